Background: an optimization exercise with open tools, aiming at small area, a short achievable clock period and few clock cycles. Do not read the settings as production practice. In this exercise RTL edits were held to simulation tests only and were not proved equivalent to the original. Order is by start time. A run may have started before the one above it ended, and the first run may already hold edits. Some runs may be left out. An edit can pass the tests and still lose a function that they never use. No activity file was given, so power comes from the tool's default toggle rates.

===== flow/run.sh =====
#!/bin/bash
# synth_recipe.tcl (not shown) runs the flow's synth.tcl, then flattens the netlist and writes it again
# the make line also repeats each setting of config.mk as NAME=value (left out here)
make -C /OpenROAD-flow-scripts/flow DESIGN_CONFIG=/design/flow/config.mk WORK_HOME=/design/flow/orfs CLKGATE_MAP_FILE= SYNTH_SCRIPT=/design/flow/synth_recipe.tcl finish

===== flow/config.mk =====
export PLATFORM = sky130hd
export DESIGN_NAME = integer_set_membership_table
export DESIGN_NICKNAME = integer_set_membership_table
export VERILOG_FILES = /design/flow/design.v
export SDC_FILE = /design/flow/constraint.sdc
export NUM_CORES = 4
export LEC_CHECK = 0
export CAP_MARGIN = 20
export CORE_MARGIN = 2
export CORE_UTILIZATION = 40
export SLEW_MARGIN = 20

===== flow/constraint.sdc =====
create_clock -name core_clock -period 6.0 [get_ports {clk}]
set_input_delay 1.2000 -clock core_clock [delete_from_list [all_inputs] [get_ports {clk}]]
set_output_delay 1.2000 -clock core_clock [all_outputs]
set_load 0.01 [all_outputs]

===== flow/design.v =====
package isms_pkg;
  localparam int CAPACITY  = 64;
  localparam int CNT_W     = $clog2(CAPACITY + 1);
  localparam int VAL_W     = 32;
  localparam int CNT_OUT_W = 7;
  localparam logic [1:0] OP_INSERT = 2'd0;
  localparam logic [1:0] OP_REMOVE = 2'd1;
  localparam logic [1:0] OP_QUERY  = 2'd2;
  localparam logic [1:0] OP_CLEAR  = 2'd3;
  localparam logic [1:0] STAT_DONE      = 2'd0;
  localparam logic [1:0] STAT_DUPLICATE = 2'd1;
  localparam logic [1:0] STAT_NOT_FOUND = 2'd2;
  localparam logic [1:0] STAT_FULL      = 2'd3;
  localparam int N_ENTRY = 8;
endpackage
import isms_pkg::*;
module integer_set_membership_table (
  input  logic                                clk,
  input  logic                                rst,
  input  logic                                in_valid,
  output logic                                in_ready,
  input  logic [1:0]                          op,
  input  logic signed [isms_pkg::VAL_W-1:0]   value,
  output logic                                out_valid,
  input  logic                                out_ready,
  output logic                                was_present,
  output logic [1:0]                          status,
  output logic [isms_pkg::CNT_OUT_W-1:0]      member_count
);
  localparam int N = CAPACITY;
  localparam int W = VAL_W;
  localparam int S = N / N_ENTRY;
  logic         rq_v;
  logic [1:0]   rq_op;
  logic [W-1:0] rq_key;
  logic [N-1:0][W-1:0] ring;
  logic [N-1:0]        ring_v;
  logic [W-1:0]        pend;
  logic                pend_v;
  logic [CNT_W-1:0]    count;
  logic [1:0] q_n;
  logic [9:0] q0, q1;
  logic [N-1:0] hit;
  logic         pend_hit;
  logic         present;
  for (genvar p = 0; p < N; p++) begin : g_cmp
    assign hit[p] = ring_v[p] && (ring[p] == rq_key);
  end
  assign pend_hit = pend_v && (pend == rq_key);
  assign present  = (|hit) || pend_hit;
  logic [N_ENTRY-1:0] hole;
  logic [N_ENTRY-1:0] take;
  logic               drain;
  for (genvar j = 0; j < N_ENTRY; j++) begin : g_hole
    assign hole[j] = !ring_v[(j * S + N - 1) % N];
  end
  always_comb begin
    take = '0;
    for (int j = N_ENTRY - 1; j >= 0; j--) begin
      if (hole[j]) take = N_ENTRY'(1) << j;
    end
  end
  assign drain = pend_v && (|hole);
  logic go, is_ins, is_rem, is_clr, full, ins_ok, rm;
  assign is_ins = (rq_op == OP_INSERT);
  assign is_rem = (rq_op == OP_REMOVE);
  assign is_clr = (rq_op == OP_CLEAR);
  assign go     = rq_v && !q_n[1] && !(is_ins && pend_v && !(|hole));
  assign full   = (count == CNT_W'(CAPACITY));
  assign ins_ok = go && is_ins && !present && !full;
  assign rm     = go && is_rem;
  assign in_ready = !rq_v || go;
  logic [1:0]       stat;
  logic [CNT_W-1:0] count_next;
  always_comb begin
    stat       = STAT_DONE;
    count_next = count;
    case (rq_op)
      OP_INSERT: begin
        if (present)   stat = STAT_DUPLICATE;
        else if (full) stat = STAT_FULL;
        else           count_next = count + CNT_W'(1);
      end
      OP_REMOVE: begin
        if (!present)  stat = STAT_NOT_FOUND;
        else           count_next = count - CNT_W'(1);
      end
      OP_CLEAR:        count_next = '0;
      default: ;
    endcase
  end
  logic [9:0] res;
  assign res = {present && !is_clr, stat, CNT_OUT_W'(count_next)};
  always_ff @(posedge clk) begin
    for (int p = 0; p < N; p++) begin
      if (p % S == 0 && take[p / S] && pend_v)
        ring[p] <= pend;
      else
        ring[p] <= ring[(p + N - 1) % N];
    end
  end
  always_ff @(posedge clk) begin
    if (rst) begin
      ring_v <= '0;
      pend_v <= 1'b0;
      count  <= '0;
    end else begin
      for (int p = 0; p < N; p++) begin
        if (p % S == 0 && take[p / S] && pend_v)
          ring_v[p] <= !(rm && pend_hit) && !(go && is_clr);
        else
          ring_v[p] <= ring_v[(p + N - 1) % N] && !(rm && hit[(p + N - 1) % N])
                       && !(go && is_clr);
      end
      if (go && is_clr)          pend_v <= 1'b0;
      else if (ins_ok)           pend_v <= 1'b1;
      else if (drain)            pend_v <= 1'b0;
      else if (rm && pend_hit)   pend_v <= 1'b0;
      if (go) count <= count_next;
    end
  end
  always_ff @(posedge clk) begin
    if (go && is_ins && (!pend_v || drain)) pend <= rq_key;
  end
  always_ff @(posedge clk) begin
    if (rst) begin
      rq_v <= 1'b0;
    end else begin
      if (in_valid && in_ready) rq_v <= 1'b1;
      else if (go)              rq_v <= 1'b0;
    end
  end
  always_ff @(posedge clk) begin
    if (in_ready) begin
      rq_op  <= op;
      rq_key <= value;
    end
  end
  logic pop;
  assign pop = q_n[0] && out_ready;
  always_ff @(posedge clk) begin
    if (rst) begin
      q_n <= 2'b00;
    end else begin
      case ({go, pop})
        2'b10:   q_n <= {q_n[0], 1'b1};
        2'b01:   q_n <= {1'b0, q_n[1]};
        default: ;
      endcase
    end
  end
  always_ff @(posedge clk) begin
    if (pop) begin
      q0 <= (go && !q_n[1]) ? res : q1;
      if (go) q1 <= res;
    end else if (go) begin
      if (!q_n[0]) q0 <= res;
      else         q1 <= res;
    end
  end
  assign out_valid    = q_n[0];
  assign was_present  = q0[9];
  assign status       = q0[8:7];
  assign member_count = q0[6:0];
endmodule

==> results by group, run 1 <==
Status
  • Outcome: finished clean

Clocking
  • Hold buffer count at CTS: 0
  • Post-CTS setup buffer count: 0
  • # clock sinks: 2209
  • Clk pin slew, worst setup/hold paths: 0.06 ns
  • Clock latency on the worst-skew pair: 0.86 ns
  • Post-CTS sizing: 0
  • Root buffer cell: clkbuf_16
  • Longest Clk Path Bufs: 3
  • Inserted Clock Buffers: 210
  • H-Tree Depth: 4
  • CTS tree: built

Layout
  • Design Area, Final: 85930 um2
  • Final nets: 6175
  • Syn-to-layout area delta: 13.38%
  • Layout Utilization: 45.71%
  • Share of cells above drive strength 1: 12.68%

Logic synthesis
  • Synthesized Nets: 6075
  • Sequential fraction of the synthesis area: 59.48%
  • Synth warn: 1
  • Post-Syn Instances: 6033
  • Number of synthesized register bits: 2209
  • Synth Flop Type: dfxtp_1
  • Post-synth EDFFs: 86
  • Syn_area_per_cell: 12.56 um2
  • Ys async rst share: 0%
  • Synth cell types: 80
  • Cell area after synthesis: 75800 um2

Global route
  • Vias in the first global route: 47060
  • Largest net degree at the start of global routing: 68
  • Initial antenna violation count: 25
  • First-pass GRT wire length: 374.1 mm
  • Grt ovf: 0
  • All-Layer GR Usage: 27.70%

Floorplanning
  • Core area: 188000 um2
  • I/O pin count: 50
  • Die Span X: 439.3 um
  • Row cnt: 159
  • Full die area: 193000 um2
  • Initial Util: 40.32%
  • Die height: 439.3 um

Job
  • MaxCap Viol Count: 0

Detailed routing
  • Final wirelength: 273.0 mm
  • Post-DRT Antenna Nets: 0
  • WL per Instance: 30.83 um
  • Vias: 47030
  • Vias per inst: 5.311
  • Drt drc: 0
  • Initial DRC Count: 5290
  • DRT Pass-1 Iters: 6

STA
  • Slew HR: 22.04%
  • Clk_skew: 0.05714 ns
  • Finish-stage setup viols: 0
  • Slew Viols, Final: 0
  • Fin crit share: 84.34%
  • Fmax: 197.6 MHz
  • RSZ-0062 raised after global routing: no
  • Tightest Pin Transition: 1.169 ns
  • Total Neg Setup Slack: 0 ns
  • Final hold slack: 0.3264 ns
  • Final hold violations: 0
  • Post-layout min period: 5.060 ns

Worst setup path
  • CP Launch Point: ring_v[7]
  • Crit path kind: reg2out
  • Critical-path maximum fanout: 14
  • Critical Path Start Type: flop
  • Reg2Reg Depth: 13
  • CP Data Arrival Time: 3.86 ns
  • Worst R2R Start: rq_key[2]
  • Worst EP required: 4.80 ns
  • Setup crit end kind: primary output

Min path
  • Worst Hold Launch: ring[1192]
  • HP Class: reg2reg
  • Hold depth: 0

Place
  • Final Wtd Congestion: 0.9398
  • Post-detail-place hpwl: 183.2 mm
  • Area after DPL: 78520 um2
  • Port Buf Inserts: 49

Power
  • Pwr/cell area: 366.7 nW/um2
  • Max VDD drop: 0.0002924 V
  • Final Total Pwr: 31.51 mW
  • Pleak: 33.85 nW
==> cells by family after synthesis <==
logic type,share of synthesized area [%]
buffers and inverters,3.767
flip-flops,59.48
adder cells (fa/ha/maj),0.06603
multiplexers,3.973
XOR/XNOR,23.71
AND/OR/NAND/NOR,7.618
AO/OA/AOI/OAI,1.385
==> cells in the final DEF, fill, tap and decap left out, types with 7 or more instances in the layout <==
cell type,netlist,final
dfxtp_1,2123,2123
xor2_1,1312,1312
xnor2_1,738,738
nor4_1,333,333
mux2_2,261,261
clkbuf_16,0,216
nand4_1,214,214
buf_4,94,111
nand3_1,96,95
edfxtp_1,86,86
nor2_1,85,82
nand2_1,82,81
nor3_1,67,66
o21ai_0,58,57
clkbuf_8,0,54
clkdlybuf4s50_1,0,49
clkbuf_1,40,48
diode_2,0,45
buf_12,8,45
clkinv_2,0,34
or4_1,31,31
inv_1,27,27
nand2b_1,22,22
a21oi_1,21,20
and3_1,18,18
bufinv_16,0,15
or3_1,13,13
nor2b_1,13,11
o2111ai_1,9,9
o211a_1,7,7
inv_6,0,7
==> cell usage after synthesis, types with 3 or more instances <==
cell | count | share of area [%]
o21ai_0 | 58 | 0.38
o221ai_1 | 3 | 0.035
ha_1 | 4 | 0.066
nor2b_1 | 13 | 0.11
buf_1 | 38 | 0.19
mux2i_1 | 5 | 0.066
nand4_2 | 3 | 0.050
o2111ai_1 | 9 | 0.10
nand3_1 | 96 | 0.63
dfxtp_1 | 2123 | 56
or3_1 | 13 | 0.11
o21a_1 | 3 | 0.030
mux2_2 | 261 | 3.9
nand2_1 | 82 | 0.41
buf_4 | 94 | 0.93
and2_1 | 4 | 0.033
o31ai_1 | 3 | 0.030
o211a_1 | 7 | 0.092
clkbuf_1 | 40 | 0.20
buf_6 | 117 | 1.7
buf_8 | 16 | 0.32
xnor2_1 | 738 | 8.5
nor4_1 | 333 | 2.7
o22ai_1 | 3 | 0.025
nand2b_1 | 22 | 0.18
nor2_1 | 85 | 0.42
nor3_1 | 67 | 0.44
xor2_1 | 1312 | 15
a21oi_1 | 21 | 0.14
o211ai_1 | 4 | 0.040
or4_1 | 31 | 0.31
a2111oi_0 | 5 | 0.058
inv_1 | 27 | 0.13
edfxtp_1 | 86 | 3.4
buf_12 | 8 | 0.21
buf_2 | 4 | 0.026
and3_1 | 18 | 0.15
a2111o_1 | 3 | 0.045
nor3b_1 | 4 | 0.040
nand4_1 | 214 | 1.8
nor4_2 | 3 | 0.050
==> through the flow <==
| stage | std cells | worst slack, ns |
|---|---|---|
| after floorplan | 6033 | 2.509 |
| after global placement | 8414 | 1.077 |
| after detailed placement | 8416 | 1.204 |
| after CTS | 8810 | 0.9887 |
| after global routing | 8819 | 0.9078 |
| final | 8855 | 0.9397 |
==> critical path, cell delays in order (launching register included) <==
cell and delay (ns):
dfxtp_1 0.55, nand2_1 0.16, nor2_1 0.33, and3_1 0.29, and3_1 0.35, a31oi_1 0.13, buf_4 0.24, inv_1 0.08
buf_4 0.23, nand2_2 0.13, clkdlybuf4s50_1 0.50
==> final timing paths <==
kind                 to  slack [ns]
min          ring[1224]        0.33
min reg2reg  ring[1224]        0.33
max reg2reg       q0[4]        1.03
max            in_ready        0.94
==> layer usage <==
| metal | wire length [um] | global-route usage [%] | share of wire, % | vias to the layer above |
|---|---|---|---|---|
| li1 | - | - | - | 20330 |
| met1 | 114300 | 36.24 | 42 | 23550 |
| met2 | 121600 | 42.49 | 45 | 2475 |
| met3 | 22260 | 5.789 | 8.2 | 670 |
| met4 | 14840 | 15.62 | 5.4 | 4 |
| met5 | 41 | 0 | 0.015 | - |
==> final cells by class <==
| type | count | area (um2) |
|---|---|---|
| Inverter | 29 | 108.9 |
| Sequential cell | 2209 | 45080 |
| Clock buffer | 318 | 6329 |
| Multi-Input combinational cell | 3476 | 27930 |
| Antenna cell | 45 | 112.6 |
| Timing Repair Buffer | 207 | 2280 |
| Tap cell | 2495 | 3122 |
| Clock inverter | 76 | 972.2 |
| Fill cell | 16940 | 102100 |
==> where the power goes <==
group / internal, mW / switching, mW
registers: 15.0 / 0.213
clock network: 7.97 / 5.91
logic: 0.876 / 1.60
==> registers in the layout, indices dropped and copies added (netlist names) <==
name    count
rq_v        1
q_n         2
ring_v     64
ring     2048
pend_v      1
rq_key     32
q0         10
count       7
rq_op       2
pend       32
q1         10
Testbench counts, summed over its fixed seeds: cycles 5,622.
==> run 2, diff against run 1 <==
==> flow/design.v (replaced) <==
package isms_pkg;
  localparam int CAPACITY  = 64;
  localparam int CNT_W     = $clog2(CAPACITY + 1);
  localparam int VAL_W     = 32;
  localparam int CNT_OUT_W = 7;
  localparam logic [1:0] OP_INSERT = 2'd0;
  localparam logic [1:0] OP_REMOVE = 2'd1;
  localparam logic [1:0] OP_QUERY  = 2'd2;
  localparam logic [1:0] OP_CLEAR  = 2'd3;
  localparam logic [1:0] STAT_DONE      = 2'd0;
  localparam logic [1:0] STAT_DUPLICATE = 2'd1;
  localparam logic [1:0] STAT_NOT_FOUND = 2'd2;
  localparam logic [1:0] STAT_FULL      = 2'd3;
  localparam int N_ENTRY = 4;
endpackage
import isms_pkg::*;
module integer_set_membership_table (
  input  logic                                clk,
  input  logic                                rst,
  input  logic                                in_valid,
  output logic                                in_ready,
  input  logic [1:0]                          op,
  input  logic signed [isms_pkg::VAL_W-1:0]   value,
  output logic                                out_valid,
  input  logic                                out_ready,
  output logic                                was_present,
  output logic [1:0]                          status,
  output logic [isms_pkg::CNT_OUT_W-1:0]      member_count
);
  localparam int N = CAPACITY;
  localparam int W = VAL_W;
  localparam int S = N / N_ENTRY;
  logic         rq_v;
  logic [1:0]   rq_op;
  logic [W-1:0] rq_key;
  logic         ap_v;
  logic [1:0]   ap_op;
  logic [W-1:0] ap_key;
  logic [N-1:0] ap_hit;     
  logic         ap_phit;    
  logic [N-1:0][W-1:0] ring;
  logic [N-1:0]        ring_v;
  logic [W-1:0]        pend;
  logic                pend_v;
  logic [CNT_W-1:0]    count;
  logic [1:0] q_n;
  logic [9:0] q0, q1;
  logic [N_ENTRY-1:0] hole;
  logic [N_ENTRY-1:0] take;
  logic               drain;
  for (genvar j = 0; j < N_ENTRY; j++) begin : g_hole
    assign hole[j] = !ring_v[(j * S + N - 1) % N];
  end
  always_comb begin
    take = '0;
    for (int j = N_ENTRY - 1; j >= 0; j--) begin
      if (hole[j]) take = N_ENTRY'(1) << j;
    end
  end
  assign drain = pend_v && (|hole);
  logic go, is_ins, is_rem, is_clr, full, present, ins_ok, rm, clr;
  assign is_ins  = (ap_op == OP_INSERT);
  assign is_rem  = (ap_op == OP_REMOVE);
  assign is_clr  = (ap_op == OP_CLEAR);
  assign go      = ap_v && !q_n[1] && !(is_ins && pend_v && !(|hole));
  assign full    = (count == CNT_W'(CAPACITY));
  assign present = (|ap_hit) || (ap_phit && pend_v);
  assign ins_ok  = go && is_ins && !present && !full;
  assign rm      = go && is_rem;
  assign clr     = go && is_clr;
  logic [1:0]       stat;
  logic [CNT_W-1:0] count_next;
  always_comb begin
    stat       = STAT_DONE;
    count_next = count;
    case (ap_op)
      OP_INSERT: begin
        if (present)   stat = STAT_DUPLICATE;
        else if (full) stat = STAT_FULL;
        else           count_next = count + CNT_W'(1);
      end
      OP_REMOVE: begin
        if (!present)  stat = STAT_NOT_FOUND;
        else           count_next = count - CNT_W'(1);
      end
      OP_CLEAR:        count_next = '0;
      default: ;
    endcase
  end
  logic [9:0] res;
  assign res = {present && !is_clr, stat, CNT_OUT_W'(count_next)};
  logic [N-1:0] hit;
  logic         phit;
  logic         same;
  for (genvar p = 0; p < N; p++) begin : g_cmp
    assign hit[p] = ring_v[p] && (ring[p] == rq_key);
  end
  assign phit = pend_v && (pend == rq_key);
  assign same = (ap_key == rq_key);
  logic mv, kill, in_fire;
  assign mv       = rq_v && (!ap_v || go);
  assign in_fire  = in_valid && in_ready;
  assign kill     = go && (is_clr || (is_rem && same));
  logic [N-1:0] src_hit, nxt_hit;
  logic         src_phit;
  assign src_hit  = mv ? hit  : ap_hit;
  assign src_phit = mv ? phit : ap_phit;
  always_comb begin
    for (int p = 0; p < N; p++) begin
      if (p % S == 0 && take[p / S] && pend_v)
        nxt_hit[p] = src_phit;
      else
        nxt_hit[p] = src_hit[(p + N - 1) % N];
    end
  end
  logic [N-1:0] ring_v_n;
  logic         pend_v_n, rq_v_n, ap_v_n;
  logic [1:0]   ap_op_n, q_n_n;
  logic         pop;
  assign pop = q_n[0] && out_ready;
  always_comb begin
    for (int p = 0; p < N; p++) begin
      if (p % S == 0 && take[p / S] && pend_v)
        ring_v_n[p] = !(rm && ap_phit) && !clr;
      else
        ring_v_n[p] = ring_v[(p + N - 1) % N] && !(rm && ap_hit[(p + N - 1) % N])
                      && !clr;
    end
    if (clr)                   pend_v_n = 1'b0;
    else if (ins_ok)           pend_v_n = 1'b1;
    else if (drain)            pend_v_n = 1'b0;
    else if (rm && ap_phit)    pend_v_n = 1'b0;
    else                       pend_v_n = pend_v;
    rq_v_n  = in_fire || (rq_v && !mv);
    ap_v_n  = mv || (ap_v && !go);
    ap_op_n = mv ? rq_op : ap_op;
    case ({go, pop})
      2'b10:   q_n_n = {q_n[0], 1'b1};
      2'b01:   q_n_n = {1'b0, q_n[1]};
      default: q_n_n = q_n;
    endcase
  end
  logic hole_any_n, go_n;
  always_comb begin
    hole_any_n = 1'b0;
    for (int j = 0; j < N_ENTRY; j++) hole_any_n |= !ring_v_n[(j * S + N - 1) % N];
  end
  assign go_n = ap_v_n && !q_n_n[1] && !((ap_op_n == OP_INSERT) && pend_v_n && !hole_any_n);
  always_ff @(posedge clk) begin
    for (int p = 0; p < N; p++) begin
      if (p % S == 0 && take[p / S] && pend_v)
        ring[p] <= pend;
      else
        ring[p] <= ring[(p + N - 1) % N];
    end
  end
  always_ff @(posedge clk) begin
    if (rst) begin
      ring_v   <= '0;
      pend_v   <= 1'b0;
      count    <= '0;
      rq_v     <= 1'b0;
      ap_v     <= 1'b0;
      q_n      <= 2'b00;
      in_ready <= 1'b1;
    end else begin
      ring_v   <= ring_v_n;
      pend_v   <= pend_v_n;
      if (go) count <= count_next;
      rq_v     <= rq_v_n;
      ap_v     <= ap_v_n;
      q_n      <= q_n_n;
      in_ready <= !rq_v_n || !ap_v_n || go_n;
    end
  end
  always_ff @(posedge clk) begin
    if (go && is_ins) pend <= ap_key;
  end
  always_ff @(posedge clk) begin
    if (in_ready) begin
      rq_op  <= op;
      rq_key <= value;
    end
    if (mv) begin
      ap_op  <= rq_op;
      ap_key <= rq_key;
    end
    if (mv && kill) begin
      ap_hit  <= '0;
      ap_phit <= 1'b0;
    end else begin
      ap_hit  <= nxt_hit;
      ap_phit <= (src_phit && !drain) || (mv && go && is_ins && same);
    end
  end
  always_ff @(posedge clk) begin
    if (pop) begin
      q0 <= (go && !q_n[1]) ? res : q1;
      if (go) q1 <= res;
    end else if (go) begin
      if (!q_n[0]) q0 <= res;
      else         q1 <= res;
    end
  end
  assign out_valid    = q_n[0];
  assign was_present  = q0[9];
  assign status       = q0[8:7];
  assign member_count = q0[6:0];
endmodule
==> results by group, run 2 <==
Status
  • Outcome: finished clean (unchanged)

Power
  • Pwr/cell area: 359.9 nW/um2 (was 366.7 nW/um2)
  • Pleak: 32.72 nW (was 33.85 nW)
  • Final Total Pwr: 31.25 mW (was 31.51 mW)
  • Max VDD drop: 0.0002300 V (was 0.0002924 V)

Logic synthesis
  • Yosys top cell area share: 57.42% (was 56.07%)
  • Ys async rst share: 0% (unchanged)
  • Cell area after synthesis: 76420 um2 (was 75800 um2)
  • Synthesized Nets: 6212 (was 6075)
  • Top area cells in the synthesized netlist: dfxtp_1, xnor2_1, xor2_1 (was dfxtp_1, xor2_1, xnor2_1)
  • Synth warn: 1 (unchanged)
  • Syn_area_per_cell: 12.39 um2 (was 12.56 um2)
  • Number of synthesized register bits: 2310 (was 2209)
  • Post-Syn Instances: 6170 (was 6033)
  • Synth Flop Type: dfxtp_1 (unchanged)
  • Most common cell in the netlist: dfxtp_1 (unchanged)
  • Commonest cells in the netlist: dfxtp_1, xnor2_1, xor2_1, nand4_1, nor4_1 (was dfxtp_1, xor2_1, xnor2_1, nor4_1, mux2_2)
  • Sequential fraction of the synthesis area: 62.06% (was 59.48%)
  • Top cell type by total area after synthesis: dfxtp_1 (unchanged)
  • Synth cell types: 73 (was 80)
  • Post-synth EDFFs: 118 (was 86)

Clocking
  • Post-CTS setup buffer count: 0 (unchanged)
  • # clock sinks: 2310 (was 2209)
  • CTS tree: built (unchanged)
  • Root buffer cell: clkbuf_16 (unchanged)
  • Clock latency on the worst-skew pair: 0.87 ns (was 0.86 ns)
  • Longest Clk Path Bufs: 3 (unchanged)
  • H-Tree Depth: 4 (unchanged)
  • Clk pin slew, worst setup/hold paths: 0.06 ns (about the same)
  • Inserted Clock Buffers: 217 (was 210)
  • Hold buffer count at CTS: 0 (unchanged)
  • Post-CTS sizing: 0 (unchanged)

Floorplanning
  • Core area: 190000 um2 (was 188000 um2)
  • Row cnt: 160 (was 159)
  • Die Span X: 441.1 um (was 439.3 um)
  • Die height: 441.1 um (was 439.3 um)
  • Initial Util: 40.22% (was 40.32%)
  • I/O pin count: 50 (unchanged)
  • Full die area: 194600 um2 (was 193000 um2)

Detailed routing
  • Post-DRT Antenna Nets: 0 (unchanged)
  • DRT Pass-1 Iters: 8 (was 6)
  • WL per Instance: 27.56 um (was 30.83 um)
  • Drt drc: 0 (unchanged)
  • Initial DRC Count: 4501 (was 5290)
  • Vias per inst: 5.156 (was 5.311)
  • Vias: 46060 (was 47030)
  • Final wirelength: 246.1 mm (was 273.0 mm)

Min path
  • HP Class: reg2reg (unchanged)

Layout
  • Commonest cells after routing, fill and taps aside: dfxtp_1, xnor2_1, xor2_1, nand4_1, nor4_1 (was dfxtp_1, xor2_1, xnor2_1, nor4_1, mux2_2)
  • Most common library cell in the layout ignoring fill and taps: dfxtp_1 (unchanged)
  • Syn-to-layout area delta: 13.61% (was 13.38%)
  • Fillers: 17070 (was 16940)
  • Share of cells above drive strength 1: 8.850% (was 12.68%)
  • Final nets: 6281 (was 6175)
  • Reg area: 47430 um2 (was 45080 um2)
  • Max reg flops: 2048 (unchanged)
  • Most flops, register: ring (unchanged)
  • Multi-input gate area: 27350 um2 (was 27930 um2)
  • Largest regs: ring x2048, ap_hit x64, ring_v x64 (was ring x2048, ring_v x64)

Global route
  • GR Layer Usage met1: 33.84% (was 36.24%)
  • First-pass GRT wire length: 346.1 mm (was 374.1 mm)
  • Vias in the first global route: 47160 (was 47060)
  • Initial antenna violation count: 13 (was 25)
  • Grt ovf: 0 (unchanged)
  • Most used routing layer: met2 (unchanged)
  • All-Layer GR Usage: 24.91% (was 27.70%)
  • Met3 Use GR: 4.752% (was 5.789%)
  • GR Layer Usage met2: 39.43% (was 42.49%)
  • Largest net degree at the start of global routing: 138 (was 68)

Place
  • Port Buf Inserts: 49 (unchanged)
  • Post-detail-place hpwl: 168.8 mm (was 183.2 mm)
  • Final Wtd Congestion: 0.9338 (was 0.9398)

STA
  • Post-layout min period: 3.595 ns (was 5.060 ns)
  • RSZ-0062 raised after global routing: no (unchanged)
  • Final hold violations: 0 (unchanged)
  • Clk_skew: 0.05914 ns (was 0.05714 ns)
  • Fmax: 278.2 MHz (was 197.6 MHz)
  • Fin crit share: 59.91% (was 84.34%)
  • Slew Viols, Final: 0 (unchanged)
  • Total Neg Setup Slack: 0 ns (unchanged)
  • Finish-stage setup viols: 0 (unchanged)
  • Slew HR: 24.92% (was 22.04%)
  • Tightest Pin Transition: 1.126 ns (was 1.169 ns)

Job
  • MaxCap Viol Count: 0 (unchanged)

Worst setup path
  • CP Data Arrival Time: 2.39 ns (was 3.86 ns)
  • Critical-path maximum fanout: 36 (was 14)
  • Worst EP required: 4.80 ns (about the same)
  • Critical Path Start Type: flop (unchanged)
  • Setup crit end kind: primary output (unchanged)
  • Crit path kind: reg2out (unchanged)
==> run 2: critical path: stages, from the launching register on <==
cell	delay (ns)
dfxtp_2	0.32
buf_4	0.50
clkdlybuf4s50_1	0.67
==> run 2: final cells by class <==
class,count,area share [%]
clock buffer,334,7.421
inverter,27,0.1167
timing repair buffer,153,1.781
clock inverter,64,0.9180
sequential,2310,54.63
antenna,3,0.008647
multi-input combinational,3530,31.51
tap,2511,3.619
==> run 2: per-stage QoR <==
step | instances | hold WS [ns] | setup WS, ns | utilization (%) | instance area [um2]
floorplan | 6170 | 0.3308 | 3.714 | - | 76420
global placement | 8531 | 0.3420 | 1.845 | 41.87 | 79550
detailed placement | 8531 | 0.3383 | 2.446 | 41.88 | 79570
CTS | 8929 | 0.3314 | 2.313 | 45.69 | 86800
global route | 8930 | 0.3411 | 2.311 | 45.69 | 86810
finish | 8932 | 0.3307 | 2.405 | 45.70 | 86820
==> run 2: worst paths after layout <==
check | slack [ns] | depth (start not counted) | to | from
min | 0.33 | 0 | ring[369] | ring[337]
min reg2reg | 0.33 | 0 | ring[369] | ring[337]
max | 2.41 | 2 | in_ready | in_ready
max reg2reg | 2.42 | 6 | q0[4] | ap_hit[34]
==> run 2: cells by family (layout without fill, tap and decap cells) <==
kind of cell,count (synthesis),in the layout,share of synthesized area [%]
fa+ha+maj,5,5,0.07860
buf+inv,330,578,2.227
mux,101,101,1.485
other cells,0,3,0
compound gates,166,166,1.698
xor+xnor,2095,2095,24.01
simple gates,1163,1163,8.439
flops,2310,2310,62.06
==> run 2: where the power goes <==
group	switching (mW)	total, mW	internal [mW]
Clock	6.00	13.8	7.85
Combinational	1.02	1.60	0.583
Sequential	0.189	15.8	15.6
Total	7.21	31.2	24.0
==> run 2: metal layers <==
| metal | vias up | part of all wire [%] |
|---|---|---|
| li1 | 20780 | - |
| met1 | 22900 | 44 |
| met2 | 1918 | 45 |
| met3 | 461 | 7.5 |
| met4 | 2 | 3.7 |
| met5 | - | 0.0045 |
Testbench counts for the RTL of run 2, summed over its fixed seeds: cycles 5,663.
==> run 3, diff against run 2 <==
--- a/flow/config.mk
+++ b/flow/config.mk
@@ -7,5 +7,6 @@
 export LEC_CHECK = 0
 export CAP_MARGIN = 20
 export CORE_MARGIN = 2
-export CORE_UTILIZATION = 40
+export CORE_UTILIZATION = 55
+export SETUP_SLACK_MARGIN = 3.5
 export SLEW_MARGIN = 20
==> results by group, run 3 <==
Floorplanning
  • Initial Util: 55.51% (was 40.22%)
  • Full die area: 141900 um2 (was 194600 um2)
  • Core area: 137700 um2 (was 190000 um2)
  • Die Span X: 376.7 um (was 441.1 um)
  • Die height: 376.7 um (was 441.1 um)
  • Row cnt: 136 (was 160)
  • I/O pin count: 50 (unchanged)

Power
  • Pwr/cell area: 354.0 nW/um2 (was 359.9 nW/um2)
  • Flop pwr share: 48.4% (was 50.6%)
  • Clk pwr share: 44.5% (was 44.3%)
  • Switch Pwr: 7.653 mW (was 7.207 mW)
  • Combinational Power Share: 7.0% (was 5.1%)
  • Max VDD drop: 0.0003034 V (was 0.0002300 V)
  • Pleak: 35.94 nW (was 32.72 nW)
  • Sw Ratio: 23.49% (was 23.07%)
  • Internal Power: 24.93 mW (was 24.04 mW)

Worst setup path
  • Crit path kind: reg2reg (was reg2out)
  • Max incr delay on CP: 0.59 ns (was 0.67 ns)
  • Critical path buffers and inverters: 0 (was 2)
  • Cell family with most CP delay: simple AND/OR/NAND/NOR gates (was buffers and inverters)
  • Setup crit end kind: flop (was primary output)
  • Crit path cell chain: xor2_1, nor4_1, nand4_1, or4_4, o211ai_1, o211a_1 (was buf_4, clkdlybuf4s50_1)
  • Critical-path maximum fanout: 5 (was 36)
  • R2R Setup Slk: 3.30 ns (was 2.42 ns)
  • CP Data Arrival Time: 3.49 ns (was 2.39 ns)
  • Slowest-stage cell, CP: edfxtp_1 (was clkdlybuf4s50_1)
  • Worst EP required: 6.79 ns (was 4.80 ns)
  • Critical Path Start Type: flop (unchanged)

STA
  • Clk_skew: 0.02664 ns (was 0.05914 ns)
  • Final hold violations: 0 (unchanged)
  • Tightest Pin Transition: 1.026 ns (was 1.126 ns)
  • Fin crit share: 44.96% (was 59.91%)
  • Finish-stage setup viols: 0 (unchanged)
  • Post-layout min period: 2.698 ns (was 3.595 ns)
  • Slew Viols, Final: 0 (unchanged)
  • RSZ-0062 raised after global routing: yes (was no)
  • Fmax: 370.7 MHz (was 278.2 MHz)
  • Final hold slack: 0.3478 ns (was 0.3307 ns)
  • Slew HR: 31.63% (was 24.92%)
  • Total Neg Setup Slack: 0 ns (unchanged)

Clocking
  • Inserted Clock Buffers: 222 (was 217)
  • CTS tree: built (unchanged)
  • Longest Clk Path Bufs: 3 (unchanged)
  • Clock latency on the worst-skew pair: 0.86 ns (was 0.87 ns)
  • H-Tree Depth: 4 (unchanged)
  • Clk pin slew, worst setup/hold paths: 0.07 ns (was 0.06 ns)
  • # clock sinks: 2310 (unchanged)
  • Root buffer cell: clkbuf_16 (unchanged)

Global route
  • All-Layer GR Usage: 42.28% (was 24.91%)
  • Grt ovf: 0 (unchanged)
  • Initial antenna violation count: 12 (was 13)
  • First-pass GRT wire length: 407.9 mm (was 346.1 mm)
  • Vias in the first global route: 48750 (was 47160)
  • Largest net degree at the start of global routing: 74 (was 138)

Min path
  • HP Class: reg2reg (unchanged)

Logic synthesis
  • Post-synth EDFFs: 118 (unchanged)
  • Top area cells in the synthesized netlist: dfxtp_1, xnor2_1, xor2_1 (unchanged)
  • Sequential fraction of the synthesis area: 62.06% (unchanged)
  • Synth Flop Type: dfxtp_1 (unchanged)
  • Commonest cells in the netlist: dfxtp_1, xnor2_1, xor2_1, nand4_1, nor4_1 (unchanged)
  • Post-Syn Instances: 6170 (unchanged)
  • Most common cell in the netlist: dfxtp_1 (unchanged)
  • Cell area after synthesis: 76420 um2 (unchanged)
  • Synthesized Nets: 6212 (unchanged)
  • Synth warn: 1 (unchanged)
  • Top cell type by total area after synthesis: dfxtp_1 (unchanged)
  • Syn_area_per_cell: 12.39 um2 (unchanged)
  • Number of synthesized register bits: 2310 (unchanged)
  • Synth cell types: 73 (unchanged)
  • Ys async rst share: 0% (unchanged)
  • Yosys top cell area share: 57.42% (unchanged)

Layout
  • Layout Cells excl Fill: 8476 (was 8932)
  • Max reg flops: 2048 (unchanged)
  • Most common library cell in the layout ignoring fill and taps: dfxtp_1 (unchanged)
  • Largest regs: ring x2048, ap_hit x64, ring_v x64 (unchanged)
  • Layout Utilization: 66.86% (was 45.70%)
  • Final nets: 6532 (was 6281)
  • Share of cells above drive strength 1: 15.45% (was 8.850%)
  • Syn-to-layout area delta: 20.45% (was 13.61%)
  • Most flops, register: ring (unchanged)
  • Commonest cells after routing, fill and taps aside: dfxtp_1, xnor2_1, xor2_1, nand4_1, nand2_1 (was dfxtp_1, xnor2_1, xor2_1, nand4_1, nor4_1)

Detailed routing
  • Post-DRT Antenna Nets: 0 (unchanged)
  • Vias: 50510 (was 46060)
  • Initial DRC Count: 6550 (was 4501)
  • Drt drc: 0 (unchanged)
  • Vias per inst: 5.959 (was 5.156)
  • WL per Instance: 36.32 um (was 27.56 um)
  • DRT Pass-1 Iters: 10 (was 8)
  • Final wirelength: 307.9 mm (was 246.1 mm)

Place
  • Final Wtd Congestion: 0.9695 (was 0.9338)
  • Cell total after placement: 7794 (was 8531)
  • Port Buf Inserts: 49 (unchanged)
  • Post-detail-place hpwl: 162.3 mm (was 168.8 mm)

Status
  • Outcome: finished clean (unchanged)

Job
  • MaxCap Viol Count: 0 (unchanged)
==> run 3: worst reg2reg max path, delay by kind of cell, from the launching register on <==
| family | cells | cell delay, ns |
|---|---|---|
| xor gates and xnor gates | 1 | 0.26 |
| DFF | 1 | 0.59 |
| and+or+nand+nor | 3 | 1.18 |
| AOI/OAI and AO/OA | 2 | 0.62 |
==> run 3: cells by family after synthesis <==
family                     synth area share (%)
buffers and inverters                     2.227
and+or+nand+nor                           8.439
DFF                                       62.06
xor gates and xnor gates                  24.01
AOI/OAI and AO/OA                         1.698
adders and majority gates               0.07860
muxes                                     1.485
==> run 3: cell type report <==
class / count / area (um2)
Clock inverter: 73 / 883.3
Fill cell: 10260 / 45620
Multi-Input combinational cell: 3535 / 28760
Antenna cell: 4 / 10.01
Sequential cell: 2310 / 47440
Clock buffer: 339 / 6794
Timing Repair Buffer: 394 / 5808
Tap cell: 1794 / 2245
Inverter: 27 / 101.3
==> run 3: metal layers <==
layer | vias up | track usage (%) | wire [um]
li1 | 21320 | - | -
met1 | 25180 | 54.40 | 122000
met3 | 897 | 12.58 | 32660
met5 | - | 0.5832 | 142
met4 | 6 | 23.39 | 21130
met2 | 3111 | 63.64 | 132000
==> run 3: power by group through the flow <==
stage          registers [mW]  clock network (mW)  logic, mW
6_report                 15.8                14.5       2.30
5_1_grt                  15.8                15.2       2.33
4_1_cts                  15.8                14.5       2.12
3_5_place_dp             16.1                   0       1.58
3_3_place_gp             16.1                   0       1.58
2_1_floorplan            16.0                   0       1.09
==> run 3: final timing paths <==
path | end | depth (start not counted) | startpoint
min | ring[670] | 0 | ring[638]
min reg2reg | ring[670] | 0 | ring[638]
max reg2reg | ap_hit[48] | 6 | pend[12]
max | ap_hit[48] | 6 | pend[12]
==> run 3: repair_timing <==
item / in CTS / in global routing
gates cloned: 59 / 6
hold buffers: 0 / 0
resized for setup: 266 / 183
setup endpoints to repair: 229 / 130
pin swaps: 38 / 107
setup buffers: 141 / 60
==> run 3: metrics by stage <==
step | worst slack [ns] | instance area [um2] | total power [mW]
after CTS | 3.314 | 90310 | 32.40
after global routing | 3.274 | 92030 | 33.26
after floorplan | 3.714 | 76420 | 17.12
after global placement | 2.094 | 78540 | 17.69
after detailed placement | 2.178 | 78540 | 17.70
final | 3.302 | 92040 | 32.58
==> run 4, diff against run 3 <==
--- a/flow/design.v
+++ b/flow/design.v
@@ -30,9 +30,6 @@
   localparam int N = CAPACITY;
   localparam int W = VAL_W;
   localparam int S = N / N_ENTRY;
-  logic         rq_v;
-  logic [1:0]   rq_op;
-  logic [W-1:0] rq_key;
   logic         ap_v;
   logic [1:0]   ap_op;
   logic [W-1:0] ap_key;
@@ -93,18 +90,18 @@
   logic         phit;
   logic         same;
   for (genvar p = 0; p < N; p++) begin : g_cmp
-    assign hit[p] = ring_v[p] && (ring[p] == rq_key);
+    assign hit[p] = ring_v[p] && (ring[p] == value);
   end
-  assign phit = pend_v && (pend == rq_key);
-  assign same = (ap_key == rq_key);
+  assign phit = pend_v && (pend == value);
+  assign same = (ap_key == value);
   logic mv, kill, in_fire;
-  assign mv       = rq_v && (!ap_v || go);
   assign in_fire  = in_valid && in_ready;
+  assign mv       = in_fire;
   assign kill     = go && (is_clr || (is_rem && same));
   logic [N-1:0] src_hit, nxt_hit;
   logic         src_phit;
-  assign src_hit  = mv ? hit  : ap_hit;
-  assign src_phit = mv ? phit : ap_phit;
+  assign src_hit  = in_ready ? hit  : ap_hit;
+  assign src_phit = in_ready ? phit : ap_phit;
   always_comb begin
     for (int p = 0; p < N; p++) begin
       if (p % S == 0 && take[p / S] && pend_v)
@@ -114,7 +111,7 @@
     end
   end
   logic [N-1:0] ring_v_n;
-  logic         pend_v_n, rq_v_n, ap_v_n;
+  logic         pend_v_n, ap_v_n;
   logic [1:0]   ap_op_n, q_n_n;
   logic         pop;
   assign pop = q_n[0] && out_ready;
@@ -131,9 +128,8 @@
     else if (drain)            pend_v_n = 1'b0;
     else if (rm && ap_phit)    pend_v_n = 1'b0;
     else                       pend_v_n = pend_v;
-    rq_v_n  = in_fire || (rq_v && !mv);
     ap_v_n  = mv || (ap_v && !go);
-    ap_op_n = mv ? rq_op : ap_op;
+    ap_op_n = mv ? op : ap_op;
     case ({go, pop})
       2'b10:   q_n_n = {q_n[0], 1'b1};
       2'b01:   q_n_n = {1'b0, q_n[1]};
@@ -159,7 +155,6 @@
       ring_v   <= '0;
       pend_v   <= 1'b0;
       count    <= '0;
-      rq_v     <= 1'b0;
       ap_v     <= 1'b0;
       q_n      <= 2'b00;
       in_ready <= 1'b1;
@@ -167,10 +162,9 @@
       ring_v   <= ring_v_n;
       pend_v   <= pend_v_n;
       if (go) count <= count_next;
-      rq_v     <= rq_v_n;
       ap_v     <= ap_v_n;
       q_n      <= q_n_n;
-      in_ready <= !rq_v_n || !ap_v_n || go_n;
+      in_ready <= !ap_v_n || go_n;
     end
   end
   always_ff @(posedge clk) begin
@@ -178,19 +172,15 @@
   end
   always_ff @(posedge clk) begin
     if (in_ready) begin
-      rq_op  <= op;
-      rq_key <= value;
+      ap_op  <= op;
+      ap_key <= value;
     end
-    if (mv) begin
-      ap_op  <= rq_op;
-      ap_key <= rq_key;
-    end
-    if (mv && kill) begin
+    if (in_ready && kill) begin
       ap_hit  <= '0;
       ap_phit <= 1'b0;
     end else begin
       ap_hit  <= nxt_hit;
-      ap_phit <= (src_phit && !drain) || (mv && go && is_ins && same);
+      ap_phit <= (src_phit && !drain) || (in_ready && go && is_ins && same);
     end
   end
   always_ff @(posedge clk) begin
==> results by group, run 4 <==
Power
  • Pleak: 34.42 nW (was 35.94 nW)
  • Pwr/cell area: 351.7 nW/um2 (was 354.0 nW/um2)
  • Max VDD drop: 0.0002601 V (was 0.0003034 V)

Layout
  • Commonest cells after routing, fill and taps aside: dfxtp_1, xor2_1, xnor2_1, nand4_1, nor4_1 (was dfxtp_1, xnor2_1, xor2_1, nand4_1, nand2_1)
  • Share of cells above drive strength 1: 13.19% (was 15.45%)
  • Fillers: 10370 (was 10260)
  • Final nets: 6347 (was 6532)
  • Most flops, register: ring (unchanged)
  • Largest regs: ring x2048, ap_hit x64, ring_v x64 (unchanged)
  • Layout Cells excl Fill: 8269 (was 8476)
  • Max reg flops: 2048 (unchanged)
  • Syn-to-layout area delta: 17.38% (was 20.45%)
  • Most common library cell in the layout ignoring fill and taps: dfxtp_1 (unchanged)

Clocking
  • Longest Clk Path Bufs: 3 (unchanged)
  • CTS tree: built (unchanged)
  • H-Tree Depth: 4 (unchanged)
  • Inserted Clock Buffers: 215 (was 222)
  • Clock latency on the worst-skew pair: 0.84 ns (was 0.86 ns)
  • Root buffer cell: clkbuf_16 (unchanged)
  • Hold buffer count at CTS: 0 (unchanged)
  • # clock sinks: 2275 (was 2310)
  • Clk pin slew, worst setup/hold paths: 0.07 ns (about the same)

Logic synthesis
  • Post-synth EDFFs: 86 (was 118)
  • Number of synthesized register bits: 2275 (was 2310)
  • Post-Syn Instances: 6143 (was 6170)
  • Syn_area_per_cell: 12.21 um2 (was 12.39 um2)
  • Cell area after synthesis: 75020 um2 (was 76420 um2)
  • Compound-Gate Fraction of Synth Area: 1.394% (was 1.698%)
  • Synth warn: 1 (unchanged)
  • Synth Flop Type: dfxtp_1 (unchanged)
  • Synthesized Nets: 6185 (was 6212)
  • Top cell type by total area after synthesis: dfxtp_1 (unchanged)
  • Xor/xnor share of the synthesized area: 24.36% (was 24.01%)
  • Top area cells in the synthesized netlist: dfxtp_1, xor2_1, xnor2_1 (was dfxtp_1, xnor2_1, xor2_1)
  • Ys async rst share: 0% (unchanged)
  • Sequential fraction of the synthesis area: 61.85% (was 62.06%)
  • Largest family of logic cells by synthesized area: XOR/XNOR gates (unchanged)
  • Mux cell area share after synthesis: 1.501% (was 1.485%)
  • Simple-Gate Fraction of Synth Area: 8.877% (was 8.439%)
  • Synth cell types: 63 (was 73)
  • Most common cell in the netlist: dfxtp_1 (unchanged)
  • Post-synthesis adder-cell area fraction: 0.06671% (was 0.07859%)
  • Commonest cells in the netlist: dfxtp_1, xor2_1, xnor2_1, nor4_1, nand4_1 (was dfxtp_1, xnor2_1, xor2_1, nand4_1, nor4_1)
  • Yosys top cell area share: 58.41% (was 57.42%)

Worst setup path
  • CP Data Arrival Time: 3.46 ns (was 3.49 ns)
  • R2R Setup Slk: 3.12 ns (was 3.30 ns)
  • Cell family with most CP delay: simple AND/OR/NAND/NOR gates (unchanged)
  • Critical path buffers and inverters: 0 (unchanged)
  • Max incr delay on CP: 0.66 ns (was 0.59 ns)
  • Critical Path Start Type: flop (unchanged)
  • Crit path cell chain: nor4_4, nand3_4, or4_4, or4_4, a32oi_4, a31oi_1 (was xor2_1, nor4_1, nand4_1, or4_4, o211ai_1, o211a_1)
  • Crit path kind: reg2reg (unchanged)
  • Setup crit end kind: flop (unchanged)
  • Most used cell, CP: or4_4
  • Worst EP required: 6.58 ns (was 6.79 ns)
  • Slowest-stage cell, CP: or4_4 (was edfxtp_1)
  • Critical-path maximum fanout: 4 (was 5)

Detailed routing
  • Post-DRT Antenna Nets: 0 (unchanged)
  • Vias: 47680 (was 50510)
  • DRT Pass-1 Iters: 6 (was 10)
  • Vias per inst: 5.766 (was 5.959)
  • Initial DRC Count: 5307 (was 6550)
  • WL per Instance: 33.65 um (was 36.32 um)
  • Final wirelength: 278.3 mm (was 307.9 mm)
  • Drt drc: 0 (unchanged)

Place
  • Post-detail-place hpwl: 175.1 mm (was 162.3 mm)
  • Port Buf Inserts: 49 (unchanged)
  • Setup Slack @ Placement: 2.047 ns (was 2.178 ns)
  • Final Wtd Congestion: 1.053 (was 0.9695)
  • Cell total after placement: 7751 (was 7794)

STA
  • Final WS setup: 3.116 ns (was 3.302 ns)
  • Slew HR: 20.13% (was 31.63%)
  • RSZ-0062 raised after global routing: yes (unchanged)
  • Fin crit share: 48.07% (was 44.96%)
  • Total Neg Setup Slack: 0 ns (unchanged)
  • Post-layout min period: 2.884 ns (was 2.698 ns)
  • Tightest Pin Transition: 1.198 ns (was 1.026 ns)
  • Final hold violations: 0 (unchanged)
  • Slew Viols, Final: 0 (unchanged)
  • Finish-stage setup viols: 0 (unchanged)
  • Fmax: 346.7 MHz (was 370.7 MHz)
  • Clk_skew: 0.03287 ns (was 0.02664 ns)

Global route
  • Grt ovf: 0 (unchanged)
  • Initial antenna violation count: 4 (was 12)
  • Vias in the first global route: 47330 (was 48750)
  • All-Layer GR Usage: 37.10% (was 42.28%)
  • First-pass GRT wire length: 364.5 mm (was 407.9 mm)
  • Largest net degree at the start of global routing: 54 (was 74)

Floorplanning
  • Row cnt: 135 (was 136)
  • Core area: 135500 um2 (was 137700 um2)
  • Die height: 373.3 um (was 376.7 um)
  • Initial Util: 55.38% (was 55.51%)
  • I/O pin count: 50 (unchanged)
  • Full die area: 139400 um2 (was 141900 um2)
  • Die Span X: 373.3 um (was 376.7 um)

Status
  • Outcome: finished clean (unchanged)

Min path
  • HP Class: reg2reg (unchanged)

Job
  • MaxCap Viol Count: 0 (unchanged)
-- run 4: cell count changes after synthesis, sizes merged, moves of 41 or more --
cell and delta:
clkbuf +50, xor2 +166, nand3 -49, o41ai -41, nand2 -64, nor4 +92, xnor2 -174, nand2b +56
a21oi +55
-- run 4: repair_timing --
item | in CTS | in global routing
gates resized for setup | 261 | 149
cloned | 13 | 26
setup buffers | 22 | 57
pin swaps | 24 | 34
setup endpoints to repair | 186 | 123
-- run 4: where the power goes --
| part | internal, mW | switching [mW] | leakage [nW] |
|---|---|---|---|
| registers | 15.3 | 0.160 | 18.5 |
| clock network | 7.63 | 5.91 | 3.49 |
| logic | 0.734 | 1.19 | 12.4 |
| total | 23.7 | 7.27 | 34.4 |
-- run 4: final timing paths --
kind / startpoint / end / cells after the start
setup / recovery: ap_hit[62] / q0[3] / 6
hold / removal: ring[428] / ring[460] / 0
setup reg to reg: ap_hit[62] / q0[3] / 6
hold reg to reg: ring[428] / ring[460] / 0
-- run 4: final cells by class --
type	instances	area, um2	share of cell area, %
antenna	5	12.51	0.01421
clock buffer	335	6404	7.272
clock inverter	60	696.9	0.7914
inverter	31	117.6	0.1336
multi-input combinational	3518	28160	31.98
sequential	2275	46420	52.71
tap	1781	2228	2.530
timing repair buffer	264	4025	4.571
-- run 4: logic make-up (layout without fill, tap and decap cells) --
kind of cell    Yosys count  after routing
mux                     100            100
flops                  2275           2275
fa+ha+maj                 4              4
buf+inv                 353            690
xor+xnor               2087           2087
compound gates          163            164
simple gates           1161           1163
other cells               0              5
-- run 4: per-layer routing --
layer  track usage, %  vias to the layer above  share of wire (%)
met5                0                        -             0.0047
met1            49.76                    23610                 42
met2            57.98                     2532                 44
met4            17.96                        2                5.6
li1                 -                    20860                  -
met3            6.780                      672                8.7
-- run 4: worst register-to-register path: stages, from the launching register on --
cell and delay [ns]:
dfxtp_1 0.44, nor4_4 0.44, nand3_4 0.24, or4_4 0.67
or4_4 0.47, a32oi_4 0.26, a31oi_1 0.11
-- run 4: stage by stage --
step                      hold slack, ns  area, um2  utilization [%]  total power, mW
after floorplan                   0.3308      75590                -            16.84
after global placement            0.3374      77540            57.24            17.43
after detailed placement          0.3431      77540            57.24            17.43
after CTS                         0.3514      86120            63.57            30.82
after global routing              0.3507      88050            65.00            31.71
final                             0.3543      88060            65.01            30.97
Testbench counts for the RTL of run 4, summed over its fixed seeds: cycles 5,655.
==> run 5, diff against run 4 <==
--- a/flow/config.mk
+++ b/flow/config.mk
@@ -7,6 +7,6 @@
 export LEC_CHECK = 0
 export CAP_MARGIN = 20
 export CORE_MARGIN = 2
-export CORE_UTILIZATION = 55
+export CORE_UTILIZATION = 70
 export SETUP_SLACK_MARGIN = 3.5
 export SLEW_MARGIN = 20
==> results by group, run 5 <==
STA
  • Post-layout min period: 2.880 ns (was 2.884 ns)
  • Fin crit share: 48.00% (was 48.07%)
  • Final WS setup: 3.120 ns (was 3.116 ns)
  • RSZ-0062 raised after global routing: yes (unchanged)
  • Tightest Pin Transition: 1.119 ns (was 1.198 ns)
  • Clk_skew: 0.02310 ns (was 0.03287 ns)
  • Final hold violations: 0 (unchanged)
  • Finish-stage setup viols: 0 (unchanged)
  • Slew Viols, Final: 0 (unchanged)
  • Slew HR: 25.29% (was 20.13%)
  • Fmax: 347.2 MHz (was 346.7 MHz)
  • Total Neg Setup Slack: 0 ns (unchanged)

Layout
  • Max reg flops: 2048 (unchanged)
  • Syn-to-layout area delta: 16.73% (was 17.38%)
  • Largest regs: ring x2048, ap_hit x64, ring_v x64 (unchanged)
  • Final nets: 6319 (was 6347)
  • Reg area: 46420 um2 (about the same)
  • Commonest cells after routing, fill and taps aside: dfxtp_1, xor2_1, xnor2_1, nand4_1, nor4_1 (unchanged)
  • Multi-input gate area: 28070 um2 (was 28160 um2)
  • Share of cells above drive strength 1: 13.09% (was 13.19%)
  • Most common library cell in the layout ignoring fill and taps: dfxtp_1 (unchanged)
  • Most flops, register: ring (unchanged)
  • Fillers: 5852 (was 10370)

Logic synthesis
  • Largest family of logic cells by synthesized area: XOR/XNOR gates (unchanged)
  • Post-synth EDFFs: 86 (unchanged)
  • Ys async rst share: 0% (unchanged)
  • Compound-Gate Fraction of Synth Area: 1.394% (unchanged)
  • Syn_area_per_cell: 12.21 um2 (unchanged)
  • Synth Flop Type: dfxtp_1 (unchanged)
  • Post-Syn Instances: 6143 (unchanged)
  • Commonest cells in the netlist: dfxtp_1, xor2_1, xnor2_1, nor4_1, nand4_1 (unchanged)
  • Synthesized Nets: 6185 (unchanged)
  • Synth cell types: 63 (unchanged)
  • Top area cells in the synthesized netlist: dfxtp_1, xor2_1, xnor2_1 (unchanged)
  • Sequential fraction of the synthesis area: 61.85% (unchanged)
  • Most common cell in the netlist: dfxtp_1 (unchanged)
  • Xor/xnor share of the synthesized area: 24.36% (unchanged)
  • Number of synthesized register bits: 2275 (unchanged)
  • Yosys top cell area share: 58.41% (unchanged)
  • Simple-Gate Fraction of Synth Area: 8.877% (unchanged)
  • Post-synthesis adder-cell area fraction: 0.06671% (unchanged)
  • Top cell type by total area after synthesis: dfxtp_1 (unchanged)
  • Mux cell area share after synthesis: 1.501% (unchanged)
  • Cell area after synthesis: 75020 um2 (unchanged)
  • Synth warn: 1 (unchanged)

Floorplanning
  • I/O pin count: 50 (unchanged)
  • Row cnt: 120 (was 135)
  • Core area: 106800 um2 (was 135500 um2)
  • Die height: 331.4 um (was 373.3 um)
  • Die Span X: 331.4 um (was 373.3 um)
  • Initial Util: 70.28% (was 55.38%)
  • Full die area: 109800 um2 (was 139400 um2)

Global route
  • Grt ovf: 0 (unchanged)
  • First-pass GRT wire length: 368.0 mm (was 364.5 mm)
  • Initial antenna violation count: 18 (was 4)
  • Largest net degree at the start of global routing: 52 (was 54)
  • Vias in the first global route: 50200 (was 47330)
  • All-Layer GR Usage: 47.49% (was 37.10%)

Worst setup path
  • CP Data Arrival Time: 3.43 ns (was 3.46 ns)
  • Reg2Reg Depth: 6 (unchanged)
  • Critical Path Start Type: flop (unchanged)
  • Max incr delay on CP: 0.68 ns (was 0.66 ns)
  • Setup crit end kind: flop (unchanged)
  • Worst EP required: 6.55 ns (was 6.58 ns)
  • Critical-path maximum fanout: 6 (was 4)
  • Slowest-stage cell, CP: or4_4 (unchanged)
  • Critical path buffers and inverters: 0 (unchanged)
  • Cell family with most CP delay: simple AND/OR/NAND/NOR gates (unchanged)
  • Instance count on the critical path: 6 (unchanged)
  • Crit path kind: reg2reg (unchanged)
  • Crit path cell chain: nor4_1, nand3_4, or4_4, or4_4, a32oi_4, a31oi_1 (was nor4_4, nand3_4, or4_4, or4_4, a32oi_4, a31oi_1)
  • Most used cell, CP: or4_4 (unchanged)

Clocking
  • Longest Clk Path Bufs: 3 (unchanged)
  • Hold buffer count at CTS: 0 (unchanged)
  • Inserted Clock Buffers: 204 (was 215)
  • Root buffer cell: clkbuf_16 (unchanged)
  • H-Tree Depth: 4 (unchanged)
  • CTS tree: built (unchanged)
  • Clk pin slew, worst setup/hold paths: 0.07 ns (about the same)
  • # clock sinks: 2275 (unchanged)
  • Clock latency on the worst-skew pair: 0.83 ns (was 0.84 ns)

Detailed routing
  • Vias: 51100 (was 47680)
  • Vias per inst: 6.493 (was 5.766)
  • Initial DRC Count: 7231 (was 5307)
  • Drt drc: 0 (unchanged)
  • WL per Instance: 35.93 um (was 33.65 um)
  • Post-DRT Antenna Nets: 0 (unchanged)
  • Final wirelength: 282.8 mm (was 278.3 mm)
  • DRT Pass-1 Iters: 7 (was 6)

Place
  • Final Wtd Congestion: 1.022 (was 1.053)
  • Post-detail-place hpwl: 158.2 mm (was 175.1 mm)
  • Port Buf Inserts: 49 (unchanged)
  • Setup Slack @ Placement: 1.696 ns (was 2.047 ns)

Power
  • Final Total Pwr: 31.27 mW (was 30.97 mW)
  • Pleak: 34.44 nW (was 34.42 nW)
  • Pwr/cell area: 357.1 nW/um2 (was 351.7 nW/um2)
  • Max VDD drop: 0.0003294 V (was 0.0002601 V)

Job
  • MaxCap Viol Count: 0 (unchanged)

Min path
  • Hold depth: 0 (unchanged)
  • HP Class: reg2reg (unchanged)

Status
  • Outcome: finished clean (unchanged)
[run 5: cell counts after synthesis]
No cell type changed its count.
[run 5: timing repair]
action	in CTS	in global routing
setup endpoints to repair	196	153
setup buffers	32	57
pin swaps	30	26
cloned	20	29
gates resized for setup	244	183
hold endpoints to repair	0	0
[run 5: cell families (layout without fill, tap and decap cells)]
kind of cell | count (synthesis) | count (layout)
AND/OR/NAND/NOR | 1161 | 1162
XOR/XNOR | 2087 | 2087
multiplexers | 100 | 100
flip-flops | 2275 | 2275
adder cells (fa/ha/maj) | 4 | 4
buffers and inverters | 353 | 664
AO/OA/AOI/OAI | 163 | 164
other | 0 | 12
[run 5: routing by layer]
metal  part of all wire [%]  track usage, %  vias to the layer above
met4                    8.6           31.23                       12
li1                       -               -                    20790
met1                     36           59.54                    24990
met3                     13           14.48                     1236
met5                  0.059               0                        -
met2                     42           71.27                     4073
[run 5: path summary, 6_finish.rpt]
kind | startpoint | to | slack, ns
setup / recovery | ap_hit[52] | q0[3] | 3.12
hold / removal | ring[1429] | ring[1461] | 0.35
setup reg to reg | ap_hit[52] | q0[3] | 3.12
hold reg to reg | ring[1429] | ring[1461] | 0.35
[run 5: layout make-up]
type,instances,share of cell area [%]
Timing Repair Buffer,248,4.595
Tap cell,1403,2.005
Multi-Input combinational cell,3517,32.06
Sequential cell,2275,53.01
Clock inverter,86,1.190
Inverter,31,0.1372
Clock buffer,299,6.970
Antenna cell,12,0.03429
[run 5: worst register-to-register path, cell delays in order (launching register included)]
cell	delay [ns]
dfxtp_1	0.41
nor4_1	0.40
nand3_4	0.29
or4_4	0.69
or4_4	0.46
a32oi_4	0.25
a31oi_1	0.11
[run 5: through the flow]
step | hold WS, ns | instances | instance area (um2) | utilization (%)
6_report | 0.3521 | 7871 | 87570 | 82.03
4_1_cts | 0.3456 | 7773 | 85560 | 80.15
3_5_place_dp | 0.3399 | 7336 | 76660 | 71.81
5_1_grt | 0.3515 | 7861 | 87550 | 82.01
3_3_place_gp | 0.3369 | 7336 | 76660 | 71.81
2_1_floorplan | 0.3308 | 6143 | 75590 | -
[run 5: power breakdown]
group | internal, mW | total [mW] | switching (mW)
Combinational | 0.736 | 2.03 | 1.30
Clock | 7.88 | 13.7 | 5.86
Sequential | 15.3 | 15.5 | 0.159
Total | 24.0 | 31.3 | 7.32
==> run 6, diff against run 5 <==
--- a/flow/design.v
+++ b/flow/design.v
@@ -34,17 +34,14 @@
   logic [1:0]   ap_op;
   logic [W-1:0] ap_key;
   logic [N-1:0] ap_hit;     
-  logic         ap_phit;    
+  logic         ap_any;     
   logic [N-1:0][W-1:0] ring;
   logic [N-1:0]        ring_v;
-  logic [W-1:0]        pend;
-  logic                pend_v;
   logic [CNT_W-1:0]    count;
   logic [1:0] q_n;
   logic [9:0] q0, q1;
   logic [N_ENTRY-1:0] hole;
   logic [N_ENTRY-1:0] take;
-  logic               drain;
   for (genvar j = 0; j < N_ENTRY; j++) begin : g_hole
     assign hole[j] = !ring_v[(j * S + N - 1) % N];
   end
@@ -54,14 +51,13 @@
       if (hole[j]) take = N_ENTRY'(1) << j;
     end
   end
-  assign drain = pend_v && (|hole);
   logic go, is_ins, is_rem, is_clr, full, present, ins_ok, rm, clr;
   assign is_ins  = (ap_op == OP_INSERT);
   assign is_rem  = (ap_op == OP_REMOVE);
   assign is_clr  = (ap_op == OP_CLEAR);
-  assign go      = ap_v && !q_n[1] && !(is_ins && pend_v && !(|hole));
   assign full    = (count == CNT_W'(CAPACITY));
-  assign present = (|ap_hit) || (ap_phit && pend_v);
+  assign go      = ap_v && !q_n[1] && !(is_ins && !full && !(|hole));
+  assign present = ap_any;
   assign ins_ok  = go && is_ins && !present && !full;
   assign rm      = go && is_rem;
   assign clr     = go && is_clr;
@@ -87,65 +83,57 @@
   logic [9:0] res;
   assign res = {present && !is_clr, stat, CNT_OUT_W'(count_next)};
   logic [N-1:0] hit;
-  logic         phit;
   logic         same;
   for (genvar p = 0; p < N; p++) begin : g_cmp
     assign hit[p] = ring_v[p] && (ring[p] == value);
   end
-  assign phit = pend_v && (pend == value);
   assign same = (ap_key == value);
-  logic mv, kill, in_fire;
-  assign in_fire  = in_valid && in_ready;
-  assign mv       = in_fire;
-  assign kill     = go && (is_clr || (is_rem && same));
+  logic kill, in_fire, put;
+  assign in_fire = in_valid && in_ready;
+  assign kill    = go && (is_clr || (is_rem && same));
+  assign put     = go && is_ins && !full && same;
   logic [N-1:0] src_hit, nxt_hit;
-  logic         src_phit;
-  assign src_hit  = in_ready ? hit  : ap_hit;
-  assign src_phit = in_ready ? phit : ap_phit;
+  assign src_hit = in_ready ? hit : ap_hit;
   always_comb begin
     for (int p = 0; p < N; p++) begin
-      if (p % S == 0 && take[p / S] && pend_v)
-        nxt_hit[p] = src_phit;
+      if (p % S == 0 && take[p / S])
+        nxt_hit[p] = in_ready && put;
       else
         nxt_hit[p] = src_hit[(p + N - 1) % N];
     end
   end
   logic [N-1:0] ring_v_n;
-  logic         pend_v_n, ap_v_n;
+  logic         ap_v_n;
   logic [1:0]   ap_op_n, q_n_n;
   logic         pop;
   assign pop = q_n[0] && out_ready;
   always_comb begin
     for (int p = 0; p < N; p++) begin
-      if (p % S == 0 && take[p / S] && pend_v)
-        ring_v_n[p] = !(rm && ap_phit) && !clr;
+      if (p % S == 0 && take[p / S])
+        ring_v_n[p] = ins_ok;
       else
         ring_v_n[p] = ring_v[(p + N - 1) % N] && !(rm && ap_hit[(p + N - 1) % N])
                       && !clr;
     end
-    if (clr)                   pend_v_n = 1'b0;
-    else if (ins_ok)           pend_v_n = 1'b1;
-    else if (drain)            pend_v_n = 1'b0;
-    else if (rm && ap_phit)    pend_v_n = 1'b0;
-    else                       pend_v_n = pend_v;
-    ap_v_n  = mv || (ap_v && !go);
-    ap_op_n = mv ? op : ap_op;
+    ap_v_n  = in_fire || (ap_v && !go);
+    ap_op_n = in_fire ? op : ap_op;
     case ({go, pop})
       2'b10:   q_n_n = {q_n[0], 1'b1};
       2'b01:   q_n_n = {1'b0, q_n[1]};
       default: q_n_n = q_n;
     endcase
   end
-  logic hole_any_n, go_n;
+  logic hole_any_n, full_n, go_n;
   always_comb begin
     hole_any_n = 1'b0;
     for (int j = 0; j < N_ENTRY; j++) hole_any_n |= !ring_v_n[(j * S + N - 1) % N];
   end
-  assign go_n = ap_v_n && !q_n_n[1] && !((ap_op_n == OP_INSERT) && pend_v_n && !hole_any_n);
+  assign full_n = go ? (count_next == CNT_W'(CAPACITY)) : full;
+  assign go_n   = ap_v_n && !q_n_n[1] && !((ap_op_n == OP_INSERT) && !full_n && !hole_any_n);
   always_ff @(posedge clk) begin
     for (int p = 0; p < N; p++) begin
-      if (p % S == 0 && take[p / S] && pend_v)
-        ring[p] <= pend;
+      if (p % S == 0 && take[p / S])
+        ring[p] <= ap_key;
       else
         ring[p] <= ring[(p + N - 1) % N];
     end
@@ -153,14 +141,12 @@
   always_ff @(posedge clk) begin
     if (rst) begin
       ring_v   <= '0;
-      pend_v   <= 1'b0;
       count    <= '0;
       ap_v     <= 1'b0;
       q_n      <= 2'b00;
       in_ready <= 1'b1;
     end else begin
       ring_v   <= ring_v_n;
-      pend_v   <= pend_v_n;
       if (go) count <= count_next;
       ap_v     <= ap_v_n;
       q_n      <= q_n_n;
@@ -168,20 +154,13 @@
     end
   end
   always_ff @(posedge clk) begin
-    if (go && is_ins) pend <= ap_key;
-  end
-  always_ff @(posedge clk) begin
     if (in_ready) begin
       ap_op  <= op;
       ap_key <= value;
     end
-    if (in_ready && kill) begin
-      ap_hit  <= '0;
-      ap_phit <= 1'b0;
-    end else begin
-      ap_hit  <= nxt_hit;
-      ap_phit <= (src_phit && !drain) || (in_ready && go && is_ins && same);
-    end
+    if (in_ready && kill) ap_hit <= '0;
+    else                  ap_hit <= nxt_hit;
+    if (in_ready)         ap_any <= !kill && ((|hit) || put);
   end
   always_ff @(posedge clk) begin
     if (pop) begin
--- a/flow/config.mk
+++ b/flow/config.mk
@@ -7,6 +7,6 @@
 export LEC_CHECK = 0
 export CAP_MARGIN = 20
 export CORE_MARGIN = 2
-export CORE_UTILIZATION = 70
+export CORE_UTILIZATION = 55
 export SETUP_SLACK_MARGIN = 3.5
 export SLEW_MARGIN = 20
==> results by group, run 6 <==
Layout
  • Most common library cell in the layout ignoring fill and taps: dfxtp_1 (unchanged)
  • Largest regs: ring x2048, ap_hit x64, ring_v x64 (unchanged)
  • Commonest cells after routing, fill and taps aside: dfxtp_1, xnor2_1, xor2_1, nand4_1, buf_4 (was dfxtp_1, xor2_1, xnor2_1, nand4_1, nor4_1)
  • Share of cells above drive strength 1: 17.15% (was 13.09%)
  • Final nets: 6481 (was 6319)
  • Max reg flops: 2048 (unchanged)
  • Most flops, register: ring (unchanged)
  • Syn-to-layout area delta: 21.30% (was 16.73%)

Logic synthesis
  • Cell area after synthesis: 74310 um2 (was 75020 um2)
  • Synth cell types: 65 (was 63)
  • Number of synthesized register bits: 2242 (was 2275)
  • Synth warn: 1 (unchanged)
  • Top area cells in the synthesized netlist: dfxtp_1, xnor2_1, xor2_1 (was dfxtp_1, xor2_1, xnor2_1)
  • Synthesized Nets: 6062 (was 6185)
  • Xor/xnor share of the synthesized area: 24.36% (about the same)
  • Post-synthesis adder-cell area fraction: 0.06735% (was 0.06671%)
  • Compound-Gate Fraction of Synth Area: 1.632% (was 1.394%)
  • Sequential fraction of the synthesis area: 61.14% (was 61.85%)
  • Largest family of logic cells by synthesized area: XOR/XNOR gates (unchanged)
  • Top cell type by total area after synthesis: dfxtp_1 (unchanged)
  • Synth Flop Type: dfxtp_1 (unchanged)
  • Commonest cells in the netlist: dfxtp_1, xnor2_1, xor2_1, nand4_1, nor4_1 (was dfxtp_1, xor2_1, xnor2_1, nor4_1, nand4_1)
  • Post-Syn Instances: 6020 (was 6143)
  • Most common cell in the netlist: dfxtp_1 (unchanged)
  • Syn_area_per_cell: 12.34 um2 (was 12.21 um2)
  • Ys async rst share: 0% (unchanged)
  • Yosys top cell area share: 58.92% (was 58.41%)
  • Mux cell area share after synthesis: 1.576% (was 1.501%)
  • Simple-Gate Fraction of Synth Area: 8.414% (was 8.877%)
  • Post-synth EDFFs: 55 (was 86)

Place
  • Post-detail-place hpwl: 173.5 mm (was 158.2 mm)
  • Final Wtd Congestion: 0.9756 (was 1.022)
  • Port Buf Inserts: 49 (unchanged)

Power
  • Combinational Power Share: 8.5% (was 6.5%)
  • Clk pwr share: 42.5% (was 43.9%)
  • Flop pwr share: 49.0% (was 49.6%)
  • Pleak: 35.37 nW (was 34.44 nW)
  • Max VDD drop: 0.0003035 V (was 0.0003294 V)
  • Switch Pwr: 8.050 mW (was 7.317 mW)
  • Sw Ratio: 24.49% (was 23.40%)
  • Internal Power: 24.82 mW (was 23.95 mW)
  • Pwr/cell area: 364.7 nW/um2 (was 357.1 nW/um2)

STA
  • Slew Viols, Final: 0 (unchanged)
  • Final hold violations: 0 (unchanged)
  • Final hold slack: 0.3532 ns (was 0.3521 ns)
  • Post-layout min period: 2.763 ns (was 2.880 ns)
  • Fin crit share: 46.05% (was 48.00%)
  • Finish-stage setup viols: 0 (unchanged)
  • RSZ-0062 raised after global routing: yes (unchanged)
  • Fmax: 361.9 MHz (was 347.2 MHz)
  • Total Neg Setup Slack: 0 ns (unchanged)
  • Tightest Pin Transition: 0.9568 ns (was 1.119 ns)
  • Slew HR: 36.21% (was 25.29%)
  • Clk_skew: 0.03545 ns (was 0.02310 ns)

Global route
  • Vias in the first global route: 47910 (was 50200)
  • Largest net degree at the start of global routing: 63 (was 52)
  • All-Layer GR Usage: 41.66% (was 47.49%)
  • Initial antenna violation count: 22 (was 18)
  • Most used routing layer: met2 (unchanged)
  • First-pass GRT wire length: 391.9 mm (was 368.0 mm)
  • GR Layer Usage met2: 62.90% (was 71.27%)
  • Grt ovf: 0 (unchanged)
  • Met3 Use GR: 11.49% (was 14.48%)
  • GR Layer Usage met1: 53.63% (was 59.54%)

Clocking
  • Inserted Clock Buffers: 213 (was 204)
  • Clk pin slew, worst setup/hold paths: 0.06 ns (was 0.07 ns)
  • Clock latency on the worst-skew pair: 0.86 ns (was 0.83 ns)
  • # clock sinks: 2242 (was 2275)
  • Longest Clk Path Bufs: 3 (unchanged)
  • Root buffer cell: clkbuf_16 (unchanged)
  • Hold buffer count at CTS: 0 (unchanged)
  • H-Tree Depth: 4 (unchanged)
  • CTS tree: built (unchanged)

Floorplanning
  • Die Span X: 371.6 um (was 331.4 um)
  • Initial Util: 55.54% (was 70.28%)
  • Core area: 133800 um2 (was 106800 um2)
  • Full die area: 138100 um2 (was 109800 um2)
  • Row cnt: 134 (was 120)
  • I/O pin count: 50 (unchanged)
  • Die height: 371.6 um (was 331.4 um)

Worst setup path
  • Worst EP required: 6.70 ns (was 6.55 ns)
  • Cell family with most CP delay: simple AND/OR/NAND/NOR gates (unchanged)
  • Crit path cell chain: buf_16, bufbuf_16, buf_4, xnor2_1, nand2_1, or4_4, nand4_1, nor4_2, nand4_1, o21a_1 (was nor4_1, nand3_4, or4_4, or4_4, a32oi_4, a31oi_1)
  • Critical-path maximum fanout: 11 (was 6)
  • CP Data Arrival Time: 3.46 ns (was 3.43 ns)
  • Critical Path Start Type: input pin (was flop)
  • Crit path kind: in2reg (was reg2reg)
  • Slowest-stage cell, CP: or4_4 (unchanged)
  • CP Launch Point: value[15] (was ap_hit[52])
  • Most used cell, CP: nand4_1 (was or4_4)
  • Worst R2R Start: ap_key[2] (was ap_hit[52])
  • Max incr delay on CP: 0.57 ns (was 0.68 ns)
  • Setup crit end kind: flop (unchanged)
  • Critical path buffers and inverters: 3 (was 0)

Detailed routing
  • DRT Pass-1 Iters: 7 (unchanged)
  • Final wirelength: 293.2 mm (was 282.8 mm)
  • Vias: 48920 (was 51100)
  • WL per Instance: 34.92 um (was 35.93 um)
  • Drt drc: 0 (unchanged)
  • Initial DRC Count: 6394 (was 7231)
  • Vias per inst: 5.826 (was 6.493)
  • Post-DRT Antenna Nets: 0 (unchanged)

Job
  • MaxCap Viol Count: 0 (unchanged)

Min path
  • HP Class: reg2reg (unchanged)
  • Worst Hold Launch: ring[391] (was ring[1429])

Status
  • Outcome: finished clean (unchanged)
## run 6: cell types whose count changed after synthesis, moves of 55 or more
cell,delta
xnor2_1,+300
nand2_1,+64
clkbuf_1,-55
xor2_1,-320
buf_4,+172
a21oi_1,-59
buf_1,-108
nor4_1,-109
buf_2,-64
## run 6: repair_timing
item / CTS / global route
resized for setup: 404 / 87
setup buffers: 170 / 103
endpoints found under the setup margin: 159 / 88
pin swaps: 63 / 43
gates cloned: 55 / 4
## run 6: stage by stage
stage               cells  utilization, %  power, mW  instance area [um2]  worst slack [ns]
floorplan            6020               -      17.68                74850             3.041
global placement     7659           57.05      18.51                76330             1.465
detailed placement   7660           57.08      18.50                76370             1.584
CTS                  8284           66.28      32.68                88680             3.378
global route         8392           67.36      33.60                90120             3.287
finish               8397           67.37      32.87                90140             3.237
## run 6: logic make-up (layout without fill, tap and decap cells)
kind of cell,Yosys count,count (layout)
muxes,104,104
adders and majority gates,4,4
and+or+nand+nor,1130,1130
AOI/OAI and AO/OA,150,150
xor gates and xnor gates,2067,2067
DFF,2242,2242
other,0,6
buffers and inverters,323,926
## run 6: layout make-up
cell class                      instances  area (um2)
Clock inverter                         79       969.7
Tap cell                             1768        2212
Sequential cell                      2242       45450
Inverter                               33       132.6
Timing Repair Buffer                  494        7183
Antenna cell                            6       15.01
Multi-Input combinational cell       3455       27820
Clock buffer                          320        6357
Fill cell                            9977       43660
## run 6: final timing paths
path	end	slack, ns	cells past startpoint
hold reg to reg	ring[423]	0.35	0
setup reg to reg	ap_hit[0]	3.48	8
setup / recovery	ap_any	3.24	10
hold / removal	ring[423]	0.35	0
## run 6: power by group through the flow
| stage | combinational (mW) | clock (mW) | sequential (mW) |
|---|---|---|---|
| after detailed placement | 2.07 | 0 | 16.4 |
| after CTS | 2.62 | 14.0 | 16.1 |
| final | 2.79 | 14.0 | 16.1 |
| after floorplan | 1.51 | 0 | 16.2 |
| after global placement | 2.08 | 0 | 16.4 |
| after global routing | 2.88 | 14.6 | 16.1 |
## run 6: layer usage
layer,vias up,wire [um]
li1,20900,-
met5,-,119
met1,24280,116900
met2,2862,126600
met3,868,30030
met4,14,19610
Testbench counts for the RTL of run 6, summed over its fixed seeds: cycles 5,720.
==> run 7, diff against run 6 <==
--- a/flow/config.mk
+++ b/flow/config.mk
@@ -8,5 +8,6 @@
 export CAP_MARGIN = 20
 export CORE_MARGIN = 2
 export CORE_UTILIZATION = 55
+export CTS_BUF_LIST = sky130_fd_sc_hd__clkbuf_8
 export SETUP_SLACK_MARGIN = 3.5
 export SLEW_MARGIN = 20
==> results by group, run 7 <==
Floorplanning
  • I/O pin count: 50 (unchanged)
  • Full die area: 138100 um2 (unchanged)
  • Row cnt: 134 (unchanged)
  • Core area: 133800 um2 (unchanged)
  • Die height: 371.6 um (unchanged)
  • Die Span X: 371.6 um (unchanged)
  • Initial Util: 55.54% (unchanged)

Clocking
  • Longest Clk Path Bufs: 4 (was 3)
  • CTS tree: built (unchanged)
  • Hold buffer count at CTS: 0 (unchanged)
  • H-Tree Depth: 5 (was 4)
  • # clock sinks: 2242 (unchanged)
  • Clock latency on the worst-skew pair: 1.06 ns (was 0.86 ns)
  • Clk pin slew, worst setup/hold paths: 0.06 ns (about the same)
  • Inserted Clock Buffers: 361 (was 213)
  • Root buffer cell: clkbuf_8 (was clkbuf_16)

Detailed routing
  • WL per Instance: 34.04 um (was 34.92 um)
  • Vias: 48580 (was 48920)
  • DRT Pass-1 Iters: 8 (was 7)
  • Drt drc: 0 (unchanged)
  • Vias per inst: 5.729 (was 5.826)
  • Post-DRT Antenna Nets: 0 (unchanged)
  • Final wirelength: 288.6 mm (was 293.2 mm)
  • Initial DRC Count: 5649 (was 6394)

Logic synthesis
  • Top area cells in the synthesized netlist: dfxtp_1, xnor2_1, xor2_1 (unchanged)
  • Number of synthesized register bits: 2242 (unchanged)
  • Most common cell in the netlist: dfxtp_1 (unchanged)
  • Yosys top cell area share: 58.92% (unchanged)
  • Synth Flop Type: dfxtp_1 (unchanged)
  • Cell area after synthesis: 74310 um2 (unchanged)
  • Commonest cells in the netlist: dfxtp_1, xnor2_1, xor2_1, nand4_1, nor4_1 (unchanged)
  • Syn_area_per_cell: 12.34 um2 (unchanged)
  • Sequential fraction of the synthesis area: 61.14% (unchanged)
  • Synth cell types: 65 (unchanged)
  • Top cell type by total area after synthesis: dfxtp_1 (unchanged)
  • Post-Syn Instances: 6020 (unchanged)
  • Synthesized Nets: 6062 (unchanged)
  • Post-synth EDFFs: 55 (unchanged)
  • Synth warn: 1 (unchanged)
  • Ys async rst share: 0% (unchanged)

Global route
  • Largest net degree at the start of global routing: 63 (unchanged)
  • Grt ovf: 0 (unchanged)
  • All-Layer GR Usage: 40.43% (was 41.66%)
  • Initial antenna violation count: 18 (was 22)
  • Vias in the first global route: 47950 (was 47910)
  • First-pass GRT wire length: 382.9 mm (was 391.9 mm)

Worst setup path
  • Crit path cell chain: buf_2 (was buf_16, bufbuf_16, buf_4, xnor2_1, nand2_1, or4_4, nand4_1, nor4_2, nand4_1, o21a_1)
  • Critical Path Start Type: flop (was input pin)
  • Reg2Reg Depth: 10 (was 8)
  • Instance count on the critical path: 1 (was 10)
  • Critical path buffers and inverters: 1 (was 3)
  • Max incr delay on CP: 0.37 ns (was 0.57 ns)
  • Critical-path maximum fanout: 1 (was 11)
  • Worst EP required: 4.80 ns (was 6.70 ns)
  • CP Data Arrival Time: 1.53 ns (was 3.46 ns)
  • Slowest-stage cell, CP: edfxtp_1 (was or4_4)
  • Cell family with most CP delay: flip-flops (was simple AND/OR/NAND/NOR gates)
  • Crit path kind: reg2out (was in2reg)
  • Setup crit end kind: primary output (was flop)

Min path
  • Hold depth: 0 (unchanged)
  • HP Class: reg2reg (unchanged)

Layout
  • Syn-to-layout area delta: 18.45% (was 21.30%)
  • Final nets: 6505 (was 6481)
  • Most flops, register: ring (unchanged)
  • Share of cells above drive strength 1: 16.80% (was 17.15%)
  • Largest regs: ring x2048, ap_hit x64, ring_v x64 (unchanged)
  • Max reg flops: 2048 (unchanged)
  • Layout Cells excl Fill: 8479 (was 8397)
  • Fillers: 10300 (was 9977)
  • Commonest cells after routing, fill and taps aside: dfxtp_1, xnor2_1, xor2_1, clkbuf_8, nand4_1 (was dfxtp_1, xnor2_1, xor2_1, nand4_1, buf_4)
  • Most common library cell in the layout ignoring fill and taps: dfxtp_1 (unchanged)

Status
  • Outcome: finished clean (unchanged)

Place
  • Setup Slack @ Placement: 1.584 ns (unchanged)
  • Port Buf Inserts: 49 (unchanged)
  • Cell total after placement: 7660 (unchanged)
  • Post-detail-place hpwl: 173.5 mm (unchanged)
  • Final Wtd Congestion: 0.9756 (unchanged)

STA
  • Fmax: 366.2 MHz (was 361.9 MHz)
  • Post-layout min period: 2.731 ns (was 2.763 ns)
  • Finish-stage setup viols: 0 (unchanged)
  • Final hold violations: 0 (unchanged)
  • Tightest Pin Transition: 0.9415 ns (was 0.9568 ns)
  • Fin crit share: 45.51% (was 46.05%)
  • Final WS setup: 3.269 ns (was 3.237 ns)
  • Slew HR: 37.23% (was 36.21%)
  • Slew Viols, Final: 0 (unchanged)
  • Clk_skew: 0.07588 ns (was 0.03545 ns)
  • RSZ-0062 raised after global routing: yes (unchanged)
  • Total Neg Setup Slack: 0 ns (unchanged)

Power
  • Max VDD drop: 0.0002180 V (was 0.0003035 V)
  • Pwr/cell area: 359.0 nW/um2 (was 364.7 nW/um2)
  • Pleak: 34.80 nW (was 35.37 nW)
  • Final Total Pwr: 31.59 mW (was 32.87 mW)

Job
  • MaxCap Viol Count: 0 (unchanged)
-- run 7: area by class of cell --
type / count / area [um2] / area share (%)
tap: 1768 / 2212 / 2.513
multi-input combinational: 3455 / 27650 / 31.42
inverter: 33 / 141.4 / 0.1606
clock buffer: 446 / 6138 / 6.974
antenna: 8 / 20.02 / 0.02275
timing repair buffer: 370 / 5593 / 6.354
sequential: 2242 / 45450 / 51.64
clock inverter: 157 / 805.8 / 0.9155
-- run 7: path summary, 6_finish.rpt --
kind | startpoint | end | slack [ns]
setup / recovery | q0[8] | status[1] | 3.27
hold / removal | ring[1682] | ring[1714] | 0.32
setup reg to reg | ring_v[15] | in_ready | 3.52
hold reg to reg | ring[1682] | ring[1714] | 0.32
-- run 7: repair_timing --
action | CTS | global route
gates cloned | 41 | 9
pin swaps | 28 | 28
endpoints found under the hold margin | 0 | 0
resized for setup | 335 | 80
setup endpoints to repair | 169 | 86
setup buffers | 74 | 84
-- run 7: logic make-up after synthesis --
| family | after synthesis | share of synthesized area [%] |
|---|---|---|
| buffers and inverters | 323 | 2.804 |
| multiplexers | 104 | 1.576 |
| adder cells (fa/ha/maj) | 4 | 0.06736 |
| AND/OR/NAND/NOR | 1130 | 8.414 |
| AO/OA/AOI/OAI | 150 | 1.632 |
| XOR/XNOR | 2067 | 24.36 |
| flip-flops | 2242 | 61.14 |
-- run 7: routing by layer --
metal / GRT usage [%] / part of all wire [%]
met5: 0 / 0.029
met4: 21.94 / 6.5
met3: 10.63 / 9.7
met2: 61.54 / 43
met1: 52.49 / 40
-- run 7: stage by stage --
| stage | hold WS [ns] | utilization, % | cell area (um2) |
|---|---|---|---|
| 2_1_floorplan | 0.3308 | - | 74850 |
| 3_3_place_gp | 0.3379 | 57.05 | 76330 |
| 3_5_place_dp | 0.3392 | 57.08 | 76370 |
| 4_1_cts | 0.3159 | 64.79 | 86680 |
| 5_1_grt | 0.3168 | 65.77 | 88000 |
| 6_report | 0.3241 | 65.78 | 88010 |
-- run 7: power breakdown --
part / switching, mW / total, mW / internal (mW)
Clock: 5.95 / 12.8 / 6.90
Sequential: 0.553 / 16.1 / 15.6
Combinational: 1.50 / 2.64 / 1.14
==> run 8, diff against run 7 <==
--- a/flow/design.v
+++ b/flow/design.v
@@ -34,7 +34,7 @@
   logic [1:0]   ap_op;
   logic [W-1:0] ap_key;
   logic [N-1:0] ap_hit;     
-  logic         ap_any;     
+  logic [3:0]   ap_any;     
   logic [N-1:0][W-1:0] ring;
   logic [N-1:0]        ring_v;
   logic [CNT_W-1:0]    count;
@@ -57,7 +57,7 @@
   assign is_clr  = (ap_op == OP_CLEAR);
   assign full    = (count == CNT_W'(CAPACITY));
   assign go      = ap_v && !q_n[1] && !(is_ins && !full && !(|hole));
-  assign present = ap_any;
+  assign present = |ap_any;
   assign ins_ok  = go && is_ins && !present && !full;
   assign rm      = go && is_rem;
   assign clr     = go && is_clr;
@@ -160,7 +160,10 @@
     end
     if (in_ready && kill) ap_hit <= '0;
     else                  ap_hit <= nxt_hit;
-    if (in_ready)         ap_any <= !kill && ((|hit) || put);
+    if (in_ready) begin
+      for (int g = 0; g < 4; g++)
+        ap_any[g] <= !kill && ((|hit[g * (N / 4) +: N / 4]) || (g == 0 && put));
+    end
   end
   always_ff @(posedge clk) begin
     if (pop) begin
--- a/flow/config.mk
+++ b/flow/config.mk
@@ -8,6 +8,5 @@
 export CAP_MARGIN = 20
 export CORE_MARGIN = 2
 export CORE_UTILIZATION = 55
-export CTS_BUF_LIST = sky130_fd_sc_hd__clkbuf_8
 export SETUP_SLACK_MARGIN = 3.5
 export SLEW_MARGIN = 20
==> results by group, run 8 <==
Status
  • Outcome: finished clean (unchanged)

Worst setup path
  • Setup crit end kind: primary output (unchanged)
  • Crit path cell chain: buf_6 (was buf_2)
  • Slowest-stage cell, CP: dfxtp_4 (was edfxtp_1)
  • Max incr delay on CP: 0.47 ns (was 0.37 ns)
  • CP Data Arrival Time: 1.42 ns (was 1.53 ns)
  • Critical Path Start Type: flop (unchanged)
  • Cell family with most CP delay: flip-flops (unchanged)
  • Crit path kind: reg2out (unchanged)
  • Critical-path maximum fanout: 2 (was 1)
  • Critical path buffers and inverters: 1 (unchanged)
  • R2R Setup Slk: 3.40 ns (was 3.52 ns)
  • Worst EP required: 4.80 ns (about the same)

Floorplanning
  • Initial Util: 55.37% (was 55.54%)
  • Core area: 133300 um2 (was 133800 um2)
  • Full die area: 137100 um2 (was 138100 um2)
  • Die height: 370.3 um (was 371.6 um)
  • Row cnt: 134 (unchanged)
  • I/O pin count: 50 (unchanged)
  • Die Span X: 370.3 um (was 371.6 um)

Detailed routing
  • Initial DRC Count: 5824 (was 5649)
  • Drt drc: 0 (unchanged)
  • Final wirelength: 288.7 mm (was 288.6 mm)
  • Vias: 48760 (was 48580)
  • Vias per inst: 5.776 (was 5.729)
  • Post-DRT Antenna Nets: 0 (unchanged)
  • DRT Pass-1 Iters: 7 (was 8)
  • WL per Instance: 34.20 um (was 34.04 um)

Layout
  • Fillers: 9922 (was 10300)
  • Most flops, register: ring (unchanged)
  • Multi-input gate area: 28280 um2 (was 27650 um2)
  • Commonest cells after routing, fill and taps aside: dfxtp_1, xnor2_1, xor2_1, nand4_1, buf_4 (was dfxtp_1, xnor2_1, xor2_1, clkbuf_8, nand4_1)
  • Layout Cells excl Fill: 8442 (was 8479)
  • Syn-to-layout area delta: 22.16% (was 18.45%)
  • Max reg flops: 2048 (unchanged)
  • Design Area, Final: 90160 um2 (was 88010 um2)
  • Share of cells above drive strength 1: 17.56% (was 16.80%)
  • Most common library cell in the layout ignoring fill and taps: dfxtp_1 (unchanged)
  • Final nets: 6535 (was 6505)
  • Layout Utilization: 67.64% (was 65.78%)
  • Largest regs: ring x2048, ap_hit x64, ring_v x64 (unchanged)
  • Reg area: 45540 um2 (was 45450 um2)

Clocking
  • Inserted Clock Buffers: 215 (was 361)
  • CTS tree: built (unchanged)
  • H-Tree Depth: 4 (was 5)
  • # clock sinks: 2245 (was 2242)
  • Clk pin slew, worst setup/hold paths: 0.06 ns (about the same)
  • Root buffer cell: clkbuf_16 (was clkbuf_8)
  • Hold buffer count at CTS: 0 (unchanged)
  • Clock latency on the worst-skew pair: 0.83 ns (was 1.06 ns)
  • Longest Clk Path Bufs: 3 (was 4)

Logic synthesis
  • Post-synth EDFFs: 58 (was 55)
  • Yosys top cell area share: 59.33% (was 58.92%)
  • Post-Syn Instances: 6044 (was 6020)
  • Number of synthesized register bits: 2245 (was 2242)
  • Cell area after synthesis: 73800 um2 (was 74310 um2)
  • Synth warn: 1 (unchanged)
  • Synthesized Nets: 6086 (was 6062)
  • Synth Flop Type: dfxtp_1 (unchanged)
  • Top cell type by total area after synthesis: dfxtp_1 (unchanged)
  • Sequential fraction of the synthesis area: 61.69% (was 61.14%)
  • Commonest cells in the netlist: dfxtp_1, xnor2_1, xor2_1, nand4_1, nor4_1 (unchanged)
  • Top area cells in the synthesized netlist: dfxtp_1, xnor2_1, xor2_1 (unchanged)
  • Most common cell in the netlist: dfxtp_1 (unchanged)
  • Syn_area_per_cell: 12.21 um2 (was 12.34 um2)
  • Ys async rst share: 0% (unchanged)
  • Synth cell types: 59 (was 65)

STA
  • Fmax: 381.1 MHz (was 366.2 MHz)
  • Clk_skew: 0.03595 ns (was 0.07588 ns)
  • Slew Viols, Final: 0 (unchanged)
  • RSZ-0062 raised after global routing: yes (unchanged)
  • Tightest Pin Transition: 1.256 ns (was 0.9415 ns)
  • Post-layout min period: 2.624 ns (was 2.731 ns)
  • Finish-stage setup viols: 0 (unchanged)
  • Total Neg Setup Slack: 0 ns (unchanged)
  • Slew HR: 16.18% (was 37.23%)
  • Fin crit share: 43.73% (was 45.51%)
  • Final hold violations: 0 (unchanged)

Place
  • Port Buf Inserts: 49 (unchanged)
  • Post-detail-place hpwl: 167.0 mm (was 173.5 mm)
  • Area after DPL: 76720 um2 (was 76370 um2)
  • Final Wtd Congestion: 0.9338 (was 0.9756)
  • Cell total after placement: 7683 (was 7660)

Power
  • Pleak: 35.13 nW (was 34.80 nW)
  • Pwr/cell area: 359.6 nW/um2 (was 359.0 nW/um2)
  • Max VDD drop: 0.0002721 V (was 0.0002180 V)

Global route
  • Vias in the first global route: 46690 (was 47950)
  • All-Layer GR Usage: 39.73% (was 40.43%)
  • First-pass GRT wire length: 375.2 mm (was 382.9 mm)
  • Largest net degree at the start of global routing: 77 (was 63)
  • Grt ovf: 0 (unchanged)
  • Initial antenna violation count: 17 (was 18)

Job
  • MaxCap Viol Count: 0 (unchanged)

Min path
  • HP Class: reg2reg (unchanged)
## run 8: cell types whose count changed in the layout (fill, tap and decap cells not counted), moves of 40 or more
cell / change
buf_4: +122
xnor2_2: +62
clkbuf_1: +56
xnor2_1: +99
clkbuf_16: +232
clkbuf_8: -388
nand4_1: +40
inv_1: -93
xor2_1: -161
## run 8: cell families after synthesis
kind of cell	Yosys count	share of synthesized area (%)
AO/OA/AOI/OAI	134	1.160
XOR/XNOR	2073	24.60
adder cells (fa/ha/maj)	4	0.06782
buffers and inverters	340	2.280
flip-flops	2245	61.69
multiplexers	106	1.616
AND/OR/NAND/NOR	1142	8.589
## run 8: final timing paths
check	start	to	depth (start not counted)
max	in_ready	in_ready	1
min	ring[1738]	ring[1770]	0
min reg2reg	ring[1738]	ring[1770]	0
max reg2reg	ap_key[16]	ap_any[0]	8
## run 8: area by class of cell
class | count | share of cell area [%]
Sequential cell | 2245 | 50.51
Tap cell | 1768 | 2.454
Inverter | 53 | 0.2345
Clock buffer | 334 | 7.225
Timing Repair Buffer | 518 | 7.671
Multi-Input combinational cell | 3460 | 31.36
Antenna cell | 12 | 0.03331
Clock inverter | 52 | 0.5052
## run 8: timing repair
item | in CTS | in global routing
pin swaps | 19 | 77
endpoints found under the setup margin | 148 | 55
gates cloned | 36 | 21
hold endpoints to repair | 0 | 0
setup buffers | 58 | 246
gates resized for setup | 301 | 164
## run 8: where the power goes
group          leakage (nW)  internal, mW  switching (mW)
Sequential             18.8          15.6           0.610
Clock                  3.46          7.70            5.74
Combinational          12.8          1.27            1.52
## run 8: layer usage
metal	global-route usage (%)	wire length, um	vias to the layer above
li1	-	-	20980
met1	53.73	118200	24200
met2	59.32	123100	2835
met3	10.30	30680	740
met4	18.84	16680	12
met5	0	81	-
## run 8: worst register-to-register path, stage by stage, from the launching register on
cell      delay (ns)
edfxtp_1        0.88
xnor2_1         0.20
nand4_1         0.18
nor4_4          0.38
nand4_1         0.18
buf_4           0.27
nand4_1         0.13
nor4_2          0.05
a31oi_1         0.16
## run 8: metrics by stage
step / hold WS (ns) / power (mW) / worst slack, ns
2_1_floorplan: 0.3463 / 17.81 / 3.263
4_1_cts: 0.3526 / 32.06 / 3.332
3_3_place_gp: 0.3509 / 18.60 / 1.696
5_1_grt: 0.3485 / 33.16 / 3.347
6_report: 0.3439 / 32.42 / 3.376
3_5_place_dp: 0.3530 / 18.58 / 1.697
Testbench counts for the RTL of run 8, summed over its fixed seeds: cycles 5,720.
==> run 9, diff against run 8 <==
--- a/flow/design.v
+++ b/flow/design.v
@@ -30,11 +30,11 @@
   localparam int N = CAPACITY;
   localparam int W = VAL_W;
   localparam int S = N / N_ENTRY;
+  localparam int G = 4;             
   logic         ap_v;
   logic [1:0]   ap_op;
   logic [W-1:0] ap_key;
-  logic [N-1:0] ap_hit;     
-  logic [3:0]   ap_any;     
+  logic [G-1:0] ap_any;     
   logic [N-1:0][W-1:0] ring;
   logic [N-1:0]        ring_v;
   logic [CNT_W-1:0]    count;
@@ -51,16 +51,13 @@
       if (hole[j]) take = N_ENTRY'(1) << j;
     end
   end
-  logic go, is_ins, is_rem, is_clr, full, present, ins_ok, rm, clr;
+  logic go, is_ins, is_clr, full, present, ins_ok;
   assign is_ins  = (ap_op == OP_INSERT);
-  assign is_rem  = (ap_op == OP_REMOVE);
   assign is_clr  = (ap_op == OP_CLEAR);
   assign full    = (count == CNT_W'(CAPACITY));
   assign go      = ap_v && !q_n[1] && !(is_ins && !full && !(|hole));
   assign present = |ap_any;
   assign ins_ok  = go && is_ins && !present && !full;
-  assign rm      = go && is_rem;
-  assign clr     = go && is_clr;
   logic [1:0]       stat;
   logic [CNT_W-1:0] count_next;
   always_comb begin
@@ -88,20 +85,11 @@
     assign hit[p] = ring_v[p] && (ring[p] == value);
   end
   assign same = (ap_key == value);
-  logic kill, in_fire, put;
+  logic in_fire, t_rem, t_clr, put;
   assign in_fire = in_valid && in_ready;
-  assign kill    = go && (is_clr || (is_rem && same));
+  assign t_rem   = in_fire && (op == OP_REMOVE);
+  assign t_clr   = in_fire && (op == OP_CLEAR);
   assign put     = go && is_ins && !full && same;
-  logic [N-1:0] src_hit, nxt_hit;
-  assign src_hit = in_ready ? hit : ap_hit;
-  always_comb begin
-    for (int p = 0; p < N; p++) begin
-      if (p % S == 0 && take[p / S])
-        nxt_hit[p] = in_ready && put;
-      else
-        nxt_hit[p] = src_hit[(p + N - 1) % N];
-    end
-  end
   logic [N-1:0] ring_v_n;
   logic         ap_v_n;
   logic [1:0]   ap_op_n, q_n_n;
@@ -110,10 +98,10 @@
   always_comb begin
     for (int p = 0; p < N; p++) begin
       if (p % S == 0 && take[p / S])
-        ring_v_n[p] = ins_ok;
+        ring_v_n[p] = ins_ok && !(t_rem && same) && !t_clr;
       else
-        ring_v_n[p] = ring_v[(p + N - 1) % N] && !(rm && ap_hit[(p + N - 1) % N])
-                      && !clr;
+        ring_v_n[p] = ring_v[(p + N - 1) % N] && !(t_rem && hit[(p + N - 1) % N])
+                      && !t_clr;
     end
     ap_v_n  = in_fire || (ap_v && !go);
     ap_op_n = in_fire ? op : ap_op;
@@ -125,8 +113,8 @@
   end
   logic hole_any_n, full_n, go_n;
   always_comb begin
-    hole_any_n = 1'b0;
-    for (int j = 0; j < N_ENTRY; j++) hole_any_n |= !ring_v_n[(j * S + N - 1) % N];
+    hole_any_n = t_clr;
+    for (int j = 0; j < N_ENTRY; j++) hole_any_n |= !ring_v[(j * S + N - 2) % N];
   end
   assign full_n = go ? (count_next == CNT_W'(CAPACITY)) : full;
   assign go_n   = ap_v_n && !q_n_n[1] && !((ap_op_n == OP_INSERT) && !full_n && !hole_any_n);
@@ -157,12 +145,8 @@
     if (in_ready) begin
       ap_op  <= op;
       ap_key <= value;
-    end
-    if (in_ready && kill) ap_hit <= '0;
-    else                  ap_hit <= nxt_hit;
-    if (in_ready) begin
-      for (int g = 0; g < 4; g++)
-        ap_any[g] <= !kill && ((|hit[g * (N / 4) +: N / 4]) || (g == 0 && put));
+      for (int g = 0; g < G; g++)
+        ap_any[g] <= (|hit[g * (N / G) +: N / G]) || (g == 0 && put);
     end
   end
   always_ff @(posedge clk) begin
==> results by group, run 9 <==
Logic synthesis
  • Syn_area_per_cell: 12.59 um2 (was 12.21 um2)
  • Xor/xnor share of the synthesized area: 25.28% (was 24.60%)
  • Ys async rst share: 0% (unchanged)
  • Sequential fraction of the synthesis area: 61.63% (was 61.69%)
  • Synthesized Nets: 5745 (was 6086)
  • Most common cell in the netlist: dfxtp_1 (unchanged)
  • Top cell type by total area after synthesis: dfxtp_1 (unchanged)
  • Synth Flop Type: dfxtp_1 (unchanged)
  • Number of synthesized register bits: 2181 (was 2245)
  • Compound-Gate Fraction of Synth Area: 1.074% (was 1.160%)
  • Synth cell types: 69 (was 59)
  • Post-synth EDFFs: 58 (unchanged)
  • Synth warn: 1 (unchanged)
  • Largest family of logic cells by synthesized area: XOR/XNOR gates (unchanged)
  • Post-synthesis adder-cell area fraction: 0.06972% (was 0.06782%)
  • Top area cells in the synthesized netlist: dfxtp_1, xnor2_1, xor2_1 (unchanged)
  • Commonest cells in the netlist: dfxtp_1, xnor2_1, xor2_1, nand4_1, nor4_1 (unchanged)
  • Post-Syn Instances: 5703 (was 6044)
  • Mux cell area share after synthesis: 2.132% (was 1.616%)
  • Yosys top cell area share: 59.21% (was 59.33%)
  • Simple-Gate Fraction of Synth Area: 7.352% (was 8.589%)
  • Cell area after synthesis: 71780 um2 (was 73800 um2)

STA
  • Post-layout min period: 2.599 ns (was 2.624 ns)
  • Slew Viols, Final: 0 (unchanged)
  • Fmax: 384.8 MHz (was 381.1 MHz)
  • Slew HR: 51.20% (was 16.18%)
  • Fin crit share: 43.32% (was 43.73%)
  • Finish-stage setup viols: 0 (unchanged)
  • RSZ-0062 raised after global routing: yes (unchanged)
  • Tightest Pin Transition: 0.7281 ns (was 1.256 ns)
  • Total Neg Setup Slack: 0 ns (unchanged)
  • Clk_skew: 0.02430 ns (was 0.03595 ns)
  • Final hold violations: 0 (unchanged)
  • Final hold slack: 0.3529 ns (was 0.3439 ns)
  • Final WS setup: 3.401 ns (was 3.376 ns)

Clocking
  • CTS tree: built (unchanged)
  • # clock sinks: 2181 (was 2245)
  • Clk pin slew, worst setup/hold paths: 0.06 ns (about the same)
  • Hold buffer count at CTS: 0 (unchanged)
  • Clock latency on the worst-skew pair: 0.84 ns (was 0.83 ns)
  • Root buffer cell: clkbuf_16 (unchanged)
  • Longest Clk Path Bufs: 3 (unchanged)
  • Inserted Clock Buffers: 210 (was 215)
  • H-Tree Depth: 4 (unchanged)

Worst setup path
  • Crit path kind: in2reg (was reg2out)
  • Slowest-stage cell, CP: nor4_4 (was dfxtp_4)
  • Cell family with most CP delay: simple AND/OR/NAND/NOR gates (was flip-flops)
  • Worst EP required: 6.69 ns (was 4.80 ns)
  • Max incr delay on CP: 0.40 ns (was 0.47 ns)
  • Critical path buffers and inverters: 3 (was 1)
  • CP Data Arrival Time: 3.29 ns (was 1.42 ns)
  • Most used cell, CP: nand4_1
  • Crit path cell chain: buf_16, buf_16, buf_12, xnor2_2, nand4_1, nor4_2, nand4_1, nor4_4, nor4_2, nand4_1 (was buf_6)
  • Critical-path maximum fanout: 18 (was 2)
  • Critical Path Start Type: input pin (was flop)
  • Setup crit end kind: flop (was primary output)

Layout
  • Syn-to-layout area delta: 18.41% (was 22.16%)
  • Fillers: 9934 (was 9922)
  • Share of cells above drive strength 1: 14.70% (was 17.56%)
  • Largest regs: ring x2048, ring_v x64, ap_key x32 (was ring x2048, ap_hit x64, ring_v x64)
  • Final nets: 5934 (was 6535)
  • Max reg flops: 2048 (unchanged)
  • Most common library cell in the layout ignoring fill and taps: dfxtp_1 (unchanged)
  • Most flops, register: ring (unchanged)
  • Commonest cells after routing, fill and taps aside: dfxtp_1, xnor2_1, xor2_1, nand4_1, clkbuf_16 (was dfxtp_1, xnor2_1, xor2_1, nand4_1, buf_4)
  • Layout Cells excl Fill: 7813 (was 8442)

Global route
  • Initial antenna violation count: 12 (was 17)
  • Vias in the first global route: 44080 (was 46690)
  • Largest net degree at the start of global routing: 54 (was 77)
  • All-Layer GR Usage: 37.85% (was 39.73%)
  • Most used routing layer: met2 (unchanged)
  • First-pass GRT wire length: 347.6 mm (was 375.2 mm)
  • Grt ovf: 0 (unchanged)
  • Met3 Use GR: 7.771% (was 10.30%)
  • GR Layer Usage met2: 59.22% (was 59.32%)
  • GR Layer Usage met1: 51.17% (was 53.73%)

Floorplanning
  • Core area: 129500 um2 (was 133300 um2)
  • Initial Util: 55.44% (was 55.37%)
  • Die height: 365.3 um (was 370.3 um)
  • Full die area: 133400 um2 (was 137100 um2)
  • Die Span X: 365.3 um (was 370.3 um)
  • I/O pin count: 50 (unchanged)
  • Row cnt: 132 (was 134)

Place
  • Cell total after placement: 7311 (was 7683)
  • Post-detail-place hpwl: 155.4 mm (was 167.0 mm)
  • Setup Slack @ Placement: 1.932 ns (was 1.697 ns)
  • Port Buf Inserts: 49 (unchanged)
  • Final Wtd Congestion: 0.8884 (was 0.9338)

Power
  • Pleak: 32.30 nW (was 35.13 nW)
  • Max VDD drop: 0.0003219 V (was 0.0002721 V)
  • Pwr/cell area: 377.3 nW/um2 (was 359.6 nW/um2)
  • Final Total Pwr: 32.07 mW (was 32.42 mW)

Job
  • MaxCap Viol Count: 0 (unchanged)

Detailed routing
  • Vias per inst: 5.722 (was 5.776)
  • WL per Instance: 34.66 um (was 34.20 um)
  • Post-DRT Antenna Nets: 0 (unchanged)
  • Vias: 44710 (was 48760)
  • Drt drc: 0 (unchanged)
  • Initial DRC Count: 5393 (was 5824)
  • Final wirelength: 270.8 mm (was 288.7 mm)
  • DRT Pass-1 Iters: 5 (was 7)

Status
  • Outcome: finished clean (unchanged)

Min path
  • HP Class: reg2reg (unchanged)
run 9: final timing paths:
kind	from	end	slack, ns	depth (start not counted)
min	ring[66]	ring[98]	0.35	0
max reg2reg	ap_key[23]	ap_any[0]	3.56	6
max	value[22]	ap_any[1]	3.40	10
min reg2reg	ring[66]	ring[98]	0.35	0
run 9: routing by layer:
| metal | wire length, um | up-vias |
|---|---|---|
| met5 | 200 | - |
| met1 | 110900 | 22150 |
| met2 | 119000 | 2466 |
| li1 | - | 19430 |
| met4 | 13880 | 12 |
| met3 | 26840 | 646 |
run 9: kinds of logic after synthesis:
| kind of cell | after synthesis |
|---|---|
| flip-flops | 2181 |
| XOR/XNOR | 2071 |
| AND/OR/NAND/NOR | 898 |
| buffers and inverters | 293 |
| multiplexers | 136 |
| AO/OA/AOI/OAI | 120 |
| adder cells (fa/ha/maj) | 4 |
run 9: cell type report:
class                           instances  area, um2  area share [%]
Clock inverter                         70      884.6           1.041
Tap cell                             1742       2180           2.564
Inverter                               25      106.4          0.1251
Sequential cell                      2181      44260           52.07
Timing Repair Buffer                  244       4205           4.948
Multi-Input combinational cell       3230      26990           31.76
Clock buffer                          320       6367           7.491
Antenna cell                            1      2.502        0.002944
run 9: repair_timing:
action,in CTS,in global routing
gates cloned,27,27
setup buffers,16,41
pin swaps,5,25
resized for setup,226,91
setup endpoints to repair,110,45
run 9: worst reg2reg max path, stage by stage (launching register included):
cell and delay [ns]:
edfxtp_1 0.68, xor2_1 0.27, nor4_1 0.32, nand4_1 0.18, nor2_1 0.31, nand3_1 0.32, nand4_1 0.19
run 9: report_power, final:
part | switching (mW) | internal (mW) | total, mW
combinational | 1.42 | 1.11 | 2.53
sequential | 0.614 | 15.1 | 15.8
clock | 5.73 | 8.05 | 13.8
run 9: per-stage QoR:
stage	utilization [%]	area, um2
global placement	57.39	74310
floorplan	-	73640
finish	65.64	85000
global route	65.64	85000
CTS	64.47	83480
detailed placement	57.39	74310
Testbench counts for the RTL of run 9, summed over its fixed seeds: cycles 5,720.
==> run 10, diff against run 9 <==
--- a/flow/config.mk
+++ b/flow/config.mk
@@ -8,5 +8,6 @@
 export CAP_MARGIN = 20
 export CORE_MARGIN = 2
 export CORE_UTILIZATION = 55
+export CTS_BUF_LIST = sky130_fd_sc_hd__clkbuf_8
 export SETUP_SLACK_MARGIN = 3.5
 export SLEW_MARGIN = 20
==> results by group, run 10 <==
Status
  • Outcome: finished clean (unchanged)

Detailed routing
  • Vias per inst: 5.495 (was 5.722)
  • Drt drc: 0 (unchanged)
  • Post-DRT Antenna Nets: 0 (unchanged)
  • Final wirelength: 244.3 mm (was 270.8 mm)
  • DRT Pass-1 Iters: 7 (was 5)
  • Vias: 43730 (was 44710)
  • Initial DRC Count: 4165 (was 5393)
  • WL per Instance: 30.70 um (was 34.66 um)

Floorplanning
  • Die height: 365.3 um (unchanged)
  • Row cnt: 132 (unchanged)
  • Core area: 129500 um2 (unchanged)
  • Full die area: 133400 um2 (unchanged)
  • Die Span X: 365.3 um (unchanged)
  • Initial Util: 55.44% (unchanged)
  • I/O pin count: 50 (unchanged)

Power
  • Internal Power: 22.77 mW (was 24.30 mW)
  • Pwr/cell area: 368.0 nW/um2 (was 377.3 nW/um2)
  • Sw Ratio: 25.07% (was 24.22%)
  • Max VDD drop: 0.0002484 V (was 0.0003219 V)
  • Switch Pwr: 7.616 mW (was 7.767 mW)
  • Pleak: 31.68 nW (was 32.30 nW)
  • Clk pwr share: 40.7% (was 43.0%)
  • Combinational Power Share: 7.4% (was 7.9%)
  • Flop pwr share: 51.9% (was 49.2%)

Global route
  • Initial antenna violation count: 11 (was 12)
  • First-pass GRT wire length: 327.5 mm (was 347.6 mm)
  • Vias in the first global route: 44580 (was 44080)
  • Grt ovf: 0 (unchanged)
  • Largest net degree at the start of global routing: 57 (was 54)
  • All-Layer GR Usage: 34.98% (was 37.85%)

Clocking
  • Root buffer cell: clkbuf_8 (was clkbuf_16)
  • Inserted Clock Buffers: 354 (was 210)
  • H-Tree Depth: 5 (was 4)
  • CTS tree: built (unchanged)
  • Longest Clk Path Bufs: 4 (was 3)
  • Clock latency on the worst-skew pair: 1.02 ns (was 0.84 ns)
  • Hold buffer count at CTS: 0 (unchanged)
  • Clk pin slew, worst setup/hold paths: 0.06 ns (about the same)
  • # clock sinks: 2181 (unchanged)

Logic synthesis
  • Synth warn: 1 (unchanged)
  • Synth Flop Type: dfxtp_1 (unchanged)
  • Commonest cells in the netlist: dfxtp_1, xnor2_1, xor2_1, nand4_1, nor4_1 (unchanged)
  • Most common cell in the netlist: dfxtp_1 (unchanged)
  • Synthesized Nets: 5745 (unchanged)
  • Ys async rst share: 0% (unchanged)
  • Cell area after synthesis: 71780 um2 (unchanged)
  • Sequential fraction of the synthesis area: 61.63% (unchanged)
  • Number of synthesized register bits: 2181 (unchanged)
  • Top cell type by total area after synthesis: dfxtp_1 (unchanged)
  • Post-Syn Instances: 5703 (unchanged)
  • Top area cells in the synthesized netlist: dfxtp_1, xnor2_1, xor2_1 (unchanged)
  • Post-synth EDFFs: 58 (unchanged)
  • Synth cell types: 69 (unchanged)
  • Syn_area_per_cell: 12.59 um2 (unchanged)
  • Yosys top cell area share: 59.21% (unchanged)

Min path
  • Hold depth: 0 (unchanged)
  • HP Class: reg2reg (unchanged)

Layout
  • Commonest cells after routing, fill and taps aside: dfxtp_1, xnor2_1, xor2_1, clkbuf_8, nand4_1 (was dfxtp_1, xnor2_1, xor2_1, nand4_1, clkbuf_16)
  • Share of cells above drive strength 1: 15.02% (was 14.70%)
  • Layout Cells excl Fill: 7958 (was 7813)
  • Multi-input gate area: 26770 um2 (was 26990 um2)
  • Syn-to-layout area delta: 15.02% (was 18.41%)
  • Final nets: 6007 (was 5934)
  • Most common library cell in the layout ignoring fill and taps: dfxtp_1 (unchanged)
  • Reg area: 44260 um2 (unchanged)
  • Fillers: 10330 (was 9934)
  • Max reg flops: 2048 (unchanged)
  • Largest regs: ring x2048, ring_v x64, ap_key x32 (unchanged)
  • Most flops, register: ring (unchanged)

STA
  • Final hold violations: 0 (unchanged)
  • Finish-stage setup viols: 0 (unchanged)
  • Slew HR: 51.65% (was 51.20%)
  • Tightest Pin Transition: 0.7253 ns (was 0.7281 ns)
  • Clk_skew: 0.04907 ns (was 0.02430 ns)
  • Post-layout min period: 2.716 ns (was 2.599 ns)
  • Total Neg Setup Slack: 0 ns (unchanged)
  • Fin crit share: 45.27% (was 43.32%)
  • Slew Viols, Final: 0 (unchanged)
  • RSZ-0062 raised after global routing: yes (unchanged)
  • Fmax: 368.2 MHz (was 384.8 MHz)

Place
  • Final Wtd Congestion: 0.8884 (unchanged)
  • Port Buf Inserts: 49 (unchanged)
  • Post-detail-place hpwl: 155.4 mm (unchanged)
  • Cell total after placement: 7311 (unchanged)

Worst setup path
  • Slowest-stage cell, CP: edfxtp_1 (was nor4_4)
  • Cell family with most CP delay: flip-flops (was simple AND/OR/NAND/NOR gates)
  • Critical path buffers and inverters: 1 (was 3)
  • Max incr delay on CP: 0.37 ns (was 0.40 ns)
  • Worst EP required: 4.80 ns (was 6.69 ns)
  • Crit path kind: reg2out (was in2reg)
  • Critical Path Start Type: flop (was input pin)
  • CP Data Arrival Time: 1.52 ns (was 3.29 ns)
  • Instance count on the critical path: 1 (was 10)
  • Reg2Reg Depth: 11 (was 6)
  • Setup crit end kind: primary output (was flop)
  • Crit path cell chain: buf_2 (was buf_16, buf_16, buf_12, xnor2_2, nand4_1, nor4_2, nand4_1, nor4_4, nor4_2, nand4_1)
  • Critical-path maximum fanout: 1 (was 18)

Job
  • MaxCap Viol Count: 0 (unchanged)
-- run 10: cell counts after synthesis --
No cell type changed its count.
-- run 10: path summary, 6_finish.rpt --
kind / startpoint / end / slack, ns
hold / removal: ring[1900] / ring[1932] / 0.35
hold reg to reg: ring[1900] / ring[1932] / 0.35
setup reg to reg: ring_v[63] / in_ready / 3.58
setup / recovery: q0[0] / member_count[0] / 3.28
-- run 10: layout make-up --
cell class	count	area share [%]
Sequential cell	2181	53.61
Multi-Input combinational cell	3230	32.42
Clock buffer	439	7.318
Timing Repair Buffer	173	2.991
Tap cell	1742	2.640
Clock inverter	163	0.8820
Inverter	25	0.1288
Antenna cell	5	0.01515
-- run 10: timing repair --
action,CTS,global route
setup buffers,15,9
pin swaps,2,6
resized for setup,150,75
gates cloned,3,13
endpoints found under the setup margin,101,60
-- run 10: power groups by stage --
stage | clock, mW | sequential [mW] | combinational, mW
after floorplan | 0 | 15.8 | 1.62
after global placement | 0 | 16.1 | 2.10
after detailed placement | 0 | 16.0 | 2.10
after CTS | 12.4 | 15.7 | 2.16
after global routing | 13.1 | 15.8 | 2.38
final | 12.4 | 15.8 | 2.26
-- run 10: per-stage QoR --
step | cell area, um2 | power [mW] | setup slack, ns | hold slack, ns | util (%)
after global placement | 74310 | 18.15 | 1.908 | 0.3513 | 57.39
after CTS | 81770 | 30.35 | 3.129 | 0.3444 | 63.15
after floorplan | 73640 | 17.39 | 3.275 | 0.3308 | -
after global routing | 82560 | 31.28 | 3.206 | 0.3488 | 63.76
after detailed placement | 74310 | 18.14 | 1.932 | 0.3398 | 57.39
final | 82570 | 30.38 | 3.284 | 0.3483 | 63.76
-- run 10: cell families after synthesis --
kind of cell / Yosys count / synth area share [%]
multiplexers: 136 / 2.132
adder cells (fa/ha/maj): 4 / 0.06972
AND/OR/NAND/NOR: 898 / 7.352
flip-flops: 2181 / 61.63
AO/OA/AOI/OAI: 120 / 1.074
XOR/XNOR: 2071 / 25.28
buffers and inverters: 293 / 2.459
-- run 10: per-layer routing --
| layer | wire length (um) | GRT usage [%] | up-vias |
|---|---|---|---|
| li1 | - | - | 19560 |
| met1 | 104800 | 47.11 | 21760 |
| met2 | 111200 | 55.60 | 1941 |
| met3 | 19330 | 6.854 | 453 |
| met4 | 8917 | 13.55 | 10 |
| met5 | 65 | 0 | - |
==> run 11, diff against run 10 <==
--- a/flow/design.v
+++ b/flow/design.v
@@ -30,7 +30,7 @@
   localparam int N = CAPACITY;
   localparam int W = VAL_W;
   localparam int S = N / N_ENTRY;
-  localparam int G = 4;             
+  localparam int G = 8;             
   logic         ap_v;
   logic [1:0]   ap_op;
   logic [W-1:0] ap_key;
--- a/flow/config.mk
+++ b/flow/config.mk
@@ -8,6 +8,7 @@
 export CAP_MARGIN = 20
 export CORE_MARGIN = 2
 export CORE_UTILIZATION = 55
-export CTS_BUF_LIST = sky130_fd_sc_hd__clkbuf_8
+export CTS_CLUSTER_DIAMETER = 100
+export CTS_CLUSTER_SIZE = 24
 export SETUP_SLACK_MARGIN = 3.5
 export SLEW_MARGIN = 20
==> results by group, run 11 <==
Logic synthesis
  • Ys async rst share: 0% (unchanged)
  • Post-synthesis adder-cell area fraction: 0.06955% (was 0.06972%)
  • Syn_area_per_cell: 12.62 um2 (was 12.59 um2)
  • Sequential fraction of the synthesis area: 61.65% (was 61.63%)
  • Largest family of logic cells by synthesized area: XOR/XNOR gates (unchanged)
  • Yosys top cell area share: 59.06% (was 59.21%)
  • Simple-Gate Fraction of Synth Area: 7.355% (was 7.352%)
  • Xor/xnor share of the synthesized area: 25.29% (was 25.28%)
  • Top cell type by total area after synthesis: dfxtp_1 (unchanged)
  • Post-synth EDFFs: 62 (was 58)
  • Most common cell in the netlist: dfxtp_1 (unchanged)
  • Mux cell area share after synthesis: 2.156% (was 2.132%)
  • Synthesized Nets: 5743 (was 5745)
  • Number of synthesized register bits: 2185 (was 2181)
  • Synth cell types: 64 (was 69)
  • Cell area after synthesis: 71960 um2 (was 71780 um2)
  • Synth warn: 1 (unchanged)
  • Compound-Gate Fraction of Synth Area: 1.231% (was 1.074%)
  • Commonest cells in the netlist: dfxtp_1, xnor2_1, xor2_1, nand4_1, nor4_1 (unchanged)
  • Top area cells in the synthesized netlist: dfxtp_1, xnor2_1, xor2_1 (unchanged)
  • Post-Syn Instances: 5701 (was 5703)
  • Synth Flop Type: dfxtp_1 (unchanged)

Place
  • Post-detail-place hpwl: 163.3 mm (was 155.4 mm)
  • Final Wtd Congestion: 0.9398 (was 0.8884)
  • Setup Slack @ Placement: 1.855 ns (was 1.932 ns)
  • Port Buf Inserts: 49 (unchanged)
  • Cell total after placement: 7304 (was 7311)

Layout
  • Max reg flops: 2048 (unchanged)
  • Reg area: 44380 um2 (was 44260 um2)
  • Share of cells above drive strength 1: 12.08% (was 15.02%)
  • Layout Cells excl Fill: 7598 (was 7958)
  • Syn-to-layout area delta: 13.06% (was 15.02%)
  • Layout Utilization: 62.75% (was 63.76%)
  • Multi-input gate area: 27180 um2 (was 26770 um2)
  • Largest regs: ring x2048, ring_v x64, ap_key x32 (unchanged)
  • Most flops, register: ring (unchanged)
  • Final nets: 5867 (was 6007)
  • Commonest cells after routing, fill and taps aside: dfxtp_1, xnor2_1, xor2_1, nand4_1, nor4_1 (was dfxtp_1, xnor2_1, xor2_1, clkbuf_8, nand4_1)
  • Most common library cell in the layout ignoring fill and taps: dfxtp_1 (unchanged)
  • Fillers: 10130 (was 10330)

Clocking
  • Longest Clk Path Bufs: 3 (was 4)
  • H-Tree Depth: 3 (was 5)
  • Clock latency on the worst-skew pair: 0.77 ns (was 1.02 ns)
  • Clk pin slew, worst setup/hold paths: 0.10 ns (was 0.06 ns)
  • CTS tree: built (unchanged)
  • # clock sinks: 2185 (was 2181)
  • Inserted Clock Buffers: 101 (was 354)
  • Root buffer cell: clkbuf_16 (was clkbuf_8)

Global route
  • Grt ovf: 0 (unchanged)
  • First-pass GRT wire length: 359.6 mm (was 327.5 mm)
  • Largest net degree at the start of global routing: 63 (was 57)
  • All-Layer GR Usage: 38.94% (was 34.98%)
  • Vias in the first global route: 42340 (was 44580)
  • Initial antenna violation count: 21 (was 11)

Detailed routing
  • WL per Instance: 36.18 um (was 30.70 um)
  • Vias: 44980 (was 43730)
  • Drt drc: 0 (unchanged)
  • Post-DRT Antenna Nets: 0 (unchanged)
  • Final wirelength: 274.9 mm (was 244.3 mm)
  • Initial DRC Count: 6451 (was 4165)
  • Vias per inst: 5.920 (was 5.495)
  • DRT Pass-1 Iters: 5 (was 7)

Floorplanning
  • Die height: 365.7 um (was 365.3 um)
  • Row cnt: 132 (unchanged)
  • Core area: 129600 um2 (was 129500 um2)
  • Die Span X: 365.7 um (was 365.3 um)
  • I/O pin count: 50 (unchanged)
  • Full die area: 133700 um2 (was 133400 um2)
  • Initial Util: 55.50% (was 55.44%)

Worst setup path
  • Crit path kind: in2reg (was reg2out)
  • Critical Path Start Type: input pin (was flop)
  • Worst EP required: 6.62 ns (was 4.80 ns)
  • CP Data Arrival Time: 3.20 ns (was 1.52 ns)
  • R2R Setup Slk: 3.44 ns (was 3.58 ns)
  • Setup crit end kind: flop (was primary output)
  • Critical-path maximum fanout: 22 (was 1)

STA
  • Finish-stage setup viols: 0 (unchanged)
  • Tightest Pin Transition: 0.8943 ns (was 0.7253 ns)
  • Final WS setup: 3.429 ns (was 3.284 ns)
  • Fin crit share: 42.85% (was 45.27%)
  • Total Neg Setup Slack: 0 ns (unchanged)
  • RSZ-0062 raised after global routing: yes (unchanged)
  • Fmax: 388.9 MHz (was 368.2 MHz)
  • Slew Viols, Final: 0 (unchanged)
  • Final hold violations: 0 (unchanged)
  • Final hold slack: 0.3548 ns (was 0.3483 ns)
  • Slew HR: 40.38% (was 51.65%)
  • Post-layout min period: 2.571 ns (was 2.716 ns)
  • Clk_skew: 0.02772 ns (was 0.04907 ns)

Min path
  • HP Class: reg2reg (unchanged)

Status
  • Outcome: finished clean (unchanged)

Power
  • Pleak: 31.48 nW (was 31.68 nW)
  • Pwr/cell area: 321.4 nW/um2 (was 368.0 nW/um2)
  • Max VDD drop: 0.0002299 V (was 0.0002484 V)

Job
  • MaxCap Viol Count: 0 (unchanged)
==> run 11: cell types whose count changed in the layout (fill, tap and decap cells not counted), sizes merged, moves of 14 or more <==
cell,change
clkinv,-26
clkbuf,-316
buf,+78
or4,+14
nand3,-14
o211a,+38
inv,-138
nand4,-53
bufbuf,+32
xor2,+204
xnor2,-197
a21oi,-40
nor3,+20
and3,+20
==> run 11: power breakdown <==
| group | switching [mW] | internal, mW | total (mW) | leakage, nW |
|---|---|---|---|---|
| logic | 1.44 | 1.14 | 2.58 | 11.8 |
| registers | 0.641 | 15.2 | 15.8 | 18.4 |
| clock network | 4.64 | 3.11 | 7.76 | 1.33 |
==> run 11: kinds of logic (layout without fill, tap and decap cells) <==
logic type,count (synthesis),after routing
buffers and inverters,274,424
adders and majority gates,4,4
other,0,5
and+or+nand+nor,904,904
muxes,138,138
DFF,2185,2185
AOI/OAI and AO/OA,118,118
xor gates and xnor gates,2078,2078
==> run 11: metrics by stage <==
| stage | cell area [um2] | power [mW] |
|---|---|---|
| 2_1_floorplan | 74490 | 17.45 |
| 3_3_place_gp | 74530 | 18.19 |
| 3_5_place_dp | 74530 | 18.17 |
| 4_1_cts | 79820 | 25.91 |
| 5_1_grt | 81340 | 26.75 |
| 6_report | 81350 | 26.14 |
==> run 11: layout make-up <==
cell class	count	share of cell area [%]
antenna	5	0.01538
clock inverter	8	0.1630
sequential	2185	54.55
inverter	10	0.04922
timing repair buffer	285	5.915
clock buffer	121	3.211
multi-input combinational	3242	33.41
tap	1742	2.679
==> run 11: per-layer routing <==
metal	global-route usage, %	vias to the layer above	share of wire, %
met3	9.278	522	12
li1	-	19150	-
met1	58.27	22490	43
met5	0	-	0.026
met4	14.00	12	4.6
met2	54.33	2809	40
==> run 11: repair_timing <==
item / 4_1_cts / 5_1_grt
setup endpoints to repair: 131 / 59
gates resized for setup: 289 / 74
setup buffers: 22 / 85
hold buffers: 0 / 0
pin swaps: 7 / 19
cloned: 38 / 15
==> run 11: critical path: stages <==
cell and delay, ns:
buf_16 0.27, buf_4 0.26, xor2_1 0.09, nor4_1 0.49, nand4_1 0.21, nor4_2 0.35, a31o_2 0.16, or4_1 0.12
==> run 11: path summary, 6_finish.rpt <==
kind	from	end	cells past startpoint
hold reg to reg	ring[1540]	ring[1572]	0
hold / removal	ring[1540]	ring[1572]	0
setup / recovery	value[29]	ap_any[2]	8
setup reg to reg	ap_any[3]	q0[2]	7
Testbench counts for the RTL of run 11, summed over its fixed seeds: cycles 5,720.
==> run 12, diff against run 11 <==
--- a/flow/config.mk
+++ b/flow/config.mk
@@ -8,7 +8,6 @@
 export CAP_MARGIN = 20
 export CORE_MARGIN = 2
 export CORE_UTILIZATION = 55
-export CTS_CLUSTER_DIAMETER = 100
-export CTS_CLUSTER_SIZE = 24
+export CTS_BUF_LIST = sky130_fd_sc_hd__clkbuf_8
 export SETUP_SLACK_MARGIN = 3.5
 export SLEW_MARGIN = 20
==> results by group, run 12 <==
Status
  • Outcome: finished clean (unchanged)

Logic synthesis
  • Most common cell in the netlist: dfxtp_1 (unchanged)
  • Ys async rst share: 0% (unchanged)
  • Syn_area_per_cell: 12.62 um2 (unchanged)
  • Number of synthesized register bits: 2185 (unchanged)
  • Yosys top cell area share: 59.06% (unchanged)
  • Synthesized Nets: 5743 (unchanged)
  • Top area cells in the synthesized netlist: dfxtp_1, xnor2_1, xor2_1 (unchanged)
  • Commonest cells in the netlist: dfxtp_1, xnor2_1, xor2_1, nand4_1, nor4_1 (unchanged)
  • Post-synth EDFFs: 62 (unchanged)
  • Sequential fraction of the synthesis area: 61.65% (unchanged)
  • Synth warn: 1 (unchanged)
  • Post-Syn Instances: 5701 (unchanged)
  • Top cell type by total area after synthesis: dfxtp_1 (unchanged)
  • Synth cell types: 64 (unchanged)
  • Cell area after synthesis: 71960 um2 (unchanged)
  • Synth Flop Type: dfxtp_1 (unchanged)

Worst setup path
  • Reg2Reg Depth: 9 (was 7)
  • Worst R2R Start: ring_v[63] (was ap_any[3])
  • Max incr delay on CP: 0.43 ns (was 0.49 ns)
  • Cell family with most CP delay: flip-flops (was simple AND/OR/NAND/NOR gates)
  • Worst EP required: 4.80 ns (was 6.62 ns)
  • Critical-path maximum fanout: 2 (was 22)
  • Critical path buffers and inverters: 1 (was 2)
  • Crit path kind: reg2out (was in2reg)
  • CP Data Arrival Time: 1.60 ns (was 3.20 ns)
  • CP Launch Point: in_ready (was value[29])
  • Setup crit end kind: primary output (was flop)
  • Instance count on the critical path: 1 (was 8)
  • Slowest-stage cell, CP: dfxtp_4 (was nor4_1)
  • Crit path cell chain: buf_6 (was buf_16, buf_4, xor2_1, nor4_1, nand4_1, nor4_2, a31o_2, or4_1)
  • Critical Path Start Type: flop (was input pin)

Power
  • Final Total Pwr: 30.63 mW (was 26.14 mW)
  • Internal Power: 22.94 mW (was 19.42 mW)
  • Switch Pwr: 7.690 mW (was 6.725 mW)
  • Combinational Power Share: 7.2% (was 9.9%)
  • Pwr/cell area: 371.0 nW/um2 (was 321.4 nW/um2)
  • Flop pwr share: 51.6% (was 60.5%)
  • Clk pwr share: 41.1% (was 29.7%)
  • Sw Ratio: 25.11% (was 25.72%)
  • Max VDD drop: 0.0002393 V (was 0.0002299 V)
  • Pleak: 32.60 nW (was 31.48 nW)

Detailed routing
  • Final wirelength: 246.4 mm (was 274.9 mm)
  • Initial DRC Count: 5089 (was 6451)
  • Drt drc: 0 (unchanged)
  • Post-DRT Antenna Nets: 0 (unchanged)
  • WL per Instance: 31.06 um (was 36.18 um)
  • Vias per inst: 5.615 (was 5.920)
  • Vias: 44540 (was 44980)
  • DRT Pass-1 Iters: 5 (unchanged)

Global route
  • First-pass GRT wire length: 336.9 mm (was 359.6 mm)
  • Grt ovf: 0 (unchanged)
  • All-Layer GR Usage: 35.55% (was 38.94%)
  • Vias in the first global route: 43940 (was 42340)
  • Initial antenna violation count: 13 (was 21)
  • Largest net degree at the start of global routing: 63 (unchanged)

Layout
  • Commonest cells after routing, fill and taps aside: dfxtp_1, xnor2_1, xor2_1, clkbuf_8, nand4_1 (was dfxtp_1, xnor2_1, xor2_1, nand4_1, nor4_1)
  • Final nets: 5982 (was 5867)
  • Share of cells above drive strength 1: 14.71% (was 12.08%)
  • Most flops, register: ring (unchanged)
  • Syn-to-layout area delta: 14.73% (was 13.06%)
  • Largest regs: ring x2048, ring_v x64, ap_key x32 (unchanged)
  • Max reg flops: 2048 (unchanged)
  • Fillers: 10200 (was 10130)
  • Design Area, Final: 82560 um2 (was 81350 um2)
  • Most common library cell in the layout ignoring fill and taps: dfxtp_1 (unchanged)

Clocking
  • # clock sinks: 2185 (unchanged)
  • CTS tree: built (unchanged)
  • Root buffer cell: clkbuf_8 (was clkbuf_16)
  • H-Tree Depth: 5 (was 3)
  • Inserted Clock Buffers: 352 (was 101)
  • Clk pin slew, worst setup/hold paths: 0.06 ns (was 0.10 ns)
  • Longest Clk Path Bufs: 4 (was 3)
  • Clock latency on the worst-skew pair: 1.02 ns (was 0.77 ns)

Job
  • MaxCap Viol Count: 0 (unchanged)

STA
  • RSZ-0062 raised after global routing: yes (unchanged)
  • Final hold violations: 0 (unchanged)
  • Post-layout min period: 2.795 ns (was 2.571 ns)
  • Slew HR: 23.59% (was 40.38%)
  • Finish-stage setup viols: 0 (unchanged)
  • Slew Viols, Final: 0 (unchanged)
  • Fin crit share: 46.59% (was 42.85%)
  • Tightest Pin Transition: 1.146 ns (was 0.8943 ns)
  • Fmax: 357.8 MHz (was 388.9 MHz)
  • Total Neg Setup Slack: 0 ns (unchanged)
  • Clk_skew: 0.03871 ns (was 0.02772 ns)

Place
  • Port Buf Inserts: 49 (unchanged)
  • Final Wtd Congestion: 0.9398 (unchanged)
  • Area after DPL: 74530 um2 (unchanged)
  • Post-detail-place hpwl: 163.3 mm (unchanged)

Floorplanning
  • I/O pin count: 50 (unchanged)
  • Full die area: 133700 um2 (unchanged)
  • Die height: 365.7 um (unchanged)
  • Core area: 129600 um2 (unchanged)
  • Die Span X: 365.7 um (unchanged)
  • Row cnt: 132 (unchanged)
  • Initial Util: 55.50% (unchanged)

Min path
  • HP Class: reg2reg (unchanged)
  • Hold depth: 0 (unchanged)
  • Worst Hold Launch: ring[121] (was ring[1540])
==> run 12: power by group through the flow <==
stage | registers, mW | clock network (mW) | logic [mW]
after CTS | 15.8 | 12.7 | 2.14
after global placement | 16.1 | 0 | 2.08
final | 15.8 | 12.6 | 2.22
after global routing | 15.8 | 13.3 | 2.33
after detailed placement | 16.1 | 0 | 2.08
after floorplan | 15.8 | 0 | 1.65
==> run 12: cell families after synthesis <==
group / after synthesis / synth area share [%]
flip-flops: 2185 / 61.65
XOR/XNOR: 2078 / 25.29
adder cells (fa/ha/maj): 4 / 0.06956
AND/OR/NAND/NOR: 904 / 7.355
multiplexers: 138 / 2.156
AO/OA/AOI/OAI: 118 / 1.231
buffers and inverters: 274 / 2.243
==> run 12: final timing paths <==
kind | end | slack, ns
max | in_ready | 3.20
min | ring[153] | 0.35
max reg2reg | in_ready | 3.32
min reg2reg | ring[153] | 0.35
==> run 12: through the flow <==
stage          setup slack [ns]  hold slack (ns)  util (%)  cells
3_3_place_gp              1.844           0.3505     57.49   7304
5_1_grt                   3.174           0.3487     63.67   7929
4_1_cts                   3.164           0.3455     63.23   7918
3_5_place_dp              1.855           0.3533     57.49   7304
2_1_floorplan             3.196           0.3463         -   5701
6_report                  3.205           0.3482     63.68   7933
==> run 12: cell type report <==
| type | instances | area [um2] | share of cell area (%) |
|---|---|---|---|
| clock buffers | 450 | 6193 | 7.502 |
| multi-input cells | 3242 | 26980 | 32.68 |
| clock inverters | 150 | 689.4 | 0.8351 |
| inverters | 10 | 38.79 | 0.04698 |
| flip-flops and latches | 2185 | 44370 | 53.75 |
| repair buffers | 149 | 2087 | 2.528 |
| well taps | 1742 | 2180 | 2.640 |
| diodes | 5 | 12.51 | 0.01516 |
==> run 12: timing repair <==
action	CTS	global route
gates resized for setup	165	70
setup buffers	13	4
hold buffers	0	0
gates cloned	1	6
pin swaps	3	7
setup endpoints to repair	131	57
hold endpoints to repair	0	0
==> run 12: metal layers <==
metal  part of all wire (%)  up-vias  GRT usage [%]  wire length, um
li1                       -    19540              -                -
met1                     47    22310          53.91           115600
met2                     41     2224          50.66           101500
met3                    8.9      461          6.916            21840
met4                    3.0        6          11.28             7346
met5                  0.039        -              0               95
==> run 13, diff against run 12 <==
--- a/flow/config.mk
+++ b/flow/config.mk
@@ -8,6 +8,8 @@
 export CAP_MARGIN = 20
 export CORE_MARGIN = 2
 export CORE_UTILIZATION = 55
-export CTS_BUF_LIST = sky130_fd_sc_hd__clkbuf_8
+export CTS_CLUSTER_DIAMETER = 100
+export CTS_CLUSTER_SIZE = 24
 export SETUP_SLACK_MARGIN = 3.5
 export SLEW_MARGIN = 20
+export TNS_END_PERCENT = 10
==> results by group, run 13 <==
Status
  • Outcome: finished clean (unchanged)

Detailed routing
  • Drt drc: 0 (unchanged)
  • Vias per inst: 5.772 (was 5.615)
  • Final wirelength: 261.2 mm (was 246.4 mm)
  • Initial DRC Count: 4974 (was 5089)
  • DRT Pass-1 Iters: 5 (unchanged)
  • Post-DRT Antenna Nets: 0 (unchanged)
  • WL per Instance: 34.47 um (was 31.06 um)
  • Vias: 43740 (was 44540)

Logic synthesis
  • Top cell type by total area after synthesis: dfxtp_1 (unchanged)
  • Synth Flop Type: dfxtp_1 (unchanged)
  • Synth cell types: 64 (unchanged)
  • Sequential fraction of the synthesis area: 61.65% (unchanged)
  • Syn_area_per_cell: 12.62 um2 (unchanged)
  • Ys async rst share: 0% (unchanged)
  • Top area cells in the synthesized netlist: dfxtp_1, xnor2_1, xor2_1 (unchanged)
  • Number of synthesized register bits: 2185 (unchanged)
  • Synthesized Nets: 5743 (unchanged)
  • Simple-Gate Fraction of Synth Area: 7.355% (unchanged)
  • Commonest cells in the netlist: dfxtp_1, xnor2_1, xor2_1, nand4_1, nor4_1 (unchanged)
  • Synth warn: 1 (unchanged)
  • Post-synthesis adder-cell area fraction: 0.06955% (unchanged)
  • Mux cell area share after synthesis: 2.156% (unchanged)
  • Cell area after synthesis: 71960 um2 (unchanged)
  • Compound-Gate Fraction of Synth Area: 1.231% (unchanged)
  • Most common cell in the netlist: dfxtp_1 (unchanged)
  • Yosys top cell area share: 59.06% (unchanged)
  • Largest family of logic cells by synthesized area: XOR/XNOR gates (unchanged)
  • Xor/xnor share of the synthesized area: 25.29% (unchanged)
  • Post-Syn Instances: 5701 (unchanged)
  • Post-synth EDFFs: 62 (unchanged)

STA
  • Fin crit share: 43.00% (was 46.59%)
  • RSZ-0062 raised after global routing: yes (unchanged)
  • Slew Viols, Final: 0 (unchanged)
  • Post-layout min period: 2.580 ns (was 2.795 ns)
  • Tightest Pin Transition: 0.8771 ns (was 1.146 ns)
  • Finish-stage setup viols: 0 (unchanged)
  • Total Neg Setup Slack: 0 ns (unchanged)
  • Fmax: 387.6 MHz (was 357.8 MHz)
  • Final hold violations: 0 (unchanged)
  • Clk_skew: 0.02931 ns (was 0.03871 ns)
  • Slew HR: 41.52% (was 23.59%)

Floorplanning
  • Die Span X: 365.7 um (unchanged)
  • Full die area: 133700 um2 (unchanged)
  • Initial Util: 55.50% (unchanged)
  • Core area: 129600 um2 (unchanged)
  • Die height: 365.7 um (unchanged)
  • Row cnt: 132 (unchanged)
  • I/O pin count: 50 (unchanged)

Power
  • Sw Ratio: 25.38% (was 25.11%)
  • Pwr/cell area: 323.3 nW/um2 (was 371.0 nW/um2)
  • Max VDD drop: 0.0002668 V (was 0.0002393 V)
  • Internal Power: 19.40 mW (was 22.94 mW)
  • Switch Pwr: 6.600 mW (was 7.690 mW)
  • Pleak: 30.85 nW (was 32.60 nW)
  • Flop pwr share: 60.7% (was 51.6%)
  • Clk pwr share: 29.9% (was 41.1%)
  • Combinational Power Share: 9.4% (was 7.2%)

Clocking
  • Root buffer cell: clkbuf_16 (was clkbuf_8)
  • CTS tree: built (unchanged)
  • Clk pin slew, worst setup/hold paths: 0.10 ns (was 0.06 ns)
  • H-Tree Depth: 3 (was 5)
  • Inserted Clock Buffers: 101 (was 352)
  • Clock latency on the worst-skew pair: 0.77 ns (was 1.02 ns)
  • Hold buffer count at CTS: 0 (unchanged)
  • Longest Clk Path Bufs: 3 (was 4)
  • # clock sinks: 2185 (unchanged)

Layout
  • Multi-input gate area: 26490 um2 (was 26980 um2)
  • # diodes: 0 (was 5)
  • Most flops, register: ring (unchanged)
  • Commonest cells after routing, fill and taps aside: dfxtp_1, xnor2_1, xor2_1, nand4_1, nor4_1 (was dfxtp_1, xnor2_1, xor2_1, clkbuf_8, nand4_1)
  • Final nets: 5852 (was 5982)
  • Max reg flops: 2048 (unchanged)
  • Reg area: 44380 um2 (was 44370 um2)
  • Syn-to-layout area delta: 11.77% (was 14.73%)
  • Share of cells above drive strength 1: 10.18% (was 14.71%)
  • Fillers: 10290 (was 10200)
  • Most common library cell in the layout ignoring fill and taps: dfxtp_1 (unchanged)
  • Largest regs: ring x2048, ring_v x64, ap_key x32 (unchanged)
  • Layout Utilization: 62.03% (was 63.68%)

Worst setup path
  • Max incr delay on CP: 0.50 ns (was 0.43 ns)
  • Worst R2R End: in_ready (unchanged)
  • Setup crit end kind: flop (was primary output)
  • Critical Path Start Type: input pin (was flop)
  • Crit path cell chain: buf_16, buf_8, xor2_1, nor4_1, nand4_1, nor4_2, a31o_2, or4_1 (was buf_6)
  • CP Launch Point: value[7] (was in_ready)
  • R2R Setup Slk: 3.45 ns (was 3.32 ns)
  • CP Data Arrival Time: 3.08 ns (was 1.60 ns)
  • Reg2Reg Depth: 8 (was 9)
  • Worst R2R Start: ring_v[31] (was ring_v[63])
  • Critical-path maximum fanout: 18 (was 2)
  • Worst EP required: 6.50 ns (was 4.80 ns)
  • Crit path kind: in2reg (was reg2out)
  • Slowest-stage cell, CP: or4_1 (was dfxtp_4)

Global route
  • Initial antenna violation count: 12 (was 13)
  • All-Layer GR Usage: 37.09% (was 35.55%)
  • Grt ovf: 0 (unchanged)
  • First-pass GRT wire length: 345.8 mm (was 336.9 mm)
  • Vias in the first global route: 42840 (was 43940)
  • Largest net degree at the start of global routing: 63 (unchanged)

Place
  • Final Wtd Congestion: 0.9016 (was 0.9398)
  • Post-detail-place hpwl: 156.4 mm (was 163.3 mm)
  • Port Buf Inserts: 49 (unchanged)

Min path
  • Worst Hold Launch: ring[1256] (was ring[121])
  • WHS Endpoint: ring[1288] (was ring[153])
  • Hold depth: 0 (unchanged)
  • HP Class: reg2reg (unchanged)

Job
  • MaxCap Viol Count: 0 (unchanged)
## run 13: worst max path at each step
stage                      end  slack [ns]  cells past startpoint
detailed placement  ring_v[38]        1.81                      5
global route          in_ready        3.37                      2
global placement     ap_any[1]        1.88                      8
finish               ap_any[2]        3.42                      8
CTS                   in_ready        3.40                      2
floorplan            ap_any[2]        3.19                      8
## run 13: metrics by stage
stage	setup WS (ns)	std cells	hold slack (ns)	instance area (um2)	total power, mW
floorplan	3.195	5701	0.3463	73210	17.35
detailed placement	1.811	7312	0.3530	73840	18.09
CTS	3.398	7534	0.3446	79400	25.84
global placement	1.875	7312	0.3509	73840	18.10
global route	3.371	7578	0.3485	80420	26.63
finish	3.420	7578	0.3438	80420	26.00
## run 13: final cells by class
type	count	area share, %
Clock inverter	6	0.09179
Inverter	10	0.05601
Tap cell	1742	2.710
Multi-Input combinational cell	3242	32.94
Sequential cell	2185	55.18
Timing Repair Buffer	270	5.728
Clock buffer	123	3.298
## run 13: critical path: cells and delay by family
kind	cells	cell delay [ns]
compound gates	1	0.21
xor+xnor	1	0.30
buf+inv	2	0.53
simple gates	4	0.81
## run 13: logic make-up (layout without fill, tap and decap cells)
kind of cell | after synthesis | in the layout
buffers and inverters | 274 | 409
AOI/OAI and AO/OA | 118 | 118
muxes | 138 | 138
and+or+nand+nor | 904 | 904
DFF | 2185 | 2185
xor gates and xnor gates | 2078 | 2078
adders and majority gates | 4 | 4
## run 13: routing by layer
metal / global-route usage [%] / vias to the layer above / routed length (um)
met5: 0 / - / 41
met4: 15.81 / 6 / 14150
met3: 6.615 / 569 / 22520
met2: 57.82 / 2193 / 114600
met1: 50.78 / 21840 / 109900
li1: - / 19140 / -
## run 13: timing repair
action	in CTS	in global routing
hold endpoints to repair	0	0
pin swaps	12	10
setup endpoints to repair	131	63
setup buffers	61	31
gates resized for setup	298	74
cloned	32	13
## run 13: power by group through the flow
stage / registers [mW] / clock network [mW] / logic (mW)
2_1_floorplan: 15.8 / 0 / 1.56
3_3_place_gp: 16.1 / 0 / 2.02
3_5_place_dp: 16.1 / 0 / 2.02
4_1_cts: 15.7 / 7.76 / 2.33
5_1_grt: 15.8 / 8.27 / 2.56
6_report: 15.8 / 7.76 / 2.46
==> run 14, diff against run 13 <==
--- a/flow/config.mk
+++ b/flow/config.mk
@@ -10,6 +10,6 @@
 export CORE_UTILIZATION = 55
 export CTS_CLUSTER_DIAMETER = 100
 export CTS_CLUSTER_SIZE = 24
-export SETUP_SLACK_MARGIN = 3.5
+export SETUP_SLACK_MARGIN = 3.6
 export SLEW_MARGIN = 20
 export TNS_END_PERCENT = 10
==> results by group, run 14 <==
Power
  • Final Total Pwr: 26.08 mW (was 26.00 mW)
  • Switch Pwr: 6.634 mW (was 6.600 mW)
  • Clk pwr share: 29.8% (was 29.9%)
  • Pleak: 31.30 nW (was 30.85 nW)
  • Flop pwr share: 60.5% (was 60.7%)
  • Pwr/cell area: 320.8 nW/um2 (was 323.3 nW/um2)
  • Sw Ratio: 25.43% (was 25.38%)
  • Combinational Power Share: 9.7% (was 9.4%)
  • Internal Power: 19.45 mW (was 19.40 mW)
  • Max VDD drop: 0.0002713 V (was 0.0002668 V)

Worst setup path
  • Critical-path maximum fanout: 22 (was 18)
  • Max incr delay on CP: 0.55 ns (was 0.50 ns)
  • Worst EP required: 6.51 ns (was 6.50 ns)
  • Crit path cell chain: buf_16, buf_6, xor2_1, nor4_1, and3_1, nand3_1, nand2_1, or4_1 (was buf_16, buf_8, xor2_1, nor4_1, nand4_1, nor4_2, a31o_2, or4_1)
  • CP Data Arrival Time: 3.13 ns (was 3.08 ns)
  • Slowest-stage cell, CP: or4_1 (unchanged)
  • Setup crit end kind: flop (unchanged)
  • Crit path kind: in2reg (unchanged)
  • Critical Path Start Type: input pin (unchanged)

Floorplanning
  • I/O pin count: 50 (unchanged)
  • Full die area: 133700 um2 (unchanged)
  • Core area: 129600 um2 (unchanged)
  • Initial Util: 55.50% (unchanged)
  • Row cnt: 132 (unchanged)
  • Die height: 365.7 um (unchanged)
  • Die Span X: 365.7 um (unchanged)

STA
  • Post-layout min period: 2.619 ns (was 2.580 ns)
  • Final hold violations: 0 (unchanged)
  • Clk_skew: 0.03570 ns (was 0.02931 ns)
  • Total Neg Setup Slack: 0 ns (unchanged)
  • Fmax: 381.8 MHz (was 387.6 MHz)
  • Fin crit share: 43.66% (was 43.00%)
  • RSZ-0062 raised after global routing: yes (unchanged)
  • Tightest Pin Transition: 0.8063 ns (was 0.8771 ns)
  • Finish-stage setup viols: 0 (unchanged)
  • Slew Viols, Final: 0 (unchanged)
  • Slew HR: 46.24% (was 41.52%)

Logic synthesis
  • Syn_area_per_cell: 12.62 um2 (unchanged)
  • Top area cells in the synthesized netlist: dfxtp_1, xnor2_1, xor2_1 (unchanged)
  • Synthesized Nets: 5743 (unchanged)
  • Commonest cells in the netlist: dfxtp_1, xnor2_1, xor2_1, nand4_1, nor4_1 (unchanged)
  • Synth warn: 1 (unchanged)
  • Cell area after synthesis: 71960 um2 (unchanged)
  • Synth Flop Type: dfxtp_1 (unchanged)
  • Post-Syn Instances: 5701 (unchanged)
  • Number of synthesized register bits: 2185 (unchanged)
  • Yosys top cell area share: 59.06% (unchanged)
  • Ys async rst share: 0% (unchanged)
  • Post-synth EDFFs: 62 (unchanged)
  • Sequential fraction of the synthesis area: 61.65% (unchanged)
  • Synth cell types: 64 (unchanged)
  • Most common cell in the netlist: dfxtp_1 (unchanged)
  • Top cell type by total area after synthesis: dfxtp_1 (unchanged)

Detailed routing
  • Vias: 43850 (was 43740)
  • Final wirelength: 265.3 mm (was 261.2 mm)
  • Vias per inst: 5.749 (was 5.772)
  • Initial DRC Count: 4982 (was 4974)
  • DRT Pass-1 Iters: 5 (unchanged)
  • Post-DRT Antenna Nets: 0 (unchanged)
  • WL per Instance: 34.78 um (was 34.47 um)
  • Drt drc: 0 (unchanged)

Place
  • Cell total after placement: 7312 (unchanged)
  • Port Buf Inserts: 49 (unchanged)
  • Final Wtd Congestion: 0.9016 (unchanged)
  • Post-detail-place hpwl: 156.4 mm (unchanged)
  • Area after DPL: 73840 um2 (unchanged)

Global route
  • Initial antenna violation count: 12 (unchanged)
  • All-Layer GR Usage: 38.14% (was 37.09%)
  • First-pass GRT wire length: 353.9 mm (was 345.8 mm)
  • Grt ovf: 0 (unchanged)
  • Vias in the first global route: 43140 (was 42840)
  • Largest net degree at the start of global routing: 63 (unchanged)

Clocking
  • Hold buffer count at CTS: 0 (unchanged)
  • CTS tree: built (unchanged)
  • # clock sinks: 2185 (unchanged)
  • Longest Clk Path Bufs: 3 (unchanged)
  • Inserted Clock Buffers: 101 (unchanged)
  • Root buffer cell: clkbuf_16 (unchanged)
  • Clk pin slew, worst setup/hold paths: 0.10 ns (about the same)
  • Clock latency on the worst-skew pair: 0.78 ns (was 0.77 ns)
  • H-Tree Depth: 3 (unchanged)

Layout
  • Most common library cell in the layout ignoring fill and taps: dfxtp_1 (unchanged)
  • Largest regs: ring x2048, ring_v x64, ap_key x32 (unchanged)
  • Syn-to-layout area delta: 12.99% (was 11.77%)
  • Max reg flops: 2048 (unchanged)
  • Commonest cells after routing, fill and taps aside: dfxtp_1, xnor2_1, xor2_1, nand4_1, nor4_1 (unchanged)
  • Final nets: 5899 (was 5852)
  • Layout Cells excl Fill: 7627 (was 7578)
  • Most flops, register: ring (unchanged)
  • Share of cells above drive strength 1: 11.39% (was 10.18%)
  • Design Area, Final: 81300 um2 (was 80420 um2)

Job
  • MaxCap Viol Count: 0 (unchanged)

Min path
  • HP Class: reg2reg (unchanged)

Status
  • Outcome: finished clean (unchanged)
run 14: cell count changes in the layout (fill, tap and decap cells not counted), moves of 7 or more:
cell       change
buf_4         +28
buf_12        +11
nor4_1        -10
bufbuf_16      +9
nor4_2         +7
run 14: logic make-up (layout without fill, tap and decap cells):
logic type	after synthesis	count (layout)	synth area share (%)
AOI/OAI and AO/OA	118	118	1.231
xor gates and xnor gates	2078	2078	25.29
adders and majority gates	4	4	0.06956
buffers and inverters	274	456	2.243
DFF	2185	2185	61.65
muxes	138	138	2.156
other	0	2	0
and+or+nand+nor	904	904	7.355
run 14: final cells by class:
type / instances / area [um2]
tap: 1742 / 2180
sequential: 2185 / 44380
timing repair buffer: 317 / 5254
clock inverter: 6 / 73.82
multi-input combinational: 3242 / 26710
fill: 10200 / 48350
inverter: 10 / 50.05
antenna: 2 / 5.005
clock buffer: 123 / 2653
run 14: what timing repair did:
action	4_1_cts	5_1_grt
cloned	41	8
resized for setup	337	79
setup buffers	86	49
pin swaps	30	34
endpoints found under the setup margin	133	90
run 14: path summary, 6_finish.rpt:
kind,startpoint,to,slack (ns),cells after the start
min reg2reg,ring[1256],ring[1288],0.34,0
max,value[15],ap_any[5],3.38,8
max reg2reg,ring_v[31],in_ready,3.43,8
min,ring[1256],ring[1288],0.34,0
run 14: critical path: cells and delay by family:
family | cells | cell delay [ns]
buf+inv | 2 | 0.58
xor+xnor | 1 | 0.19
simple gates | 5 | 1.12
run 14: per-stage QoR:
stage | hold slack (ns) | setup WS, ns | util (%)
finish | 0.3437 | 3.381 | 62.71
global route | 0.3485 | 3.369 | 62.70
CTS | 0.3446 | 3.398 | 61.89
detailed placement | 0.3530 | 1.811 | 56.95
global placement | 0.3509 | 1.875 | 56.95
floorplan | 0.3463 | 3.195 | -
run 14: power by group through the flow:
stage / registers, mW / clock network [mW] / logic (mW)
after detailed placement: 16.1 / 0 / 2.02
after global placement: 16.1 / 0 / 2.02
after global routing: 15.8 / 8.27 / 2.64
after CTS: 15.7 / 7.76 / 2.41
final: 15.8 / 7.76 / 2.54
after floorplan: 15.8 / 0 / 1.56
run 14: layer usage:
| metal | global-route usage (%) | vias up | share of wire [%] |
|---|---|---|---|
| li1 | - | 19220 | - |
| met1 | 51.74 | 21830 | 41 |
| met2 | 58.82 | 2189 | 44 |
| met3 | 7.558 | 598 | 9.0 |
| met4 | 17.62 | 6 | 5.7 |
| met5 | 0 | - | 0.015 |
==> run 15, diff against run 14 <==
--- a/flow/config.mk
+++ b/flow/config.mk
@@ -10,6 +10,6 @@
 export CORE_UTILIZATION = 55
 export CTS_CLUSTER_DIAMETER = 100
 export CTS_CLUSTER_SIZE = 24
-export SETUP_SLACK_MARGIN = 3.6
+export SETUP_SLACK_MARGIN = 3.5
 export SLEW_MARGIN = 20
-export TNS_END_PERCENT = 10
+export TNS_END_PERCENT = 0
==> results by group, run 15 <==
Layout
  • Commonest cells after routing, fill and taps aside: dfxtp_1, xnor2_1, xor2_1, nand4_1, nor4_1 (unchanged)
  • Syn-to-layout area delta: 9.911% (was 12.99%)
  • Largest regs: ring x2048, ring_v x64, ap_key x32 (unchanged)
  • Most flops, register: ring (unchanged)
  • Share of cells above drive strength 1: 8.990% (was 11.39%)
  • Fillers: 10430 (was 10200)
  • Layout Utilization: 61.00% (was 62.71%)
  • Max reg flops: 2048 (unchanged)
  • Most common library cell in the layout ignoring fill and taps: dfxtp_1 (unchanged)
  • Reg area: 44370 um2 (was 44380 um2)
  • Final nets: 5798 (was 5899)
  • Multi-input gate area: 26370 um2 (was 26710 um2)

Logic synthesis
  • Number of synthesized register bits: 2185 (unchanged)
  • Synthesized Nets: 5743 (unchanged)
  • Commonest cells in the netlist: dfxtp_1, xnor2_1, xor2_1, nand4_1, nor4_1 (unchanged)
  • Synth cell types: 64 (unchanged)
  • Cell area after synthesis: 71960 um2 (unchanged)
  • Post-Syn Instances: 5701 (unchanged)
  • Synth Flop Type: dfxtp_1 (unchanged)
  • Ys async rst share: 0% (unchanged)
  • Post-synth EDFFs: 62 (unchanged)
  • Top cell type by total area after synthesis: dfxtp_1 (unchanged)
  • Sequential fraction of the synthesis area: 61.65% (unchanged)
  • Top area cells in the synthesized netlist: dfxtp_1, xnor2_1, xor2_1 (unchanged)
  • Synth warn: 1 (unchanged)
  • Yosys top cell area share: 59.06% (unchanged)
  • Syn_area_per_cell: 12.62 um2 (unchanged)
  • Most common cell in the netlist: dfxtp_1 (unchanged)

Detailed routing
  • Vias: 43340 (was 43850)
  • Vias per inst: 5.756 (was 5.749)
  • Post-DRT Antenna Nets: 0 (unchanged)
  • Initial DRC Count: 5257 (was 4982)
  • WL per Instance: 34.52 um (was 34.78 um)
  • Drt drc: 0 (unchanged)
  • DRT Pass-1 Iters: 7 (was 5)
  • Final wirelength: 259.9 mm (was 265.3 mm)

STA
  • Tightest Pin Transition: 0.9025 ns (was 0.8063 ns)
  • Final WS setup: 3.373 ns (was 3.381 ns)
  • Final hold violations: 0 (unchanged)
  • RSZ-0062 raised after global routing: yes (unchanged)
  • Total Neg Setup Slack: 0 ns (unchanged)
  • Fmax: 380.7 MHz (was 381.8 MHz)
  • Slew HR: 39.28% (was 46.24%)
  • Clk_skew: 0.03370 ns (was 0.03570 ns)
  • Finish-stage setup viols: 0 (unchanged)
  • Post-layout min period: 2.627 ns (was 2.619 ns)
  • Slew Viols, Final: 0 (unchanged)
  • Fin crit share: 43.78% (was 43.66%)
  • Final hold slack: 0.3458 ns (was 0.3437 ns)

Global route
  • Vias in the first global route: 42260 (was 43140)
  • First-pass GRT wire length: 331.1 mm (was 353.9 mm)
  • Grt ovf: 0 (unchanged)
  • Initial antenna violation count: 10 (was 12)
  • All-Layer GR Usage: 35.13% (was 38.14%)
  • Largest net degree at the start of global routing: 55 (was 63)

Power
  • Pleak: 30.15 nW (was 31.30 nW)
  • Internal Power: 19.31 mW (was 19.45 mW)
  • Flop pwr share: 60.8% (was 60.5%)
  • Pwr/cell area: 327.5 nW/um2 (was 320.8 nW/um2)
  • Combinational Power Share: 9.1% (was 9.7%)
  • Sw Ratio: 25.47% (was 25.43%)
  • Max VDD drop: 0.0003154 V (was 0.0002713 V)
  • Clk pwr share: 30.0% (was 29.8%)
  • Final Total Pwr: 25.90 mW (was 26.08 mW)
  • Switch Pwr: 6.596 mW (was 6.634 mW)

Clocking
  • H-Tree Depth: 3 (unchanged)
  • Clk pin slew, worst setup/hold paths: 0.10 ns (about the same)
  • CTS tree: built (unchanged)
  • Clock latency on the worst-skew pair: 0.78 ns (about the same)
  • Inserted Clock Buffers: 101 (unchanged)
  • # clock sinks: 2185 (unchanged)
  • Root buffer cell: clkbuf_16 (unchanged)
  • Longest Clk Path Bufs: 3 (unchanged)

Floorplanning
  • Initial Util: 55.50% (unchanged)
  • Die height: 365.7 um (unchanged)
  • Die Span X: 365.7 um (unchanged)
  • Row cnt: 132 (unchanged)
  • Core area: 129600 um2 (unchanged)
  • Full die area: 133700 um2 (unchanged)
  • I/O pin count: 50 (unchanged)

Place
  • Setup Slack @ Placement: 1.977 ns (was 1.811 ns)
  • Port Buf Inserts: 49 (unchanged)
  • Post-detail-place hpwl: 160.3 mm (was 156.4 mm)
  • Final Wtd Congestion: 1.004 (was 0.9016)

Worst setup path
  • Critical Path Start Type: input pin (unchanged)
  • Critical-path maximum fanout: 32 (was 22)
  • Crit path kind: in2reg (unchanged)
  • Setup crit end kind: flop (unchanged)
  • Worst EP required: 6.63 ns (was 6.51 ns)
  • CP Data Arrival Time: 3.25 ns (was 3.13 ns)

Job
  • MaxCap Viol Count: 0 (unchanged)

Min path
  • HP Class: reg2reg (unchanged)

Status
  • Outcome: finished clean (unchanged)
[run 15: critical path: stages]
cell	delay [ns]
buf_16	0.23
buf_12	0.28
xor2_1	0.10
nor4_1	0.23
nand4_1	0.12
or3_1	0.50
o211ai_1	0.33
o31ai_1	0.14
[run 15: path summary, 6_finish.rpt]
check / start / slack (ns) / end / depth (start not counted)
setup / recovery: value[12] / 3.37 / ring_v[32] / 8
hold / removal: ring[705] / 0.35 / ring[737] / 0
setup reg to reg: ring_v[47] / 3.44 / in_ready / 8
hold reg to reg: ring[705] / 0.35 / ring[737] / 0
[run 15: per-layer routing]
metal | global-route usage (%) | wire length [um] | up-vias | part of all wire, %
met4 | 13.10 | 12360 | 8 | 4.8
met5 | 0 | 50 | - | 0.019
met1 | 48.91 | 111300 | 21750 | 43
met2 | 55.08 | 114900 | 2101 | 44
li1 | - | - | 18980 | -
met3 | 5.700 | 21250 | 502 | 8.2
[run 15: final cells by class]
type	instances	share of cell area, %
Antenna cell	3	0.009492
Clock buffer	124	3.332
Clock inverter	7	0.1566
Inverter	10	0.05062
Multi-Input combinational cell	3242	33.35
Sequential cell	2185	56.11
Tap cell	1742	2.756
Timing Repair Buffer	216	4.241
[run 15: cells by family (layout without fill, tap and decap cells)]
group                    after synthesis  count (layout)  synth area share, %
buffers and inverters                274             357                2.243
other                                  0               3                    0
AO/OA/AOI/OAI                        118             118                1.231
XOR/XNOR                            2078            2078                25.29
multiplexers                         138             138                2.156
AND/OR/NAND/NOR                      904             904                7.355
flip-flops                          2185            2185                61.65
adder cells (fa/ha/maj)                4               4              0.06956
[run 15: metrics by stage]
| stage | std cells | area (um2) |
|---|---|---|
| floorplan | 5701 | 72810 |
| global placement | 7314 | 73910 |
| detailed placement | 7314 | 73910 |
| CTS | 7459 | 77620 |
| global route | 7526 | 79080 |
| finish | 7529 | 79090 |
[run 15: what timing repair did]
item,CTS,global route
hold buffers,0,0
resized for setup,157,107
setup buffers,6,43
setup endpoints to repair,126,87
gates cloned,8,24
pin swaps,4,9
[run 15: power groups by stage]
stage               Sequential [mW]  Combinational [mW]  Clock, mW
finish                         15.8                2.37       7.78
global route                   15.8                2.46       8.28
CTS                            15.7                2.17       7.78
detailed placement             16.1                2.06          0
global placement               16.1                2.07          0
floorplan                      15.8                1.53          0
==> run 16, diff against run 15 <==
--- a/flow/config.mk
+++ b/flow/config.mk
@@ -10,6 +10,7 @@
 export CORE_UTILIZATION = 55
 export CTS_CLUSTER_DIAMETER = 100
 export CTS_CLUSTER_SIZE = 24
+export PLACE_DENSITY = 0.75
 export SETUP_SLACK_MARGIN = 3.5
 export SLEW_MARGIN = 20
-export TNS_END_PERCENT = 0
+export TNS_END_PERCENT = 10
==> results by group, run 16 <==
Floorplanning
  • Core area: 129600 um2 (unchanged)
  • Die Span X: 365.7 um (unchanged)
  • Row cnt: 132 (unchanged)
  • I/O pin count: 50 (unchanged)
  • Initial Util: 55.50% (unchanged)
  • Die height: 365.7 um (unchanged)
  • Full die area: 133700 um2 (unchanged)

Detailed routing
  • Vias: 44730 (was 43340)
  • Drt drc: 0 (unchanged)
  • Initial DRC Count: 5894 (was 5257)
  • DRT Pass-1 Iters: 8 (was 7)
  • WL per Instance: 33.25 um (was 34.52 um)
  • Final wirelength: 252.2 mm (was 259.9 mm)
  • Vias per inst: 5.898 (was 5.756)
  • Post-DRT Antenna Nets: 0 (unchanged)
  • DR WL met2: 109.7 mm (was 114.9 mm)
  • Top Layer Used: met5 (unchanged)
  • Met3 wire len: 29.08 mm (was 21.25 mm)
  • Post-Route M1 WL: 98.50 mm (was 111.3 mm)

STA
  • RSZ-0062 raised after global routing: yes (unchanged)
  • Final hold violations: 0 (unchanged)
  • Fin crit share: 44.46% (was 43.78%)
  • Clk_skew: 0.03926 ns (was 0.03370 ns)
  • Tightest Pin Transition: 1.183 ns (was 0.9025 ns)
  • Post-layout min period: 2.668 ns (was 2.627 ns)
  • Fmax: 374.9 MHz (was 380.7 MHz)
  • Final hold slack: 0.3451 ns (was 0.3458 ns)
  • Slew HR: 21.11% (was 39.28%)
  • Slew Viols, Final: 0 (unchanged)
  • Finish-stage setup viols: 0 (unchanged)
  • Total Neg Setup Slack: 0 ns (unchanged)

Clocking
  • Clk pin slew, worst setup/hold paths: 0.10 ns (about the same)
  • Clock latency on the worst-skew pair: 0.76 ns (was 0.78 ns)
  • # clock sinks: 2185 (unchanged)
  • Inserted Clock Buffers: 101 (unchanged)
  • Longest Clk Path Bufs: 3 (unchanged)
  • CTS tree: built (unchanged)
  • H-Tree Depth: 3 (unchanged)
  • Root buffer cell: clkbuf_16 (unchanged)

Worst setup path
  • Reg2Reg Depth: 9 (was 8)
  • CP Data Arrival Time: 3.29 ns (was 3.25 ns)
  • Critical Path Start Type: flop (was input pin)
  • Crit path cell chain: buf_12, nand4_1, o21ai_2, buf_6, ha_1, nor2_1, a21oi_2, a221o_1, a41o_1 (was buf_16, buf_12, xor2_1, nor4_1, nand4_1, or3_1, o211ai_1, o31ai_1)
  • Slowest-stage cell, CP: dfxtp_4 (was or3_1)
  • Max incr delay on CP: 0.41 ns (was 0.50 ns)
  • Worst EP required: 6.63 ns (about the same)
  • Worst R2R Start: ring_v[63] (was ring_v[47])
  • Critical-path maximum fanout: 13 (was 32)
  • Crit path kind: reg2reg (was in2reg)
  • Setup crit end kind: flop (unchanged)
  • Critical path endpoint: in_ready (was ring_v[32])
  • CP Launch Point: ring_v[63] (was value[12])
  • Worst R2R End: in_ready (unchanged)
  • R2R Setup Slk: 3.33 ns (was 3.44 ns)

Layout
  • Largest regs: ring x2048, ring_v x64, ap_key x32 (unchanged)
  • Commonest cells after routing, fill and taps aside: dfxtp_1, xnor2_1, xor2_1, nand4_1, nor4_1 (unchanged)
  • Syn-to-layout area delta: 11.50% (was 9.911%)
  • Most common library cell in the layout ignoring fill and taps: dfxtp_1 (unchanged)
  • Final nets: 5848 (was 5798)
  • Reg area: 44380 um2 (was 44370 um2)
  • Most flops, register: ring (unchanged)
  • Multi-input gate area: 26440 um2 (was 26370 um2)
  • Fillers: 9930 (was 10430)
  • Share of cells above drive strength 1: 9.854% (was 8.990%)
  • Max reg flops: 2048 (unchanged)
  • Layout Utilization: 61.88% (was 61.00%)

Global route
  • Initial antenna violation count: 15 (was 10)
  • All-Layer GR Usage: 32.96% (was 35.13%)
  • First-pass GRT wire length: 316.1 mm (was 331.1 mm)
  • Largest net degree at the start of global routing: 52 (was 55)
  • Vias in the first global route: 43160 (was 42260)
  • Grt ovf: 0 (unchanged)

Logic synthesis
  • Synth Flop Type: dfxtp_1 (unchanged)
  • Top cell type by total area after synthesis: dfxtp_1 (unchanged)
  • Post-Syn Instances: 5701 (unchanged)
  • Synth cell types: 64 (unchanged)
  • Top area cells in the synthesized netlist: dfxtp_1, xnor2_1, xor2_1 (unchanged)
  • Most common cell in the netlist: dfxtp_1 (unchanged)
  • Commonest cells in the netlist: dfxtp_1, xnor2_1, xor2_1, nand4_1, nor4_1 (unchanged)
  • Post-synth EDFFs: 62 (unchanged)
  • Synthesized Nets: 5743 (unchanged)
  • Synth warn: 1 (unchanged)
  • Sequential fraction of the synthesis area: 61.65% (unchanged)
  • Ys async rst share: 0% (unchanged)
  • Cell area after synthesis: 71960 um2 (unchanged)
  • Syn_area_per_cell: 12.62 um2 (unchanged)
  • Yosys top cell area share: 59.06% (unchanged)
  • Number of synthesized register bits: 2185 (unchanged)

Min path
  • HP Class: reg2reg (unchanged)
  • Hold depth: 0 (unchanged)

Status
  • Outcome: finished clean (unchanged)

Power
  • Max VDD drop: 0.0002598 V (was 0.0003154 V)
  • Pwr/cell area: 322.7 nW/um2 (was 327.5 nW/um2)
  • Pleak: 30.71 nW (was 30.15 nW)

Place
  • Final Wtd Congestion: 1.039 (was 1.004)
  • Port Buf Inserts: 49 (unchanged)
  • Post-detail-place hpwl: 153.7 mm (was 160.3 mm)

Job
  • MaxCap Viol Count: 0 (unchanged)
-- run 16: changes by cell type in the layout (fill, tap and decap cells not counted), sizes merged --
| cell | before | now |
|---|---|---|
| diode | 3 | 6 |
| clkdlybuf4s50 | 4 | 2 |
| bufbuf | 7 | 6 |
| inv | 14 | 15 |
| clkbuf | 155 | 163 |
| dlygate4sd2 | 1 | 3 |
| dlymetal6s2s | 0 | 1 |
| buf | 169 | 205 |
| clkdlybuf4s15 | 4 | 10 |
-- run 16: report_power, final --
part	internal [mW]	total [mW]	switching (mW)
logic	1.07	2.46	1.38
registers	15.2	15.8	0.595
clock network	3.14	7.67	4.53
total	19.4	25.9	6.51
-- run 16: metrics by stage --
stage	cell area [um2]	instances	setup slack, ns	total power [mW]
2_1_floorplan	73210	5701	3.195	17.35
3_3_place_gp	73900	7312	1.976	18.06
3_5_place_dp	73910	7313	1.944	18.08
4_1_cts	77960	7471	3.355	25.50
5_1_grt	80210	7577	3.359	26.49
6_report	80230	7583	3.332	25.89
-- run 16: repair_timing --
item / in CTS / in global routing
setup buffers: 19 / 67
pin swaps: 6 / 14
setup endpoints to repair: 127 / 92
gates resized for setup: 219 / 135
hold buffers: 0 / 0
gates cloned: 7 / 39
-- run 16: worst max-delay path, delay by kind of cell, from the launching register on --
family / cells / cell delay [ns]
buf+inv: 2 / 0.34
fa+ha+maj: 1 / 0.28
simple gates: 2 / 0.55
compound gates: 4 / 0.98
flops: 1 / 0.41
-- run 16: worst min path at each step --
stage | from | to | slack [ns]
after floorplan | ring[1414] | ring[1446] | 0.35
after global placement | ring[232] | ring[264] | 0.35
after detailed placement | ring[574] | ring[606] | 0.35
after CTS | ring[686] | ring[718] | 0.35
after global routing | ring[1383] | ring[1415] | 0.35
final | ring[686] | ring[718] | 0.35
-- run 16: cell type report --
cell class / count / area share [%]
antenna: 6 / 0.01871
clock buffer: 124 / 3.311
clock inverter: 8 / 0.09201
inverter: 10 / 0.04991
multi-input combinational: 3242 / 32.96
sequential: 2185 / 55.31
tap: 1742 / 2.717
timing repair buffer: 266 / 5.536
-- run 16: per-layer routing --
layer	vias up	track usage (%)
met1	22200	43.39
met3	689	7.290
met2	2747	52.25
met5	-	0
li1	19090	-
met4	6	14.12
-- run 16: cells by family after synthesis --
| kind of cell | share of synthesized area [%] |
|---|---|
| compound gates | 1.231 |
| fa+ha+maj | 0.06956 |
| mux | 2.156 |
| buf+inv | 2.243 |
| simple gates | 7.355 |
| flops | 61.65 |
| xor+xnor | 25.29 |
==> run 17, diff against run 16 <==
--- a/flow/config.mk
+++ b/flow/config.mk
@@ -10,7 +10,7 @@
 export CORE_UTILIZATION = 55
 export CTS_CLUSTER_DIAMETER = 100
 export CTS_CLUSTER_SIZE = 24
-export PLACE_DENSITY = 0.75
+export GPL_ROUTABILITY_DRIVEN = 0
 export SETUP_SLACK_MARGIN = 3.5
 export SLEW_MARGIN = 20
 export TNS_END_PERCENT = 10
==> results by group, run 17 <==
Floorplanning
  • I/O pin count: 50 (unchanged)
  • Die Span X: 365.7 um (unchanged)
  • Initial Util: 55.50% (unchanged)
  • Row cnt: 132 (unchanged)
  • Core area: 129600 um2 (unchanged)
  • Die height: 365.7 um (unchanged)
  • Full die area: 133700 um2 (unchanged)

STA
  • Fmax: 375.5 MHz (was 374.9 MHz)
  • RSZ-0062 raised after global routing: yes (unchanged)
  • Total Neg Setup Slack: 0 ns (unchanged)
  • Slew HR: 45.29% (was 21.11%)
  • Final hold violations: 0 (unchanged)
  • Fin crit share: 44.38% (was 44.46%)
  • Slew Viols, Final: 0 (unchanged)
  • Tightest Pin Transition: 0.8131 ns (was 1.183 ns)
  • Clk_skew: 0.03729 ns (was 0.03926 ns)
  • Finish-stage setup viols: 0 (unchanged)
  • Post-layout min period: 2.663 ns (was 2.668 ns)

Worst setup path
  • CP Launch Point: value[23] (was ring_v[63])
  • Setup crit end kind: flop (unchanged)
  • Worst R2R Start: ap_any[7] (was ring_v[63])
  • Worst R2R End: q0[3] (was in_ready)
  • Critical-path maximum fanout: 22 (was 13)
  • Critical Path Start Type: input pin (was flop)
  • Worst EP required: 6.49 ns (was 6.63 ns)
  • R2R Setup Slk: 3.44 ns (was 3.33 ns)
  • Critical path endpoint: ap_any[0] (was in_ready)
  • CP Data Arrival Time: 3.15 ns (was 3.29 ns)
  • Crit path kind: in2reg (was reg2reg)
  • Reg2Reg Depth: 6 (was 9)

Job
  • MaxCap Viol Count: 0 (unchanged)

Power
  • Switch Pwr: 6.535 mW (was 6.507 mW)
  • Flop pwr share: 60.9% (about the same)
  • Max VDD drop: 0.0002358 V (was 0.0002598 V)
  • Pwr/cell area: 326.7 nW/um2 (was 322.7 nW/um2)
  • Clk pwr share: 30.0% (was 29.6%)
  • Pleak: 30.34 nW (was 30.71 nW)
  • Final Total Pwr: 25.92 mW (was 25.89 mW)
  • Internal Power: 19.39 mW (was 19.38 mW)
  • Sw Ratio: 25.21% (was 25.13%)
  • Combinational Power Share: 9.1% (was 9.5%)

Layout
  • Design Area, Final: 79340 um2 (was 80230 um2)
  • Max reg flops: 2048 (unchanged)
  • Most flops, register: ring (unchanged)
  • Syn-to-layout area delta: 10.26% (was 11.50%)
  • Share of cells above drive strength 1: 8.358% (was 9.854%)
  • Final nets: 5771 (was 5848)
  • Most common library cell in the layout ignoring fill and taps: dfxtp_1 (unchanged)
  • Largest regs: ring x2048, ring_v x64, ap_key x32 (unchanged)
  • Commonest cells after routing, fill and taps aside: dfxtp_1, xnor2_1, xor2_1, nand4_1, nor4_1 (unchanged)

Logic synthesis
  • Sequential fraction of the synthesis area: 61.65% (unchanged)
  • Top cell type by total area after synthesis: dfxtp_1 (unchanged)
  • Top area cells in the synthesized netlist: dfxtp_1, xnor2_1, xor2_1 (unchanged)
  • Synth cell types: 64 (unchanged)
  • Yosys top cell area share: 59.06% (unchanged)
  • Synth warn: 1 (unchanged)
  • Most common cell in the netlist: dfxtp_1 (unchanged)
  • Synthesized Nets: 5743 (unchanged)
  • Ys async rst share: 0% (unchanged)
  • Synth Flop Type: dfxtp_1 (unchanged)
  • Post-synth EDFFs: 62 (unchanged)
  • Cell area after synthesis: 71960 um2 (unchanged)
  • Commonest cells in the netlist: dfxtp_1, xnor2_1, xor2_1, nand4_1, nor4_1 (unchanged)
  • Syn_area_per_cell: 12.62 um2 (unchanged)
  • Post-Syn Instances: 5701 (unchanged)
  • Number of synthesized register bits: 2185 (unchanged)

Global route
  • Largest net degree at the start of global routing: 37 (was 52)
  • Vias in the first global route: 42870 (was 43160)
  • Initial antenna violation count: 9 (was 15)
  • GR Layer Usage met1: 50.42% (was 43.39%)
  • Most used routing layer: met2 (unchanged)
  • GR Layer Usage met2: 57.46% (was 52.25%)
  • First-pass GRT wire length: 346.0 mm (was 316.1 mm)
  • Grt ovf: 0 (unchanged)
  • All-Layer GR Usage: 37.20% (was 32.96%)
  • Met3 Use GR: 7.285% (was 7.290%)

Detailed routing
  • Vias per inst: 5.763 (was 5.898)
  • Drt drc: 0 (unchanged)
  • DRT Pass-1 Iters: 6 (was 8)
  • Post-DRT Antenna Nets: 0 (unchanged)
  • Vias: 43210 (was 44730)
  • WL per Instance: 34.04 um (was 33.25 um)
  • Final wirelength: 255.2 mm (was 252.2 mm)
  • Initial DRC Count: 4847 (was 5894)

Clocking
  • Root buffer cell: clkbuf_16 (unchanged)
  • Inserted Clock Buffers: 101 (unchanged)
  • CTS tree: built (unchanged)
  • H-Tree Depth: 3 (unchanged)
  • # clock sinks: 2185 (unchanged)
  • Clock latency on the worst-skew pair: 0.76 ns (about the same)
  • Hold buffer count at CTS: 0 (unchanged)
  • Longest Clk Path Bufs: 3 (unchanged)
  • Clk pin slew, worst setup/hold paths: 0.10 ns (about the same)

Place
  • Post-detail-place hpwl: 156.6 mm (was 153.7 mm)
  • Area after DPL: 73790 um2 (was 73910 um2)
  • Port Buf Inserts: 49 (unchanged)

Status
  • Outcome: finished clean (unchanged)

Min path
  • HP Class: reg2reg (unchanged)
  • Worst Hold Launch: ring[1303] (was ring[686])
[run 17: worst min-delay path by stage]
| stage | endpoint | slack, ns | depth (start not counted) |
|---|---|---|---|
| 2_1_floorplan | ring[1446] | 0.35 | 0 |
| 3_3_place_gp | ring[2013] | 0.35 | 0 |
| 3_5_place_dp | ring[1481] | 0.35 | 0 |
| 4_1_cts | ring[1335] | 0.35 | 0 |
| 5_1_grt | ring[1335] | 0.35 | 0 |
| 6_report | ring[1335] | 0.34 | 0 |
[run 17: metrics by stage]
| step | std cells | hold slack (ns) | setup WS (ns) | utilization (%) |
|---|---|---|---|---|
| 2_1_floorplan | 5701 | 0.3463 | 3.195 | - |
| 3_3_place_gp | 7309 | 0.3507 | 1.775 | 56.92 |
| 3_5_place_dp | 7309 | 0.3530 | 1.763 | 56.92 |
| 4_1_cts | 7496 | 0.3489 | 3.336 | 61.11 |
| 5_1_grt | 7497 | 0.3451 | 3.324 | 61.19 |
| 6_report | 7498 | 0.3446 | 3.337 | 61.20 |
[run 17: kinds of logic after synthesis]
| group | share of synthesized area [%] |
|---|---|
| AO/OA/AOI/OAI | 1.231 |
| flip-flops | 61.65 |
| AND/OR/NAND/NOR | 7.355 |
| XOR/XNOR | 25.29 |
| buffers and inverters | 2.243 |
| multiplexers | 2.156 |
| adder cells (fa/ha/maj) | 0.06956 |
[run 17: final cells by class]
cell class                      count  area, um2
Multi-Input combinational cell   3243      26360
Fill cell                       10390      50310
Tap cell                         1742       2180
Antenna cell                        1      2.502
Clock buffer                      124       2699
Inverter                           10      50.05
Sequential cell                  2185      44380
Clock inverter                      5      62.56
Timing Repair Buffer              188       3607
[run 17: power groups by stage]
stage | Sequential (mW) | Clock, mW | Combinational [mW]
floorplan | 15.8 | 0 | 1.56
global placement | 16.1 | 0 | 2.02
detailed placement | 16.1 | 0 | 2.01
CTS | 15.7 | 7.80 | 2.32
global route | 15.8 | 8.34 | 2.47
finish | 15.8 | 7.79 | 2.36
[run 17: per-layer routing]
metal	wire [um]	up-vias	part of all wire (%)
li1	-	18940	-
met1	108100	21710	42
met2	112900	2048	44
met3	21500	503	8.4
met4	12620	10	4.9
met5	63	-	0.025
[run 17: worst max-delay path, cell delays in order]
cell     delay, ns
buf_16        0.28
buf_6         0.33
xor2_1        0.19
nor4_1        0.08
and3_1        0.16
nand4_1       0.11
nand4_1       0.18
or4_1         0.55
[run 17: repair_timing]
item	in CTS	in global routing
setup endpoints to repair	131	76
gates cloned	36	1
gates resized for setup	304	15
pin swaps	13	4
endpoints found under the hold margin	0	0
setup buffers	22	0
==> run 18, diff against run 17 <==
--- a/flow/config.mk
+++ b/flow/config.mk
@@ -10,7 +10,6 @@
 export CORE_UTILIZATION = 55
 export CTS_CLUSTER_DIAMETER = 100
 export CTS_CLUSTER_SIZE = 24
-export GPL_ROUTABILITY_DRIVEN = 0
-export SETUP_SLACK_MARGIN = 3.5
+export SETUP_SLACK_MARGIN = 3.35
 export SLEW_MARGIN = 20
 export TNS_END_PERCENT = 10
==> results by group, run 18 <==
Layout
  • Most common library cell in the layout ignoring fill and taps: dfxtp_1 (unchanged)
  • Max reg flops: 2048 (unchanged)
  • Largest regs: ring x2048, ring_v x64, ap_key x32 (unchanged)
  • # diodes: 0 (was 1)
  • Commonest cells after routing, fill and taps aside: dfxtp_1, xnor2_1, xor2_1, nand4_1, nor4_1 (unchanged)
  • Final nets: 5760 (was 5771)
  • Layout Cells excl Fill: 7486 (was 7498)
  • Share of cells above drive strength 1: 7.991% (was 8.358%)
  • Design Area, Final: 78410 um2 (was 79340 um2)
  • Fillers: 10510 (was 10390)
  • Most flops, register: ring (unchanged)
  • Syn-to-layout area delta: 8.971% (was 10.26%)

Power
  • Internal Power: 19.27 mW (was 19.39 mW)
  • Sw Ratio: 25.09% (was 25.21%)
  • Flop pwr share: 61.3% (was 60.9%)
  • Pleak: 29.84 nW (was 30.34 nW)
  • Clk pwr share: 30.0% (about the same)
  • Switch Pwr: 6.454 mW (was 6.535 mW)
  • Combinational Power Share: 8.7% (was 9.1%)
  • Max VDD drop: 0.0002678 V (was 0.0002358 V)
  • Final Total Pwr: 25.73 mW (was 25.92 mW)
  • Pwr/cell area: 328.1 nW/um2 (was 326.7 nW/um2)

STA
  • Tightest Pin Transition: 0.8835 ns (was 0.8131 ns)
  • RSZ-0062 raised after global routing: yes (unchanged)
  • Fmax: 355.4 MHz (was 375.5 MHz)
  • Clk_skew: 0.03456 ns (was 0.03729 ns)
  • Final hold violations: 0 (unchanged)
  • Total Neg Setup Slack: 0 ns (unchanged)
  • Fin crit share: 46.90% (was 44.38%)
  • Slew HR: 41.10% (was 45.29%)
  • Post-layout min period: 2.814 ns (was 2.663 ns)
  • Finish-stage setup viols: 0 (unchanged)
  • Slew Viols, Final: 0 (unchanged)

Floorplanning
  • I/O pin count: 50 (unchanged)
  • Die height: 365.7 um (unchanged)
  • Full die area: 133700 um2 (unchanged)
  • Core area: 129600 um2 (unchanged)
  • Row cnt: 132 (unchanged)
  • Die Span X: 365.7 um (unchanged)
  • Initial Util: 55.50% (unchanged)

Worst setup path
  • Most used cell, CP: nand4_1 (unchanged)
  • Setup crit end kind: flop (unchanged)
  • Crit path cell chain: buf_12, buf_8, xnor2_1, nand4_1, nor4_1, nand4_1, nor4_2, or4_1 (was buf_16, buf_6, xor2_1, nor4_1, and3_1, nand4_1, nand4_1, or4_1)
  • Worst EP required: 6.63 ns (was 6.49 ns)
  • CP Data Arrival Time: 3.44 ns (was 3.15 ns)
  • Max incr delay on CP: 0.46 ns (was 0.55 ns)
  • Slowest-stage cell, CP: nor4_2 (was or4_1)
  • Critical Path Start Type: input pin (unchanged)
  • R2R Setup Slk: 3.24 ns (was 3.44 ns)
  • Crit path kind: in2reg (unchanged)
  • Critical-path maximum fanout: 39 (was 22)

Clocking
  • CTS tree: built (unchanged)
  • Inserted Clock Buffers: 101 (unchanged)
  • Longest Clk Path Bufs: 3 (unchanged)
  • # clock sinks: 2185 (unchanged)
  • Clock latency on the worst-skew pair: 0.77 ns (was 0.76 ns)
  • Root buffer cell: clkbuf_16 (unchanged)
  • Clk pin slew, worst setup/hold paths: 0.10 ns (about the same)
  • H-Tree Depth: 3 (unchanged)

Detailed routing
  • Vias: 42310 (was 43210)
  • Post-DRT Antenna Nets: 0 (unchanged)
  • Final wirelength: 243.0 mm (was 255.2 mm)
  • Drt drc: 0 (unchanged)
  • Vias per inst: 5.652 (was 5.763)
  • WL per Instance: 32.47 um (was 34.04 um)
  • Initial DRC Count: 4413 (was 4847)
  • DRT Pass-1 Iters: 5 (was 6)

Global route
  • First-pass GRT wire length: 329.1 mm (was 346.0 mm)
  • Largest net degree at the start of global routing: 63 (was 37)
  • All-Layer GR Usage: 34.87% (was 37.20%)
  • Initial antenna violation count: 7 (was 9)
  • Grt ovf: 0 (unchanged)
  • Vias in the first global route: 42180 (was 42870)

Logic synthesis
  • Cell area after synthesis: 71960 um2 (unchanged)
  • Post-synth EDFFs: 62 (unchanged)
  • Commonest cells in the netlist: dfxtp_1, xnor2_1, xor2_1, nand4_1, nor4_1 (unchanged)
  • Synth warn: 1 (unchanged)
  • Top cell type by total area after synthesis: dfxtp_1 (unchanged)
  • Synthesized Nets: 5743 (unchanged)
  • Most common cell in the netlist: dfxtp_1 (unchanged)
  • Yosys top cell area share: 59.06% (unchanged)
  • Ys async rst share: 0% (unchanged)
  • Sequential fraction of the synthesis area: 61.65% (unchanged)
  • Synth cell types: 64 (unchanged)
  • Synth Flop Type: dfxtp_1 (unchanged)
  • Post-Syn Instances: 5701 (unchanged)
  • Number of synthesized register bits: 2185 (unchanged)
  • Top area cells in the synthesized netlist: dfxtp_1, xnor2_1, xor2_1 (unchanged)
  • Syn_area_per_cell: 12.62 um2 (unchanged)

Min path
  • HP Class: reg2reg (unchanged)

Place
  • Area after DPL: 73840 um2 (was 73790 um2)
  • Final Wtd Congestion: 0.9016
  • Cell total after placement: 7312 (was 7309)
  • Port Buf Inserts: 49 (unchanged)
  • Post-detail-place hpwl: 156.4 mm (was 156.6 mm)

Job
  • MaxCap Viol Count: 0 (unchanged)

Status
  • Outcome: finished clean (unchanged)
[run 18: area by class of cell]
class | instances | area, um2 | share of cell area, %
Multi-Input combinational cell | 3242 | 26270 | 33.50
Timing Repair Buffer | 178 | 2825 | 3.603
Clock inverter | 6 | 73.82 | 0.09415
Tap cell | 1742 | 2180 | 2.780
Clock buffer | 123 | 2653 | 3.383
Inverter | 10 | 42.54 | 0.05425
Sequential cell | 2185 | 44370 | 56.59
[run 18: critical path, delay by kind of cell]
family,cells,cell delay [ns]
XOR/XNOR,1,0.21
buffers and inverters,2,0.61
AND/OR/NAND/NOR,5,1.31
[run 18: path summary, 6_finish.rpt]
| kind | depth (start not counted) | endpoint | startpoint |
|---|---|---|---|
| worst min-delay path | 0 | ring[1288] | ring[1256] |
| worst max-delay path | 8 | ap_any[3] | value[2] |
| worst min register to register | 0 | ring[1288] | ring[1256] |
| worst max register to register | 8 | in_ready | ring_v[15] |
[run 18: power groups by stage]
stage               clock (mW)  sequential, mW  combinational, mW
detailed placement           0            16.1               2.02
floorplan                    0            15.8               1.56
finish                    7.72            15.8               2.23
global route              8.27            15.8               2.34
CTS                       7.76            15.7               2.16
global placement             0            16.1               2.02
[run 18: per-stage QoR]
stage          utilization [%]  hold slack, ns  worst slack (ns)
2_1_floorplan                -          0.3463             3.195
3_5_place_dp             56.95          0.3530             1.811
5_1_grt                  60.48          0.3485             3.126
4_1_cts                  60.14          0.3446             3.139
3_3_place_gp             56.95          0.3509             1.875
6_report                 60.48          0.3465             3.186
[run 18: cell families after synthesis]
logic type,count (synthesis),share of synthesized area [%]
mux,138,2.156
buf+inv,274,2.243
simple gates,904,7.355
flops,2185,61.65
compound gates,118,1.231
xor+xnor,2078,25.29
fa+ha+maj,4,0.06956
[run 18: routing by layer]
| layer | share of wire (%) | GRT usage, % | vias to the layer above | routed length, um |
|---|---|---|---|---|
| li1 | - | - | 18920 | - |
| met3 | 7.3 | 5.987 | 427 | 17750 |
| met4 | 4.1 | 12.44 | 4 | 10090 |
| met5 | 0.0095 | 0 | - | 23 |
| met1 | 44 | 47.89 | 21220 | 106100 |
| met2 | 45 | 55.49 | 1736 | 109100 |
[run 18: timing repair]
action                                  4_1_cts  5_1_grt
setup buffers                                22        3
hold buffers                                  0        0
pin swaps                                     5        1
gates resized for setup                     178       50
endpoints found under the setup margin      128       63
cloned                                       14        6
==> run 19, diff against run 18 <==
--- a/flow/design.v
+++ b/flow/design.v
@@ -30,7 +30,7 @@
   localparam int N = CAPACITY;
   localparam int W = VAL_W;
   localparam int S = N / N_ENTRY;
-  localparam int G = 8;             
+  localparam int G = 4;             
   logic         ap_v;
   logic [1:0]   ap_op;
   logic [W-1:0] ap_key;
--- a/flow/config.mk
+++ b/flow/config.mk
@@ -10,6 +10,6 @@
 export CORE_UTILIZATION = 55
 export CTS_CLUSTER_DIAMETER = 100
 export CTS_CLUSTER_SIZE = 24
-export SETUP_SLACK_MARGIN = 3.35
+export SETUP_SLACK_MARGIN = 3.5
 export SLEW_MARGIN = 20
 export TNS_END_PERCENT = 10
==> results by group, run 19 <==
Status
  • Outcome: finished clean (unchanged)

Place
  • Post-detail-place hpwl: 163.3 mm (was 156.4 mm)
  • Port Buf Inserts: 49 (unchanged)
  • Final Wtd Congestion: 1.024 (was 0.9016)

Layout
  • Commonest cells after routing, fill and taps aside: dfxtp_1, xnor2_1, xor2_1, nand4_1, nor4_1 (unchanged)
  • Max reg flops: 2048 (unchanged)
  • Largest regs: ring x2048, ring_v x64, ap_key x32 (unchanged)
  • Share of cells above drive strength 1: 12.26% (was 7.991%)
  • Most common library cell in the layout ignoring fill and taps: dfxtp_1 (unchanged)
  • Final nets: 5919 (was 5760)
  • Most flops, register: ring (unchanged)
  • Syn-to-layout area delta: 12.99% (was 8.971%)

STA
  • RSZ-0062 raised after global routing: yes (unchanged)
  • Finish-stage setup viols: 0 (unchanged)
  • Slew HR: 52.87% (was 41.10%)
  • Final hold violations: 0 (unchanged)
  • Tightest Pin Transition: 0.7005 ns (was 0.8835 ns)
  • Total Neg Setup Slack: 0 ns (unchanged)
  • Fin crit share: 43.02% (was 46.90%)
  • Fmax: 387.5 MHz (was 355.4 MHz)
  • Slew Viols, Final: 0 (unchanged)
  • Post-layout min period: 2.581 ns (was 2.814 ns)
  • Clk_skew: 0.02586 ns (was 0.03456 ns)

Logic synthesis
  • Ys async rst share: 0% (unchanged)
  • Top area cells in the synthesized netlist: dfxtp_1, xnor2_1, xor2_1 (unchanged)
  • Commonest cells in the netlist: dfxtp_1, xnor2_1, xor2_1, nand4_1, nor4_1 (unchanged)
  • Synthesized Nets: 5745 (was 5743)
  • Yosys top cell area share: 59.21% (was 59.06%)
  • Sequential fraction of the synthesis area: 61.63% (was 61.65%)
  • Synth Flop Type: dfxtp_1 (unchanged)
  • Syn_area_per_cell: 12.59 um2 (was 12.62 um2)
  • Post-Syn Instances: 5703 (was 5701)
  • Number of synthesized register bits: 2181 (was 2185)
  • Post-synth EDFFs: 58 (was 62)
  • Most common cell in the netlist: dfxtp_1 (unchanged)
  • Top cell type by total area after synthesis: dfxtp_1 (unchanged)
  • Synth cell types: 69 (was 64)
  • Cell area after synthesis: 71780 um2 (was 71960 um2)
  • Synth warn: 1 (unchanged)

Detailed routing
  • Drt drc: 0 (unchanged)
  • Final wirelength: 277.7 mm (was 243.0 mm)
  • Initial DRC Count: 5261 (was 4413)
  • Vias: 44450 (was 42310)
  • WL per Instance: 36.33 um (was 32.47 um)
  • DRT Pass-1 Iters: 6 (was 5)
  • Vias per inst: 5.814 (was 5.652)
  • Post-DRT Antenna Nets: 0 (unchanged)

Clocking
  • Longest Clk Path Bufs: 3 (unchanged)
  • Root buffer cell: clkbuf_16 (unchanged)
  • Inserted Clock Buffers: 100 (was 101)
  • Clock latency on the worst-skew pair: 0.76 ns (was 0.77 ns)
  • H-Tree Depth: 3 (unchanged)
  • # clock sinks: 2181 (was 2185)
  • Clk pin slew, worst setup/hold paths: 0.10 ns (about the same)
  • CTS tree: built (unchanged)

Worst setup path
  • Worst R2R End: ring_v[37] (was in_ready)
  • CP Launch Point: value[1] (was value[2])
  • R2R Setup Slk: 3.53 ns (was 3.24 ns)
  • Setup crit end kind: flop (unchanged)
  • Worst EP required: 6.61 ns (was 6.63 ns)
  • Critical-path maximum fanout: 19 (was 39)
  • Worst R2R Start: in_ready (was ring_v[15])
  • Reg2Reg Depth: 7 (was 8)
  • Critical path endpoint: ap_any[0] (was ap_any[3])
  • Critical Path Start Type: input pin (unchanged)
  • Crit path kind: in2reg (unchanged)
  • CP Data Arrival Time: 3.19 ns (was 3.44 ns)

Floorplanning
  • Row cnt: 132 (unchanged)
  • Full die area: 133400 um2 (was 133700 um2)
  • Die height: 365.3 um (was 365.7 um)
  • Initial Util: 55.44% (was 55.50%)
  • Die Span X: 365.3 um (was 365.7 um)
  • Core area: 129500 um2 (was 129600 um2)
  • I/O pin count: 50 (unchanged)

Power
  • Final Total Pwr: 26.05 mW (was 25.73 mW)
  • Pwr/cell area: 321.1 nW/um2 (was 328.1 nW/um2)
  • Pleak: 30.49 nW (was 29.84 nW)
  • Max VDD drop: 0.0002773 V (was 0.0002678 V)

Global route
  • Grt ovf: 0 (unchanged)
  • First-pass GRT wire length: 357.8 mm (was 329.1 mm)
  • Largest net degree at the start of global routing: 43 (was 63)
  • Vias in the first global route: 42860 (was 42180)
  • All-Layer GR Usage: 39.41% (was 34.87%)
  • Initial antenna violation count: 17 (was 7)

Min path
  • HP Class: reg2reg (unchanged)

Job
  • MaxCap Viol Count: 0 (unchanged)
[run 19: layout make-up]
class / instances / area [um2]
Fill cell: 10280 / 48370
Sequential cell: 2181 / 44260
Multi-Input combinational cell: 3229 / 26790
Timing Repair Buffer: 340 / 5089
Clock buffer: 119 / 2626
Tap cell: 1742 / 2180
Inverter: 25 / 106.4
Clock inverter: 5 / 51.30
Antenna cell: 3 / 7.507
[run 19: power by group]
part           total (mW)  switching (mW)  leakage (nW)  internal, mW
sequential           15.7           0.603          18.3          15.1
combinational        2.64            1.48          10.9          1.15
clock                7.67            4.57          1.31          3.11
[run 19: worst min-delay path by stage]
stage	startpoint	endpoint	slack (ns)	depth (start not counted)
after floorplan	ring[95]	ring[127]	0.33	0
after global routing	ring[556]	ring[588]	0.36	0
after detailed placement	ring[675]	ring[707]	0.34	0
after CTS	ring[1028]	ring[1060]	0.36	0
after global placement	ring[1879]	ring[1911]	0.35	0
final	ring[675]	ring[707]	0.36	0
[run 19: repair_timing]
| action | CTS | global route |
|---|---|---|
| gates cloned | 37 | 19 |
| hold buffers | 0 | 0 |
| gates resized for setup | 266 | 84 |
| setup buffers | 19 | 118 |
| pin swaps | 12 | 39 |
| endpoints found under the setup margin | 121 | 57 |
| hold endpoints to repair | 0 | 0 |
[run 19: per-layer routing]
metal / routed length, um / track usage (%)
met5: 58 / 0
met4: 15980 / 18.14
met3: 26660 / 7.835
met2: 121000 / 61.00
met1: 113900 / 53.27
[run 19: per-stage QoR]
| step | util (%) | cell area (um2) | setup slack [ns] | std cells | hold slack [ns] |
|---|---|---|---|---|---|
| global placement | 57.17 | 74020 | 1.909 | 7324 | 0.3459 |
| floorplan | - | 72730 | 3.267 | 5703 | 0.3308 |
| global route | 62.64 | 81100 | 3.410 | 7641 | 0.3648 |
| CTS | 61.16 | 79190 | 3.413 | 7504 | 0.3565 |
| detailed placement | 57.17 | 74020 | 1.918 | 7324 | 0.3439 |
| finish | 62.64 | 81110 | 3.419 | 7644 | 0.3592 |
[run 19: cell families (layout without fill, tap and decap cells)]
| group | Yosys count | in the layout | share of synthesized area, % |
|---|---|---|---|
| buffers and inverters | 293 | 489 | 2.459 |
| adders and majority gates | 4 | 4 | 0.06972 |
| DFF | 2181 | 2181 | 61.63 |
| AOI/OAI and AO/OA | 120 | 120 | 1.074 |
| other | 0 | 3 | 0 |
| and+or+nand+nor | 898 | 898 | 7.352 |
| xor gates and xnor gates | 2071 | 2071 | 25.28 |
| muxes | 136 | 136 | 2.132 |
[run 19: worst max-delay path, cell delays in order]
cell and delay (ns):
buf_16 0.15, buf_12 0.25, xnor2_2 0.17, nand4_1 0.14
nor4_2 0.28, nand4_1 0.21, nor4_4 0.30, buf_4 0.19
nor4_1 0.07, nand4_1 0.10
Testbench counts for the RTL of run 19, summed over its fixed seeds: cycles 5,720.
==> run 20, diff against run 19 <==
--- a/flow/design.v
+++ b/flow/design.v
@@ -11,7 +11,7 @@
   localparam logic [1:0] STAT_DUPLICATE = 2'd1;
   localparam logic [1:0] STAT_NOT_FOUND = 2'd2;
   localparam logic [1:0] STAT_FULL      = 2'd3;
-  localparam int N_ENTRY = 4;
+  localparam int N_ENTRY = 8;
 endpackage
 import isms_pkg::*;
 module integer_set_membership_table (
@@ -30,7 +30,7 @@
   localparam int N = CAPACITY;
   localparam int W = VAL_W;
   localparam int S = N / N_ENTRY;
-  localparam int G = 4;             
+  localparam int G = 8;             
   logic         ap_v;
   logic [1:0]   ap_op;
   logic [W-1:0] ap_key;
==> results by group, run 20 <==
Detailed routing
  • Vias: 47480 (was 44450)
  • Final wirelength: 292.2 mm (was 277.7 mm)
  • Post-DRT Antenna Nets: 0 (unchanged)
  • WL per Instance: 36.58 um (was 36.33 um)
  • DRT Pass-1 Iters: 5 (was 6)
  • Drt drc: 0 (unchanged)
  • Initial DRC Count: 6337 (was 5261)
  • Vias per inst: 5.946 (was 5.814)

Logic synthesis
  • Syn_area_per_cell: 12.55 um2 (was 12.59 um2)
  • Commonest cells in the netlist: dfxtp_1, xnor2_1, xor2_1, nand4_1, mux2_2 (was dfxtp_1, xnor2_1, xor2_1, nand4_1, nor4_1)
  • Synthesized Nets: 5941 (was 5745)
  • Xor/xnor share of the synthesized area: 24.60% (was 25.28%)
  • Compound-Gate Fraction of Synth Area: 1.426% (was 1.074%)
  • Largest family of logic cells by synthesized area: XOR/XNOR gates (unchanged)
  • Sequential fraction of the synthesis area: 59.93% (was 61.63%)
  • Simple-Gate Fraction of Synth Area: 7.107% (was 7.352%)
  • Synth Flop Type: dfxtp_1 (unchanged)
  • Synth warn: 1 (unchanged)
  • Number of synthesized register bits: 2185 (was 2181)
  • Yosys top cell area share: 57.41% (was 59.21%)
  • Post-synth EDFFs: 62 (was 58)
  • Cell area after synthesis: 74030 um2 (was 71780 um2)
  • Mux cell area share after synthesis: 4.011% (was 2.132%)
  • Top area cells in the synthesized netlist: dfxtp_1, xnor2_1, xor2_1 (unchanged)
  • Post-synthesis adder-cell area fraction: 0.06761% (was 0.06972%)
  • Top cell type by total area after synthesis: dfxtp_1 (unchanged)
  • Post-Syn Instances: 5899 (was 5703)
  • Ys async rst share: 0% (unchanged)
  • Most common cell in the netlist: dfxtp_1 (unchanged)
  • Synth cell types: 64 (was 69)

Floorplanning
  • Initial Util: 55.47% (was 55.44%)
  • Die Span X: 370.9 um (was 365.3 um)
  • Row cnt: 134 (was 132)
  • Full die area: 137600 um2 (was 133400 um2)
  • Die height: 370.9 um (was 365.3 um)
  • Core area: 133500 um2 (was 129500 um2)
  • I/O pin count: 50 (unchanged)

Worst setup path
  • Max incr delay on CP: 0.67 ns (was 0.30 ns)
  • Reg2Reg Depth: 6 (was 7)
  • Critical Path Start Type: input pin (unchanged)
  • Worst EP required: 6.60 ns (was 6.61 ns)
  • Cell family with most CP delay: simple AND/OR/NAND/NOR gates (unchanged)
  • Crit path cell chain: buf_16, buf_16, buf_4, xor2_1, nor4_1, nand4_1, nor2_1, a22oi_1, nand4_1 (was buf_16, buf_12, xnor2_2, nand4_1, nor4_2, nand4_1, nor4_4, buf_4, nor4_1, nand4_1)
  • Instance count on the critical path: 9 (was 10)
  • Critical-path maximum fanout: 12 (was 19)
  • Setup crit end kind: flop (unchanged)
  • Crit path kind: in2reg (unchanged)
  • Critical path buffers and inverters: 3 (unchanged)
  • Slowest-stage cell, CP: nor4_1 (was nor4_4)
  • CP Data Arrival Time: 3.28 ns (was 3.19 ns)

Layout
  • Most common library cell in the layout ignoring fill and taps: dfxtp_1 (unchanged)
  • Final nets: 6201 (was 5919)
  • Layout Utilization: 63.18% (was 62.64%)
  • Reg area: 44380 um2 (was 44260 um2)
  • Commonest cells after routing, fill and taps aside: dfxtp_1, xnor2_1, xor2_1, nand4_1, mux2_2 (was dfxtp_1, xnor2_1, xor2_1, nand4_1, nor4_1)
  • Fillers: 10680 (was 10280)
  • Layout Cells excl Fill: 7986 (was 7644)
  • Max reg flops: 2048 (unchanged)
  • Syn-to-layout area delta: 13.89% (was 12.99%)
  • Most flops, register: ring (unchanged)
  • Multi-input gate area: 28280 um2 (was 26790 um2)
  • Share of cells above drive strength 1: 15.28% (was 12.26%)
  • Largest regs: ring x2048, ring_v x64, ap_key x32 (unchanged)

STA
  • Final hold violations: 0 (unchanged)
  • Final hold slack: 0.3530 ns (was 0.3592 ns)
  • RSZ-0062 raised after global routing: yes (unchanged)
  • Clk_skew: 0.02906 ns (was 0.02586 ns)
  • Slew HR: 39.85% (was 52.87%)
  • Total Neg Setup Slack: 0 ns (unchanged)
  • Post-layout min period: 2.676 ns (was 2.581 ns)
  • Fin crit share: 44.60% (was 43.02%)
  • Slew Viols, Final: 0 (unchanged)
  • Fmax: 373.7 MHz (was 387.5 MHz)
  • Finish-stage setup viols: 0 (unchanged)
  • Tightest Pin Transition: 0.9022 ns (was 0.7005 ns)
  • Final WS setup: 3.324 ns (was 3.419 ns)

Global route
  • Met3 Use GR: 8.478% (was 7.835%)
  • Vias in the first global route: 44470 (was 42860)
  • GR Layer Usage met2: 57.69% (was 61.00%)
  • Grt ovf: 0 (unchanged)
  • All-Layer GR Usage: 38.48% (was 39.41%)
  • Most used routing layer: met2 (unchanged)
  • First-pass GRT wire length: 363.6 mm (was 357.8 mm)
  • Initial antenna violation count: 27 (was 17)
  • Largest net degree at the start of global routing: 42 (was 43)
  • GR Layer Usage met1: 53.79% (was 53.27%)

Power
  • Max VDD drop: 0.0002491 V (was 0.0002773 V)
  • Pleak: 31.77 nW (was 30.49 nW)
  • Pwr/cell area: 312.9 nW/um2 (was 321.1 nW/um2)

Clocking
  • Longest Clk Path Bufs: 3 (unchanged)
  • CTS tree: built (unchanged)
  • Hold buffer count at CTS: 0 (unchanged)
  • Clk pin slew, worst setup/hold paths: 0.10 ns (about the same)
  • H-Tree Depth: 3 (unchanged)
  • # clock sinks: 2185 (was 2181)
  • Clock latency on the worst-skew pair: 0.75 ns (was 0.76 ns)
  • Inserted Clock Buffers: 101 (was 100)
  • Root buffer cell: clkbuf_16 (unchanged)

Place
  • Setup Slack @ Placement: 1.921 ns (was 1.918 ns)
  • Final Wtd Congestion: 0.9182 (was 1.024)
  • Post-detail-place hpwl: 169.6 mm (was 163.3 mm)
  • Port Buf Inserts: 49 (unchanged)
  • Cell total after placement: 7534 (was 7324)

Min path
  • Hold depth: 0 (unchanged)
  • HP Class: reg2reg (unchanged)

Job
  • MaxCap Viol Count: 0 (unchanged)

Status
  • Outcome: finished clean (unchanged)
==> run 20: cell types whose count changed after synthesis, sizes merged, moves of 23 or more <==
cell and delta:
and3 +27, clkbuf +29, o311a +37, nand4 -27, xnor2 -23, xor2 +31
mux2 +126, nor4 -30, a21oi -41
==> run 20: metal layers <==
metal | wire length, um | up-vias
li1 | - | 20200
met1 | 121400 | 23830
met2 | 124300 | 2846
met3 | 31400 | 590
met4 | 14880 | 14
met5 | 183 | -
==> run 20: area by class of cell <==
cell class / count / area share [%]
clock buffers: 125 / 3.155
diodes: 35 / 0.1039
clock inverters: 2 / 0.04600
flip-flops and latches: 2185 / 52.63
well taps: 1768 / 2.624
repair buffers: 467 / 7.803
multi-input cells: 3385 / 33.55
inverters: 19 / 0.09052
==> run 20: kinds of logic (layout without fill, tap and decap cells) <==
family | after synthesis | count (layout)
compound gates | 139 | 139
xor+xnor | 2079 | 2079
fa+ha+maj | 4 | 4
buf+inv | 331 | 613
flops | 2185 | 2185
mux | 264 | 264
other cells | 0 | 35
simple gates | 897 | 899
==> run 20: per-stage QoR <==
stage	area (um2)	total power, mW
4_1_cts	80600	25.91
6_report	84320	26.38
5_1_grt	84240	26.96
2_1_floorplan	74370	17.35
3_5_place_dp	75900	18.27
3_3_place_gp	75900	18.29
==> run 20: report_power, final <==
group          total (mW)  leakage [nW]  switching [mW]  internal, mW
clock network        7.76          1.31            4.63          3.13
logic                2.93          12.1            1.68          1.25
registers            15.7          18.4           0.540          15.2
==> run 20: final timing paths <==
| kind | start | end | slack (ns) |
|---|---|---|---|
| min reg2reg | ring[976] | ring[1008] | 0.35 |
| max reg2reg | ap_any[6] | q0[6] | 3.44 |
| min | ring[976] | ring[1008] | 0.35 |
| max | value[21] | ap_any[7] | 3.32 |
==> run 20: timing repair <==
item | 4_1_cts | 5_1_grt
gates resized for setup | 221 | 181
setup buffers | 34 | 196
pin swaps | 7 | 32
cloned | 23 | 37
endpoints found under the setup margin | 144 | 121
Testbench counts for the RTL of run 20, summed over its fixed seeds: cycles 5,651.

==> static timing again, ports no longer ideal <==
Ports are ideal in the flow. The routed layouts listed here were re-timed in OpenROAD. Step 1: set_driving_cell puts a clkbuf_16 on clk and a buf_2 on each other input, an assumption about the parent block. Step 2 adds t to the input delays and takes it off the output delays; t is the mean of the earliest and latest rising clock arrival at the registers after step 1. Input paths then give back, and output paths get back, about the clock's delay inside the block. Slacks: no drivers / after step 1 / after step 2; pairs: no drivers / after step 1.
run | shift t [ns] | slack for setup (ns) | worst data-port slew with drivers (ns) | pins driven straight from the clock port
run 1 | 0.916 | 0.940 / 0.853 / 1.034 | 0.05 | 1
run 2 | 0.927 | 2.405 / 2.320 / 2.416 | 0.05 | 1
run 3 | 0.929 | 3.302 / 3.265 / 2.988 | 0.05 | 1
run 4 | 0.909 | 3.116 / 3.034 / 2.126 | 0.39 | 1
run 5 | 0.895 | 3.120 / 3.120 / 2.455 | 0.20 | 1
run 6 | 0.917 | 3.237 / 3.037 / 2.120 | 0.38 | 1
run 7 | 1.098 | 3.269 / 3.177 / 2.079 | 0.36 | 1
run 8 | 0.898 | 3.376 / 3.120 / 2.222 | 0.44 | 1
run 9 | 0.911 | 3.401 / 3.223 / 2.312 | 0.44 | 1
run 10 | 1.074 | 3.284 / 3.207 / 2.265 | 0.36 | 1
run 11 | 0.845 | 3.429 / 3.224 / 2.379 | 0.39 | 1
run 12 | 1.069 | 3.205 / 3.130 / 2.286 | 0.32 | 1
run 13 | 0.832 | 3.420 / 3.191 / 2.359 | 0.38 | 1
run 14 | 0.837 | 3.381 / 3.232 / 2.395 | 0.50 | 1
run 15 | 0.841 | 3.373 / 3.159 / 2.318 | 0.35 | 1
run 16 | 0.818 | 3.332 / 3.162 / 2.344 | 0.39 | 1
run 17 | 0.822 | 3.337 / 3.175 / 2.354 | 0.38 | 1
run 18 | 0.826 | 3.186 / 3.092 / 2.267 | 0.36 | 1
run 19 | 0.827 | 3.419 / 3.237 / 2.410 | 0.41 | 1
run 20 | 0.815 | 3.324 / 3.103 / 2.288 | 0.42 | 1
After both steps setup and hold are still met in every run listed. The setup slack of run 7, which loses most, moves by -0.092 ns with the drivers and by -1.190 ns with both steps.
